Background: an optimization exercise with open tools, aiming at small area and a short achievable clock period. Do not read the settings as production practice.
At most, simulation tests tie the RTL to the original design; equivalence was not proved.
Order is by start time. A run may have started before the one above it ended, and the first run may already hold edits.
Some runs may be left out. An edit can pass the tests and still lose a function that they never use.
No functional check of the RTL was part of runs 5, 17 and 24.
Power is estimated from default activity; no workload was simulated.

==> design.v <==
module node_rf_wr_arbiter #(
    parameter int NUM_WR   = 4,
    parameter int ADDR_W   = 5,
    parameter int WEIGHT_W = 7
) (
    input  logic [NUM_WR-1:0]          elig,
    input  logic [NUM_WR*ADDR_W-1:0]   addr,
    input  logic [NUM_WR*WEIGHT_W-1:0] weight,
    input  logic                       relax,
    output logic [NUM_WR-1:0]          win
);
    always_comb begin
        win = '0;
        for (int p = 0; p < NUM_WR; p++) begin
            win[p] = elig[p];
            for (int q = 0; q < NUM_WR; q++) begin
                if (q != p && elig[q] &&
                    addr[q*ADDR_W +: ADDR_W] == addr[p*ADDR_W +: ADDR_W]) begin
                    if (relax) begin
                        if (weight[q*WEIGHT_W +: WEIGHT_W] < weight[p*WEIGHT_W +: WEIGHT_W] ||
                            (weight[q*WEIGHT_W +: WEIGHT_W] == weight[p*WEIGHT_W +: WEIGHT_W] && q < p))
                            win[p] = 1'b0;
                    end else if (q < p) begin
                        win[p] = 1'b0;
                    end
                end
            end
        end
    end
endmodule
module node_weight_rf #(
    parameter int NUM_NODES  = 32,
    parameter int ADDR_W     = 5,
    parameter int NUM_RD     = 4,
    parameter int NUM_WR     = 4,
    parameter int INIT_LANES = 4
) (
    input  logic                       clk,
    input  logic                       rst,
    input  logic                       init_start,
    input  logic [ADDR_W-1:0]          init_src,
    output logic                       init_busy,
    output logic                       init_done,
    input  logic [NUM_RD*ADDR_W-1:0]   rd_addr,
    output logic [NUM_RD*7-1:0]        rd_weight,
    output logic [NUM_RD*5-1:0]        rd_pred,
    input  logic [NUM_WR-1:0]          wr_en,
    input  logic [NUM_WR*ADDR_W-1:0]   wr_addr,
    input  logic [NUM_WR*12-1:0]       wr_data,
    input  logic                       wr_relax,
    input  logic                       mark_en,
    input  logic [ADDR_W-1:0]          mark_addr,
    output logic [NUM_RD-1:0]          rd_visited,
    output logic [NUM_WR-1:0]          wr_ack,
    output logic                       any_update
);
    localparam int WEIGHT_W = 7;
    localparam int PRED_W   = 5;
    localparam int MEM_W    = WEIGHT_W + PRED_W;
    localparam logic [WEIGHT_W-1:0] INF = {WEIGHT_W{1'b1}};
    localparam logic IDLE  = 1'b0;
    localparam logic SWEEP = 1'b1;
    localparam int SWEEP_CYCLES = NUM_NODES / INIT_LANES;
    localparam int CNT_W        = $clog2(SWEEP_CYCLES) + 1;
    localparam int IDX_W        = (NUM_NODES > 1) ? $clog2(NUM_NODES) : 1;
    localparam logic [CNT_W-1:0] LAST_CNT = SWEEP_CYCLES - 1;
    logic state_q, state_d;
    logic [CNT_W-1:0] cnt_q, cnt_d;
    logic done_q, done_d;
    logic sweep_last;
    logic [MEM_W-1:0] mem_q [NUM_NODES];
    logic [MEM_W-1:0] mem_d [NUM_NODES];
    logic [NUM_NODES-1:0] vis_q, vis_d;
    logic [NUM_RD*WEIGHT_W-1:0] rd_weight_q, rd_weight_d;
    logic [NUM_RD*PRED_W-1:0]   rd_pred_q, rd_pred_d;
    logic [NUM_RD-1:0]          rd_vis_q, rd_vis_d;
    logic [NUM_WR-1:0]          ack_q, ack_d;
    logic                       any_q, any_d;
    logic [NUM_WR-1:0]          wr_elig, wr_win, wr_commit;
    logic [NUM_WR*WEIGHT_W-1:0] wr_weight;
    always_ff @(posedge clk) begin
        if (!rst) state_q <= IDLE;
        else      state_q <= state_d;
    end
    always_comb begin
        state_d = state_q;
        cnt_d   = '0;
        done_d  = 1'b0;
        case (state_q)
            IDLE:  if (init_start) state_d = SWEEP;
            SWEEP: begin
                cnt_d = cnt_q + 1'b1;
                if (sweep_last) begin
                    state_d = IDLE;
                    cnt_d   = '0;
                    done_d  = 1'b1;
                end
            end
            default: state_d = IDLE;
        endcase
    end
    always_comb begin
        init_busy  = (state_q == SWEEP);
        init_done  = done_q;
        sweep_last = (state_q == SWEEP) && (cnt_q == LAST_CNT);
    end
    always_comb begin
        logic [ADDR_W-1:0] wa;
        wr_elig   = '0;
        wr_weight = '0;
        for (int p = 0; p < NUM_WR; p++) begin
            wa = wr_addr[p*ADDR_W +: ADDR_W];
            wr_weight[p*WEIGHT_W +: WEIGHT_W] = wr_data[p*MEM_W + PRED_W +: WEIGHT_W];
            wr_elig[p] = wr_en[p] && (32'(wa) < NUM_NODES) && (state_q == IDLE);
            if (wr_relax && vis_q[wa[IDX_W-1:0]]) wr_elig[p] = 1'b0;
        end
    end
    node_rf_wr_arbiter #(
        .NUM_WR   (NUM_WR),
        .ADDR_W   (ADDR_W),
        .WEIGHT_W (WEIGHT_W)
    ) u_arb (
        .elig   (wr_elig),
        .addr   (wr_addr),
        .weight (wr_weight),
        .relax  (wr_relax),
        .win    (wr_win)
    );
    always_comb begin
        logic [IDX_W-1:0] idx;
        wr_commit = '0;
        for (int p = 0; p < NUM_WR; p++) begin
            idx = wr_addr[p*ADDR_W +: IDX_W];
            wr_commit[p] = wr_win[p] &&
                (!wr_relax || (wr_weight[p*WEIGHT_W +: WEIGHT_W] < mem_q[idx][PRED_W +: WEIGHT_W]));
        end
        ack_d = wr_commit;
        any_d = |wr_commit;
    end
    always_comb begin
        logic [IDX_W-1:0] idx;
        for (int n = 0; n < NUM_NODES; n++) mem_d[n] = mem_q[n];
        vis_d = vis_q;
        if (state_q == SWEEP) begin
            for (int n = 0; n < NUM_NODES; n++) begin
                if (32'(cnt_q) == 32'(n / INIT_LANES)) begin
                    mem_d[n] = {INF, PRED_W'(n)};
                    vis_d[n] = 1'b0;
                end
            end
            if (sweep_last && (32'(init_src) < NUM_NODES))
                mem_d[init_src[IDX_W-1:0]] = {{WEIGHT_W{1'b0}}, PRED_W'(init_src)};
        end
        for (int p = 0; p < NUM_WR; p++) begin
            idx = wr_addr[p*ADDR_W +: IDX_W];
            if (wr_commit[p])
                mem_d[idx] = wr_data[p*MEM_W +: MEM_W];
        end
        if (mark_en && (32'(mark_addr) < NUM_NODES)) vis_d[mark_addr[IDX_W-1:0]] = 1'b1;
    end
    always_comb begin
        logic [ADDR_W-1:0] ra;
        logic [MEM_W-1:0] e;
        rd_weight_d = '0;
        rd_pred_d   = '0;
        rd_vis_d    = '0;
        for (int r = 0; r < NUM_RD; r++) begin
            ra = rd_addr[r*ADDR_W +: ADDR_W];
            e  = {INF, {PRED_W{1'b0}}};
            if (32'(ra) < NUM_NODES) begin
                e = mem_d[ra[IDX_W-1:0]];
                rd_vis_d[r] = vis_d[ra[IDX_W-1:0]];
            end
            rd_weight_d[r*WEIGHT_W +: WEIGHT_W] = e[PRED_W +: WEIGHT_W];
            rd_pred_d[r*PRED_W +: PRED_W]       = e[PRED_W-1:0];
        end
    end
    always_ff @(posedge clk) begin
        if (!rst) begin
            cnt_q       <= '0;
            done_q      <= 1'b0;
            vis_q       <= '0;
            rd_weight_q <= '0;
            rd_pred_q   <= '0;
            rd_vis_q    <= '0;
            ack_q       <= '0;
            any_q       <= 1'b0;
            for (int n = 0; n < NUM_NODES; n++) mem_q[n] <= {INF, {PRED_W{1'b0}}};
        end else begin
            cnt_q       <= cnt_d;
            done_q      <= done_d;
            vis_q       <= vis_d;
            rd_weight_q <= rd_weight_d;
            rd_pred_q   <= rd_pred_d;
            rd_vis_q    <= rd_vis_d;
            ack_q       <= ack_d;
            any_q       <= any_d;
            for (int n = 0; n < NUM_NODES; n++) mem_q[n] <= mem_d[n];
        end
    end
    assign rd_weight  = rd_weight_q;
    assign rd_pred    = rd_pred_q;
    assign wr_ack     = ack_q;
    assign any_update = any_q;
    assign rd_visited = rd_vis_q;
endmodule
module node_rf_top (
    input  logic        clk,
    input  logic        rst,
    input  logic        init_start,
    input  logic [5:0]  init_src,
    output logic        init_busy,
    output logic        init_done,
    input  logic [23:0] rd_addr,
    output logic [27:0] rd_weight,
    output logic [19:0] rd_pred,
    input  logic [3:0]  wr_en,
    input  logic [23:0] wr_addr,
    input  logic [47:0] wr_data,
    input  logic        wr_relax,
    input  logic        mark_en,
    input  logic [5:0]  mark_addr,
    output logic [3:0]  rd_visited,
    output logic [3:0]  wr_ack,
    output logic        any_update
);
    node_weight_rf #(
        .NUM_NODES  (16),
        .ADDR_W     (6),
        .NUM_RD     (4),
        .NUM_WR     (4),
        .INIT_LANES (4)
    ) u_rf (
        .clk        (clk),
        .rst        (rst),
        .init_start (init_start),
        .init_src   (init_src),
        .init_busy  (init_busy),
        .init_done  (init_done),
        .rd_addr    (rd_addr),
        .rd_weight  (rd_weight),
        .rd_pred    (rd_pred),
        .wr_en      (wr_en),
        .wr_addr    (wr_addr),
        .wr_data    (wr_data),
        .wr_relax   (wr_relax),
        .mark_en    (mark_en),
        .mark_addr  (mark_addr),
        .rd_visited (rd_visited),
        .wr_ack     (wr_ack),
        .any_update (any_update)
    );
endmodule
==> run.sh <==
#!/bin/bash
# synth_recipe.tcl (not shown) runs the flow's synth.tcl, then flattens the netlist and writes it again
# the make line also repeats each setting of config.mk as NAME=value (left out here)
make -C /OpenROAD-flow-scripts/flow DESIGN_CONFIG=/design/flow/config.mk WORK_HOME=/design/flow/orfs CLKGATE_MAP_FILE= SYNTH_SCRIPT=/design/flow/synth_recipe.tcl finish
==> config.mk <==
export PLATFORM = sky130hd
export DESIGN_NAME = node_rf_top
export DESIGN_NICKNAME = node_rf_top
export VERILOG_FILES = /design/flow/design.v
export SDC_FILE = /design/flow/constraint.sdc
export NUM_CORES = 4
export LEC_CHECK = 0
export ABC_AREA = 1
export CAP_MARGIN = 20
export CELL_PAD_IN_SITES_DETAIL_PLACEMENT = 1
export CELL_PAD_IN_SITES_GLOBAL_PLACEMENT = 2
export CORE_MARGIN = 2
export CORE_UTILIZATION = 25
export GPL_ROUTABILITY_DRIVEN = 1
export PLACE_DENSITY = 0.35
export SLEW_MARGIN = 20
==> constraint.sdc <==
create_clock -name core_clock -period 10.0 [get_ports {clk}]
set_input_delay 2.0000 -clock core_clock [delete_from_list [all_inputs] [get_ports {clk}]]
set_output_delay 2.0000 -clock core_clock [all_outputs]
set_load 0.01 [all_outputs]
==> impl_results.md, run 1 <==
- Reg area: between 5000 and 6000 µm²
- Met1 Usage GRT: 0.605
- Worst Path Max Fanout: 17
- Top-count cell post-synth: nand2_1
- Clk pin slew, worst setup/hold paths: 0.07 ns
- Num Clock Sinks: 270
- Setup ws final: 1.51 ns
- Root Buffer: clkbuf_16
- Mapped Cells: 6623
- Total of max-cap violations: 0
- Slew Viols, Final: 0
- Most frequent CP cell: nand2_1
- Worst stage delay on the critical path: 0.91 ns
- Estimated wirelength of the detail-placed design: 252000 µm
- TNS Setup: 0 ns
- DR iter-0 viols: 7125
- Synth warn: 4
- Share of cells above drive strength 1: 0.0824
- Status: finished clean
- Slew of the pin with the lowest slew margin: 1.30 ns
- GP Congestion: 1.03
- Die Wd: about 370 µm
- Finished Core Util: 0.299
- Skew final: between 0.04 and 0.05 ns
- CTS-repair resized insts: 0
- Hold path cells: 1
- Hold crit path type: reg -> reg
- Synth Cell Area: 34100 µm²
- Period utilization: 0.849
- Number of global-route vias before repair: 47800
- Initial antenna violation count: 19
- Layout Cells excl Fill: 8613
- Worst EP arrival: 9.08 ns
- Register bit total from synthesis: 270
- Mapped Nets: 6815
- Crit Reg-Reg Startpoint: u_rf.mem_q[15][7]
- Max Clock Freq: 118 MHz
- H-tree level count: 2
- Synth top area share: 0.245
- GR Overflow Total: 0
- Core area: 135000 µm²
- Sequential area share after synthesis: 0.158
- GR Layer Usage met3: 0.144
- I/O Buffers: approximately 180
- Peak supply drop: 118 µV
- Final net count: 6980
- Clk buf depth: 3
- CP Class: in -> reg
- Largest net degree at the start of global routing: 82
- Filler cells: 18300
- Multi-input logic area: 23600 µm²
- CP Launch Type: primary input
- Post-CTS Hold Buffers: 0
- Placed Cells: 8522
- CTS buffer count: 44
- Crit end category: flop
- Die area: 140000 µm²
- Synthesis-to-finish area growth: 18.7%
- RSZ-0062 raised after global routing: no
- WP data required: around 11 ns
- Setup Viol. Count Final: 0
- GRT busiest layer: met2
- Hold path start: u_rf.cnt_q[0]
- Cell Rows: 135
- Yosys top cell by area: nand2_1
- Postcts setup bufs: 0
- Final Critical Period: 8.49 ns
- First-pass GRT wire length: about 430000 µm
- IO Pins: 176
- Synth top cells by count: nand2_1 (2226), nand3_1 (1047), inv_1 (924), nor2_1 (524), o21ai_0 (271)
- Wire per inst: around 37 µm
- Via count: between 50000 and 60000
- DRC errors left: 0
- Dominant cells by area after synthesis: nand2_1 (24%), dfxtp_1 (16%), nand3_1 (15%)
- TritonRoute pass-1 iters: 8
- Reg-to-reg slack, setup: 3.61 ns
- Static Leak: 21.2 nW
- Crit-path slowest cell: a2111oi_0
- Final Hold Viols: 0
- Pwr/cell area: between 100 and 150 nW/µm²
- Detail Route Antenna Nets: 0
- Via density: 5.92
- GR Layer Usage met2: 0.627
- Slew headroom: 0.131
- Die Y: approximately 370 µm
- Worst r2r path cells: 21
- Top FF cell, synth: dfxtp_1
- Gr usage total: 0.445
- Final wirelength: 323000 µm
- Overall power: about 0.0042 W
- Hold Crit Endpoint: u_rf.cnt_q[0]
- Number of synthesized flops with an enable pin: 0
- Synth cell types: between 50 and 60
- Ys async rst share: 0
- Clock insertion delay at the later pin of the skew report: 0.67 ns
- Initial Util: 0.252
- Synthesized area per cell: 5.15 µm²
- Pre-CTS WS: 1.11 ns
- TritonCTS clock tree: built
- Reg2reg end: u_rf.rd_pred_q[0]
==> where the power goes <==
group | internal [W] | switching, W
Sequential | 0.00111 | 0.0000328
Combinational | 0.000313 | 0.000980
Clock | 0.00104 | 0.000757
Total | 0.00246 | 0.00177
==> worst max-delay path by stage <==
stage | from | end | slack, ns | depth (start not counted)
5_1_grt | wr_addr[19] | u_rf.rd_pred_q[5] | 1.43 | 26
2_1_floorplan | wr_addr[2] | u_rf.rd_pred_q[3] | 4.42 | 29
6_report | wr_addr[19] | u_rf.rd_pred_q[0] | 1.51 | 26
3_5_place_dp | wr_addr[18] | u_rf.rd_pred_q[5] | 1.11 | 26
4_1_cts | wr_addr[18] | u_rf.rd_pred_q[5] | 1.76 | 26
3_3_place_gp | wr_addr[19] | u_rf.rd_pred_q[0] | 0.96 | 26
==> routing by layer <==
layer | wire, µm | part of all wire
met4 | 18200 | 0.056
met5 | 75 | 0.00023
met2 | 128000 | 0.40
met3 | 39000 | 0.12
met1 | 137000 | 0.43
==> worst max-delay path: cells and delay by family <==
| family | cells | cell delay [ns] |
|---|---|---|
| simple gates | 16 | 2.98 |
| compound gates | 5 | 1.90 |
| buf+inv | 4 | 1.83 |
| fa+ha+maj | 1 | 0.29 |
==> kinds of logic (layout without fill, tap and decap cells) <==
family                   count (synthesis)  after routing  share of synthesized area
AO/OA/AOI/OAI                          804            804                      0.136
XOR/XNOR                                18             18                    0.00462
adder cells (fa/ha/maj)                 75             75                     0.0275
buffers and inverters                 1347           1546                      0.157
flip-flops                             270            270                      0.158
other                                    0             10                          0
AND/OR/NAND/NOR                       4109           4109                      0.517
==> per-stage QoR <==
stage / hold slack, ns / cell area [µm²]
floorplan: 0.433 / 34100
global placement: 0.456 / 38900
detailed placement: 0.468 / 38900
CTS: 0.484 / 40500
global route: 0.506 / 40500
finish: 0.484 / 40500
==> state kept, by name, indices dropped and copies added, names as in the netlist <==
register          cells
u_rf.ack_q            4
u_rf.any_q            1
u_rf.cnt_q            3
u_rf.done_q           1
u_rf.mem_q          192
u_rf.rd_pred_q       20
u_rf.rd_vis_q         4
u_rf.rd_weight_q     28
u_rf.state_q          1
u_rf.vis_q           16
==> final cells by class <==
cell class                      count  share of cell area
Antenna cell                       10            0.000617
Clock buffer                       59              0.0308
Clock inverter                     21             0.00793
Inverter                         1006              0.0933
Multi-Input combinational cell   5006               0.581
Sequential cell                   270               0.133
Tap cell                         1781              0.0550
Timing Repair Buffer              460              0.0976
==> cell usage in the layout, fill, tap and decap left out, types with 34 or more instances in the layout <==
cell,count
nor2_1,460
buf_4,279
o21ai_1,77
o21ai_0,271
a21oi_1,182
o211ai_1,34
nand3_1,1047
inv_1,922
clkdlybuf4s50_1,173
inv_2,53
nor2_2,82
o22ai_1,140
clkbuf_16,44
ha_1,75
nand2_1,2223
nand4_1,202
dfxtp_1,270
==> run 2: changes to the inputs <==
==> design.v (replaced) <==
module node_rf_wr_arbiter #(
    parameter int NUM_WR   = 4,
    parameter int IDX_W    = 4,
    parameter int WEIGHT_W = 7
) (
    input  logic [NUM_WR-1:0]          elig,
    input  logic [NUM_WR*IDX_W-1:0]    idx,
    input  logic [NUM_WR*WEIGHT_W-1:0] weight,
    input  logic                       relax,
    output logic [NUM_WR-1:0]          win
);
    logic le [NUM_WR][NUM_WR];
    logic eq [NUM_WR][NUM_WR];
    always_comb begin
        for (int p = 0; p < NUM_WR; p++) begin
            for (int q = 0; q < NUM_WR; q++) begin
                le[q][p] = 1'b0;
                eq[q][p] = 1'b0;
            end
        end
        for (int p = 0; p < NUM_WR; p++) begin
            for (int q = 0; q < p; q++) begin
                le[q][p] = weight[q*WEIGHT_W +: WEIGHT_W] <= weight[p*WEIGHT_W +: WEIGHT_W];
                eq[q][p] = idx[q*IDX_W +: IDX_W] == idx[p*IDX_W +: IDX_W];
            end
        end
        for (int p = 0; p < NUM_WR; p++) begin
            win[p] = elig[p];
            for (int q = 0; q < NUM_WR; q++) begin
                if (q < p) begin
                    if (elig[q] && eq[q][p] && (!relax || le[q][p])) win[p] = 1'b0;
                end else if (q > p) begin
                    if (elig[q] && eq[p][q] && relax && !le[p][q]) win[p] = 1'b0;
                end
            end
        end
    end
endmodule
module node_weight_rf #(
    parameter int NUM_NODES  = 16,
    parameter int ADDR_W     = 6,
    parameter int NUM_RD     = 4,
    parameter int NUM_WR     = 4,
    parameter int INIT_LANES = 4
) (
    input  logic                       clk,
    input  logic                       rst,
    input  logic                       init_start,
    input  logic [ADDR_W-1:0]          init_src,
    output logic                       init_busy,
    output logic                       init_done,
    input  logic [NUM_RD*ADDR_W-1:0]   rd_addr,
    output logic [NUM_RD*7-1:0]        rd_weight,
    output logic [NUM_RD*5-1:0]        rd_pred,
    input  logic [NUM_WR-1:0]          wr_en,
    input  logic [NUM_WR*ADDR_W-1:0]   wr_addr,
    input  logic [NUM_WR*12-1:0]       wr_data,
    input  logic                       wr_relax,
    input  logic                       mark_en,
    input  logic [ADDR_W-1:0]          mark_addr,
    output logic [NUM_RD-1:0]          rd_visited,
    output logic [NUM_WR-1:0]          wr_ack,
    output logic                       any_update
);
    localparam int WEIGHT_W = 7;
    localparam int PRED_W   = 5;
    localparam int MEM_W    = WEIGHT_W + PRED_W;
    localparam int IDX_W    = $clog2(NUM_NODES);
    localparam int SWEEP_CYCLES = NUM_NODES / INIT_LANES;
    localparam int CNT_W    = (SWEEP_CYCLES > 1) ? $clog2(SWEEP_CYCLES) : 1;
    localparam logic [CNT_W-1:0] LAST_CNT = CNT_W'(SWEEP_CYCLES - 1);
    localparam logic [WEIGHT_W-1:0] INF = {WEIGHT_W{1'b1}};
    logic                busy_q, done_q;
    logic [CNT_W-1:0]    cnt_q;
    logic [WEIGHT_W-1:0] w_q [NUM_NODES];
    logic [PRED_W-1:0]   p_q [NUM_NODES];
    logic [NUM_NODES-1:0] vis_q;
    logic [IDX_W-1:0]    ridx_q [NUM_RD];
    logic [NUM_RD-1:0]   rval_q;
    logic                zero_q;        
    logic [NUM_WR-1:0]   ack_q;
    logic                busy_d, done_d, sweep_last;
    logic [CNT_W-1:0]    cnt_d;
    logic [WEIGHT_W-1:0] w_d [NUM_NODES];
    logic [PRED_W-1:0]   p_d [NUM_NODES];
    logic [NUM_NODES-1:0] vis_d;
    assign sweep_last = busy_q && (cnt_q == LAST_CNT);
    always_comb begin
        busy_d = busy_q ? !sweep_last : init_start;
        done_d = sweep_last;
        cnt_d  = busy_q ? cnt_q + 1'b1 : '0;
    end
    logic [NUM_WR-1:0]          wr_elig, wr_win, wr_commit;
    logic [NUM_WR*WEIGHT_W-1:0] wr_weight;
    logic [NUM_WR*IDX_W-1:0]    wr_idx;
    always_comb begin
        logic [ADDR_W-1:0] wa;
        for (int p = 0; p < NUM_WR; p++) begin
            wa = wr_addr[p*ADDR_W +: ADDR_W];
            wr_idx[p*IDX_W +: IDX_W]          = wa[IDX_W-1:0];
            wr_weight[p*WEIGHT_W +: WEIGHT_W] = wr_data[p*MEM_W + PRED_W +: WEIGHT_W];
            wr_elig[p] = wr_en[p] && (wa[ADDR_W-1:IDX_W] == '0) && !busy_q &&
                         !(wr_relax && vis_q[wa[IDX_W-1:0]]);
        end
    end
    node_rf_wr_arbiter #(
        .NUM_WR   (NUM_WR),
        .IDX_W    (IDX_W),
        .WEIGHT_W (WEIGHT_W)
    ) u_arb (
        .elig   (wr_elig),
        .idx    (wr_idx),
        .weight (wr_weight),
        .relax  (wr_relax),
        .win    (wr_win)
    );
    always_comb begin
        for (int p = 0; p < NUM_WR; p++)
            wr_commit[p] = wr_win[p] &&
                (!wr_relax || (wr_weight[p*WEIGHT_W +: WEIGHT_W] < w_q[wr_idx[p*IDX_W +: IDX_W]]));
    end
    always_comb begin
        logic [NUM_WR-1:0] sel;
        logic              we, sw, src;
        logic [MEM_W-1:0]  wd;
        for (int n = 0; n < NUM_NODES; n++) begin
            for (int p = 0; p < NUM_WR; p++)
                sel[p] = wr_commit[p] && (wr_idx[p*IDX_W +: IDX_W] == IDX_W'(n));
            we  = |sel;
            wd  = '0;
            for (int p = 0; p < NUM_WR; p++)
                if (sel[p]) wd = wd | wr_data[p*MEM_W +: MEM_W];
            sw  = busy_q && (cnt_q == CNT_W'(n / INIT_LANES));
            src = sweep_last && (init_src == ADDR_W'(n));
            if (src) begin
                w_d[n] = '0;
                p_d[n] = PRED_W'(n);
            end else if (sw) begin
                w_d[n] = INF;
                p_d[n] = PRED_W'(n);
            end else if (we) begin
                w_d[n] = wd[PRED_W +: WEIGHT_W];
                p_d[n] = wd[PRED_W-1:0];
            end else begin
                w_d[n] = w_q[n];
                p_d[n] = p_q[n];
            end
            vis_d[n] = (mark_en && mark_addr == ADDR_W'(n)) || (vis_q[n] && !sw);
        end
    end
    always_ff @(posedge clk) begin
        if (!rst) begin
            busy_q <= 1'b0;
            done_q <= 1'b0;
            cnt_q  <= '0;
            vis_q  <= '0;
            zero_q <= 1'b1;
            rval_q <= '0;
            ack_q  <= '0;
            for (int n = 0; n < NUM_NODES; n++) begin
                w_q[n] <= INF;
                p_q[n] <= '0;
            end
        end else begin
            busy_q <= busy_d;
            done_q <= done_d;
            cnt_q  <= cnt_d;
            vis_q  <= vis_d;
            zero_q <= 1'b0;
            ack_q  <= wr_commit;
            for (int r = 0; r < NUM_RD; r++)
                rval_q[r] <= rd_addr[r*ADDR_W + IDX_W +: ADDR_W - IDX_W] == '0;
            for (int n = 0; n < NUM_NODES; n++) begin
                w_q[n] <= w_d[n];
                p_q[n] <= p_d[n];
            end
        end
    end
    always_ff @(posedge clk) begin
        for (int r = 0; r < NUM_RD; r++)
            ridx_q[r] <= rd_addr[r*ADDR_W +: IDX_W];
    end
    always_comb begin
        for (int r = 0; r < NUM_RD; r++) begin
            if (rval_q[r]) begin
                rd_weight[r*WEIGHT_W +: WEIGHT_W] = w_q[ridx_q[r]];
                rd_pred[r*PRED_W +: PRED_W]       = p_q[ridx_q[r]];
                rd_visited[r]                     = vis_q[ridx_q[r]];
            end else begin
                rd_weight[r*WEIGHT_W +: WEIGHT_W] = {WEIGHT_W{!zero_q}};
                rd_pred[r*PRED_W +: PRED_W]       = '0;
                rd_visited[r]                     = 1'b0;
            end
        end
    end
    assign init_busy  = busy_q;
    assign init_done  = done_q;
    assign wr_ack     = ack_q;
    assign any_update = |ack_q;
endmodule
module node_rf_top (
    input  logic        clk,
    input  logic        rst,
    input  logic        init_start,
    input  logic [5:0]  init_src,
    output logic        init_busy,
    output logic        init_done,
    input  logic [23:0] rd_addr,
    output logic [27:0] rd_weight,
    output logic [19:0] rd_pred,
    input  logic [3:0]  wr_en,
    input  logic [23:0] wr_addr,
    input  logic [47:0] wr_data,
    input  logic        wr_relax,
    input  logic        mark_en,
    input  logic [5:0]  mark_addr,
    output logic [3:0]  rd_visited,
    output logic [3:0]  wr_ack,
    output logic        any_update
);
    node_weight_rf #(
        .NUM_NODES  (16),
        .ADDR_W     (6),
        .NUM_RD     (4),
        .NUM_WR     (4),
        .INIT_LANES (4)
    ) u_rf (
        .clk        (clk),
        .rst        (rst),
        .init_start (init_start),
        .init_src   (init_src),
        .init_busy  (init_busy),
        .init_done  (init_done),
        .rd_addr    (rd_addr),
        .rd_weight  (rd_weight),
        .rd_pred    (rd_pred),
        .wr_en      (wr_en),
        .wr_addr    (wr_addr),
        .wr_data    (wr_data),
        .wr_relax   (wr_relax),
        .mark_en    (mark_en),
        .mark_addr  (mark_addr),
        .rd_visited (rd_visited),
        .wr_ack     (wr_ack),
        .any_update (any_update)
    );
endmodule
==> impl_results.md, run 2 <==
- Status: finished clean (unchanged)
- IO Pins: 176 (unchanged)
- Commonest non-fill, non-tap cell in the layout: nand2_1 (unchanged)
- Final net count: 5003 (was 6980)
- Cell Rows: 122 (was 135)
- Adder-cell area share of the yosys netlist: 0.0316 (was 0.0275)
- Synthesized area per cell: 5.82 µm² (was 5.15 µm²)
- Share of cells above drive strength 1: 0.0671 (was 0.0824)
- Synthesis-to-finish area growth: 17.3% (was 18.7%)
- Via density: 6.56 (was 5.92)
- Clk buf depth: 3 (unchanged)
- Crit end category: flop (unchanged)
- Clk pin slew, worst setup/hold paths: 0.06 ns (was 0.07 ns)
- Mapped Cells: 4766 (was 6623)
- Most frequent cells in the layout: nand2_1 (836), nand4_1 (598), inv_1 (519) (was nand2_1 (2223), nand3_1 (1047), inv_1 (922))
- H-tree level count: 2 (unchanged)
- I/O Buffers: 175 (unchanged)
- Yosys top cell by area: dfxtp_1 (was nand2_1)
- TritonCTS clock tree: built (unchanged)
- Simple-Gate Fraction of Synth Area: 0.425 (was 0.517)
- Hold crit path type: reg -> reg (unchanged)
- Register bit total from synthesis: 237 (was 270)
- Initial antenna violation count: 14 (was 19)
- Largest net degree at the start of global routing: 87 (was 82)
- Finished Cell Area: 32500 µm² (was 40500 µm²)
- TNS Setup: 0 ns (unchanged)
- CP Launch Type: primary input (unchanged)
- Setup ws final: 2.62 ns (was 1.51 ns)
- Top-count cell post-synth: nand2_1 (unchanged)
- GR Overflow Total: 0 (unchanged)
- Worst Path Max Fanout: 31 (was 17)
- Skew final: 0.0293 ns (was 0.0483 ns)
- Final wirelength: 258000 µm (was 323000 µm)
- RSZ-0062 raised after global routing: no (unchanged)
- GP Congestion: 1.07 (was 1.03)
- Synth cell types: 45 (was 51)
- Postcts setup bufs: 0 (unchanged)
- Static Leak: 14.4 nW (was 21.2 nW)
- Number of global-route vias before repair: 39800 (was 47800)
- Detail Route Antenna Nets: 0 (unchanged)
- Mux share of post-synthesis cell area: 0 (unchanged)
- Slew Viols, Final: 0 (unchanged)
- Ys async rst share: 0 (unchanged)
- Core area: 110000 µm² (was 135000 µm²)
- Die Wd: 337 µm (was 374 µm)
- Num Clock Sinks: 237 (was 270)
- Gr usage total: 0.440 (was 0.445)
- Dominant cells by area after synthesis: dfxtp_1 (17%), nand4_1 (13%), nand2_1 (11%) (was nand2_1 (24%), dfxtp_1 (16%), nand3_1 (15%))
- Synth Cell Area: 27700 µm² (was 34100 µm²)
- Pre-CTS WS: 2.29 ns (was 1.11 ns)
- Top FF cell, synth: dfxtp_1 (unchanged)
- Period utilization: 0.738 (was 0.849)
- Max Clock Freq: 136 MHz (was 118 MHz)
- CP Class: in -> reg (unchanged)
- Post-place instance area: 31300 µm² (was 38900 µm²)
- CTS-repair resized insts: 0 (unchanged)
- TritonRoute pass-1 iters: 6 (was 8)
- Slew of the pin with the lowest slew margin: 1.21 ns (was 1.30 ns)
- Total of max-cap violations: 0 (unchanged)
- Slew headroom: 0.170 (was 0.131)
- DR iter-0 viols: 5335 (was 7125)
- Final Hold Viols: 0 (unchanged)
- Via count: 41600 (was 51000)
- Mapped Nets: 4953 (was 6815)
- Xor and xnor fraction of the mapped netlist area: 0.00758 (was 0.00462)
- Estimated wirelength of the detail-placed design: 192000 µm (was 252000 µm)
- Top reg by flops: u_rf.w_q (was u_rf.mem_q)
- Final Critical Period: 7.38 ns (was 8.49 ns)
- Synth top area share: 0.171 (was 0.245)
- Setup Viol. Count Final: 0 (unchanged)
- Synth top cells by count: nand2_1 (837), nand4_1 (598), inv_1 (519), nand3_1 (494), nor2_1 (405) (was nand2_1 (2226), nand3_1 (1047), inv_1 (924), nor2_1 (524), o21ai_0 (271))
- Max reg flops: 112 (was 192)
- Die Y: 337 µm (was 374 µm)
- Root Buffer: clkbuf_16 (unchanged)
- CTS buffer count: 36 (was 44)
- Largest registers: u_rf.w_q (112), u_rf.p_q (80) (was u_rf.mem_q (192), u_rf.rd_weight_q (28), u_rf.rd_pred_q (20))
- Largest family of logic cells by synthesized area: simple AND/OR/NAND/NOR gates (unchanged)
- Compound-Gate Fraction of Synth Area: 0.226 (was 0.136)
- DRC errors left: 0 (unchanged)
- Initial Util: 0.251 (was 0.252)
- Pwr/cell area: 113 nW/µm² (was 104 nW/µm²)
- Overall power: 0.00369 W (was 0.00423 W)
- Die area: 114000 µm² (was 140000 µm²)
- First-pass GRT wire length: 346000 µm (was 428000 µm)
- Clock insertion delay at the later pin of the skew report: 0.62 ns (was 0.67 ns)
- Synth warn: 9 (was 4)
- Peak supply drop: 88.5 µV (was 118 µV)
- WP data required: 10.50 ns (was 10.59 ns)
- Worst EP arrival: 7.88 ns (was 9.08 ns)
- Post-CTS Hold Buffers: 0 (unchanged)
- Sequential area share after synthesis: 0.171 (was 0.158)
- Wire per inst: 40.7 µm (was 37.5 µm)
- Number of synthesized flops with an enable pin: 0 (unchanged)
-- run 2: cell type report --
class                      instances  area, µm²
fill                           14300      77800
multi-input combinational       3602      19200
sequential                       237       4740
timing repair buffer             391       3420
inverter                         548       2060
tap                             1488       1860
clock buffer                      52       1040
clock inverter                    12        150
antenna                           10       25.0
-- run 2: per-stage QoR --
stage               hold slack, ns  cells  utilization
floorplan                    0.433   4766            -
global placement             0.456   6265        0.283
detailed placement           0.468   6265        0.283
CTS                          0.481   6329        0.294
global route                 0.501   6330        0.294
finish                       0.474   6340        0.295
-- run 2: kinds of logic (layout without fill, tap and decap cells) --
kind of cell,count (synthesis),after routing
xor+xnor,24,24
flops,237,237
simple gates,2480,2480
other cells,0,10
buf+inv,927,1003
fa+ha+maj,70,70
compound gates,1028,1028
-- run 2: power breakdown --
part | total (W) | leakage, nW | switching, W | internal [W]
registers | 0.00107 | 1.93 | 0.0000914 | 0.000979
clock network | 0.00137 | 0.590 | 0.000570 | 0.000803
logic | 0.00125 | 11.8 | 0.000935 | 0.000311
total | 0.00369 | 14.4 | 0.00160 | 0.00209
-- run 2: worst max-delay path: stages --
cell and delay (ns):
clkdlybuf4s50_1 0.85, nand2_1 0.53, nor2_1 0.09, buf_4 0.24
inv_1 0.20, o22ai_1 0.12, nor4_1 0.68, o2111ai_1 0.20
o32ai_1 0.40, ha_1 0.19, nand2_1 0.07, nor2_1 0.11
a211oi_1 0.05, nand2_1 0.10, nand2_4 0.27, nand3_1 0.36
nand2_1 0.10, nor2_2 0.66, buf_4 0.33, nand3_1 0.10
nand2_1 0.11, nor2_1 0.04
-- run 2: path summary, 6_finish.rpt --
| check | from | to | slack (ns) | cells after the start |
|---|---|---|---|---|
| setup reg to reg | u_rf.w_q[14][1] | u_rf.p_q[11][0] | 5.05 | 20 |
| hold reg to reg | u_rf.cnt_q[0] | u_rf.cnt_q[0] | 0.47 | 1 |
| hold / removal | u_rf.cnt_q[0] | u_rf.cnt_q[0] | 0.47 | 1 |
| setup / recovery | wr_addr[6] | u_rf.p_q[11][0] | 2.62 | 22 |
-- run 2: per-layer routing --
layer	GRT usage	share of wire
met1	0.566	0.41
met5	0	0.00022
met3	0.130	0.11
met4	0.298	0.080
met2	0.628	0.40
==> run 3: changes to the inputs <==
--- a/config.mk
+++ b/config.mk
@@ -5,7 +5,7 @@
 export SDC_FILE = /design/flow/constraint.sdc
 export NUM_CORES = 4
 export LEC_CHECK = 0
-export ABC_AREA = 1
+export ABC_AREA = 0
 export CAP_MARGIN = 20
 export CELL_PAD_IN_SITES_DETAIL_PLACEMENT = 1
 export CELL_PAD_IN_SITES_GLOBAL_PLACEMENT = 2
==> impl_results.md, run 3 <==
- Status: finished clean (unchanged)
- Final wirelength: 253000 µm (was 258000 µm)
- I/O Buffers: 175 (unchanged)
- TritonRoute pass-1 iters: 9 (was 6)
- Register bit total from synthesis: 237 (unchanged)
- Mapped Cells: 3327 (was 4766)
- TNS Setup: 0 ns (unchanged)
- Worst EP arrival: 8.96 ns (was 7.88 ns)
- RSZ-0062 raised after global routing: no (unchanged)
- Yosys top cell by area: dfxtp_1 (unchanged)
- Ys async rst share: 0 (unchanged)
- Top FF cell, synth: dfxtp_1 (unchanged)
- Pwr/cell area: 113 nW/µm² (about the same)
- Peak supply drop: 115 µV (was 88.5 µV)
- Mapped Nets: 3514 (was 4953)
- Via count: 36300 (was 41600)
- Detail Route Antenna Nets: 0 (unchanged)
- Synthesis-to-finish area growth: 19.8% (was 17.3%)
- CTS-repair resized insts: 0 (unchanged)
- Clk buf depth: 3 (unchanged)
- Filler cells: 11700 (was 14300)
- Die area: 103000 µm² (was 114000 µm²)
- Sequential area share after synthesis: 0.188 (was 0.171)
- Wire per inst: 54.4 µm (was 40.7 µm)
- Synth warn: 9 (unchanged)
- First-pass GRT wire length: 332000 µm (was 346000 µm)
- Synth cell types: 106 (was 45)
- Number of global-route vias before repair: 35000 (was 39800)
- Via density: 7.80 (was 6.56)
- WHS: 0.530 ns (was 0.474 ns)
- Period utilization: 0.841 (was 0.738)
- Largest net degree at the start of global routing: 60 (was 87)
- Dominant cells by area after synthesis: dfxtp_1 (19%), a22oi_1 (15%), clkbuf_1 (4.7%) (was dfxtp_1 (17%), nand4_1 (13%), nand2_1 (11%))
- Postcts setup bufs: 0 (unchanged)
- Hold crit path type: reg -> reg (unchanged)
- Gr usage total: 0.472 (was 0.440)
- Static Leak: 10.3 nW (was 14.4 nW)
- Largest registers: u_rf.w_q (112), u_rf.p_q (80) (unchanged)
- Synth Cell Area: 25200 µm² (was 27700 µm²)
- Final Critical Period: 8.41 ns (was 7.38 ns)
- TritonCTS clock tree: built (unchanged)
- Clock insertion delay at the later pin of the skew report: 0.66 ns (was 0.62 ns)
- Max Clock Freq: 119 MHz (was 136 MHz)
- DR iter-0 viols: 6751 (was 5335)
- GP Congestion: 1.05 (was 1.07)
- Skew final: 0.0456 ns (was 0.0293 ns)
- Initial Util: 0.252 (was 0.251)
- Slew Viols, Final: 0 (unchanged)
- CP Class: in -> reg (unchanged)
- Synth top cells by count: a22oi_1 (517), clkbuf_1 (315), dfxtp_1 (237), nand2_1 (218), nor2_1 (159) (was nand2_1 (837), nand4_1 (598), inv_1 (519), nand3_1 (494), nor2_1 (405))
- Slew of the pin with the lowest slew margin: 1.35 ns (was 1.21 ns)
- Synth top area share: 0.188 (was 0.171)
- Post-CTS Hold Buffers: 0 (unchanged)
- WP data required: 10.55 ns (was 10.50 ns)
- Setup Viol. Count Final: 0 (unchanged)
- Synthesized area per cell: 7.58 µm² (was 5.82 µm²)
- GR Overflow Total: 0 (unchanged)
- Clk pin slew, worst setup/hold paths: 0.06 ns (about the same)
- Most frequent cells in the layout: a22oi_1 (517), buf_4 (242), dfxtp_1 (236) (was nand2_1 (836), nand4_1 (598), inv_1 (519))
- Commonest non-fill, non-tap cell in the layout: a22oi_1 (was nand2_1)
- Cell Rows: 116 (was 122)
- DRC errors left: 0 (unchanged)
- Root Buffer: clkbuf_16 (unchanged)
- Top-count cell post-synth: a22oi_1 (was nand2_1)
- Final net count: 3509 (was 5003)
- Worst Path Max Fanout: 15 (was 31)
- Total of max-cap violations: 0 (unchanged)
- Number of synthesized flops with an enable pin: 0 (unchanged)
- Max reg flops: 112 (unchanged)
- Top reg by flops: u_rf.w_q (unchanged)
- IO Pins: 176 (unchanged)
- Slew headroom: 0.101 (was 0.170)
- Die Y: 322 µm (was 337 µm)
- Initial antenna violation count: 24 (was 14)
- Final Hold Viols: 0 (unchanged)
- Crit end category: flop (unchanged)
- Num Clock Sinks: 237 (unchanged)
- CTS buffer count: 36 (unchanged)
- Estimated wirelength of the detail-placed design: 181000 µm (was 192000 µm)
- H-tree level count: 2 (unchanged)
- CP Launch Type: primary input (unchanged)
- Core area: 100000 µm² (was 110000 µm²)
- Die Wd: 322 µm (was 337 µm)
- Share of cells above drive strength 1: 0.153 (was 0.0671)
## run 3: cell types whose count changed after synthesis, moves of 60 or more
cell / change
a22o_1: +98
a22oi_1: +511
and3_1: +60
buf_1: +60
clkbuf_1: +109
inv_1: -456
nand2_1: -619
nand3_1: -358
nand4_1: -486
nor2_1: -246
nor3_1: +63
o21ai_0: -210
o22ai_1: -372
## run 3: worst max-delay path, stage by stage
cell and delay [ns]:
clkdlybuf4s50_1 0.95, nand2_1 0.29, nor2_1 0.99, a22o_1 0.28
a221oi_1 0.05, o21ai_0 0.12, or3_1 0.13, o21ai_0 0.11
ha_1 0.37, and3_1 0.15, nand3_1 0.10, a2111oi_0 0.35
a31oi_1 0.17, and3_1 0.56, and3_1 0.67, a2111oi_4 0.72
nand3_1 0.48, o221a_2 0.43
## run 3: cells by family after synthesis
logic type | after synthesis | share of synthesized area
xor+xnor | 24 | 0.00833
flops | 237 | 0.188
fa+ha+maj | 70 | 0.0347
buf+inv | 526 | 0.0854
simple gates | 999 | 0.207
compound gates | 1411 | 0.439
mux | 60 | 0.0375
## run 3: path summary, 6_finish.rpt
| kind | from | end | slack (ns) | cells after the start |
|---|---|---|---|---|
| max | wr_addr[0] | u_rf.p_q[9][0] | 1.59 | 18 |
| max reg2reg | u_rf.w_q[2][5] | u_rf.p_q[9][0] | 3.99 | 14 |
| min reg2reg | u_rf.w_q[4][0] | u_rf.w_q[4][0] | 0.53 | 2 |
| min | u_rf.w_q[4][0] | u_rf.w_q[4][0] | 0.53 | 2 |
## run 3: cell type report
class | instances | area (µm²) | share of cell area
diodes | 9 | 22.5 | 0.000745
clock buffers | 53 | 1030 | 0.0342
flip-flops and latches | 237 | 4750 | 0.157
well taps | 1298 | 1620 | 0.0537
multi-input cells | 2564 | 18800 | 0.622
inverters | 63 | 236 | 0.00782
repair buffers | 420 | 3580 | 0.119
clock inverters | 11 | 163 | 0.00538
## run 3: through the flow
stage | worst slack, ns | total power (W) | utilization | cell area [µm²] | instances
floorplan | 3.59 | 0.00148 | - | 25200 | 3327
global route | 1.48 | 0.00347 | 0.302 | 30200 | 4647
CTS | 1.92 | 0.00336 | 0.301 | 30200 | 4645
detailed placement | 1.27 | 0.00200 | 0.289 | 29000 | 4581
finish | 1.59 | 0.00342 | 0.302 | 30200 | 4655
global placement | 0.792 | 0.00199 | 0.289 | 28900 | 4578
## run 3: metal layers
metal | GRT usage | wire (µm) | part of all wire | up-vias
li1 | - | - | - | 13500
met5 | 0 | 97 | 0.00038 | -
met3 | 0.195 | 34400 | 0.14 | 1027
met1 | 0.578 | 96700 | 0.38 | 18400
met4 | 0.312 | 20800 | 0.082 | 14
met2 | 0.673 | 101000 | 0.40 | 3371
## run 3: power by group
part	switching (W)	internal [W]	total, W
Sequential	0.000122	0.000969	0.00109
Combinational	0.000652	0.000300	0.000952
Clock	0.000604	0.000776	0.00138
Total	0.00138	0.00204	0.00342
==> run 4: changes to the inputs <==
--- a/config.mk
+++ b/config.mk
@@ -5,7 +5,7 @@
 export SDC_FILE = /design/flow/constraint.sdc
 export NUM_CORES = 4
 export LEC_CHECK = 0
-export ABC_AREA = 0
+export ABC_AREA = 1
 export CAP_MARGIN = 20
 export CELL_PAD_IN_SITES_DETAIL_PLACEMENT = 1
 export CELL_PAD_IN_SITES_GLOBAL_PLACEMENT = 2
@@ -13,4 +13,5 @@
 export CORE_UTILIZATION = 25
 export GPL_ROUTABILITY_DRIVEN = 1
 export PLACE_DENSITY = 0.35
+export SETUP_SLACK_MARGIN = 5
 export SLEW_MARGIN = 20
==> impl_results.md, run 4 <==
- GP Congestion: 1.09 (was 1.05)
- Share of cells above drive strength 1: 0.274 (was 0.153)
- Clk pin slew, worst setup/hold paths: 0.07 ns (was 0.06 ns)
- Crit end category: output pin (was flop)
- H-tree level count: 2 (unchanged)
- GR Overflow Total: 0 (unchanged)
- Filler cells: 13700 (was 11700)
- Wire per inst: 41.3 µm (was 54.4 µm)
- Worst-path cell chain: inv_1 > o22ai_2 > a2111oi_4 > nand2_1 > a21oi_1 > o21ai_1 > clkdlybuf4s50_1 (was clkdlybuf4s50_1 > nand2_1 > nor2_1 > a22o_1 > a221oi_1 > o21ai_0 > or3_1 > o21ai_0 > ha_1 > and3_1 > nand3_1 > a2111oi_0 > a31oi_1 > and3_1 > and3_1 > a2111oi_4 > nand3_1 > o221a_2)
- Worst stage delay on the critical path: 0.66 ns (was 0.99 ns)
- CP Launch Type: flop (was primary input)
- Status: finished clean (unchanged)
- Net Switching: 0.00194 W (was 0.00138 W)
- DR iter-0 viols: 5849 (was 6751)
- TritonRoute pass-1 iters: 8 (was 9)
- Slew of the pin with the lowest slew margin: 1.26 ns (was 1.35 ns)
- DRC errors left: 0 (unchanged)
- Synth cell types: 45 (was 106)
- Pre-CTS WS: 2.00 ns (was 1.27 ns)
- Synthesis-to-finish area growth: 51.9% (was 19.8%)
- Total of max-cap violations: 0 (unchanged)
- Max Clock Freq: 192 MHz (was 119 MHz)
- Flop pwr share: 0.243 (was 0.319)
- Core area: 110000 µm² (was 100000 µm²)
- Synth warn: 9 (unchanged)
- Post-CTS Hold Buffers: 0 (unchanged)
- CP Class: reg -> out (was in -> reg)
- Static Leak: 18.2 nW (was 10.3 nW)
- Detail Route Antenna Nets: 0 (unchanged)
- Root Buffer: clkbuf_16 (unchanged)
- WP data required: 8.00 ns (was 10.55 ns)
- GR Layer Usage met2: 0.675 (was 0.673)
- Gr usage total: 0.475 (was 0.472)
- Sequential area share after synthesis: 0.171 (was 0.188)
- IO Pins: 176 (unchanged)
- Placed Cells: 6258 (was 4581)
- Slew headroom: 0.160 (was 0.101)
- Skew final: 0.0603 ns (was 0.0456 ns)
- Top reg by flops: u_rf.w_q (unchanged)
- Via count: 45400 (was 36300)
- Yosys top cell by area: dfxtp_1 (unchanged)
- Mapped Nets: 4953 (was 3514)
- Estimated wirelength of the detail-placed design: 190000 µm (was 181000 µm)
- Max reg flops: 112 (unchanged)
- Number of synthesized flops with an enable pin: 0 (unchanged)
- Hold crit path type: reg -> reg (unchanged)
- Top FF cell, synth: dfxtp_1 (unchanged)
- Internal: 0.00247 W (was 0.00204 W)
- Synth top cells by count: nand2_1 (837), nand4_1 (598), inv_1 (519), nand3_1 (494), nor2_1 (405) (was a22oi_1 (517), clkbuf_1 (315), dfxtp_1 (237), nand2_1 (218), nor2_1 (159))
- Clk buf depth: 3 (unchanged)
- RSZ-0062 raised after global routing: yes (was no)
- Die Wd: 337 µm (was 322 µm)
- Crit-path slowest cell: inv_1 (was nor2_1)
- Synthesized area per cell: 5.82 µm² (was 7.58 µm²)
- Initial Util: 0.251 (was 0.252)
- Initial antenna violation count: 8 (was 24)
- Clock network fraction of total power: 0.334 (was 0.403)
- Clock insertion delay at the later pin of the skew report: 0.66 ns (about the same)
- Largest net degree at the start of global routing: 69 (was 60)
- Period utilization: 0.522 (was 0.841)
- Top-count cell post-synth: nand2_1 (was a22oi_1)
- Worst EP arrival: 3.22 ns (was 8.96 ns)
- Ys async rst share: 0 (unchanged)
- CTS buffer count: 38 (was 36)
- Commonest non-fill, non-tap cell in the layout: nand2_1 (was a22oi_1)
- Final Hold Viols: 0 (unchanged)
- Number of global-route vias before repair: 43000 (was 35000)
- Setup ws final: 4.78 ns (was 1.59 ns)
- Worst Path Max Fanout: 8 (was 15)
- Met1 Usage GRT: 0.574 (was 0.578)
- Peak supply drop: 98.7 µV (was 115 µV)
- First-pass GRT wire length: 373000 µm (was 332000 µm)
- Synth Cell Area: 27700 µm² (was 25200 µm²)
- Most frequent cells in the layout: nand2_1 (748), nand4_1 (598), buf_4 (434) (was a22oi_1 (517), buf_4 (242), dfxtp_1 (236))
- Final Critical Period: 5.22 ns (was 8.41 ns)
- Die Y: 337 µm (was 322 µm)
- TNS Setup: 0 ns (unchanged)
- Reg area: 4780 µm² (was 4750 µm²)
- Layout Cells excl Fill: 6796 (was 4655)
- Die area: 114000 µm² (was 103000 µm²)
- Via density: 6.68 (was 7.80)
- Share of total power in combinational logic: 0.423 (was 0.278)
- Sw frac: 0.440 (was 0.403)
- Num Clock Sinks: 237 (unchanged)
- TritonCTS clock tree: built (unchanged)
- Setup Viol. Count Final: 0 (unchanged)
- Synth top area share: 0.171 (was 0.188)
- Multi-input logic area: 22800 µm² (was 18800 µm²)
- Dominant cells by area after synthesis: dfxtp_1 (17%), nand4_1 (13%), nand2_1 (11%) (was dfxtp_1 (19%), a22oi_1 (15%), clkbuf_1 (4.7%))
- GRT busiest layer: met2 (unchanged)
- Cell Rows: 122 (was 116)
- I/O Buffers: 175 (unchanged)
- Largest registers: u_rf.w_q (112), u_rf.p_q (80) (unchanged)
- Slew Viols, Final: 0 (unchanged)
- Pwr/cell area: 105 nW/µm² (was 113 nW/µm²)
- Final wirelength: 281000 µm (was 253000 µm)
- GR Layer Usage met3: 0.192 (was 0.195)
- Mapped Cells: 4766 (was 3327)
- Final net count: 5461 (was 3509)
- Register bit total from synthesis: 237 (unchanged)
run 4: changes by cell type after synthesis, sizes merged, moves of 210 or more:
cell / delta
nand2: +625
a22oi: -513
nand4: +486
inv: +461
o22ai: +372
nand3: +357
nor2: +270
o21ai: +210
run 4: worst max-delay path: cells and delay by family (launching register included):
kind	cells	cell delay, ns
flops	1	0.33
simple gates	1	0.10
buf+inv	2	1.16
compound gates	4	0.97
run 4: final cells by class:
type / count / share of cell area
Multi-Input combinational cell: 3620 / 0.543
Timing Repair Buffer: 828 / 0.210
Sequential cell: 237 / 0.114
Inverter: 548 / 0.0590
Tap cell: 1488 / 0.0442
Clock buffer: 57 / 0.0257
Clock inverter: 12 / 0.00452
Antenna cell: 5 / 0.000297
Timing Repair inverter: 1 / 0.000178
run 4: path summary, 6_finish.rpt:
check                                    start  cells past startpoint  slack (ns)         endpoint
worst max-delay path            u_rf.w_q[7][1]                      7        4.78     rd_weight[1]
worst max register to register  u_rf.w_q[7][6]                     18        5.79  u_rf.w_q[12][5]
worst min register to register   u_rf.vis_q[3]                      2        0.47    u_rf.vis_q[3]
worst min-delay path             u_rf.vis_q[3]                      2        0.47    u_rf.vis_q[3]
run 4: logic make-up (layout without fill, tap and decap cells):
group,Yosys count,in the layout,share of synthesized area
AO/OA/AOI/OAI,1028,1028,0.226
XOR/XNOR,24,24,0.00758
adder cells (fa/ha/maj),70,70,0.0316
buffers and inverters,927,1446,0.139
flip-flops,237,237,0.171
other,0,5,0
AND/OR/NAND/NOR,2480,2498,0.425
run 4: what timing repair did:
item,in CTS,in global routing
cloned,37,4
pin swaps,127,154
gates resized for setup,1011,467
setup buffers,277,146
endpoints found under the setup margin,244,224
run 4: metal layers:
metal,share of wire,vias up
met3,0.13,1191
li1,-,18300
met1,0.38,22400
met4,0.093,6
met2,0.40,3500
met5,0.00052,-
run 4: stage by stage:
| stage | hold WS, ns | utilization | area (µm²) | total power [W] |
|---|---|---|---|---|
| after floorplan | 0.433 | - | 27700 | 0.00164 |
| after CTS | 0.471 | 0.355 | 39200 | 0.00416 |
| after detailed placement | 0.463 | 0.283 | 31200 | 0.00227 |
| after global routing | 0.491 | 0.381 | 42100 | 0.00445 |
| final | 0.472 | 0.381 | 42100 | 0.00442 |
| after global placement | 0.459 | 0.283 | 31200 | 0.00227 |
run 4: power by group through the flow:
stage          registers (W)  logic, W  clock network (W)
5_1_grt              0.00107   0.00188            0.00151
3_3_place_gp         0.00107   0.00119                  0
4_1_cts              0.00106   0.00162            0.00148
6_report             0.00108   0.00187            0.00148
3_5_place_dp         0.00107   0.00119                  0
2_1_floorplan        0.00102  0.000620                  0
==> run 5: changes to the inputs <==
--- a/design.v
+++ b/design.v
@@ -1,38 +1,22 @@
 module node_rf_wr_arbiter #(
-    parameter int NUM_WR   = 4,
-    parameter int IDX_W    = 4,
-    parameter int WEIGHT_W = 7
+    parameter int NUM_WR = 4
 ) (
-    input  logic [NUM_WR-1:0]          elig,
-    input  logic [NUM_WR*IDX_W-1:0]    idx,
-    input  logic [NUM_WR*WEIGHT_W-1:0] weight,
-    input  logic                       relax,
-    output logic [NUM_WR-1:0]          win
+    input  logic [NUM_WR-1:0]         hit,     
+    input  logic                      open,    
+    input  logic [NUM_WR-1:0]         lt,      
+    input  logic [NUM_WR*NUM_WR-1:0]  le,      
+    input  logic                      relax,
+    output logic [NUM_WR-1:0]         commit
 );
-    logic le [NUM_WR][NUM_WR];
-    logic eq [NUM_WR][NUM_WR];
-    always_comb begin
+    always_comb begin
+        logic beaten;
         for (int p = 0; p < NUM_WR; p++) begin
+            beaten = 1'b0;
             for (int q = 0; q < NUM_WR; q++) begin
-                le[q][p] = 1'b0;
-                eq[q][p] = 1'b0;
-            end
-        end
-        for (int p = 0; p < NUM_WR; p++) begin
-            for (int q = 0; q < p; q++) begin
-                le[q][p] = weight[q*WEIGHT_W +: WEIGHT_W] <= weight[p*WEIGHT_W +: WEIGHT_W];
-                eq[q][p] = idx[q*IDX_W +: IDX_W] == idx[p*IDX_W +: IDX_W];
-            end
-        end
-        for (int p = 0; p < NUM_WR; p++) begin
-            win[p] = elig[p];
-            for (int q = 0; q < NUM_WR; q++) begin
-                if (q < p) begin
-                    if (elig[q] && eq[q][p] && (!relax || le[q][p])) win[p] = 1'b0;
-                end else if (q > p) begin
-                    if (elig[q] && eq[p][q] && relax && !le[p][q]) win[p] = 1'b0;
-                end
-            end
+                if (q < p && hit[q] && (!relax || le[q*NUM_WR + p])) beaten = 1'b1;
+                if (q > p && hit[q] && relax && !le[p*NUM_WR + q])   beaten = 1'b1;
+            end
+            commit[p] = hit[p] && open && !beaten && (!relax || lt[p]);
         end
     end
 endmodule
@@ -70,6 +54,13 @@
     localparam int CNT_W    = (SWEEP_CYCLES > 1) ? $clog2(SWEEP_CYCLES) : 1;
     localparam logic [CNT_W-1:0] LAST_CNT = CNT_W'(SWEEP_CYCLES - 1);
     localparam logic [WEIGHT_W-1:0] INF = {WEIGHT_W{1'b1}};
+    function automatic logic lt_f(input logic [WEIGHT_W-1:0] a, input logic [WEIGHT_W-1:0] b);
+        logic lt;
+        lt = 1'b0;
+        for (int i = 0; i < WEIGHT_W; i++)
+            lt = (~a[i] & b[i]) | (~(a[i] ^ b[i]) & lt);
+        lt_f = lt;
+    endfunction
     logic                busy_q, done_q;
     logic [CNT_W-1:0]    cnt_q;
     logic [WEIGHT_W-1:0] w_q [NUM_NODES];
@@ -90,46 +81,49 @@
         done_d = sweep_last;
         cnt_d  = busy_q ? cnt_q + 1'b1 : '0;
     end
-    logic [NUM_WR-1:0]          wr_elig, wr_win, wr_commit;
-    logic [NUM_WR*WEIGHT_W-1:0] wr_weight;
-    logic [NUM_WR*IDX_W-1:0]    wr_idx;
-    always_comb begin
-        logic [ADDR_W-1:0] wa;
-        for (int p = 0; p < NUM_WR; p++) begin
-            wa = wr_addr[p*ADDR_W +: ADDR_W];
-            wr_idx[p*IDX_W +: IDX_W]          = wa[IDX_W-1:0];
-            wr_weight[p*WEIGHT_W +: WEIGHT_W] = wr_data[p*MEM_W + PRED_W +: WEIGHT_W];
-            wr_elig[p] = wr_en[p] && (wa[ADDR_W-1:IDX_W] == '0) && !busy_q &&
-                         !(wr_relax && vis_q[wa[IDX_W-1:0]]);
-        end
-    end
-    node_rf_wr_arbiter #(
-        .NUM_WR   (NUM_WR),
-        .IDX_W    (IDX_W),
-        .WEIGHT_W (WEIGHT_W)
-    ) u_arb (
-        .elig   (wr_elig),
-        .idx    (wr_idx),
-        .weight (wr_weight),
-        .relax  (wr_relax),
-        .win    (wr_win)
-    );
+    logic [WEIGHT_W-1:0]       wr_w [NUM_WR];
+    logic [NUM_WR*NUM_WR-1:0]  wr_le;
+    logic [NUM_WR-1:0]         wr_hit [NUM_NODES];
+    logic [NUM_WR-1:0]         wr_lt [NUM_NODES];
+    logic [NUM_WR-1:0]         wr_commit [NUM_NODES];
+    logic [NUM_WR-1:0]         ack_d;
     always_comb begin
         for (int p = 0; p < NUM_WR; p++)
-            wr_commit[p] = wr_win[p] &&
-                (!wr_relax || (wr_weight[p*WEIGHT_W +: WEIGHT_W] < w_q[wr_idx[p*IDX_W +: IDX_W]]));
-    end
-    always_comb begin
-        logic [NUM_WR-1:0] sel;
-        logic              we, sw, src;
+            wr_w[p] = wr_data[p*MEM_W + PRED_W +: WEIGHT_W];
+        wr_le = '0;
+        for (int p = 0; p < NUM_WR; p++)
+            for (int q = 0; q < p; q++)
+                wr_le[q*NUM_WR + p] = !lt_f(wr_w[p], wr_w[q]);
+        for (int n = 0; n < NUM_NODES; n++) begin
+            for (int p = 0; p < NUM_WR; p++) begin
+                wr_hit[n][p] = wr_en[p] && !busy_q && (wr_addr[p*ADDR_W +: ADDR_W] == ADDR_W'(n));
+                wr_lt[n][p]  = lt_f(wr_w[p], w_q[n]);
+            end
+        end
+    end
+    for (genvar n = 0; n < NUM_NODES; n++) begin : g_arb
+        node_rf_wr_arbiter #(
+            .NUM_WR (NUM_WR)
+        ) u_arb (
+            .hit    (wr_hit[n]),
+            .open   (!(wr_relax && vis_q[n])),
+            .lt     (wr_lt[n]),
+            .le     (wr_le),
+            .relax  (wr_relax),
+            .commit (wr_commit[n])
+        );
+    end
+    always_comb begin
+        ack_d = '0;
+        for (int n = 0; n < NUM_NODES; n++) ack_d = ack_d | wr_commit[n];
+    end
+    always_comb begin
+        logic              sw, src;
         logic [MEM_W-1:0]  wd;
         for (int n = 0; n < NUM_NODES; n++) begin
-            for (int p = 0; p < NUM_WR; p++)
-                sel[p] = wr_commit[p] && (wr_idx[p*IDX_W +: IDX_W] == IDX_W'(n));
-            we  = |sel;
             wd  = '0;
             for (int p = 0; p < NUM_WR; p++)
-                if (sel[p]) wd = wd | wr_data[p*MEM_W +: MEM_W];
+                wd = wd | (wr_data[p*MEM_W +: MEM_W] & {MEM_W{wr_commit[n][p]}});
             sw  = busy_q && (cnt_q == CNT_W'(n / INIT_LANES));
             src = sweep_last && (init_src == ADDR_W'(n));
             if (src) begin
@@ -138,7 +132,7 @@
             end else if (sw) begin
                 w_d[n] = INF;
                 p_d[n] = PRED_W'(n);
-            end else if (we) begin
+            end else if (|wr_commit[n]) begin
                 w_d[n] = wd[PRED_W +: WEIGHT_W];
                 p_d[n] = wd[PRED_W-1:0];
             end else begin
@@ -167,7 +161,7 @@
             cnt_q  <= cnt_d;
             vis_q  <= vis_d;
             zero_q <= 1'b0;
-            ack_q  <= wr_commit;
+            ack_q  <= ack_d;
             for (int r = 0; r < NUM_RD; r++)
                 rval_q[r] <= rd_addr[r*ADDR_W + IDX_W +: ADDR_W - IDX_W] == '0;
             for (int n = 0; n < NUM_NODES; n++) begin
@@ -181,16 +175,21 @@
             ridx_q[r] <= rd_addr[r*ADDR_W +: IDX_W];
     end
     always_comb begin
+        logic [NUM_NODES-1:0] dec;
+        logic [WEIGHT_W-1:0]  w;
+        logic [PRED_W-1:0]    pr;
         for (int r = 0; r < NUM_RD; r++) begin
-            if (rval_q[r]) begin
-                rd_weight[r*WEIGHT_W +: WEIGHT_W] = w_q[ridx_q[r]];
-                rd_pred[r*PRED_W +: PRED_W]       = p_q[ridx_q[r]];
-                rd_visited[r]                     = vis_q[ridx_q[r]];
-            end else begin
-                rd_weight[r*WEIGHT_W +: WEIGHT_W] = {WEIGHT_W{!zero_q}};
-                rd_pred[r*PRED_W +: PRED_W]       = '0;
-                rd_visited[r]                     = 1'b0;
-            end
+            for (int n = 0; n < NUM_NODES; n++)
+                dec[n] = rval_q[r] && (ridx_q[r] == IDX_W'(n));
+            w  = {WEIGHT_W{!(rval_q[r] || zero_q)}};
+            pr = '0;
+            for (int n = 0; n < NUM_NODES; n++) begin
+                w  = w  | (w_q[n] & {WEIGHT_W{dec[n]}});
+                pr = pr | (p_q[n] & {PRED_W{dec[n]}});
+            end
+            rd_weight[r*WEIGHT_W +: WEIGHT_W] = w;
+            rd_pred[r*PRED_W +: PRED_W]       = pr;
+            rd_visited[r]                     = |(vis_q & dec);
         end
     end
     assign init_busy  = busy_q;
==> flow/run.sh (new file) <==
#!/bin/bash
# Standard layout (standard.sh) with three changes, all passed as ORFS make variables:
#  - abc maps with flow/map.abc (area-oriented) instead of ORFS's abc_area.script;
#  - port buffers are buf_2 cells;
#  - repair_timing aims at a tighter setup target (SETUP_SLACK_MARGIN).
# The make run's full output goes to flow_make.log in this folder.
set -uo pipefail
HERE=$(pwd)
export FLOW_ABC_SCRIPT=$HERE/flow/map.abc
source $HERE/flow/settings.sh
bash standard.sh SYNTH_SCRIPT=$HERE/flow/synth.tcl \
  "BUFFER_PORTS_ARGS=-buffer_cell sky130_fd_sc_hd__buf_2" \
  SETUP_SLACK_MARGIN=$MARGIN finish > $HERE/flow_make.log 2>&1
==> flow/map.abc (new file) <==
&get -n
&st
&dch
&nf -a
&put
topo
stime -c
==> flow/settings.sh (new file) <==
MARGIN=6.0
==> flow/synth.tcl (new file) <==
# Standard synthesis (synth_recipe.tcl) with one change: abc maps with flow/map.abc.
proc synth {args} { yosys synth -nofsm -noshare {*}$args }
proc abc {args} {
  set i [lsearch -exact $args -script]
  if { $i >= 0 } { set args [lreplace $args [expr {$i + 1}] [expr {$i + 1}] $::env(FLOW_ABC_SCRIPT)] }
  yosys abc {*}$args
}
source $::env(SCRIPTS_DIR)/synth.tcl
# left out here: clear keep_hierarchy, flatten, clean up, hide names made inside functions, write 1_2_yosys.v
==> standard.sh (new file) <==
#!/bin/bash
# synth_recipe.tcl (not shown) runs the flow's synth.tcl, then flattens the netlist and writes it again
# the make line also repeats each setting of config.mk as NAME=value (left out here)
make -C /OpenROAD-flow-scripts/flow DESIGN_CONFIG=/design/flow/config.mk WORK_HOME=/design/flow/orfs CLKGATE_MAP_FILE= SYNTH_SCRIPT=/design/flow/synth_recipe.tcl "${@:-finish}"
--- a/config.mk
+++ b/config.mk
@@ -13,5 +13,4 @@
 export CORE_UTILIZATION = 25
 export GPL_ROUTABILITY_DRIVEN = 1
 export PLACE_DENSITY = 0.35
-export SETUP_SLACK_MARGIN = 5
 export SLEW_MARGIN = 20
removed: run.sh
==> impl_results.md, run 5 <==
- Post-CTS Hold Buffers: 0 (unchanged)
- WP depth: 12 (was 7)
- Synth cell types: 51 (was 45)
- Crit end category: output pin (unchanged)
- TNS Setup: 0 ns (unchanged)
- Commonest non-fill, non-tap cell in the layout: ha_1 (was nand2_1)
- Num Clock Sinks: 237 (unchanged)
- Slew headroom: 0.151 (was 0.160)
- Pwr/cell area: 85.3 nW/µm² (was 105 nW/µm²)
- CP Class: reg -> out (unchanged)
- Final Critical Period: 6.24 ns (was 5.22 ns)
- Core area: 109000 µm² (was 110000 µm²)
- Die area: 112000 µm² (was 114000 µm²)
- Top FF cell, synth: dfxtp_1 (unchanged)
- First-pass GRT wire length: 317000 µm (was 373000 µm)
- Via count: 38100 (was 45400)
- Net Switching: 0.00141 W (was 0.00194 W)
- Register bit total from synthesis: 237 (unchanged)
- Max Clock Freq: 160 MHz (was 192 MHz)
- Yosys top cell by area: ha_1 (was dfxtp_1)
- Slew of the pin with the lowest slew margin: 1.27 ns (was 1.26 ns)
- Die Y: 335 µm (was 337 µm)
- Internal: 0.00217 W (was 0.00247 W)
- Worst path bufs/invs: 2 (unchanged)
- Worst stage delay on the critical path: 0.41 ns (was 0.66 ns)
- Number of synthesized flops with an enable pin: 0 (unchanged)
- Filler cells: 12200 (was 13700)
- Max reg flops: 112 (unchanged)
- Multi-input logic area: 26300 µm² (was 22800 µm²)
- Most frequent CP cell: a221o_1
- Worst r2r path cells: 15 (was 18)
- H-tree level count: 1 (was 2)
- Clk pin slew, worst setup/hold paths: 0.06 ns (was 0.07 ns)
- Hold path cells: 2 (unchanged)
- Worst EP arrival: 4.24 ns (was 3.22 ns)
- Hold crit path type: reg -> reg (unchanged)
- Synth top area share: 0.194 (was 0.171)
- Layout Cells excl Fill: 5439 (was 6796)
- Number of global-route vias before repair: 37700 (was 43000)
- Mapped Nets: 3707 (was 4953)
- Top-count cell post-synth: ha_1 (was nand2_1)
- Mapped Cells: 3166 (was 4766)
- Sequential area share after synthesis: 0.173 (was 0.171)
- Clock network fraction of total power: 0.342 (was 0.334)
- IO Pins: 176 (unchanged)
- Share of total power in combinational logic: 0.344 (was 0.423)
- Via density: 7.00 (was 6.68)
- Gr usage total: 0.402 (was 0.475)
- Detail Route Antenna Nets: 0 (unchanged)
- Placed Cells: 4880 (was 6258)
- Top reg by flops: u_rf.w_q (unchanged)
- Worst-path cell chain: nand3b_1 > nor3_2 > buf_6 > a221o_1 > a221o_1 > a221o_1 > a221o_1 > a221o_1 > a221o_1 > a221o_1 > a221o_1 > buf_2 (was inv_1 > o22ai_2 > a2111oi_4 > nand2_1 > a21oi_1 > o21ai_1 > clkdlybuf4s50_1)
- Share of cells above drive strength 1: 0.339 (was 0.274)
- Worst Path Max Fanout: 10 (was 8)
- Final net count: 4534 (was 5461)
- Crit-path slowest cell: dfxtp_4 (was inv_1)
- Largest net degree at the start of global routing: 71 (was 69)
- Total of max-cap violations: 0 (unchanged)
- Estimated wirelength of the detail-placed design: 162000 µm (was 190000 µm)
- Period utilization: 0.624 (was 0.522)
- Wire per inst: 43.5 µm (was 41.3 µm)
- Skew final: 0.0194 ns (was 0.0603 ns)
- TritonRoute pass-1 iters: 11 (was 8)
- WP data required: 8.00 ns (about the same)
- Synth Cell Area: 27400 µm² (was 27700 µm²)
- Final wirelength: 236000 µm (was 281000 µm)
- Synth top cells by count: ha_1 (424), a221o_1 (301), o21a_1 (280), nand2_1 (260), dfxtp_1 (237) (was nand2_1 (837), nand4_1 (598), inv_1 (519), nand3_1 (494), nor2_1 (405))
- Synth warn: 19 (was 9)
- Slew Viols, Final: 0 (unchanged)
- Setup Viol. Count Final: 0 (unchanged)
- CP Launch Type: flop (unchanged)
- DR iter-0 viols: 5325 (was 5849)
- Synthesis-to-finish area growth: 53.2% (was 51.9%)
- Peak supply drop: 144 µV (was 98.7 µV)
- Initial Util: 0.252 (was 0.251)
- I/O Buffers: 175 (unchanged)
- Largest registers: u_rf.w_q (112), u_rf.p_q (80) (unchanged)
- Flop pwr share: 0.314 (was 0.243)
- Dominant cells by area after synthesis: ha_1 (19%), dfxtp_1 (17%), a221o_1 (11%) (was dfxtp_1 (17%), nand4_1 (13%), nand2_1 (11%))
- CTS buffer count: 30 (was 38)
- Synthesized area per cell: 8.65 µm² (was 5.82 µm²)
- RSZ-0062 raised after global routing: yes (unchanged)
- Die Wd: 335 µm (was 337 µm)
- Sw frac: 0.393 (was 0.440)
- Clk buf depth: 3 (unchanged)
- DRC errors left: 0 (unchanged)
- Status: finished clean (unchanged)
- Most frequent cells in the layout: ha_1 (408), buf_4 (337), a221o_1 (298) (was nand2_1 (748), nand4_1 (598), buf_4 (434))
- Cell Rows: 121 (was 122)
- Root Buffer: clkbuf_16 (unchanged)
- CP top delay family: compound AO/OA/AOI/OAI gates (was buffers and inverters)
- GR Overflow Total: 0 (unchanged)
- Initial antenna violation count: 12 (was 8)
- Static Leak: 15.9 nW (was 18.2 nW)
- Ys async rst share: 0 (unchanged)
- Final Hold Viols: 0 (unchanged)
- Clock insertion delay at the later pin of the skew report: 0.64 ns (was 0.66 ns)
- TritonCTS clock tree: built (unchanged)
- GP Congestion: 0.962 (was 1.09)
- Reg area: 4810 µm² (was 4780 µm²)
==> run 5: per-layer routing <==
| metal | up-vias | wire length, µm | global-route usage |
|---|---|---|---|
| met5 | - | 13 | 0 |
| met4 | 2 | 16600 | 0.228 |
| met3 | 574 | 23800 | 0.105 |
| met2 | 2465 | 99700 | 0.605 |
| met1 | 19500 | 96200 | 0.518 |
| li1 | 15500 | - | - |
==> run 5: per-stage QoR <==
| stage | area, µm² | hold WS [ns] | power (W) | setup slack, ns | utilization |
|---|---|---|---|---|---|
| floorplan | 28900 | 0.472 | 0.00154 | 4.84 | - |
| global placement | 32500 | 0.509 | 0.00204 | 2.84 | 0.299 |
| detailed placement | 32600 | 0.517 | 0.00207 | 2.90 | 0.300 |
| CTS | 40200 | 0.530 | 0.00349 | 3.86 | 0.370 |
| global route | 41900 | 0.568 | 0.00367 | 3.76 | 0.386 |
| finish | 42000 | 0.539 | 0.00358 | 3.76 | 0.386 |
==> run 5: logic make-up after synthesis <==
logic type                 Yosys count  synth area share
AOI/OAI and AO/OA                 1519             0.445
adders and majority gates          424             0.194
buffers and inverters               52           0.00713
DFF                                237             0.173
and+or+nand+nor                    934             0.181
==> run 5: tightest hold or removal path: stages, from the launching register on <==
cell,delay [ns]
dfxtp_1,0.35
nand2_1,0.08
a31oi_1,0.06
==> run 5: worst paths after layout <==
path	start	to	slack, ns
max	u_rf.ridx_q[0][1]	rd_weight[1]	3.76
min reg2reg	u_rf.p_q[12][0]	u_rf.p_q[12][0]	0.54
min	u_rf.p_q[12][0]	u_rf.p_q[12][0]	0.54
max reg2reg	u_rf.w_q[4][1]	u_rf.w_q[4][2]	5.94
==> run 5: power groups by stage <==
stage | logic (W) | registers [W] | clock network (W)
after CTS | 0.00114 | 0.00112 | 0.00123
after detailed placement | 0.000935 | 0.00114 | 0
final | 0.00123 | 0.00112 | 0.00122
after global placement | 0.000911 | 0.00113 | 0
after floorplan | 0.000489 | 0.00105 | 0
after global routing | 0.00129 | 0.00112 | 0.00126
==> run 5: cell type report <==
| class | instances | share of cell area |
|---|---|---|
| clock buffer | 46 | 0.0217 |
| timing repair buffer | 786 | 0.180 |
| antenna | 8 | 0.000477 |
| tap | 1414 | 0.0422 |
| multi-input combinational | 2886 | 0.626 |
| sequential | 237 | 0.115 |
| inverter | 52 | 0.0119 |
| clock inverter | 10 | 0.00310 |
==> run 5: timing repair <==
action / in CTS / in global routing
pin swaps: 283 / 249
gates cloned: 20 / 2
resized for setup: 608 / 244
setup endpoints to repair: 248 / 248
setup buffers: 400 / 72
==> run 6: changes to the inputs <==
--- a/design.v
+++ b/design.v
@@ -3,21 +3,22 @@
 ) (
     input  logic [NUM_WR-1:0]         hit,     
     input  logic                      open,    
-    input  logic [NUM_WR-1:0]         lt,      
-    input  logic [NUM_WR*NUM_WR-1:0]  le,      
-    input  logic                      relax,
-    output logic [NUM_WR-1:0]         commit
+    input  logic [NUM_WR-1:0]         beat,    
+    input  logic [NUM_WR*NUM_WR-1:0]  kill,    
+    output logic [NUM_WR-1:0]         commit,
+    output logic                      we       
 );
     always_comb begin
-        logic beaten;
+        logic killed;
+        we = 1'b0;
         for (int p = 0; p < NUM_WR; p++) begin
-            beaten = 1'b0;
-            for (int q = 0; q < NUM_WR; q++) begin
-                if (q < p && hit[q] && (!relax || le[q*NUM_WR + p])) beaten = 1'b1;
-                if (q > p && hit[q] && relax && !le[p*NUM_WR + q])   beaten = 1'b1;
-            end
-            commit[p] = hit[p] && open && !beaten && (!relax || lt[p]);
-        end
+            killed = 1'b0;
+            for (int q = 0; q < NUM_WR; q++)
+                if (q != p) killed = killed | (hit[q] & kill[q*NUM_WR + p]);
+            commit[p] = hit[p] & open & beat[p] & !killed;
+            we = we | (hit[p] & beat[p]);
+        end
+        we = we & open;
     end
 endmodule
 module node_weight_rf #(
@@ -55,11 +56,25 @@
     localparam logic [CNT_W-1:0] LAST_CNT = CNT_W'(SWEEP_CYCLES - 1);
     localparam logic [WEIGHT_W-1:0] INF = {WEIGHT_W{1'b1}};
     function automatic logic lt_f(input logic [WEIGHT_W-1:0] a, input logic [WEIGHT_W-1:0] b);
-        logic lt;
-        lt = 1'b0;
-        for (int i = 0; i < WEIGHT_W; i++)
-            lt = (~a[i] & b[i]) | (~(a[i] ^ b[i]) & lt);
-        lt_f = lt;
+        logic [WEIGHT_W-1:0] g, p;
+        logic [WEIGHT_W-1:0] g1, p1;
+        logic [WEIGHT_W-1:0] g2, p2;
+        logic [WEIGHT_W-1:0] g3, p3;
+        g = ~a & b;      
+        p = ~a | b;      
+        for (int i = 0; i < WEIGHT_W; i++) begin
+            if (i >= 1) begin g1[i] = g[i] | (p[i] & g[i-1]); p1[i] = p[i] & p[i-1]; end
+            else        begin g1[i] = g[i];                   p1[i] = p[i];          end
+        end
+        for (int i = 0; i < WEIGHT_W; i++) begin
+            if (i >= 2) begin g2[i] = g1[i] | (p1[i] & g1[i-2]); p2[i] = p1[i] & p1[i-2]; end
+            else        begin g2[i] = g1[i];                     p2[i] = p1[i];           end
+        end
+        for (int i = 0; i < WEIGHT_W; i++) begin
+            if (i >= 4) begin g3[i] = g2[i] | (p2[i] & g2[i-4]); p3[i] = p2[i] & p2[i-4]; end
+            else        begin g3[i] = g2[i];                     p3[i] = p2[i];           end
+        end
+        lt_f = g3[WEIGHT_W-1];
     endfunction
     logic                busy_q, done_q;
     logic [CNT_W-1:0]    cnt_q;
@@ -82,22 +97,33 @@
         cnt_d  = busy_q ? cnt_q + 1'b1 : '0;
     end
     logic [WEIGHT_W-1:0]       wr_w [NUM_WR];
-    logic [NUM_WR*NUM_WR-1:0]  wr_le;
+    logic [NUM_WR*NUM_WR-1:0]  wr_kill;
+    logic [3:0]                wr_lo [NUM_WR];    
+    logic [3:0]                wr_hi [NUM_WR];    
     logic [NUM_WR-1:0]         wr_hit [NUM_NODES];
-    logic [NUM_WR-1:0]         wr_lt [NUM_NODES];
+    logic [NUM_WR-1:0]         wr_beat [NUM_NODES];
     logic [NUM_WR-1:0]         wr_commit [NUM_NODES];
+    logic [NUM_NODES-1:0]      wr_we;
     logic [NUM_WR-1:0]         ack_d;
     always_comb begin
+        logic [ADDR_W-1:0] wa;
+        for (int p = 0; p < NUM_WR; p++) begin
+            wr_w[p] = wr_data[p*MEM_W + PRED_W +: WEIGHT_W];
+            wa = wr_addr[p*ADDR_W +: ADDR_W];
+            for (int k = 0; k < 4; k++) begin
+                wr_lo[p][k] = wa[1:0] == 2'(k);
+                wr_hi[p][k] = wr_en[p] && !busy_q && (wa[ADDR_W-1:IDX_W] == '0) && (wa[3:2] == 2'(k));
+            end
+        end
+        wr_kill = '0;
         for (int p = 0; p < NUM_WR; p++)
-            wr_w[p] = wr_data[p*MEM_W + PRED_W +: WEIGHT_W];
-        wr_le = '0;
-        for (int p = 0; p < NUM_WR; p++)
-            for (int q = 0; q < p; q++)
-                wr_le[q*NUM_WR + p] = !lt_f(wr_w[p], wr_w[q]);
+            for (int q = 0; q < NUM_WR; q++)
+                if (q < p)      wr_kill[q*NUM_WR + p] = !wr_relax || !lt_f(wr_w[p], wr_w[q]);
+                else if (q > p) wr_kill[q*NUM_WR + p] = wr_relax && lt_f(wr_w[q], wr_w[p]);
         for (int n = 0; n < NUM_NODES; n++) begin
             for (int p = 0; p < NUM_WR; p++) begin
-                wr_hit[n][p] = wr_en[p] && !busy_q && (wr_addr[p*ADDR_W +: ADDR_W] == ADDR_W'(n));
-                wr_lt[n][p]  = lt_f(wr_w[p], w_q[n]);
+                wr_hit[n][p]  = wr_hi[p][n / 4] && wr_lo[p][n % 4];
+                wr_beat[n][p] = !wr_relax || lt_f(wr_w[p], w_q[n]);
             end
         end
     end
@@ -107,10 +133,10 @@
         ) u_arb (
             .hit    (wr_hit[n]),
             .open   (!(wr_relax && vis_q[n])),
-            .lt     (wr_lt[n]),
-            .le     (wr_le),
-            .relax  (wr_relax),
-            .commit (wr_commit[n])
+            .beat   (wr_beat[n]),
+            .kill   (wr_kill),
+            .commit (wr_commit[n]),
+            .we     (wr_we[n])
         );
     end
     always_comb begin
@@ -132,7 +158,7 @@
             end else if (sw) begin
                 w_d[n] = INF;
                 p_d[n] = PRED_W'(n);
-            end else if (|wr_commit[n]) begin
+            end else if (wr_we[n]) begin
                 w_d[n] = wd[PRED_W +: WEIGHT_W];
                 p_d[n] = wd[PRED_W-1:0];
             end else begin
==> flow/map.abc (replaced) <==
strash
balance
dch
map -a
topo
stime -c
==> flow/settings.sh (replaced) <==
MARGIN=4
--- a/config.mk
+++ b/config.mk
@@ -10,7 +10,7 @@
 export CELL_PAD_IN_SITES_DETAIL_PLACEMENT = 1
 export CELL_PAD_IN_SITES_GLOBAL_PLACEMENT = 2
 export CORE_MARGIN = 2
-export CORE_UTILIZATION = 25
+export CORE_UTILIZATION = 45
 export GPL_ROUTABILITY_DRIVEN = 1
-export PLACE_DENSITY = 0.35
+export PLACE_DENSITY = 0.6
 export SLEW_MARGIN = 20
==> impl_results.md, run 6 <==
- H-tree level count: 1 (unchanged)
- Register bit total from synthesis: 237 (unchanged)
- Tool error: [ERROR GRT-0116] Global routing finished with congestion. Check the congestion regions in the DRC Viewer.
- Mapped Cells: 3770 (was 3166)
- Initial Util: 0.458 (was 0.252)
- Top-count cell post-synth: clkinv_1 (was ha_1)
- GR Overflow Total: 25
- Num Clock Sinks: 237 (unchanged)
- Synth warn: 23 (was 19)
- Synth cell types: 36 (was 51)
- Clk buf depth: 3 (unchanged)
- Synth top area share: 0.197 (was 0.194)
- Synth top cells by count: clkinv_1 (516), o22ai_1 (471), nand2_1 (433), nor2_1 (418), a21oi_1 (250) (was ha_1 (424), a221o_1 (301), o21a_1 (280), nand2_1 (260), dfxtp_1 (237))
- Number of synthesized flops with an enable pin: 0 (unchanged)
- Sequential area share after synthesis: 0.197 (was 0.173)
- Die Y: 236 µm (was 335 µm)
- First-pass GRT wire length: 325000 µm
- Estimated wirelength of the detail-placed design: 147000 µm (was 162000 µm)
- Number of global-route vias before repair: between 40000 and 50000
- Synth Cell Area: 24100 µm² (was 27400 µm²)
- Dominant cells by area after synthesis: dfxtp_1 (20%), o22ai_1 (12%), clkinv_1 (8.0%) (was ha_1 (19%), dfxtp_1 (17%), a221o_1 (11%))
- Cell Rows: 84 (was 121)
- Synthesized area per cell: 6.40 µm² (was 8.65 µm²)
- Largest net degree at the start of global routing: 65
- Status: stopped before the end (was finished clean)
- IO Pins: 176 (unchanged)
- Post-place instance area: 26600 µm² (was 32600 µm²)
- Root Buffer: clkbuf_16 (unchanged)
- I/O Buffers: 175 (unchanged)
- GP Congestion: 1.37 (was 0.962)
- Post-CTS Hold Buffers: 0 (unchanged)
- CTS buffer count: 30 (unchanged)
- Ys async rst share: 0 (unchanged)
- Die Wd: 236 µm (was 335 µm)
- Top FF cell, synth: dfxtp_1 (unchanged)
- Yosys top cell by area: dfxtp_1 (was ha_1)
- Failing step: global routing
- Mapped Nets: 3891 (was 3707)
- Gr usage total: 0.788
run 6: cell count changes after synthesis, sizes merged, moves of 125 or more:
cell	before	now
nor2	137	418
ha	424	4
nand2	260	433
clkinv	52	516
o21a	280	9
a221oi	93	220
a222oi	125	0
o22ai	0	471
a221o	301	0
run 6: how the worst max path moves through the flow:
stage	startpoint	end	slack, ns	depth (start not counted)
4_1_cts	wr_data[33]	u_rf.p_q[5][2]	3.99	13
2_1_floorplan	wr_data[18]	u_rf.p_q[10][1]	4.03	9
3_3_place_gp	wr_data[45]	u_rf.ack_q[3]	2.76	14
3_5_place_dp	wr_data[33]	u_rf.p_q[5][2]	2.69	13
run 6: metal layers:
layer / GRT overflow / GRT usage
met1: 1 / 0.815
met2: 12 / 0.913
met3: 1 / 0.690
met4: 11 / 0.681
met5: 0 / 0.457
run 6: stage by stage:
stage	power, W	setup slack, ns	hold slack, ns	std cells	util
detailed placement	0.00186	2.69	0.471	4719	0.504
global placement	0.00183	2.76	0.457	4718	0.503
CTS	0.00298	3.99	0.484	4773	0.524
floorplan	0.00142	4.03	0.437	3770	-
run 6: kinds of logic after synthesis:
group                    after synthesis  synth area share
AO/OA/AOI/OAI                       1779             0.502
AND/OR/NAND/NOR                     1234             0.219
buffers and inverters                516            0.0802
flip-flops                           237             0.197
adder cells (fa/ha/maj)                4           0.00207
run 6: power by group through the flow:
stage          logic [W]  registers (W)  clock network, W
2_1_floorplan   0.000376        0.00104                 0
3_3_place_gp    0.000753        0.00108                 0
4_1_cts         0.000785        0.00106           0.00113
3_5_place_dp    0.000779        0.00108                 0
run 6: repair_timing:
action	in CTS
hold endpoints to repair	0
setup buffers	1
pin swaps	1
setup endpoints to repair	165
gates resized for setup	17
==> run 7: changes to the inputs <==
==> flow/settings.sh (replaced) <==
MARGIN=5
==> impl_results.md, run 7 <==
- Synth Cell Area: 24100 µm² (unchanged)
- Mapped Cells: 3770 (unchanged)
- Die Y: 236 µm (unchanged)
- Tool error: [ERROR GRT-0116] Global routing finished with congestion. Check the congestion regions in the DRC Viewer. (unchanged)
- Status: stopped before the end (unchanged)
- Yosys top cell by area: dfxtp_1 (unchanged)
- Die Wd: 236 µm (unchanged)
- Sequential area share after synthesis: 0.197 (unchanged)
- Number of global-route vias before repair: 44200
- Synth top area share: 0.197 (unchanged)
- Failing step: global routing (unchanged)
- Register bit total from synthesis: 237 (unchanged)
- Initial Util: 0.458 (unchanged)
- GR Overflow Total: 66
- Synthesized area per cell: 6.40 µm² (unchanged)
- Gr usage total: 0.779
- GP Congestion: 1.44 (was 1.37)
- I/O Buffers: 175 (unchanged)
- IO Pins: 176 (unchanged)
- Cell Rows: 84 (unchanged)
- Top FF cell, synth: dfxtp_1 (unchanged)
- Post-place instance area: 26500 µm² (was 26600 µm²)
- Synth cell types: 36 (unchanged)
- Ys async rst share: 0 (unchanged)
- Synth warn: 23 (unchanged)
- Number of synthesized flops with an enable pin: 0 (unchanged)
- First-pass GRT wire length: 319000 µm
- H-tree level count: 1 (unchanged)
- Post-CTS Hold Buffers: 0 (unchanged)
- Mapped Nets: 3891 (unchanged)
- Clk buf depth: 3 (unchanged)
- Estimated wirelength of the detail-placed design: 146000 µm (was 147000 µm)
- Num Clock Sinks: 237 (unchanged)
- Largest net degree at the start of global routing: 72
- Dominant cells by area after synthesis: dfxtp_1 (20%), o22ai_1 (12%), clkinv_1 (8.0%) (unchanged)
- Root Buffer: clkbuf_16 (unchanged)
- CTS buffer count: 30 (unchanged)
- Synth top cells by count: clkinv_1 (516), o22ai_1 (471), nand2_1 (433), nor2_1 (418), a21oi_1 (250) (unchanged)
- Top-count cell post-synth: clkinv_1 (unchanged)
==> run 7: cell counts after synthesis <==
Identical to the previous run, type by type.
==> run 7: worst max-delay path by stage <==
stage                 from               to  slack, ns  cells past startpoint
3_5_place_dp   wr_data[45]    u_rf.ack_q[3]       2.68                     16
3_3_place_gp   wr_data[45]    u_rf.ack_q[3]       2.83                     16
4_1_cts        wr_data[45]    u_rf.ack_q[3]       4.88                     12
2_1_floorplan  wr_data[18]  u_rf.p_q[10][1]       4.98                      9
==> run 7: layer usage <==
layer  GRT usage  GRT overflow
met1       0.808             4
met4       0.685            29
met5       0.408             2
met2       0.911            20
met3       0.666            11
==> run 7: through the flow <==
step	cells	setup WS, ns	total power (W)
after floorplan	3770	4.98	0.00142
after detailed placement	4706	2.68	0.00185
after global placement	4706	2.83	0.00182
after CTS	4772	4.88	0.00300
==> run 7: logic make-up after synthesis <==
family | count (synthesis) | synth area share
buffers and inverters | 516 | 0.0802
DFF | 237 | 0.197
adders and majority gates | 4 | 0.00207
AOI/OAI and AO/OA | 1779 | 0.502
and+or+nand+nor | 1234 | 0.219
==> run 7: timing repair <==
action                                  4_1_cts
cloned                                        2
endpoints found under the setup margin      248
pin swaps                                     5
setup buffers                                11
gates resized for setup                     188
==> run 7: power groups by stage <==
stage	Clock [W]	Sequential, W	Combinational, W
global placement	0	0.00108	0.000739
detailed placement	0	0.00109	0.000764
CTS	0.00114	0.00106	0.000791
floorplan	0	0.00104	0.000377
==> run 8: changes to the inputs <==
==> flow/settings.sh (replaced) <==
MARGIN=6
--- a/config.mk
+++ b/config.mk
@@ -10,7 +10,7 @@
 export CELL_PAD_IN_SITES_DETAIL_PLACEMENT = 1
 export CELL_PAD_IN_SITES_GLOBAL_PLACEMENT = 2
 export CORE_MARGIN = 2
-export CORE_UTILIZATION = 45
+export CORE_UTILIZATION = 33
 export GPL_ROUTABILITY_DRIVEN = 1
-export PLACE_DENSITY = 0.6
+export PLACE_DENSITY = 0.45
 export SLEW_MARGIN = 20
==> impl_results.md, run 8 <==
- Initial Util: 0.332 (was 0.458)
- H-tree level count: 2 (was 1)
- First-pass GRT wire length: 482000 µm
- Num Clock Sinks: 237 (unchanged)
- Largest net degree at the start of global routing: 69
- Mapped Cells: 3770 (unchanged)
- Die Wd: 274 µm (was 236 µm)
- Root Buffer: clkbuf_16 (unchanged)
- Top FF cell, synth: dfxtp_1 (unchanged)
- Gr usage total: 0.883
- GP Congestion: 1.20 (was 1.44)
- IO Pins: 176 (unchanged)
- Synthesized area per cell: 6.40 µm² (unchanged)
- Yosys top cell by area: dfxtp_1 (unchanged)
- I/O Buffers: 175 (unchanged)
- Top-count cell post-synth: clkinv_1 (unchanged)
- Number of global-route vias before repair: 55900
- Ys async rst share: 0 (unchanged)
- CTS buffer count: 34 (was 30)
- Synth top area share: 0.197 (unchanged)
- Clk buf depth: 3 (unchanged)
- Dominant cells by area after synthesis: dfxtp_1 (20%), o22ai_1 (12%), clkinv_1 (8.0%) (unchanged)
- Synth Cell Area: 24100 µm² (unchanged)
- Estimated wirelength of the detail-placed design: 173000 µm (was 146000 µm)
- Synth top cells by count: clkinv_1 (516), o22ai_1 (471), nand2_1 (433), nor2_1 (418), a21oi_1 (250) (unchanged)
- Cell Rows: 99 (was 84)
- Post-place instance area: 27500 µm² (was 26500 µm²)
- Synth warn: 23 (unchanged)
- Status: stopped before the end (unchanged)
- GR Overflow Total: 1135
- Tool error: [ERROR GRT-0116] Global routing finished with congestion. Check the congestion regions in the DRC Viewer. (unchanged)
- Number of synthesized flops with an enable pin: 0 (unchanged)
- Register bit total from synthesis: 237 (unchanged)
- Mapped Nets: 3891 (unchanged)
- Failing step: global routing (unchanged)
- Synth cell types: 36 (unchanged)
- Die Y: 274 µm (was 236 µm)
- Post-CTS Hold Buffers: 0 (unchanged)
- Sequential area share after synthesis: 0.197 (unchanged)
==> run 8: cell counts after synthesis <==
No cell type changed its count.
==> run 8: kinds of logic after synthesis <==
kind of cell | after synthesis | synth area share
DFF | 237 | 0.197
buffers and inverters | 516 | 0.0802
AOI/OAI and AO/OA | 1779 | 0.502
and+or+nand+nor | 1234 | 0.219
adders and majority gates | 4 | 0.00207
==> run 8: stage by stage <==
step                      hold slack [ns]   util  std cells  setup WS (ns)
after floorplan                     0.437      -       3770           5.68
after global placement              0.452  0.377       4972           3.03
after detailed placement            0.460  0.378       4974           3.00
after CTS                           0.467  0.572       5564           5.56
==> run 8: timing repair <==
action | 4_1_cts
endpoints found under the setup margin | 248
pin swaps | 300
gates resized for setup | 1575
cloned | 64
setup buffers | 464
==> run 8: worst max path at each step <==
stage | from | endpoint | slack, ns | cells past startpoint
after floorplan | wr_data[35] | u_rf.ack_q[2] | 5.68 | 13
after global placement | wr_data[31] | u_rf.p_q[8][3] | 3.03 | 13
after detailed placement | wr_data[31] | u_rf.p_q[8][3] | 3.00 | 13
after CTS | u_rf.ridx_q[0][1] | rd_weight[1] | 5.56 | 10
==> run 8: routing by layer <==
metal / global-route usage / overflow
met5: 0.626 / 37
met4: 0.860 / 375
met3: 0.814 / 113
met2: 0.980 / 486
met1: 0.877 / 124
==> run 8: power by group through the flow <==
| stage | Combinational [W] | Sequential [W] | Clock [W] |
|---|---|---|---|
| 4_1_cts | 0.00125 | 0.00109 | 0.00132 |
| 3_5_place_dp | 0.000819 | 0.00110 | 0 |
| 3_3_place_gp | 0.000799 | 0.00110 | 0 |
| 2_1_floorplan | 0.000391 | 0.00104 | 0 |
==> run 9: changes to the inputs <==
==> flow/settings.sh (replaced) <==
MARGIN=5
==> impl_results.md, run 9 <==
- Status: finished clean (was stopped before the end)
- Pwr/cell area: 115 nW/µm²
- Share of cells above drive strength 1: 0.164
- Die Y: 274 µm (unchanged)
- RSZ-0062 raised after global routing: yes
- Crit Reg-Reg Startpoint: u_rf.w_q[8][5]
- Finished Cell Area: 30600 µm²
- Die area: 75300 µm²
- Hold path start: u_rf.p_q[13][4]
- TritonRoute pass-1 iters: 11
- Final Hold Viols: 0
- Initial Util: 0.332 (unchanged)
- TNS Setup: 0 ns
- Die Wd: 274 µm (unchanged)
- Number of global-route vias before repair: between 40000 and 50000
- Synth cell types: 36 (unchanged)
- Largest registers: u_rf.w_q (112), u_rf.p_q (80)
- Max reg flops: 112
- Total of max-cap violations: 0
- Cell Rows: 99 (unchanged)
- Largest net degree at the start of global routing: 63
- Slew headroom: 0.146
- Crit end category: output pin
- WP data required: 8.00 ns
- Mapped Nets: 3891 (unchanged)
- Synthesis-to-finish area growth: 26.9%
- Worst Path Max Fanout: 9
- Mapped Cells: 3770 (unchanged)
- Worst setup startpoint: u_rf.w_q[13][3]
- Number of synthesized flops with an enable pin: 0 (unchanged)
- Post-place instance area: 27200 µm² (was 27500 µm²)
- Sequential area share after synthesis: 0.197 (unchanged)
- First-pass GRT wire length: 331000 µm
- Top reg by flops: u_rf.w_q
- Synth warn: 23 (unchanged)
- CP Class: reg -> out
- Sw frac: 0.414
- Clk buf depth: 3 (unchanged)
- Net Switching: about 0.0015 W
- Slew Viols, Final: 0
- H-tree level count: 2 (unchanged)
- Synth top area share: 0.197 (unchanged)
- Share of total power in combinational logic: 0.281
- DRC errors left: 0
- Flop pwr share: 0.310
- Internal: 0.00206 W
- Worst EP arrival: between 3 and 4 ns
- Crit-path slowest cell: dfxtp_1
- Most frequent cells in the layout: o22ai_1 (466), clkinv_1 (431), nand2_1 (411)
- GP Congestion: 1.20 (about the same)
- Ys async rst share: 0 (unchanged)
- Max Clock Freq: about 190 MHz
- CP Launch Type: flop
- Dominant cells by area after synthesis: dfxtp_1 (20%), o22ai_1 (12%), clkinv_1 (8.0%) (unchanged)
- Synth Cell Area: 24100 µm² (unchanged)
- Peak supply drop: 138 µV
- Reg-to-reg slack, setup: 5.59 ns
- Detail Route Antenna Nets: 0
- Gr usage total: 0.627
- Core area: 72700 µm²
- Filler cells: 9413
- Clock insertion delay at the later pin of the skew report: 0.64 ns
- Static Leak: around 10 nW
- Worst stage delay on the critical path: roughly 0.94 ns
- Via count: 44200
- Register bit total from synthesis: 237 (unchanged)
- IO Pins: 176 (unchanged)
- Clk pin slew, worst setup/hold paths: approximately 0.060 ns
- TritonCTS clock tree: built
- DR iter-0 viols: 9647
- Commonest non-fill, non-tap cell in the layout: o22ai_1
- Clock network fraction of total power: 0.410
- Root Buffer: clkbuf_16 (unchanged)
- Num Clock Sinks: 237 (unchanged)
- Setup crit end: rd_weight[24]
- Final net count: 4289
- Yosys top cell by area: dfxtp_1 (unchanged)
- Wire per inst: between 40 and 50 µm
- CTS buffer count: 35 (was 34)
- Final wirelength: ~250000 µm
- Hold crit path type: reg -> reg
- Overall power: 0.00352 W
- Synth top cells by count: clkinv_1 (516), o22ai_1 (471), nand2_1 (433), nor2_1 (418), a21oi_1 (250) (unchanged)
- Final Critical Period: 5.32 ns
- Period utilization: 0.532
- Worst r2r path cells: 13
- Top-count cell post-synth: clkinv_1 (unchanged)
- Slew of the pin with the lowest slew margin: 1.28 ns
- Synthesized area per cell: 6.40 µm² (unchanged)
- Initial antenna violation count: 28
- Reg2reg end: u_rf.w_q[8][6]
- I/O Buffers: 175 (unchanged)
- GR Overflow Total: 0
- Worst-path cell chain: clkinv_1 > o21ai_0 > nor3_1 > nand4_1 > buf_2
- WHS: ~0.48 ns
- Setup Viol. Count Final: 0
- Skew final: 0.0561 ns
- Via density: 8.54
- Estimated wirelength of the detail-placed design: 177000 µm (was 173000 µm)
- Top FF cell, synth: dfxtp_1 (unchanged)
run 9: cell counts after synthesis:
No cell type changed its count.
run 9: cell type report:
cell class,instances,area (µm²),area share
sequential,237,4740,0.155
inverter,516,2190,0.0714
timing repair buffer,360,2460,0.0802
antenna,30,75.1,0.00245
clock inverter,15,275,0.00899
clock buffer,48,985,0.0321
tap,959,1200,0.0392
multi-input combinational,3018,18700,0.611
run 9: cell families (layout without fill, tap and decap cells):
group	Yosys count	after routing	synth area share
compound gates	1779	1780	0.502
simple gates	1234	1234	0.219
buf+inv	516	939	0.0802
flops	237	237	0.197
fa+ha+maj	4	4	0.00207
other cells	0	30	0
run 9: worst min path at each step:
stage                 endpoint  slack [ns]  cells after the start
6_report       u_rf.p_q[13][4]        0.48                      2
5_1_grt         u_rf.p_q[9][2]        0.50                      2
4_1_cts        u_rf.p_q[10][0]        0.48                      2
3_5_place_dp   u_rf.p_q[10][0]        0.47                      2
3_3_place_gp     u_rf.cnt_q[0]        0.45                      1
2_1_floorplan    u_rf.cnt_q[0]        0.44                      1
run 9: power groups by stage:
| stage | registers [W] | logic [W] | clock network [W] |
|---|---|---|---|
| 6_report | 0.00109 | 0.000987 | 0.00144 |
| 4_1_cts | 0.00107 | 0.000852 | 0.00141 |
| 3_5_place_dp | 0.00109 | 0.000824 | 0 |
| 2_1_floorplan | 0.00104 | 0.000377 | 0 |
| 5_1_grt | 0.00108 | 0.000964 | 0.00146 |
| 3_3_place_gp | 0.00109 | 0.000805 | 0 |
run 9: worst max-delay path, delay by kind of cell (launching register included):
| family | cells | cell delay, ns |
|---|---|---|
| compound gates | 1 | 0.53 |
| flops | 1 | 0.94 |
| buf+inv | 2 | 0.97 |
| simple gates | 2 | 0.24 |
run 9: layer usage:
layer  vias to the layer above  wire length [µm]  part of all wire  track usage
li1                      15900                 -                 -            -
met5                         -               147           0.00059       0.0205
met1                     21000             81400              0.33        0.685
met2                      5307             88600              0.36        0.809
met3                      2059             47300              0.19        0.427
met4                        10             30000              0.12        0.540
run 9: what timing repair did:
item / 4_1_cts / 5_1_grt
cloned: 1 / 0
pin swaps: 8 / 27
hold buffers: 0 / 0
resized for setup: 240 / 162
setup buffers: 17 / 48
endpoints found under the setup margin: 248 / 227
run 9: stage by stage:
stage | utilization | worst slack [ns] | std cells
global route | 0.420 | 4.79 | 5158
CTS | 0.406 | 4.90 | 5105
global placement | 0.374 | 2.92 | 5022
finish | 0.421 | 4.68 | 5183
floorplan | - | 4.98 | 3770
detailed placement | 0.375 | 3.11 | 5024
==> run 10: changes to the inputs <==
--- a/design.v
+++ b/design.v
@@ -81,9 +81,8 @@
     logic [WEIGHT_W-1:0] w_q [NUM_NODES];
     logic [PRED_W-1:0]   p_q [NUM_NODES];
     logic [NUM_NODES-1:0] vis_q;
-    logic [IDX_W-1:0]    ridx_q [NUM_RD];
-    logic [NUM_RD-1:0]   rval_q;
-    logic                zero_q;        
+    logic [NUM_NODES-1:0] rsel_q [NUM_RD];   
+    logic [NUM_RD-1:0]   rinf_q;        
     logic [NUM_WR-1:0]   ack_q;
     logic                busy_d, done_d, sweep_last;
     logic [CNT_W-1:0]    cnt_d;
@@ -174,8 +173,8 @@
             done_q <= 1'b0;
             cnt_q  <= '0;
             vis_q  <= '0;
-            zero_q <= 1'b1;
-            rval_q <= '0;
+            rinf_q <= '0;
+            for (int r = 0; r < NUM_RD; r++) rsel_q[r] <= '0;
             ack_q  <= '0;
             for (int n = 0; n < NUM_NODES; n++) begin
                 w_q[n] <= INF;
@@ -186,28 +185,25 @@
             done_q <= done_d;
             cnt_q  <= cnt_d;
             vis_q  <= vis_d;
-            zero_q <= 1'b0;
             ack_q  <= ack_d;
-            for (int r = 0; r < NUM_RD; r++)
-                rval_q[r] <= rd_addr[r*ADDR_W + IDX_W +: ADDR_W - IDX_W] == '0;
+            for (int r = 0; r < NUM_RD; r++) begin
+                rinf_q[r] <= rd_addr[r*ADDR_W + IDX_W +: ADDR_W - IDX_W] != '0;
+                for (int n = 0; n < NUM_NODES; n++)
+                    rsel_q[r][n] <= rd_addr[r*ADDR_W +: ADDR_W] == ADDR_W'(n);
+            end
             for (int n = 0; n < NUM_NODES; n++) begin
                 w_q[n] <= w_d[n];
                 p_q[n] <= p_d[n];
             end
         end
-    end
-    always_ff @(posedge clk) begin
-        for (int r = 0; r < NUM_RD; r++)
-            ridx_q[r] <= rd_addr[r*ADDR_W +: IDX_W];
     end
     always_comb begin
         logic [NUM_NODES-1:0] dec;
         logic [WEIGHT_W-1:0]  w;
         logic [PRED_W-1:0]    pr;
         for (int r = 0; r < NUM_RD; r++) begin
-            for (int n = 0; n < NUM_NODES; n++)
-                dec[n] = rval_q[r] && (ridx_q[r] == IDX_W'(n));
-            w  = {WEIGHT_W{!(rval_q[r] || zero_q)}};
+            dec = rsel_q[r];
+            w  = {WEIGHT_W{rinf_q[r]}};
             pr = '0;
             for (int n = 0; n < NUM_NODES; n++) begin
                 w  = w  | (w_q[n] & {WEIGHT_W{dec[n]}});
==> flow/settings.sh (replaced) <==
MARGIN=5.5
--- a/config.mk
+++ b/config.mk
@@ -10,7 +10,7 @@
 export CELL_PAD_IN_SITES_DETAIL_PLACEMENT = 1
 export CELL_PAD_IN_SITES_GLOBAL_PLACEMENT = 2
 export CORE_MARGIN = 2
-export CORE_UTILIZATION = 33
+export CORE_UTILIZATION = 25
 export GPL_ROUTABILITY_DRIVEN = 1
-export PLACE_DENSITY = 0.45
+export PLACE_DENSITY = 0.35
 export SLEW_MARGIN = 20
==> impl_results.md, run 10 <==
- Crit-path slowest cell: dfxtp_1 (unchanged)
- Slew of the pin with the lowest slew margin: 1.09 ns (was 1.28 ns)
- Most frequent cells in the layout: o22ai_1 (526), clkinv_1 (396), nor2_1 (391) (was o22ai_1 (466), clkinv_1 (431), nand2_1 (411))
- Synthesis-to-finish area growth: 32.6% (was 26.9%)
- CP Launch Type: flop (unchanged)
- Crit end category: output pin (unchanged)
- Synth top cells by count: o22ai_1 (528), clkinv_1 (524), nor2_1 (441), nand2_1 (378), dfxtp_1 (284) (was clkinv_1 (516), o22ai_1 (471), nand2_1 (433), nor2_1 (418), a21oi_1 (250))
- Clk buf depth: 3 (unchanged)
- WP data required: 8.00 ns (about the same)
- Cell Rows: 116 (was 99)
- Peak supply drop: 112 µV (was 138 µV)
- Pwr/cell area: 116 nW/µm² (was 115 nW/µm²)
- Period utilization: 0.462 (was 0.532)
- Final wirelength: 269000 µm (was 247000 µm)
- Number of synthesized flops with an enable pin: 0 (unchanged)
- Share of cells above drive strength 1: 0.190 (was 0.164)
- Synth Cell Area: 25000 µm² (was 24100 µm²)
- DRC errors left: 0 (unchanged)
- RSZ-0062 raised after global routing: yes (unchanged)
- Number of global-route vias before repair: 38900 (was 40900)
- Largest registers: u_rf.w_q (112), u_rf.p_q (80), u_rf.rsel_q (64) (was u_rf.w_q (112), u_rf.p_q (80))
- DR iter-0 viols: 6580 (was 9647)
- Simple-Gate Fraction of Synth Area: 0.205 (was 0.219)
- TritonCTS clock tree: built (unchanged)
- Compound-Gate Fraction of Synth Area: 0.488 (was 0.502)
- Adder-cell area share of the yosys netlist: 0.00200 (was 0.00207)
- GR Overflow Total: 0 (unchanged)
- Total of max-cap violations: 0 (unchanged)
- Detail Route Antenna Nets: 0 (unchanged)
- Post-CTS Hold Buffers: 0 (unchanged)
- Mapped Nets: 3942 (was 3891)
- I/O Buffers: 175 (unchanged)
- Final Hold Viols: 0 (unchanged)
- Mux share of post-synthesis cell area: 0 (unchanged)
- Max reg flops: 112 (unchanged)
- Xor and xnor fraction of the mapped netlist area: 0 (unchanged)
- Die area: 103000 µm² (was 75300 µm²)
- GP Congestion: 1.08 (was 1.20)
- Max Clock Freq: 216 MHz (was 188 MHz)
- Slew Viols, Final: 0 (unchanged)
- Root Buffer: clkbuf_16 (unchanged)
- Synth warn: 23 (unchanged)
- Core area: 99700 µm² (was 72700 µm²)
- Slew headroom: 0.271 (was 0.146)
- CTS buffer count: 40 (was 35)
- Gr usage total: 0.501 (was 0.627)
- Worst-path cell chain: clkinv_2 > o22ai_1 > a21oi_1 > nand4_1 > buf_2 (was clkinv_1 > o21ai_0 > nor3_1 > nand4_1 > buf_2)
- Worst EP arrival: 2.62 ns (was 3.32 ns)
- Worst stage delay on the critical path: 0.70 ns (was 0.94 ns)
- H-tree level count: 2 (unchanged)
- Final Critical Period: 4.62 ns (was 5.32 ns)
- Largest family of logic cells by synthesized area: compound AO/OA/AOI/OAI gates (unchanged)
- CP Class: reg -> out (unchanged)
- Sequential area share after synthesis: 0.227 (was 0.197)
- Top reg by flops: u_rf.w_q (unchanged)
- Top FF cell, synth: dfxtp_1 (unchanged)
- IO Pins: 176 (unchanged)
- Die Y: 320 µm (was 274 µm)
- Static Leak: 10.8 nW (was 10.0 nW)
- Synth cell types: 41 (was 36)
- Ys async rst share: 0 (unchanged)
- Largest net degree at the start of global routing: 45 (was 63)
- Final net count: 4382 (was 4289)
- Status: finished clean (unchanged)
- Setup ws final: 5.38 ns (was 4.68 ns)
- Commonest non-fill, non-tap cell in the layout: o22ai_1 (unchanged)
- Hold crit path type: reg -> reg (unchanged)
- Clk pin slew, worst setup/hold paths: 0.06 ns (about the same)
- Initial antenna violation count: 8 (was 28)
- Synth top area share: 0.227 (was 0.197)
- Register bit total from synthesis: 284 (was 237)
- Num Clock Sinks: 284 (was 237)
- Via count: 41500 (was 44200)
- Initial Util: 0.251 (was 0.332)
- Skew final: 0.0222 ns (was 0.0561 ns)
- Mapped Cells: 3821 (was 3770)
- Pre-CTS WS: 3.03 ns (was 3.11 ns)
- Clock insertion delay at the later pin of the skew report: 0.65 ns (was 0.64 ns)
- Synthesized area per cell: 6.55 µm² (was 6.40 µm²)
- Estimated wirelength of the detail-placed design: 197000 µm (was 177000 µm)
- Via density: 7.41 (was 8.54)
- Top-count cell post-synth: o22ai_1 (was clkinv_1)
- First-pass GRT wire length: 353000 µm (was 331000 µm)
- Worst path bufs/invs: 2 (unchanged)
- TritonRoute pass-1 iters: 9 (was 11)
- Yosys top cell by area: dfxtp_1 (unchanged)
- Wire per inst: 48.1 µm (was 47.7 µm)
- Dominant cells by area after synthesis: dfxtp_1 (23%), o22ai_1 (13%), clkinv_1 (7.9%) (was dfxtp_1 (20%), o22ai_1 (12%), clkinv_1 (8.0%))
- Die Wd: 320 µm (was 274 µm)
- Setup Viol. Count Final: 0 (unchanged)
- Worst Path Max Fanout: 8 (was 9)
- CP top delay family: flip-flops (was buffers and inverters)
- TNS Setup: 0 ns (unchanged)
[run 10: path summary, 6_finish.rpt]
kind	start	endpoint	slack [ns]	cells past startpoint
worst max-delay path	u_rf.rsel_q[0][8]	rd_weight[1]	5.38	5
worst min-delay path	u_rf.w_q[1][2]	u_rf.w_q[1][2]	0.48	2
worst min register to register	u_rf.w_q[1][2]	u_rf.w_q[1][2]	0.48	2
worst max register to register	u_rf.w_q[3][5]	u_rf.w_q[3][2]	6.31	14
[run 10: metal layers]
| layer | share of wire | wire length, µm | GRT usage | up-vias |
|---|---|---|---|---|
| li1 | - | - | - | 16100 |
| met1 | 0.37 | 100000 | 0.613 | 20600 |
| met2 | 0.39 | 105000 | 0.702 | 3705 |
| met3 | 0.13 | 34600 | 0.168 | 1147 |
| met4 | 0.11 | 29800 | 0.424 | 2 |
| met5 | 0.000056 | 15 | 0 | - |
[run 10: cell type report]
type                       count  area, µm²
antenna                        6       15.0
timing repair buffer         391       3190
timing repair inverter         3       43.8
clock buffer                  59       1170
inverter                     524       2530
clock inverter                12        175
fill                       12400      66500
sequential                   284       5720
multi-input combinational   3017      18700
tap                         1298       1620
[run 10: tightest hold or removal path, cell delays in order (launching register included)]
cell and delay, ns:
dfxtp_1 0.33, a21oi_1 0.07, nand2_1 0.06
[run 10: stage by stage]
step / util / cells / hold slack (ns) / cell area, µm² / total power, W
after floorplan: - / 3821 / 0.437 / 25200 / 0.00161
after global placement: 0.287 / 5418 / 0.467 / 28600 / 0.00214
after detailed placement: 0.287 / 5418 / 0.473 / 28600 / 0.00214
after CTS: 0.322 / 5540 / 0.485 / 32100 / 0.00377
after global routing: 0.333 / 5588 / 0.510 / 33200 / 0.00391
final: 0.333 / 5594 / 0.480 / 33200 / 0.00386
[run 10: repair_timing]
item | in CTS | in global routing
setup endpoints to repair | 248 | 217
gates cloned | 5 | 4
pin swaps | 27 | 28
gates resized for setup | 407 | 165
hold endpoints to repair | 0 | 0
setup buffers | 46 | 44
[run 10: kinds of logic after synthesis]
| group | Yosys count |
|---|---|
| flops | 284 |
| buf+inv | 524 |
| simple gates | 1191 |
| fa+ha+maj | 4 |
| compound gates | 1818 |
[run 10: report_power, final]
| part | switching (W) | internal, W |
|---|---|---|
| logic | 0.000765 | 0.000263 |
| clock network | 0.000675 | 0.000893 |
| registers | 0.000101 | 0.00117 |
| total | 0.00154 | 0.00232 |
==> run 11: changes to the inputs <==
==> flow/map.abc (replaced) <==
strash
balance
dch
map -D 1500
topo
upsize -D 1500
dnsize -D 1500
stime -c
==> impl_results.md, run 11 <==
- Status: finished clean (unchanged)
- Synthesis-to-finish area growth: 33.8% (was 32.6%)
- Static Leak: 11.4 nW (was 10.8 nW)
- Slew Viols, Final: 0 (unchanged)
- Synth warn: 23 (unchanged)
- Total of max-cap violations: 0 (unchanged)
- Ys async rst share: 0 (unchanged)
- IO Pins: 176 (unchanged)
- CP Launch Type: flop (unchanged)
- Period utilization: 0.476 (was 0.462)
- Largest registers: u_rf.w_q (112), u_rf.p_q (80), u_rf.rsel_q (64) (unchanged)
- Clock insertion delay at the later pin of the skew report: 0.70 ns (was 0.65 ns)
- Die area: 103000 µm² (about the same)
- Worst stage delay on the critical path: 0.57 ns (was 0.70 ns)
- Mapped Cells: 3752 (was 3821)
- Estimated wirelength of the detail-placed design: 207000 µm (was 197000 µm)
- TNS Setup: 0 ns (unchanged)
- DRC errors left: 0 (unchanged)
- Synth cell types: 69 (was 41)
- Net Switching: 0.00161 W (was 0.00154 W)
- Skew final: 0.0799 ns (was 0.0222 ns)
- Slew of the pin with the lowest slew margin: 1.31 ns (was 1.09 ns)
- CP top delay family: buffers and inverters (was flip-flops)
- Max reg flops: 112 (unchanged)
- Detail Route Antenna Nets: 0 (unchanged)
- First-pass GRT wire length: 371000 µm (was 353000 µm)
- Sw frac: 0.414 (was 0.399)
- WP data required: 8.00 ns (about the same)
- Gr usage total: 0.526 (was 0.501)
- Synthesized area per cell: 6.72 µm² (was 6.55 µm²)
- Worst EP arrival: 2.76 ns (was 2.62 ns)
- TritonRoute pass-1 iters: 8 (was 9)
- Sequential area share after synthesis: 0.225 (was 0.227)
- Top reg by flops: u_rf.w_q (unchanged)
- GP Congestion: 1.16 (was 1.08)
- WHS: 0.469 ns (was 0.480 ns)
- RSZ-0062 raised after global routing: yes (unchanged)
- CTS buffer count: 39 (was 40)
- Peak supply drop: 125 µV (was 112 µV)
- TritonCTS clock tree: built (unchanged)
- Worst Path Max Fanout: 7 (was 8)
- Final Critical Period: 4.76 ns (was 4.62 ns)
- Initial antenna violation count: 36 (was 8)
- Final net count: 4334 (was 4382)
- Post-CTS Hold Buffers: 0 (unchanged)
- Final Hold Viols: 0 (unchanged)
- Crit-path slowest cell: nand4_1 (was dfxtp_1)
- Clk pin slew, worst setup/hold paths: 0.06 ns (about the same)
- Synth top cells by count: o22ai_1 (535), clkinv_1 (437), nand2_1 (404), nor2_1 (403), dfxtp_1 (284) (was o22ai_1 (528), clkinv_1 (524), nor2_1 (441), nand2_1 (378), dfxtp_1 (284))
- Largest net degree at the start of global routing: 53 (was 45)
- Finished Cell Area: 33700 µm² (was 33200 µm²)
- Initial Util: 0.252 (was 0.251)
- Commonest non-fill, non-tap cell in the layout: o22ai_1 (unchanged)
- GR Overflow Total: 0 (unchanged)
- Number of synthesized flops with an enable pin: 0 (unchanged)
- Top-count cell post-synth: o22ai_1 (unchanged)
- Wire per inst: 51.1 µm (was 48.1 µm)
- Clk buf depth: 3 (unchanged)
- Via density: 7.68 (was 7.41)
- Internal: 0.00227 W (was 0.00232 W)
- Hold crit path type: reg -> reg (unchanged)
- Synth top area share: 0.225 (was 0.227)
- I/O Buffers: 175 (unchanged)
- Share of total power in combinational logic: 0.277 (was 0.266)
- Num Clock Sinks: 284 (unchanged)
- Via count: 42600 (was 41500)
- CP Class: reg -> out (unchanged)
- DR iter-0 viols: 6982 (was 6580)
- Flop pwr share: 0.330 (was 0.328)
- Number of global-route vias before repair: 40900 (was 38900)
- Final wirelength: 284000 µm (was 269000 µm)
- Worst-path cell chain: buf_4 > clkinv_1 > o22ai_1 > a21oi_2 > nand4_1 > buf_2 (was clkinv_2 > o22ai_1 > a21oi_1 > nand4_1 > buf_2)
- Yosys top cell by area: dfxtp_1 (unchanged)
- Synth Cell Area: 25200 µm² (was 25000 µm²)
- Clock network fraction of total power: 0.394 (was 0.406)
- Die Y: 322 µm (was 320 µm)
- Top FF cell, synth: dfxtp_1 (unchanged)
- Core area: 100000 µm² (was 99700 µm²)
- Register bit total from synthesis: 284 (unchanged)
- Most frequent cells in the layout: o22ai_1 (521), nand2_1 (395), nor2_1 (376) (was o22ai_1 (526), clkinv_1 (396), nor2_1 (391))
- H-tree level count: 2 (unchanged)
- Setup Viol. Count Final: 0 (unchanged)
- Cell Rows: 116 (unchanged)
- Pwr/cell area: 115 nW/µm² (was 116 nW/µm²)
- Mapped Nets: 3873 (was 3942)
- Crit end category: output pin (unchanged)
- Post-place instance area: 28500 µm² (was 28600 µm²)
- Share of cells above drive strength 1: 0.233 (was 0.190)
- Dominant cells by area after synthesis: dfxtp_1 (23%), o22ai_1 (13%), clkinv_1 (6.5%) (was dfxtp_1 (23%), o22ai_1 (13%), clkinv_1 (7.9%))
- Die Wd: 322 µm (was 320 µm)
- Worst path bufs/invs: 3 (was 2)
- Root Buffer: clkbuf_16 (unchanged)
- Slew headroom: 0.120 (was 0.271)
- Max Clock Freq: 210 MHz (was 216 MHz)
==> run 11: kinds of logic (layout without fill, tap and decap cells) <==
kind of cell / count (synthesis) / in the layout / synth area share
buffers and inverters: 482 / 966 / 0.0761
flip-flops: 284 / 284 / 0.225
AO/OA/AOI/OAI: 1812 / 1812 / 0.494
adder cells (fa/ha/maj): 4 / 4 / 0.00198
other: 0 / 8 / 0
AND/OR/NAND/NOR: 1170 / 1174 / 0.203
==> run 11: cell type report <==
cell class,instances,area (µm²)
Clock buffer,50,1060
Multi-Input combinational cell,2990,19000
Fill cell,12300,66300
Sequential cell,284,5810
Antenna cell,8,20.0
Clock inverter,18,230
Timing Repair Buffer,416,3400
Inverter,482,2580
Tap cell,1298,1620
==> run 11: what timing repair did <==
action	in CTS	in global routing
cloned	4	1
endpoints found under the setup margin	246	227
setup buffers	76	65
resized for setup	528	267
pin swaps	41	49
==> run 11: path summary, 6_finish.rpt <==
path	from	end	slack (ns)	depth (start not counted)
hold / removal	u_rf.cnt_q[0]	u_rf.cnt_q[0]	0.47	1
setup reg to reg	u_rf.busy_q	u_rf.w_q[5][2]	5.59	15
hold reg to reg	u_rf.cnt_q[0]	u_rf.cnt_q[0]	0.47	1
setup / recovery	u_rf.rsel_q[1][1]	rd_weight[7]	5.24	6
==> run 11: power by group through the flow <==
stage                     Clock, W  Combinational, W  Sequential (W)
after floorplan                  0          0.000384         0.00123
after global placement           0          0.000870         0.00128
after detailed placement         0          0.000882         0.00128
after CTS                  0.00152          0.000947         0.00126
after global routing       0.00156           0.00106         0.00127
final                      0.00153           0.00107         0.00128
==> run 11: metrics by stage <==
step	total power [W]	worst slack [ns]	util	std cells
after floorplan	0.00161	5.73	-	3752
after global placement	0.00215	3.37	0.285	5324
after detailed placement	0.00217	3.39	0.285	5324
after CTS	0.00373	5.43	0.321	5472
after global routing	0.00389	5.32	0.337	5538
final	0.00388	5.24	0.337	5546
==> run 11: per-layer routing <==
metal | global-route usage | up-vias | wire [µm]
met1 | 0.585 | 20900 | 98700
met2 | 0.738 | 4281 | 111000
li1 | - | 16000 | -
met5 | 0.00189 | - | 267
met4 | 0.501 | 24 | 33700
met3 | 0.235 | 1417 | 40400
==> run 12: changes to the inputs <==
==> flow/run.sh (replaced) <==
#!/bin/bash
# Standard layout (standard.sh) with changes passed as ORFS make variables:
#  - abc maps with flow/map.abc (area-oriented) instead of ORFS's abc_area.script;
#  - port buffers are buf_2 cells;
#  - repair_timing aims at a tighter setup target (SETUP_SLACK_MARGIN);
#  - any further variables listed in flow/settings.sh (EXTRA).
# The make run's full output goes to flow_make.log in this folder.
set -uo pipefail
HERE=$(pwd)
export FLOW_ABC_SCRIPT=$HERE/flow/map.abc
EXTRA=()
source $HERE/flow/settings.sh
bash standard.sh SYNTH_SCRIPT=$HERE/flow/synth.tcl \
  "BUFFER_PORTS_ARGS=-buffer_cell sky130_fd_sc_hd__buf_2" \
  SETUP_SLACK_MARGIN=$MARGIN "${EXTRA[@]}" finish > $HERE/flow_make.log 2>&1
==> flow/map.abc (replaced) <==
strash
balance
dch
map -a
topo
stime -c
==> flow/settings.sh (replaced) <==
MARGIN=5.5
EXTRA=("CTS_ARGS=-sink_clustering_enable -repair_clock_nets -dont_use_dummy_load -buf_list sky130_fd_sc_hd__clkbuf_8 -root_buf sky130_fd_sc_hd__clkbuf_16 -sink_clustering_size 16 -sink_clustering_max_diameter 50")
==> impl_results.md, run 12 <==
- Net Switching: 0.00145 W (was 0.00161 W)
- WP data required: 8.00 ns (about the same)
- Yosys top cell by area: dfxtp_1 (unchanged)
- Share of total power in combinational logic: 0.307 (was 0.277)
- Via density: 7.43 (was 7.68)
- Wire per inst: 48.6 µm (was 51.1 µm)
- Synth warn: 23 (unchanged)
- Flop pwr share: 0.371 (was 0.330)
- Final net count: 4398 (was 4334)
- Initial antenna violation count: 15 (was 36)
- Top FF cell, synth: dfxtp_1 (unchanged)
- H-tree level count: 2 (unchanged)
- GR Overflow Total: 0 (unchanged)
- Dominant cells by area after synthesis: dfxtp_1 (23%), o22ai_1 (13%), clkinv_1 (7.9%) (was dfxtp_1 (23%), o22ai_1 (13%), clkinv_1 (6.5%))
- Largest registers: u_rf.w_q (112), u_rf.p_q (80), u_rf.rsel_q (64) (unchanged)
- Sequential area share after synthesis: 0.227 (was 0.225)
- TritonCTS clock tree: built (unchanged)
- Detail Route Antenna Nets: 0 (unchanged)
- Estimated wirelength of the detail-placed design: 197000 µm (was 207000 µm)
- DR iter-0 viols: 6816 (was 6982)
- Total of max-cap violations: 0 (unchanged)
- Num Clock Sinks: 284 (unchanged)
- Commonest non-fill, non-tap cell in the layout: o22ai_1 (unchanged)
- Initial Util: 0.251 (was 0.252)
- WHS: 0.476 ns (was 0.469 ns)
- Crit end category: output pin (unchanged)
- Register bit total from synthesis: 284 (unchanged)
- Pwr/cell area: 104 nW/µm² (was 115 nW/µm²)
- Mapped Nets: 3942 (was 3873)
- Final Hold Viols: 0 (unchanged)
- RSZ-0062 raised after global routing: yes (unchanged)
- Hold crit path type: reg -> reg (unchanged)
- Period utilization: 0.464 (was 0.476)
- Die area: 103000 µm² (about the same)
- Static Leak: 10.6 nW (was 11.4 nW)
- First-pass GRT wire length: 355000 µm (was 371000 µm)
- CTS buffer count: 56 (was 39)
- Worst Path Max Fanout: 7 (unchanged)
- Worst EP arrival: 2.64 ns (was 2.76 ns)
- Die Y: 320 µm (was 322 µm)
- TritonRoute pass-1 iters: 6 (was 8)
- Synthesis-to-finish area growth: 31.0% (was 33.8%)
- DRC errors left: 0 (unchanged)
- Clk buf depth: 3 (unchanged)
- Setup Viol. Count Final: 0 (unchanged)
- Mapped Cells: 3821 (was 3752)
- Final wirelength: 271000 µm (was 284000 µm)
- Synth top area share: 0.227 (was 0.225)
- Share of cells above drive strength 1: 0.195 (was 0.233)
- CP Launch Type: flop (unchanged)
- Synth cell types: 41 (was 69)
- Top reg by flops: u_rf.w_q (unchanged)
- Layout Cells excl Fill: 5579 (was 5546)
- CP Class: reg -> out (unchanged)
- Max reg flops: 112 (unchanged)
- Largest net degree at the start of global routing: 45 (was 53)
- Ys async rst share: 0 (unchanged)
- I/O Buffers: 175 (unchanged)
- Synth Cell Area: 25000 µm² (was 25200 µm²)
- Gr usage total: 0.503 (was 0.526)
- TNS Setup: 0 ns (unchanged)
- Core area: 99700 µm² (was 100000 µm²)
- Via count: 41500 (was 42600)
- Placed Cells: 5418 (was 5324)
- Clock network fraction of total power: 0.322 (was 0.394)
- Final Critical Period: 4.64 ns (was 4.76 ns)
- Slew Viols, Final: 0 (unchanged)
- Root Buffer: clkbuf_16 (unchanged)
- Internal: 0.00197 W (was 0.00227 W)
- Clock insertion delay at the later pin of the skew report: 0.67 ns (was 0.70 ns)
- Synth top cells by count: o22ai_1 (528), clkinv_1 (524), nor2_1 (441), nand2_1 (378), dfxtp_1 (284) (was o22ai_1 (535), clkinv_1 (437), nand2_1 (404), nor2_1 (403), dfxtp_1 (284))
- Clk pin slew, worst setup/hold paths: 0.06 ns (about the same)
- Peak supply drop: 110 µV (was 125 µV)
- Number of synthesized flops with an enable pin: 0 (unchanged)
- Die Wd: 320 µm (was 322 µm)
- Number of global-route vias before repair: 39400 (was 40900)
- Synthesized area per cell: 6.55 µm² (was 6.72 µm²)
- Overall power: 0.00342 W (was 0.00388 W)
- Slew of the pin with the lowest slew margin: 1.06 ns (was 1.31 ns)
- IO Pins: 176 (unchanged)
- Sw frac: 0.423 (was 0.414)
- Skew final: 0.104 ns (was 0.0799 ns)
- GP Congestion: 1.08 (was 1.16)
- Slew headroom: 0.294 (was 0.120)
- Most frequent cells in the layout: o22ai_1 (527), clkinv_1 (394), nor2_1 (380) (was o22ai_1 (521), nand2_1 (395), nor2_1 (376))
- Status: finished clean (unchanged)
- Max Clock Freq: 215 MHz (was 210 MHz)
- Top-count cell post-synth: o22ai_1 (unchanged)
- Cell Rows: 116 (unchanged)
[run 12: layer usage]
metal,up-vias,global-route usage,wire (µm)
met1,20500,0.603,100000
li1,16100,-,-
met4,10,0.436,30300
met2,3653,0.705,105000
met3,1239,0.183,35300
met5,-,0.00898,158
[run 12: kinds of logic after synthesis]
family / count (synthesis) / synth area share
AO/OA/AOI/OAI: 1818 / 0.488
flip-flops: 284 / 0.227
buffers and inverters: 524 / 0.0786
AND/OR/NAND/NOR: 1191 / 0.205
adder cells (fa/ha/maj): 4 / 0.00200
[run 12: path summary, 6_finish.rpt]
check / slack (ns) / startpoint / to / depth (start not counted)
max: 5.36 / u_rf.rsel_q[1][9] / rd_weight[11] / 5
min reg2reg: 0.48 / u_rf.p_q[3][0] / u_rf.p_q[3][0] / 2
min: 0.48 / u_rf.p_q[3][0] / u_rf.p_q[3][0] / 2
max reg2reg: 6.20 / u_rf.w_q[3][5] / u_rf.w_q[3][1] / 12
[run 12: through the flow]
stage                      util  cell area (µm²)  setup slack [ns]
after global routing      0.329            32800              5.43
after detailed placement  0.287            28600              3.03
after floorplan               -            25200              5.51
final                     0.329            32800              5.36
after global placement    0.287            28600              3.08
after CTS                 0.319            31800              5.47
[run 12: what timing repair did]
action / 4_1_cts / 5_1_grt
endpoints found under the setup margin: 248 / 202
hold buffers: 0 / 0
cloned: 8 / 5
resized for setup: 420 / 190
setup buffers: 56 / 30
pin swaps: 25 / 21
[run 12: layout make-up]
| type | instances | area [µm²] |
|---|---|---|
| inverter | 524 | 2560 |
| multi-input combinational | 3016 | 18800 |
| clock buffer | 56 | 827 |
| fill | 12400 | 66900 |
| antenna | 6 | 15.0 |
| timing repair inverter | 4 | 53.8 |
| timing repair buffer | 391 | 3240 |
| sequential | 284 | 5720 |
| tap | 1298 | 1620 |
[run 12: critical path, stage by stage, from the launching register on]
cell and delay, ns:
dfxtp_1 0.75, clkinv_1 0.46, o22ai_1 0.29, a221oi_1 0.10
nand4_1 0.23, buf_2 0.18
[run 12: power by group through the flow]
stage                     Sequential (W)  Combinational (W)  Clock (W)
after floorplan                  0.00123           0.000378          0
final                            0.00127            0.00105    0.00110
after global routing             0.00126            0.00105    0.00115
after global placement           0.00128           0.000861          0
after detailed placement         0.00128           0.000859          0
after CTS                        0.00126           0.000947    0.00111
==> run 13: changes to the inputs <==
--- a/config.mk
+++ b/config.mk
@@ -12,5 +12,6 @@
 export CORE_MARGIN = 2
 export CORE_UTILIZATION = 25
 export GPL_ROUTABILITY_DRIVEN = 1
+export GPL_TIMING_DRIVEN = 0
 export PLACE_DENSITY = 0.35
 export SLEW_MARGIN = 20
==> impl_results.md, run 13 <==
- Most frequent cells in the layout: o22ai_1 (524), clkinv_1 (392), nor2_1 (380) (was o22ai_1 (527), clkinv_1 (394), nor2_1 (380))
- Die Y: 320 µm (unchanged)
- Sequential area share after synthesis: 0.227 (unchanged)
- Largest net degree at the start of global routing: 117 (was 45)
- Slew Viols, Final: 0 (unchanged)
- Top-count cell post-synth: o22ai_1 (unchanged)
- Worst r2r path cells: 10 (was 12)
- Synthesized area per cell: 6.55 µm² (unchanged)
- Die Wd: 320 µm (unchanged)
- Synth top area share: 0.227 (unchanged)
- Top reg by flops: u_rf.w_q (unchanged)
- Initial antenna violation count: 21 (was 15)
- Pwr/cell area: 105 nW/µm² (was 104 nW/µm²)
- Number of global-route vias before repair: 38000 (was 39400)
- Synth cell types: 41 (unchanged)
- Register bit total from synthesis: 284 (unchanged)
- Pre-CTS WS: 1.60 ns (was 3.03 ns)
- I/O Buffers: 175 (unchanged)
- Die area: 103000 µm² (unchanged)
- Hold path start: u_rf.cnt_q[0] (was u_rf.p_q[3][0])
- Cell Rows: 116 (unchanged)
- DR iter-0 viols: 6868 (was 6816)
- Period utilization: 0.465 (was 0.464)
- Num Clock Sinks: 284 (unchanged)
- Clk pin slew, worst setup/hold paths: 0.09 ns (was 0.06 ns)
- Root Buffer: clkbuf_16 (unchanged)
- Share of total power in combinational logic: 0.309 (was 0.307)
- Slew of the pin with the lowest slew margin: 1.27 ns (was 1.06 ns)
- Hold path cells: 1 (was 2)
- DRC errors left: 0 (unchanged)
- Via density: 7.51 (was 7.43)
- Clock insertion delay at the later pin of the skew report: 0.67 ns (about the same)
- GP Congestion: 1.08 (about the same)
- Share of cells above drive strength 1: 0.190 (was 0.195)
- Peak supply drop: 125 µV (was 110 µV)
- Yosys top cell by area: dfxtp_1 (unchanged)
- RSZ-0062 raised after global routing: yes (unchanged)
- Commonest non-fill, non-tap cell in the layout: o22ai_1 (unchanged)
- Final wirelength: 269000 µm (was 271000 µm)
- TNS Setup: 0 ns (unchanged)
- Worst EP arrival: 2.65 ns (was 2.64 ns)
- TritonRoute pass-1 iters: 8 (was 6)
- Final Hold Viols: 0 (unchanged)
- Slew headroom: 0.151 (was 0.294)
- Worst setup startpoint: u_rf.rsel_q[0][8] (was u_rf.rsel_q[1][9])
- CTS buffer count: 59 (was 56)
- Skew final: 0.0980 ns (was 0.104 ns)
- First-pass GRT wire length: 347000 µm (was 355000 µm)
- Initial Util: 0.251 (unchanged)
- Via count: 41300 (was 41500)
- Static Leak: 10.5 nW (was 10.6 nW)
- Gr usage total: 0.495 (was 0.503)
- Wire per inst: 49.0 µm (was 48.6 µm)
- Max reg flops: 112 (unchanged)
- Overall power: 0.00347 W (was 0.00342 W)
- Worst Path Max Fanout: 8 (was 7)
- Ys async rst share: 0 (unchanged)
- Dominant cells by area after synthesis: dfxtp_1 (23%), o22ai_1 (13%), clkinv_1 (7.9%) (unchanged)
- Mapped Cells: 3821 (unchanged)
- TritonCTS clock tree: built (unchanged)
- Final Critical Period: 4.65 ns (was 4.64 ns)
- Setup Viol. Count Final: 0 (unchanged)
- Sw frac: 0.423 (about the same)
- Detail Route Antenna Nets: 0 (unchanged)
- Crit Reg-Reg Startpoint: u_rf.cnt_q[0] (was u_rf.w_q[3][5])
- Internal: 0.00200 W (was 0.00197 W)
- CP Class: reg -> out (unchanged)
- Final net count: 4312 (was 4398)
- Flop pwr share: 0.367 (was 0.371)
- WP data required: 8.00 ns (about the same)
- Clock network fraction of total power: 0.324 (was 0.322)
- Hold crit path type: reg -> reg (unchanged)
- Filler cells: 12300 (was 12400)
- Top FF cell, synth: dfxtp_1 (unchanged)
- Setup ws final: 5.35 ns (was 5.36 ns)
- Largest registers: u_rf.w_q (112), u_rf.p_q (80), u_rf.rsel_q (64) (unchanged)
- WHS: 0.475 ns (was 0.476 ns)
- Net Switching: 0.00147 W (was 0.00145 W)
- IO Pins: 176 (unchanged)
- Crit end category: output pin (unchanged)
- Status: finished clean (unchanged)
- CP Launch Type: flop (unchanged)
- Estimated wirelength of the detail-placed design: 186000 µm (was 197000 µm)
- Core area: 99700 µm² (unchanged)
- Synth top cells by count: o22ai_1 (528), clkinv_1 (524), nor2_1 (441), nand2_1 (378), dfxtp_1 (284) (unchanged)
- Mapped Nets: 3942 (unchanged)
- Max Clock Freq: 215 MHz (about the same)
- Synth Cell Area: 25000 µm² (unchanged)
- Synth warn: 23 (unchanged)
- Total of max-cap violations: 0 (unchanged)
- Synthesis-to-finish area growth: 32.4% (was 31.0%)
- Clk buf depth: 3 (unchanged)
- GR Overflow Total: 0 (unchanged)
- Post-place instance area: 28100 µm² (was 28600 µm²)
- Number of synthesized flops with an enable pin: 0 (unchanged)
- H-tree level count: 2 (unchanged)
- Finished Cell Area: 33200 µm² (was 32800 µm²)
## run 13: kinds of logic after synthesis
logic type | count (synthesis) | share of synthesized area
compound gates | 1818 | 0.488
simple gates | 1191 | 0.205
fa+ha+maj | 4 | 0.00200
buf+inv | 524 | 0.0786
flops | 284 | 0.227
## run 13: worst paths after layout
kind	slack (ns)	to
max	5.35	rd_weight[5]
min	0.47	u_rf.cnt_q[0]
max reg2reg	5.86	u_rf.w_q[3][2]
min reg2reg	0.47	u_rf.cnt_q[0]
## run 13: metal layers
layer / track usage / part of all wire / vias to the layer above
met4: 0.413 / 0.11 / 8
met5: 0 / 0.00020 / -
met3: 0.175 / 0.12 / 1155
li1: - / - / 15900
met1: 0.604 / 0.38 / 20500
met2: 0.691 / 0.39 / 3656
## run 13: worst max-delay path, cell delays in order, from the launching register on
cell,delay (ns)
dfxtp_1,0.77
clkinv_2,0.49
o22ai_1,0.26
nor4_1,0.11
nand4_1,0.20
buf_2,0.18
## run 13: final cells by class
class,instances,area (µm²),share of cell area
Antenna cell,10,25.0,0.000755
Clock buffer,59,868,0.0262
Inverter,524,2870,0.0865
Multi-Input combinational cell,3019,19300,0.583
Sequential cell,284,5740,0.173
Tap cell,1298,1620,0.0490
Timing Repair Buffer,290,2550,0.0770
Timing Repair inverter,13,161,0.00487
## run 13: power groups by stage
| stage | clock network [W] | registers [W] | logic, W |
|---|---|---|---|
| 6_report | 0.00112 | 0.00127 | 0.00107 |
| 5_1_grt | 0.00118 | 0.00127 | 0.00107 |
| 4_1_cts | 0.00113 | 0.00126 | 0.000956 |
| 3_5_place_dp | 0 | 0.00129 | 0.000840 |
| 3_3_place_gp | 0 | 0.00129 | 0.000828 |
| 2_1_floorplan | 0 | 0.00123 | 0.000378 |
## run 13: what timing repair did
item                                    CTS  global route
hold buffers                              0             0
setup buffers                            40            55
cloned                                   10            11
endpoints found under the setup margin  248           207
pin swaps                                34            38
gates resized for setup                 508           186
## run 13: through the flow
stage                     utilization  cells
after floorplan                     -   3821
after detailed placement        0.282   5312
final                           0.333   5497
after global routing            0.332   5488
after CTS                       0.318   5421
after global placement          0.277   5294
==> run 14: changes to the inputs <==
==> flow/settings.sh (replaced) <==
MARGIN=5.3
EXTRA=("CTS_ARGS=-sink_clustering_enable -repair_clock_nets -dont_use_dummy_load -buf_list sky130_fd_sc_hd__clkbuf_8 -root_buf sky130_fd_sc_hd__clkbuf_16 -sink_clustering_size 16 -sink_clustering_max_diameter 50")
--- a/config.mk
+++ b/config.mk
@@ -12,6 +12,5 @@
 export CORE_MARGIN = 2
 export CORE_UTILIZATION = 25
 export GPL_ROUTABILITY_DRIVEN = 1
-export GPL_TIMING_DRIVEN = 0
 export PLACE_DENSITY = 0.35
 export SLEW_MARGIN = 20
==> impl_results.md, run 14 <==
- Synthesized area per cell: 6.55 µm² (unchanged)
- Hold crit path type: reg -> reg (unchanged)
- Clk buf depth: 3 (unchanged)
- CP Class: in -> reg (was reg -> out)
- Final Critical Period: 4.87 ns (was 4.65 ns)
- Most frequent cells in the layout: o22ai_1 (526), clkinv_1 (440), nor2_1 (402) (was o22ai_1 (524), clkinv_1 (392), nor2_1 (380))
- Register bit total from synthesis: 284 (unchanged)
- Pwr/cell area: 107 nW/µm² (was 105 nW/µm²)
- Share of total power in combinational logic: 0.293 (was 0.309)
- Worst Path Max Fanout: 22 (was 8)
- Largest net degree at the start of global routing: 52 (was 117)
- Via count: 41300 (about the same)
- DR iter-0 viols: 6711 (was 6868)
- Flop pwr share: 0.369 (was 0.367)
- Reg area: 5690 µm² (was 5740 µm²)
- Synthesis-to-finish area growth: 28.5% (was 32.4%)
- IO Pins: 176 (unchanged)
- Die Y: 320 µm (unchanged)
- Filler cells: 12500 (was 12300)
- Peak supply drop: 113 µV (was 125 µV)
- Root Buffer: clkbuf_16 (unchanged)
- Number of synthesized flops with an enable pin: 0 (unchanged)
- Final Hold Viols: 0 (unchanged)
- Sw frac: 0.420 (was 0.423)
- Die area: 103000 µm² (unchanged)
- Largest registers: u_rf.w_q (112), u_rf.p_q (80), u_rf.rsel_q (64) (unchanged)
- Initial Util: 0.251 (unchanged)
- Detail Route Antenna Nets: 0 (unchanged)
- Net Switching: 0.00144 W (was 0.00147 W)
- Gr usage total: 0.499 (was 0.495)
- Final wirelength: 268000 µm (was 269000 µm)
- Compound-Gate Fraction of Synth Area: 0.488 (unchanged)
- H-tree level count: 2 (unchanged)
- Slew headroom: 0.0822 (was 0.151)
- Cell Rows: 116 (unchanged)
- Dominant cells by area after synthesis: dfxtp_1 (23%), o22ai_1 (13%), clkinv_1 (7.9%) (unchanged)
- Die Wd: 320 µm (unchanged)
- Final net count: 4384 (was 4312)
- Setup Viol. Count Final: 0 (unchanged)
- Crit end category: flop (was output pin)
- Largest family of logic cells by synthesized area: compound AO/OA/AOI/OAI gates (unchanged)
- WP data required: 10.42 ns (was 8.00 ns)
- Max reg flops: 112 (unchanged)
- Adder-cell area share of the yosys netlist: 0.00200 (unchanged)
- DRC errors left: 0 (unchanged)
- Mapped Cells: 3821 (unchanged)
- Top-count cell post-synth: o22ai_1 (unchanged)
- Clock insertion delay at the later pin of the skew report: 0.67 ns (about the same)
- Status: finished clean (unchanged)
- TNS Setup: 0 ns (unchanged)
- Max Clock Freq: 205 MHz (was 215 MHz)
- Clk pin slew, worst setup/hold paths: 0.06 ns (was 0.09 ns)
- Synth warn: 23 (unchanged)
- Period utilization: 0.487 (was 0.465)
- Via density: 7.43 (was 7.51)
- TritonCTS clock tree: built (unchanged)
- Num Clock Sinks: 284 (unchanged)
- Core area: 99700 µm² (unchanged)
- I/O Buffers: 175 (unchanged)
- TritonRoute pass-1 iters: 8 (unchanged)
- Sequential area share after synthesis: 0.227 (unchanged)
- Synth Cell Area: 25000 µm² (unchanged)
- Top reg by flops: u_rf.w_q (unchanged)
- Worst EP arrival: 5.29 ns (was 2.65 ns)
- CP Launch Type: primary input (was flop)
- Clock network fraction of total power: 0.338 (was 0.324)
- Mux share of post-synthesis cell area: 0 (unchanged)
- Skew final: 0.0878 ns (was 0.0980 ns)
- Total of max-cap violations: 0 (unchanged)
- GP Congestion: 1.07 (was 1.08)
- Synth top cells by count: o22ai_1 (528), clkinv_1 (524), nor2_1 (441), nand2_1 (378), dfxtp_1 (284) (unchanged)
- Initial antenna violation count: 12 (was 21)
- Wire per inst: 48.2 µm (was 49.0 µm)
- RSZ-0062 raised after global routing: yes (unchanged)
- GR Overflow Total: 0 (unchanged)
- Commonest non-fill, non-tap cell in the layout: o22ai_1 (unchanged)
- Share of cells above drive strength 1: 0.168 (was 0.190)
- Slew Viols, Final: 0 (unchanged)
- First-pass GRT wire length: 351000 µm (was 347000 µm)
- Estimated wirelength of the detail-placed design: 200000 µm (was 186000 µm)
- Synth top area share: 0.227 (unchanged)
- Synth cell types: 41 (unchanged)
- WHS: 0.476 ns (was 0.475 ns)
- Number of global-route vias before repair: 38700 (was 38000)
- Xor and xnor fraction of the mapped netlist area: 0 (unchanged)
- Ys async rst share: 0 (unchanged)
- Slew of the pin with the lowest slew margin: 1.37 ns (was 1.27 ns)
- Static Leak: 10.4 nW (was 10.5 nW)
- Multi-input logic area: 18700 µm² (was 19300 µm²)
- Top FF cell, synth: dfxtp_1 (unchanged)
- Internal: 0.00199 W (was 0.00200 W)
- Simple-Gate Fraction of Synth Area: 0.205 (unchanged)
- Mapped Nets: 3942 (unchanged)
- Yosys top cell by area: dfxtp_1 (unchanged)
- CTS buffer count: 61 (was 59)
run 14: area by class of cell:
class,instances,area share
well taps,1298,0.0505
multi-input cells,3015,0.581
repair buffers,377,0.0908
clock buffers,61,0.0279
flip-flops and latches,284,0.177
diodes,5,0.000389
inverters,524,0.0727
run 14: worst paths after layout:
path	startpoint	slack, ns	end	depth (start not counted)
setup / recovery	wr_data[30]	5.13	u_rf.ack_q[2]	15
hold / removal	u_rf.cnt_q[0]	0.48	u_rf.cnt_q[0]	1
setup reg to reg	u_rf.busy_q	5.97	u_rf.w_q[1][0]	16
hold reg to reg	u_rf.cnt_q[0]	0.48	u_rf.cnt_q[0]	1
run 14: through the flow:
stage / area (µm²) / cells / power (W) / utilization / setup WS (ns)
detailed placement: 28600 / 5425 / 0.00215 / 0.287 / 3.04
finish: 32200 / 5564 / 0.00343 / 0.323 / 5.13
floorplan: 25100 / 3821 / 0.00161 / - / 5.30
CTS: 31000 / 5521 / 0.00334 / 0.311 / 5.25
global route: 32200 / 5559 / 0.00348 / 0.322 / 5.17
global placement: 28600 / 5425 / 0.00216 / 0.287 / 3.11
run 14: metal layers:
metal	share of wire	routed length (µm)	global-route usage	up-vias
met5	0.00015	41	0	-
met4	0.11	28800	0.408	8
met3	0.12	32900	0.151	1102
met2	0.39	105000	0.704	3594
met1	0.38	102000	0.621	20600
li1	-	-	-	16000
run 14: critical path, stage by stage:
cell,delay [ns]
buf_2,0.10
buf_8,0.27
clkinv_8,0.22
buf_4,0.30
o211ai_1,0.27
a211oi_2,0.12
o21ai_4,0.16
buf_12,0.25
clkinv_8,0.18
nor2_1,0.19
clkinv_1,0.11
o2111ai_2,0.21
clkinv_2,0.28
nor3_2,0.32
a41oi_1,0.18
run 14: logic make-up (layout without fill, tap and decap cells):
family / count (synthesis) / in the layout
other: 0 / 5
adder cells (fa/ha/maj): 4 / 4
buffers and inverters: 524 / 962
AO/OA/AOI/OAI: 1818 / 1818
AND/OR/NAND/NOR: 1191 / 1193
flip-flops: 284 / 284
run 14: repair_timing:
| item | 4_1_cts | 5_1_grt |
|---|---|---|
| setup buffers | 34 | 33 |
| endpoints found under the setup margin | 220 | 200 |
| hold buffers | 0 | 0 |
| pin swaps | 20 | 21 |
| gates cloned | 1 | 4 |
| gates resized for setup | 272 | 166 |
run 14: power groups by stage:
stage	Sequential, W	Clock [W]	Combinational (W)
global placement	0.00128	0	0.000876
floorplan	0.00123	0	0.000377
finish	0.00127	0.00116	0.00101
global route	0.00126	0.00121	0.00101
CTS	0.00126	0.00117	0.000921
detailed placement	0.00128	0	0.000876
==> run 15: changes to the inputs <==
==> flow/abc_dont_use.txt (new file) <==
sky130_fd_sc_hd__nor4_1 sky130_fd_sc_hd__nor4_2 sky130_fd_sc_hd__nor4_4 sky130_fd_sc_hd__nor4b_1 sky130_fd_sc_hd__nor4b_2 sky130_fd_sc_hd__nor4b_4 sky130_fd_sc_hd__nor4bb_1 sky130_fd_sc_hd__nor4bb_2 sky130_fd_sc_hd__nor4bb_4 sky130_fd_sc_hd__a2111oi_0 sky130_fd_sc_hd__a2111oi_1 sky130_fd_sc_hd__a2111oi_2 sky130_fd_sc_hd__a2111oi_4 sky130_fd_sc_hd__o41ai_1 sky130_fd_sc_hd__o41ai_2 sky130_fd_sc_hd__o41ai_4 sky130_fd_sc_hd__a41oi_1 sky130_fd_sc_hd__a41oi_2 sky130_fd_sc_hd__a41oi_4  sky130_fd_sc_hd__nor3_1 sky130_fd_sc_hd__nor3_2 sky130_fd_sc_hd__nor3_4 sky130_fd_sc_hd__nor3b_1 sky130_fd_sc_hd__nor3b_2 sky130_fd_sc_hd__nor3b_4 sky130_fd_sc_hd__a311oi_1 sky130_fd_sc_hd__a311oi_2 sky130_fd_sc_hd__a311oi_4 sky130_fd_sc_hd__a2111o_1 sky130_fd_sc_hd__a2111o_2 sky130_fd_sc_hd__a2111o_4 sky130_fd_sc_hd__o311ai_0 sky130_fd_sc_hd__o311ai_1 sky130_fd_sc_hd__o311ai_2 sky130_fd_sc_hd__o311ai_4 sky130_fd_sc_hd__a221oi_1 sky130_fd_sc_hd__a221oi_2 sky130_fd_sc_hd__a221oi_4 sky130_fd_sc_hd__a222oi_1 sky130_fd_sc_hd__o2111ai_1 sky130_fd_sc_hd__o2111ai_2 sky130_fd_sc_hd__o2111ai_4
==> flow/settings.sh (replaced) <==
MARGIN=5.5
EXTRA=("CTS_ARGS=-sink_clustering_enable -repair_clock_nets -dont_use_dummy_load -buf_list sky130_fd_sc_hd__clkbuf_8 -root_buf sky130_fd_sc_hd__clkbuf_16 -sink_clustering_size 16 -sink_clustering_max_diameter 50")
==> flow/synth.tcl (replaced) <==
# Standard synthesis (synth_recipe.tcl) with one change: abc maps with flow/map.abc,
# leaving out any cells listed in flow/abc_dont_use.txt.
proc synth {args} { yosys synth -nofsm -noshare {*}$args }
proc abc {args} {
  set i [lsearch -exact $args -script]
  if { $i >= 0 } { set args [lreplace $args [expr {$i + 1}] [expr {$i + 1}] $::env(FLOW_ABC_SCRIPT)] }
  set f [file join [file dirname $::env(FLOW_ABC_SCRIPT)] abc_dont_use.txt]
  if { [file exists $f] } {
    set fh [open $f r]
    foreach c [split [string trim [read $fh]]] { if { $c ne "" } { lappend args -dont_use $c } }
    close $fh
  }
  yosys abc {*}$args
}
source $::env(SCRIPTS_DIR)/synth.tcl
# left out here: clear keep_hierarchy, flatten, clean up, hide names made inside functions, write 1_2_yosys.v
==> impl_results.md, run 15 <==
- Synth Cell Area: 25500 µm² (was 25000 µm²)
- Largest net degree at the start of global routing: 99 (was 52)
- Worst EP arrival: 2.72 ns (was 5.29 ns)
- Wire per inst: 46.9 µm (was 48.2 µm)
- Worst stage delay on the critical path: 0.57 ns (was 0.32 ns)
- Max reg flops: 112 (unchanged)
- Die Wd: 323 µm (was 320 µm)
- Number of global-route vias before repair: 39900 (was 38700)
- Largest family of logic cells by synthesized area: compound AO/OA/AOI/OAI gates (unchanged)
- Core area: 101000 µm² (was 99700 µm²)
- Setup Viol. Count Final: 0 (unchanged)
- GP Congestion: 1.10 (was 1.07)
- Crit-path slowest cell: or4_4 (was nor3_2)
- Number of synthesized flops with an enable pin: 0 (unchanged)
- Synthesized area per cell: 6.41 µm² (was 6.55 µm²)
- Hold crit path type: reg -> reg (unchanged)
- CP Class: reg -> out (was in -> reg)
- Clk pin slew, worst setup/hold paths: 0.10 ns (was 0.06 ns)
- Num Clock Sinks: 284 (unchanged)
- Synth cell types: 36 (was 41)
- Filler cells: 12700 (was 12500)
- Final Critical Period: 4.72 ns (was 4.87 ns)
- Mux share of post-synthesis cell area: 0 (unchanged)
- Slew of the pin with the lowest slew margin: 1.20 ns (was 1.37 ns)
- Slew headroom: 0.196 (was 0.0822)
- Largest registers: u_rf.w_q (112), u_rf.p_q (80), u_rf.rsel_q (64) (unchanged)
- Top FF cell, synth: dfxtp_1 (unchanged)
- Final Hold Viols: 0 (unchanged)
- GR Overflow Total: 0 (unchanged)
- TritonRoute pass-1 iters: 8 (unchanged)
- Adder-cell area share of the yosys netlist: 0.00196 (was 0.00200)
- Yosys top cell by area: dfxtp_1 (unchanged)
- CP Launch Type: flop (was primary input)
- Static Leak: 11.9 nW (was 10.4 nW)
- DRC errors left: 0 (unchanged)
- Die area: 105000 µm² (was 103000 µm²)
- Skew final: 0.0743 ns (was 0.0878 ns)
- Via density: 7.14 (was 7.43)
- Estimated wirelength of the detail-placed design: 199000 µm (was 200000 µm)
- Dominant cells by area after synthesis: dfxtp_1 (22%), o22ai_1 (11%), nand2_1 (7.6%) (was dfxtp_1 (23%), o22ai_1 (13%), clkinv_1 (7.9%))
- I/O Buffers: 175 (unchanged)
- Synth top area share: 0.223 (was 0.227)
- Worst-path cell chain: clkinv_8 > o22ai_2 > or4_4 > a211oi_4 > nand4_1 > buf_4 (was buf_2 > buf_8 > clkinv_8 > buf_4 > o211ai_1 > a211oi_2 > o21ai_4 > buf_12 > clkinv_8 > nor2_1 > clkinv_1 > o2111ai_2 > clkinv_2 > nor3_2 > a41oi_1)
- Max Clock Freq: 212 MHz (was 205 MHz)
- Share of cells above drive strength 1: 0.237 (was 0.168)
- Peak supply drop: 108 µV (was 113 µV)
- Synth warn: 23 (unchanged)
- WHS: 0.476 ns (about the same)
- Mapped Cells: 3977 (was 3821)
- Total of max-cap violations: 0 (unchanged)
- Top-count cell post-synth: nand2_1 (was o22ai_1)
- Root Buffer: clkbuf_16 (unchanged)
- Worst Path Max Fanout: 6 (was 22)
- Slew Viols, Final: 0 (unchanged)
- Via count: 42600 (was 41300)
- First-pass GRT wire length: 363000 µm (was 351000 µm)
- Initial antenna violation count: 26 (was 12)
- Clk buf depth: 3 (unchanged)
- Most frequent cells in the layout: nand2_1 (502), o22ai_1 (445), nor2_1 (426) (was o22ai_1 (526), clkinv_1 (440), nor2_1 (402))
- Commonest non-fill, non-tap cell in the layout: nand2_1 (was o22ai_1)
- Ys async rst share: 0 (unchanged)
- Top reg by flops: u_rf.w_q (unchanged)
- Compound-Gate Fraction of Synth Area: 0.480 (was 0.488)
- H-tree level count: 3 (was 2)
- Simple-Gate Fraction of Synth Area: 0.221 (was 0.205)
- Final net count: 4708 (was 4384)
- Status: finished clean (unchanged)
- IO Pins: 176 (unchanged)
- Synth top cells by count: nand2_1 (515), clkinv_1 (505), o22ai_1 (460), nor2_1 (458), a21oi_1 (352) (was o22ai_1 (528), clkinv_1 (524), nor2_1 (441), nand2_1 (378), dfxtp_1 (284))
- Post-CTS Hold Buffers: 0 (unchanged)
- Reg area: 5900 µm² (was 5690 µm²)
- Sequential area share after synthesis: 0.223 (was 0.227)
- Die Y: 323 µm (was 320 µm)
- Period utilization: 0.472 (was 0.487)
- CTS buffer count: 68 (was 61)
- Mapped Nets: 4098 (was 3942)
- RSZ-0062 raised after global routing: yes (unchanged)
- Initial Util: 0.251 (about the same)
- WP data required: 8.00 ns (was 10.42 ns)
- TritonCTS clock tree: built (unchanged)
- Xor and xnor fraction of the mapped netlist area: 0 (unchanged)
- Gr usage total: 0.515 (was 0.499)
- Pwr/cell area: 106 nW/µm² (was 107 nW/µm²)
- Multi-input logic area: 19300 µm² (was 18700 µm²)
- DR iter-0 viols: 6515 (was 6711)
- Crit end category: output pin (was flop)
- Final wirelength: 280000 µm (was 268000 µm)
- Finished Core Util: 0.346 (was 0.323)
- Cell Rows: 117 (was 116)
- Detail Route Antenna Nets: 0 (unchanged)
- TNS Setup: 0 ns (unchanged)
- Clock insertion delay at the later pin of the skew report: 0.66 ns (was 0.67 ns)
- Register bit total from synthesis: 284 (unchanged)
- Synthesis-to-finish area growth: 37.5% (was 28.5%)
run 15: worst paths after layout:
| path | startpoint | end | slack [ns] | cells past startpoint |
|---|---|---|---|---|
| max | u_rf.w_q[6][6] | rd_weight[6] | 5.28 | 6 |
| min | u_rf.vis_q[7] | u_rf.vis_q[7] | 0.48 | 2 |
| max reg2reg | u_rf.busy_q | u_rf.w_q[3][2] | 6.23 | 13 |
| min reg2reg | u_rf.vis_q[7] | u_rf.vis_q[7] | 0.48 | 2 |
run 15: final cells by class:
| cell class | instances | share of cell area |
|---|---|---|
| clock buffers | 68 | 0.0296 |
| flip-flops and latches | 284 | 0.168 |
| diodes | 13 | 0.000928 |
| well taps | 1368 | 0.0488 |
| multi-input cells | 3193 | 0.550 |
| inverters | 505 | 0.0798 |
| repair buffers | 535 | 0.123 |
run 15: layer usage:
layer	GRT usage	vias to the layer above	part of all wire
met5	0	-	0.00051
met4	0.444	20	0.10
met3	0.223	1159	0.14
li1	-	16700	-
met2	0.710	3775	0.39
met1	0.607	21000	0.37
run 15: timing repair:
item | 4_1_cts | 5_1_grt
gates resized for setup | 659 | 200
endpoints found under the setup margin | 239 | 198
pin swaps | 50 | 60
setup buffers | 161 | 73
cloned | 6 | 2
run 15: kinds of logic (layout without fill, tap and decap cells):
family | Yosys count | after routing
compound gates | 1885 | 1885
simple gates | 1299 | 1304
buf+inv | 505 | 1108
flops | 284 | 284
other cells | 0 | 13
fa+ha+maj | 4 | 4
run 15: report_power, final:
group | leakage, nW | switching, W | internal (W)
Sequential | 2.32 | 0.000105 | 0.00116
Clock | 0.535 | 0.000636 | 0.000674
Combinational | 9.09 | 0.000856 | 0.000299
run 15: critical path: cells and delay by family (launching register included):
family / cells / cell delay, ns
simple gates: 2 / 0.79
flops: 1 / 0.36
compound gates: 2 / 0.66
buf+inv: 2 / 0.29
run 15: per-stage QoR:
stage                     area (µm²)  total power [W]  std cells  setup WS (ns)
after global routing           35000          0.00373       5955           5.32
after detailed placement       29100          0.00219       5643           3.09
after floorplan                25600          0.00160       3977           5.49
after CTS                      33600          0.00358       5878           5.35
after global placement         29100          0.00220       5642           3.22
final                          35100          0.00373       5966           5.28
==> run 16: changes to the inputs <==
==> flow/abc_dont_use.txt (replaced) <==
sky130_fd_sc_hd__nor4_1 sky130_fd_sc_hd__nor4_2 sky130_fd_sc_hd__nor4_4 sky130_fd_sc_hd__nor4b_1 sky130_fd_sc_hd__nor4b_2 sky130_fd_sc_hd__nor4b_4 sky130_fd_sc_hd__nor4bb_1 sky130_fd_sc_hd__nor4bb_2 sky130_fd_sc_hd__nor4bb_4 sky130_fd_sc_hd__a2111oi_0 sky130_fd_sc_hd__a2111oi_1 sky130_fd_sc_hd__a2111oi_2 sky130_fd_sc_hd__a2111oi_4 sky130_fd_sc_hd__o41ai_1 sky130_fd_sc_hd__o41ai_2 sky130_fd_sc_hd__o41ai_4 sky130_fd_sc_hd__a41oi_1 sky130_fd_sc_hd__a41oi_2 sky130_fd_sc_hd__a41oi_4
==> impl_results.md, run 16 <==
- Status: finished clean (unchanged)
- Share of cells above drive strength 1: 0.176 (was 0.237)
- Core area: 99700 µm² (was 101000 µm²)
- Slew headroom: 0.232 (was 0.196)
- Die area: 103000 µm² (was 105000 µm²)
- GP Congestion: 1.08 (was 1.10)
- Placed Cells: 5444 (was 5643)
- Mapped Nets: 3986 (was 4098)
- Filler cells: 12500 (was 12700)
- IO Pins: 176 (unchanged)
- Clock insertion delay at the later pin of the skew report: 0.65 ns (was 0.66 ns)
- Crit end category: flop (was output pin)
- Register bit total from synthesis: 284 (unchanged)
- Setup Viol. Count Final: 0 (unchanged)
- Post-CTS Hold Buffers: 0 (unchanged)
- Worst EP arrival: 5.04 ns (was 2.72 ns)
- Initial antenna violation count: 19 (was 26)
- Pwr/cell area: 106 nW/µm² (about the same)
- Synth top cells by count: clkinv_1 (503), nand2_1 (492), o22ai_1 (431), nor2_1 (383), a21oi_1 (314) (was nand2_1 (515), clkinv_1 (505), o22ai_1 (460), nor2_1 (458), a21oi_1 (352))
- Worst path bufs/invs: 6 (was 2)
- CP Launch Type: primary input (was flop)
- Multi-input logic area: 18700 µm² (was 19300 µm²)
- Finished Core Util: 0.321 (was 0.346)
- Wire per inst: 47.3 µm (was 46.9 µm)
- Synth warn: 23 (unchanged)
- Cell Rows: 116 (was 117)
- Mapped Cells: 3865 (was 3977)
- Worst r2r path cells: 17 (was 13)
- First-pass GRT wire length: 345000 µm (was 363000 µm)
- Most frequent cells in the layout: nand2_1 (468), o22ai_1 (429), clkinv_1 (373) (was nand2_1 (502), o22ai_1 (445), nor2_1 (426))
- Reg area: 5740 µm² (was 5900 µm²)
- Skew final: 0.0718 ns (was 0.0743 ns)
- Estimated wirelength of the detail-placed design: 193000 µm (was 199000 µm)
- Synthesis-to-finish area growth: 27.6% (was 37.5%)
- Hold Crit Endpoint: u_rf.cnt_q[0] (was u_rf.vis_q[7])
- Gr usage total: 0.489 (was 0.515)
- RSZ-0062 raised after global routing: yes (unchanged)
- TNS Setup: 0 ns (unchanged)
- Hold path start: u_rf.cnt_q[0] (was u_rf.vis_q[7])
- CTS buffer count: 55 (was 68)
- Top reg by flops: u_rf.w_q (unchanged)
- Top-count cell post-synth: clkinv_1 (was nand2_1)
- Crit Reg-Reg Startpoint: u_rf.w_q[3][6] (was u_rf.busy_q)
- Final Hold Viols: 0 (unchanged)
- Top FF cell, synth: dfxtp_1 (unchanged)
- Initial Util: 0.252 (was 0.251)
- Number of global-route vias before repair: 38200 (was 39900)
- Total of max-cap violations: 0 (unchanged)
- Ys async rst share: 0 (unchanged)
- Final net count: 4404 (was 4708)
- Final wirelength: 264000 µm (was 280000 µm)
- Synth top area share: 0.227 (was 0.223)
- Clk buf depth: 3 (unchanged)
- CP top delay family: simple AND/OR/NAND/NOR gates (unchanged)
- Detail Route Antenna Nets: 0 (unchanged)
- Yosys top cell by area: dfxtp_1 (unchanged)
- Commonest non-fill, non-tap cell in the layout: nand2_1 (unchanged)
- Via density: 7.30 (was 7.14)
- WP data required: 10.43 ns (was 8.00 ns)
- Dominant cells by area after synthesis: dfxtp_1 (23%), o22ai_1 (11%), clkinv_1 (7.5%) (was dfxtp_1 (22%), o22ai_1 (11%), nand2_1 (7.6%))
- Worst stage delay on the critical path: 0.31 ns (was 0.57 ns)
- Max reg flops: 112 (unchanged)
- WHS: 0.472 ns (was 0.476 ns)
- GR Overflow Total: 0 (unchanged)
- Via count: 40800 (was 42600)
- H-tree level count: 2 (was 3)
- Synthesized area per cell: 6.49 µm² (was 6.41 µm²)
- Worst Path Max Fanout: 23 (was 6)
- Period utilization: 0.461 (was 0.472)
- Largest net degree at the start of global routing: 111 (was 99)
- I/O Buffers: 175 (unchanged)
- DRC errors left: 0 (unchanged)
- Die Y: 321 µm (was 323 µm)
- Sequential area share after synthesis: 0.227 (was 0.223)
- Max Clock Freq: 217 MHz (was 212 MHz)
- Reg2reg end: u_rf.w_q[3][6] (was u_rf.w_q[3][2])
- Worst-path cell chain: buf_2 > clkinv_1 > buf_12 > o21ai_0 > a21oi_1 > nand3_1 > nand4_1 > nand2_1 > nand2_1 > nand2_1 > nand2_4 > clkinvlp_4 > nand2_4 > clkinv_1 > nor2_4 > buf_12 > o21ai_1 > o211ai_1 (was clkinv_8 > o22ai_2 > or4_4 > a211oi_4 > nand4_1 > buf_4)
- Number of synthesized flops with an enable pin: 0 (unchanged)
- DR iter-0 viols: 6026 (was 6515)
- Synth Cell Area: 25100 µm² (was 25500 µm²)
- CP Class: in -> reg (was reg -> out)
- Final Critical Period: 4.61 ns (was 4.72 ns)
- Peak supply drop: 114 µV (was 108 µV)
- Die Wd: 321 µm (was 323 µm)
- Synth cell types: 36 (unchanged)
- Hold path cells: 1 (was 2)
- Root Buffer: clkbuf_16 (unchanged)
- TritonCTS clock tree: built (unchanged)
- Layout Cells excl Fill: 5585 (was 5966)
- Hold crit path type: reg -> reg (unchanged)
- Crit-path slowest cell: nand4_1 (was or4_4)
- Slew of the pin with the lowest slew margin: 1.15 ns (was 1.20 ns)
- Reg-to-reg slack, setup: 6.25 ns (was 6.23 ns)
- TritonRoute pass-1 iters: 8 (unchanged)
- Clk pin slew, worst setup/hold paths: 0.05 ns (was 0.10 ns)
- Static Leak: 10.3 nW (was 11.9 nW)
- Largest registers: u_rf.w_q (112), u_rf.p_q (80), u_rf.rsel_q (64) (unchanged)
- Num Clock Sinks: 284 (unchanged)
- Slew Viols, Final: 0 (unchanged)
- Most frequent CP cell: nand2_1
run 16: what timing repair did:
action / CTS / global route
pin swaps: 16 / 21
gates resized for setup: 325 / 190
setup buffers: 38 / 33
endpoints found under the setup margin: 248 / 214
cloned: 4 / 5
run 16: power by group:
group | switching [W] | internal, W | leakage, nW | total [W]
Sequential | 0.0000893 | 0.00117 | 2.32 | 0.00126
Combinational | 0.000775 | 0.000258 | 7.56 | 0.00103
Clock | 0.000570 | 0.000526 | 0.421 | 0.00110
Total | 0.00143 | 0.00195 | 10.3 | 0.00339
run 16: kinds of logic (layout without fill, tap and decap cells):
logic type                 Yosys count  after routing  share of synthesized area
AOI/OAI and AO/OA                 1783           1783                      0.474
and+or+nand+nor                   1291           1297                      0.222
buffers and inverters              503            913                     0.0753
DFF                                284            284                      0.227
adders and majority gates            4              4                    0.00200
other                                0              6                          0
run 16: final cells by class:
class / count / area share
multi-input cells: 3084 / 0.583
repair inverters: 2 / 0.000703
repair buffers: 353 / 0.0856
inverters: 503 / 0.0743
well taps: 1298 / 0.0507
flip-flops and latches: 284 / 0.179
diodes: 6 / 0.000469
clock buffers: 55 / 0.0254
run 16: worst max path at each step:
stage / from / slack (ns) / to / cells past startpoint
4_1_cts: wr_data[23] / 5.50 / u_rf.p_q[11][1] / 17
2_1_floorplan: wr_data[32] / 5.53 / u_rf.w_q[10][4] / 11
3_5_place_dp: wr_data[23] / 3.01 / u_rf.p_q[5][2] / 16
3_3_place_gp: wr_data[35] / 2.92 / u_rf.w_q[14][6] / 15
5_1_grt: wr_data[34] / 5.41 / u_rf.w_q[15][0] / 16
6_report: wr_data[9] / 5.39 / u_rf.w_q[3][6] / 18
run 16: metal layers:
layer  track usage  wire length [µm]
met1         0.608            101000
met2         0.671            102000
met3         0.177             35200
met4         0.398             26400
met5             0                71
run 16: per-stage QoR:
stage               cell area (µm²)  power, W  setup slack, ns
floorplan                     25200   0.00160             5.53
global placement              28500   0.00214             2.92
detailed placement            28500   0.00214             3.01
CTS                           30800   0.00328             5.50
global route                  32000   0.00343             5.41
finish                        32000   0.00339             5.39
==> run 17: changes to the inputs <==
--- a/design.v
+++ b/design.v
@@ -80,6 +80,14 @@
     logic [CNT_W-1:0]    cnt_q;
     logic [WEIGHT_W-1:0] w_q [NUM_NODES];
     logic [PRED_W-1:0]   p_q [NUM_NODES];
+    logic [WEIGHT_W-1:0] wn_q [NUM_NODES];
+    logic [PRED_W-1:0]   pn_q [NUM_NODES];
+    always_comb begin
+        for (int n = 0; n < NUM_NODES; n++) begin
+            w_q[n] = ~wn_q[n];
+            p_q[n] = ~pn_q[n];
+        end
+    end
     logic [NUM_NODES-1:0] vis_q;
     logic [NUM_NODES-1:0] rsel_q [NUM_RD];   
     logic [NUM_RD-1:0]   rinf_q;        
@@ -177,8 +185,8 @@
             for (int r = 0; r < NUM_RD; r++) rsel_q[r] <= '0;
             ack_q  <= '0;
             for (int n = 0; n < NUM_NODES; n++) begin
-                w_q[n] <= INF;
-                p_q[n] <= '0;
+                wn_q[n] <= ~INF;
+                pn_q[n] <= '1;
             end
         end else begin
             busy_q <= busy_d;
@@ -192,8 +200,8 @@
                     rsel_q[r][n] <= rd_addr[r*ADDR_W +: ADDR_W] == ADDR_W'(n);
             end
             for (int n = 0; n < NUM_NODES; n++) begin
-                w_q[n] <= w_d[n];
-                p_q[n] <= p_d[n];
+                wn_q[n] <= ~w_d[n];
+                pn_q[n] <= ~p_d[n];
             end
         end
     end
==> impl_results.md, run 17 <==
- Sequential area share after synthesis: 0.229 (was 0.227)
- Gr usage total: 0.500 (was 0.489)
- Period utilization: 0.465 (was 0.461)
- Top-count cell post-synth: o22ai_1 (was clkinv_1)
- Slew headroom: 0.117 (was 0.232)
- Synth cell types: 37 (was 36)
- Synth warn: 27 (was 23)
- Register bit total from synthesis: 284 (unchanged)
- Detail Route Antenna Nets: 0 (unchanged)
- WP data required: 8.00 ns (was 10.43 ns)
- Slew Viols, Final: 0 (unchanged)
- Initial Util: 0.253 (was 0.252)
- Crit end category: output pin (was flop)
- Hold crit path type: reg -> reg (unchanged)
- Number of synthesized flops with an enable pin: 0 (unchanged)
- GP Congestion: 1.06 (was 1.08)
- Hold path start: u_rf.cnt_q[0] (unchanged)
- DRC errors left: 0 (unchanged)
- Reg-to-reg slack, setup: 6.18 ns (was 6.25 ns)
- Max reg flops: 84 (was 112)
- H-tree level count: 2 (unchanged)
- Synth top cells by count: o22ai_1 (494), clkinv_1 (476), nor2_1 (442), nand2_1 (343), o21ai_0 (327) (was clkinv_1 (503), nand2_1 (492), o22ai_1 (431), nor2_1 (383), a21oi_1 (314))
- Via density: 7.39 (was 7.30)
- Max Clock Freq: 215 MHz (was 217 MHz)
- IO Pins: 176 (unchanged)
- Mapped Nets: 3946 (was 3986)
- Ys async rst share: 0 (unchanged)
- Final Critical Period: 4.65 ns (was 4.61 ns)
- GR Overflow Total: 0 (unchanged)
- Cell Rows: 115 (was 116)
- Synthesis-to-finish area growth: 32.1% (was 27.6%)
- Die Y: 319 µm (was 321 µm)
- Wire per inst: 48.3 µm (was 47.3 µm)
- Overall power: 0.00326 W (was 0.00339 W)
- Die area: 102000 µm² (was 103000 µm²)
- Mapped Cells: 3825 (was 3865)
- Final net count: 4379 (was 4404)
- Worst r2r path cells: 8 (was 17)
- Via count: 41000 (was 40800)
- Skew final: 0.0848 ns (was 0.0718 ns)
- Estimated wirelength of the detail-placed design: 197000 µm (was 193000 µm)
- Reg2reg end: u_rf.pn_q[3][1] (was u_rf.w_q[3][6])
- TNS Setup: 0 ns (unchanged)
- Pwr/cell area: 99.3 nW/µm² (was 106 nW/µm²)
- Peak supply drop: 113 µV (was 114 µV)
- RSZ-0062 raised after global routing: yes (unchanged)
- Hold path cells: 1 (unchanged)
- Share of cells above drive strength 1: 0.210 (was 0.176)
- Top FF cell, synth: dfxtp_1 (unchanged)
- Hold Crit Endpoint: u_rf.cnt_q[0] (unchanged)
- Clk pin slew, worst setup/hold paths: 0.06 ns (was 0.05 ns)
- Clk buf depth: 3 (unchanged)
- Number of global-route vias before repair: 38100 (was 38200)
- Dominant cells by area after synthesis: dfxtp_1 (23%), o22ai_1 (12%), clkinv_1 (7.2%) (was dfxtp_1 (23%), o22ai_1 (11%), clkinv_1 (7.5%))
- Largest registers: u_rf.wn_q (84), u_rf.pn_q (80), u_rf.rsel_q (64) (was u_rf.w_q (112), u_rf.p_q (80), u_rf.rsel_q (64))
- First-pass GRT wire length: 349000 µm (was 345000 µm)
- Largest net degree at the start of global routing: 46 (was 111)
- Worst EP arrival: 2.65 ns (was 5.04 ns)
- Synth top area share: 0.229 (was 0.227)
- Final Hold Viols: 0 (unchanged)
- Synthesized area per cell: 6.50 µm² (was 6.49 µm²)
- Initial antenna violation count: 15 (was 19)
- Num Clock Sinks: 284 (unchanged)
- Slew of the pin with the lowest slew margin: 1.31 ns (was 1.15 ns)
- Commonest non-fill, non-tap cell in the layout: o22ai_1 (was nand2_1)
- Root Buffer: clkbuf_16 (unchanged)
- CTS buffer count: 57 (was 55)
- Status: finished clean (unchanged)
- Setup Viol. Count Final: 0 (unchanged)
- Yosys top cell by area: dfxtp_1 (unchanged)
- CP Class: reg -> out (was in -> reg)
- Static Leak: 10.3 nW (about the same)
- Total of max-cap violations: 0 (unchanged)
- Final wirelength: 268000 µm (was 264000 µm)
- Top reg by flops: u_rf.wn_q (was u_rf.w_q)
- DR iter-0 viols: 6175 (was 6026)
- Most frequent cells in the layout: o22ai_1 (490), nor2_1 (407), nand2_1 (328) (was nand2_1 (468), o22ai_1 (429), clkinv_1 (373))
- Post-CTS Hold Buffers: 0 (unchanged)
- Worst Path Max Fanout: 9 (was 23)
- TritonRoute pass-1 iters: 6 (was 8)
- Synth Cell Area: 24900 µm² (was 25100 µm²)
- CP Launch Type: flop (was primary input)
- Crit Reg-Reg Startpoint: u_rf.cnt_q[1] (was u_rf.w_q[3][6])
- TritonCTS clock tree: built (unchanged)
- I/O Buffers: 175 (unchanged)
- Die Wd: 319 µm (was 321 µm)
- Filler cells: 12300 (was 12500)
- Core area: 98400 µm² (was 99700 µm²)
- Clock insertion delay at the later pin of the skew report: 0.65 ns (about the same)
[run 17: cell count changes in the layout (fill, tap and decap cells not counted), sizes merged, moves of 31 or more]
cell	before	now
o22ai	431	494
nand2	496	345
a221oi	203	146
o221ai	150	114
o31ai	18	50
nor2	383	443
o21ai	242	327
nand3	140	109
[run 17: what timing repair did]
action                                  in CTS  in global routing
resized for setup                          486                226
pin swaps                                   35                 40
setup buffers                               58                 54
endpoints found under the setup margin     247                221
gates cloned                                 6                  7
[run 17: worst max-delay path by stage]
stage	to	startpoint
5_1_grt	u_rf.pn_q[8][3]	wr_data[17]
6_report	rd_weight[24]	u_rf.wn_q[4][3]
3_5_place_dp	u_rf.wn_q[5][4]	wr_data[45]
2_1_floorplan	flop	wr_data[32]
3_3_place_gp	u_rf.ack_q[1]	wr_data[45]
4_1_cts	rd_weight[21]	u_rf.wn_q[6][0]
[run 17: layout make-up]
class / instances / area (µm²) / area share
Antenna cell: 9 / 22.5 / 0.000686
Inverter: 476 / 2430 / 0.0741
Tap cell: 1287 / 1610 / 0.0490
Multi-Input combinational cell: 3069 / 19300 / 0.587
Clock buffer: 57 / 841 / 0.0256
Sequential cell: 284 / 5790 / 0.176
Timing Repair inverter: 6 / 55.1 / 0.00168
Timing Repair Buffer: 364 / 2800 / 0.0853
[run 17: where the power goes]
| part | total [W] | leakage (nW) | internal, W | switching [W] |
|---|---|---|---|---|
| combinational | 0.000912 | 7.50 | 0.000214 | 0.000698 |
| sequential | 0.00122 | 2.34 | 0.00116 | 0.0000693 |
| clock | 0.00112 | 0.436 | 0.000543 | 0.000580 |
[run 17: cell families (layout without fill, tap and decap cells)]
family                     Yosys count  after routing  synth area share
adders and majority gates            4              4           0.00201
and+or+nand+nor                   1157           1161             0.199
AOI/OAI and AO/OA                 1904           1904             0.498
buffers and inverters              476            903            0.0719
other                                0              9                 0
DFF                                284            284             0.229
[run 17: per-stage QoR]
| step | setup WS (ns) | instance area, µm² | hold WS, ns | utilization | std cells |
|---|---|---|---|---|---|
| after global routing | 5.42 | 32800 | 0.536 | 0.333 | 5543 |
| after CTS | 5.36 | 31400 | 0.516 | 0.319 | 5482 |
| after global placement | 3.25 | 28000 | 0.503 | 0.285 | 5361 |
| after detailed placement | 3.15 | 28000 | 0.503 | 0.285 | 5361 |
| final | 5.35 | 32800 | 0.508 | 0.334 | 5552 |
| after floorplan | 5.51 | 25000 | 0.466 | - | 3825 |
[run 17: layer usage]
metal  GRT usage  wire (µm)  up-vias
li1            -          -    16000
met4       0.415      28100        4
met2       0.671     102000     3576
met5           0         65        -
met1       0.623     102000    20400
met3       0.192      36800      972
[run 17: worst max-delay path, stage by stage (launching register included)]
cell and delay [ns]:
dfxtp_1 0.57, clkinv_2 0.35, a221oi_2 0.60, nand4_1 0.27
buf_2 0.22
==> run 18: changes to the inputs <==
--- a/design.v
+++ b/design.v
@@ -80,14 +80,6 @@
     logic [CNT_W-1:0]    cnt_q;
     logic [WEIGHT_W-1:0] w_q [NUM_NODES];
     logic [PRED_W-1:0]   p_q [NUM_NODES];
-    logic [WEIGHT_W-1:0] wn_q [NUM_NODES];
-    logic [PRED_W-1:0]   pn_q [NUM_NODES];
-    always_comb begin
-        for (int n = 0; n < NUM_NODES; n++) begin
-            w_q[n] = ~wn_q[n];
-            p_q[n] = ~pn_q[n];
-        end
-    end
     logic [NUM_NODES-1:0] vis_q;
     logic [NUM_NODES-1:0] rsel_q [NUM_RD];   
     logic [NUM_RD-1:0]   rinf_q;        
@@ -185,8 +177,8 @@
             for (int r = 0; r < NUM_RD; r++) rsel_q[r] <= '0;
             ack_q  <= '0;
             for (int n = 0; n < NUM_NODES; n++) begin
-                wn_q[n] <= ~INF;
-                pn_q[n] <= '1;
+                w_q[n] <= INF;
+                p_q[n] <= '0;
             end
         end else begin
             busy_q <= busy_d;
@@ -200,8 +192,8 @@
                     rsel_q[r][n] <= rd_addr[r*ADDR_W +: ADDR_W] == ADDR_W'(n);
             end
             for (int n = 0; n < NUM_NODES; n++) begin
-                wn_q[n] <= ~w_d[n];
-                pn_q[n] <= ~p_d[n];
+                w_q[n] <= w_d[n];
+                p_q[n] <= p_d[n];
             end
         end
     end
--- a/config.mk
+++ b/config.mk
@@ -12,5 +12,5 @@
 export CORE_MARGIN = 2
 export CORE_UTILIZATION = 25
 export GPL_ROUTABILITY_DRIVEN = 1
-export PLACE_DENSITY = 0.35
+export PLACE_DENSITY = 0.5
 export SLEW_MARGIN = 20
==> impl_results.md, run 18 <==
- Setup ws final: 5.39 ns (was 5.35 ns)
- Skew final: 0.0718 ns (was 0.0848 ns)
- Register bit total from synthesis: 284 (unchanged)
- Synth top area share: 0.227 (was 0.229)
- Synth top cells by count: clkinv_1 (503), nand2_1 (492), o22ai_1 (431), nor2_1 (383), a21oi_1 (314) (was o22ai_1 (494), clkinv_1 (476), nor2_1 (442), nand2_1 (343), o21ai_0 (327))
- Clk buf depth: 3 (unchanged)
- Gr usage total: 0.489 (was 0.500)
- Synthesized area per cell: 6.49 µm² (was 6.50 µm²)
- Wire per inst: 47.3 µm (was 48.3 µm)
- Number of global-route vias before repair: 38200 (was 38100)
- RSZ-0062 raised after global routing: yes (unchanged)
- H-tree level count: 2 (unchanged)
- GR Overflow Total: 0 (unchanged)
- TritonCTS clock tree: built (unchanged)
- Share of cells above drive strength 1: 0.176 (was 0.210)
- Max reg flops: 112 (was 84)
- Placed Cells: 5444 (was 5361)
- Pre-CTS WS: 3.01 ns (was 3.15 ns)
- Cell Rows: 116 (was 115)
- Commonest non-fill, non-tap cell in the layout: nand2_1 (was o22ai_1)
- Initial antenna violation count: 19 (was 15)
- Period utilization: 0.461 (was 0.465)
- DRC errors left: 0 (unchanged)
- Core area: 99700 µm² (was 98400 µm²)
- Synth warn: 23 (was 27)
- Die area: 103000 µm² (was 102000 µm²)
- Synthesis-to-finish area growth: 27.6% (was 32.1%)
- Synth cell types: 36 (was 37)
- Estimated wirelength of the detail-placed design: 193000 µm (was 197000 µm)
- Sequential area share after synthesis: 0.227 (was 0.229)
- IO Pins: 176 (unchanged)
- Num Clock Sinks: 284 (unchanged)
- Root Buffer: clkbuf_16 (unchanged)
- Slew Viols, Final: 0 (unchanged)
- Top FF cell, synth: dfxtp_1 (unchanged)
- Crit end category: flop (was output pin)
- Largest registers: u_rf.w_q (112), u_rf.p_q (80), u_rf.rsel_q (64) (was u_rf.wn_q (84), u_rf.pn_q (80), u_rf.rsel_q (64))
- Total of max-cap violations: 0 (unchanged)
- Static Leak: 10.3 nW (about the same)
- CTS buffer count: 55 (was 57)
- Setup Viol. Count Final: 0 (unchanged)
- TNS Setup: 0 ns (unchanged)
- Hold crit path type: reg -> reg (unchanged)
- Initial Util: 0.252 (was 0.253)
- Final Critical Period: 4.61 ns (was 4.65 ns)
- Mapped Nets: 3986 (was 3946)
- Clk pin slew, worst setup/hold paths: 0.05 ns (was 0.06 ns)
- Top reg by flops: u_rf.w_q (was u_rf.wn_q)
- Number of synthesized flops with an enable pin: 0 (unchanged)
- Die Wd: 321 µm (was 319 µm)
- Final wirelength: 264000 µm (was 268000 µm)
- First-pass GRT wire length: 345000 µm (was 349000 µm)
- Detail Route Antenna Nets: 0 (unchanged)
- Slew headroom: 0.232 (was 0.117)
- Yosys top cell by area: dfxtp_1 (unchanged)
- Final net count: 4404 (was 4379)
- GP Congestion: 1.08 (was 1.06)
- Largest net degree at the start of global routing: 111 (was 46)
- DR iter-0 viols: 6026 (was 6175)
- Peak supply drop: 114 µV (was 113 µV)
- Worst Path Max Fanout: 23 (was 9)
- Via count: 40800 (was 41000)
- Dominant cells by area after synthesis: dfxtp_1 (23%), o22ai_1 (11%), clkinv_1 (7.5%) (was dfxtp_1 (23%), o22ai_1 (12%), clkinv_1 (7.2%))
- Mapped Cells: 3865 (was 3825)
- Status: finished clean (unchanged)
- Layout Cells excl Fill: 5585 (was 5552)
- Max Clock Freq: 217 MHz (was 215 MHz)
- Pwr/cell area: 106 nW/µm² (was 99.3 nW/µm²)
- WHS: 0.472 ns (was 0.508 ns)
- Final Hold Viols: 0 (unchanged)
- CP Launch Type: primary input (was flop)
- WP data required: 10.43 ns (was 8.00 ns)
- Clock insertion delay at the later pin of the skew report: 0.65 ns (about the same)
- Worst EP arrival: 5.04 ns (was 2.65 ns)
- CP Class: in -> reg (was reg -> out)
- Slew of the pin with the lowest slew margin: 1.15 ns (was 1.31 ns)
- I/O Buffers: 175 (unchanged)
- Ys async rst share: 0 (unchanged)
- Top-count cell post-synth: clkinv_1 (was o22ai_1)
- Most frequent cells in the layout: nand2_1 (468), o22ai_1 (429), clkinv_1 (373) (was o22ai_1 (490), nor2_1 (407), nand2_1 (328))
- Finished Core Util: 0.321 (was 0.334)
- Die Y: 321 µm (was 319 µm)
- TritonRoute pass-1 iters: 8 (was 6)
- Via density: 7.30 (was 7.39)
- Synth Cell Area: 25100 µm² (was 24900 µm²)
[run 18: changes by cell type in the layout (fill, tap and decap cells not counted), moves of 37 or more]
cell / before / now
a221oi_1: 90 / 191
nor2_1: 407 / 355
o21ai_0: 303 / 224
o221ai_1: 111 / 148
nand3_1: 65 / 104
clkinv_1: 326 / 373
o22ai_1: 490 / 429
nand2_1: 328 / 468
[run 18: repair_timing]
action                     CTS  global route
setup buffers               38            33
hold buffers                 0             0
resized for setup          325           190
gates cloned                 4             5
setup endpoints to repair  248           214
pin swaps                   16            21
[run 18: final timing paths]
check | startpoint | endpoint | slack [ns] | depth (start not counted)
max | wr_data[9] | u_rf.w_q[3][6] | 5.39 | 18
max reg2reg | u_rf.w_q[3][6] | u_rf.w_q[3][6] | 6.25 | 17
min reg2reg | u_rf.cnt_q[0] | u_rf.cnt_q[0] | 0.47 | 1
min | u_rf.cnt_q[0] | u_rf.cnt_q[0] | 0.47 | 1
[run 18: area by class of cell]
class / instances / area (µm²)
Antenna cell: 6 / 15.0
Clock buffer: 55 / 813
Fill cell: 12500 / 67700
Inverter: 503 / 2380
Multi-Input combinational cell: 3084 / 18700
Sequential cell: 284 / 5740
Tap cell: 1298 / 1620
Timing Repair Buffer: 353 / 2740
Timing Repair inverter: 2 / 22.5
[run 18: layer usage]
metal | vias up | track usage | share of wire
li1 | 16100 | - | -
met1 | 20200 | 0.608 | 0.38
met2 | 3501 | 0.671 | 0.38
met3 | 944 | 0.177 | 0.13
met4 | 10 | 0.398 | 0.10
met5 | - | 0 | 0.00027
[run 18: worst max-delay path: stages]
cell and delay [ns]:
buf_2 0.26, clkinv_1 0.17, buf_12 0.22, o21ai_0 0.20
a21oi_1 0.09, nand3_1 0.11, nand4_1 0.31, nand2_1 0.18
nand2_1 0.07, nand2_1 0.12, nand2_4 0.17, clkinvlp_4 0.19
nand2_4 0.16, clkinv_1 0.15, nor2_4 0.06, buf_12 0.16
o21ai_1 0.22, o211ai_1 0.13
[run 18: power breakdown]
group	leakage (nW)	internal (W)	switching, W	total (W)
Sequential	2.32	0.00117	0.0000893	0.00126
Clock	0.421	0.000526	0.000570	0.00110
Combinational	7.56	0.000258	0.000775	0.00103
[run 18: logic make-up after synthesis]
logic type                 share of synthesized area
and+or+nand+nor                                0.222
AOI/OAI and AO/OA                              0.474
adders and majority gates                    0.00200
buffers and inverters                         0.0753
DFF                                            0.227
[run 18: metrics by stage]
| step | total power (W) | cell area [µm²] |
|---|---|---|
| detailed placement | 0.00214 | 28500 |
| global placement | 0.00214 | 28500 |
| CTS | 0.00328 | 30800 |
| floorplan | 0.00160 | 25200 |
| global route | 0.00343 | 32000 |
| finish | 0.00339 | 32000 |
==> run 19: changes to the inputs <==
==> flow/settings.sh (replaced) <==
MARGIN=5.4
EXTRA=("CTS_ARGS=-sink_clustering_enable -repair_clock_nets -dont_use_dummy_load -buf_list sky130_fd_sc_hd__clkbuf_8 -root_buf sky130_fd_sc_hd__clkbuf_16 -sink_clustering_size 16 -sink_clustering_max_diameter 50")
--- a/config.mk
+++ b/config.mk
@@ -12,5 +12,5 @@
 export CORE_MARGIN = 2
 export CORE_UTILIZATION = 25
 export GPL_ROUTABILITY_DRIVEN = 1
-export PLACE_DENSITY = 0.5
+export PLACE_DENSITY = 0.35
 export SLEW_MARGIN = 20
==> impl_results.md, run 19 <==
- Hold crit path type: reg -> reg (unchanged)
- TritonRoute pass-1 iters: 6 (was 8)
- Synth top area share: 0.227 (unchanged)
- Mux share of post-synthesis cell area: 0 (unchanged)
- CTS buffer count: 56 (was 55)
- Sequential area share after synthesis: 0.227 (unchanged)
- I/O Buffers: 175 (unchanged)
- Root Buffer: clkbuf_16 (unchanged)
- Worst-path cell chain: clkinv_1 > o22ai_1 > a221oi_1 > nand4_1 > buf_2 (was buf_2 > clkinv_1 > buf_12 > o21ai_0 > a21oi_1 > nand3_1 > nand4_1 > nand2_1 > nand2_1 > nand2_1 > nand2_4 > clkinvlp_4 > nand2_4 > clkinv_1 > nor2_4 > buf_12 > o21ai_1 > o211ai_1)
- Slew of the pin with the lowest slew margin: 1.19 ns (was 1.15 ns)
- Largest family of logic cells by synthesized area: compound AO/OA/AOI/OAI gates (unchanged)
- Total of max-cap violations: 0 (unchanged)
- Top reg by flops: u_rf.w_q (unchanged)
- Max reg flops: 112 (unchanged)
- Period utilization: 0.478 (was 0.461)
- Estimated wirelength of the detail-placed design: 193000 µm (about the same)
- Mapped Cells: 3865 (unchanged)
- Synth warn: 23 (unchanged)
- Final Critical Period: 4.78 ns (was 4.61 ns)
- H-tree level count: 2 (unchanged)
- Synthesized area per cell: 6.49 µm² (unchanged)
- Max Clock Freq: 209 MHz (was 217 MHz)
- Synthesis-to-finish area growth: 26.5% (was 27.6%)
- CP Launch Type: flop (was primary input)
- RSZ-0062 raised after global routing: yes (unchanged)
- TritonCTS clock tree: built (unchanged)
- DR iter-0 viols: 6133 (was 6026)
- Num Clock Sinks: 284 (unchanged)
- Clock insertion delay at the later pin of the skew report: 0.67 ns (was 0.65 ns)
- Number of global-route vias before repair: 38200 (about the same)
- Setup Viol. Count Final: 0 (unchanged)
- Share of cells above drive strength 1: 0.167 (was 0.176)
- Slew Viols, Final: 0 (unchanged)
- Gr usage total: 0.491 (was 0.489)
- Via count: 40700 (was 40800)
- Synth cell types: 36 (unchanged)
- Simple-Gate Fraction of Synth Area: 0.222 (unchanged)
- Dominant cells by area after synthesis: dfxtp_1 (23%), o22ai_1 (11%), clkinv_1 (7.5%) (unchanged)
- Core area: 99700 µm² (unchanged)
- Register bit total from synthesis: 284 (unchanged)
- Crit-path slowest cell: dfxtp_1 (was nand4_1)
- Worst stage delay on the critical path: 0.77 ns (was 0.31 ns)
- GR Overflow Total: 0 (unchanged)
- Mapped Nets: 3986 (unchanged)
- Final wirelength: 264000 µm (about the same)
- Finished Core Util: 0.318 (was 0.321)
- CP top delay family: flip-flops (was simple AND/OR/NAND/NOR gates)
- Top-count cell post-synth: clkinv_1 (unchanged)
- Overall power: 0.00336 W (was 0.00339 W)
- Slew headroom: 0.201 (was 0.232)
- IO Pins: 176 (unchanged)
- Die Wd: 321 µm (unchanged)
- Synth Cell Area: 25100 µm² (unchanged)
- WP data required: 8.00 ns (was 10.43 ns)
- Largest registers: u_rf.w_q (112), u_rf.p_q (80), u_rf.rsel_q (64) (unchanged)
- Status: finished clean (unchanged)
- Final Hold Viols: 0 (unchanged)
- Detail Route Antenna Nets: 0 (unchanged)
- Die Y: 321 µm (unchanged)
- Ys async rst share: 0 (unchanged)
- TNS Setup: 0 ns (unchanged)
- Wire per inst: 47.2 µm (was 47.3 µm)
- Clk pin slew, worst setup/hold paths: 0.06 ns (was 0.05 ns)
- CP Class: reg -> out (was in -> reg)
- Clk buf depth: 3 (unchanged)
- Worst EP arrival: 2.78 ns (was 5.04 ns)
- Worst path bufs/invs: 2 (was 6)
- Final net count: 4405 (was 4404)
- Synth top cells by count: clkinv_1 (503), nand2_1 (492), o22ai_1 (431), nor2_1 (383), a21oi_1 (314) (unchanged)
- Post-CTS Hold Buffers: 0 (unchanged)
- Compound-Gate Fraction of Synth Area: 0.474 (unchanged)
- Initial antenna violation count: 14 (was 19)
- Die area: 103000 µm² (unchanged)
- Peak supply drop: 131 µV (was 114 µV)
- GP Congestion: 1.06 (was 1.08)
- DRC errors left: 0 (unchanged)
- Commonest non-fill, non-tap cell in the layout: nand2_1 (unchanged)
- Pwr/cell area: 106 nW/µm² (about the same)
- Worst Path Max Fanout: 8 (was 23)
- Cell Rows: 116 (unchanged)
- Layout Cells excl Fill: 5584 (was 5585)
- Most frequent cells in the layout: nand2_1 (470), o22ai_1 (427), clkinv_1 (397) (was nand2_1 (468), o22ai_1 (429), clkinv_1 (373))
- Adder-cell area share of the yosys netlist: 0.00200 (unchanged)
- Static Leak: 10.3 nW (about the same)
- Number of synthesized flops with an enable pin: 0 (unchanged)
- Via density: 7.29 (was 7.30)
- Placed Cells: 5456 (was 5444)
- Skew final: 0.123 ns (was 0.0718 ns)
- First-pass GRT wire length: 345000 µm (about the same)
- Xor and xnor fraction of the mapped netlist area: 0 (unchanged)
- Yosys top cell by area: dfxtp_1 (unchanged)
- Largest net degree at the start of global routing: 59 (was 111)
- Crit end category: output pin (was flop)
- Top FF cell, synth: dfxtp_1 (unchanged)
- Initial Util: 0.252 (unchanged)
==> run 19: cell count changes in the layout (fill, tap and decap cells not counted), sizes merged <==
cell      before  now
buf          349  352
clkbuf        59   63
clkinv       452  475
clkinvlp      32   12
diode          6    4
inv           21   17
nand2        496  493
nand3        140  138
==> run 19: worst register-to-register path: stages, from the launching register on <==
cell and delay (ns):
dfxtp_1 0.38, clkinv_1 0.38, nand3_1 0.25, nor3_1 0.24
clkinv_1 0.37, nor2_1 0.46, o21ai_0 0.21, nand4_1 0.22
o21ai_2 0.19, nand2_2 0.24, clkinv_1 0.32, a2111o_1 0.48
==> run 19: layer usage <==
metal	wire, µm	share of wire	global-route usage	up-vias
met5	104	0.00039	0	-
met4	26300	0.10	0.383	12
met3	34500	0.13	0.184	963
met2	103000	0.39	0.689	3364
met1	99300	0.38	0.600	20300
li1	-	-	-	16100
==> run 19: area by class of cell <==
cell class,instances,area [µm²]
repair inverters,1,8.76
inverters,503,2200
flip-flops and latches,284,5720
diodes,4,10.0
multi-input cells,3079,18600
fillers,12600,68000
well taps,1298,1620
repair buffers,359,2780
clock buffers,56,827
==> run 19: repair_timing <==
item,in CTS,in global routing
endpoints found under the setup margin,237,211
cloned,2,4
gates resized for setup,287,155
pin swaps,18,19
setup buffers,32,30
==> run 19: cells by family (layout without fill, tap and decap cells) <==
group | after synthesis | in the layout
AOI/OAI and AO/OA | 1783 | 1783
adders and majority gates | 4 | 4
buffers and inverters | 503 | 919
DFF | 284 | 284
other | 0 | 4
and+or+nand+nor | 1291 | 1292
==> run 19: final timing paths <==
path / from / endpoint / slack, ns / depth (start not counted)
setup / recovery: u_rf.w_q[0][2] / rd_weight[9] / 5.22 / 5
hold / removal: u_rf.cnt_q[0] / u_rf.cnt_q[0] / 0.47 / 1
setup reg to reg: u_rf.busy_q / u_rf.w_q[15][0] / 6.17 / 11
hold reg to reg: u_rf.cnt_q[0] / u_rf.cnt_q[0] / 0.47 / 1
==> run 19: report_power, final <==
part / switching, W / total, W / leakage [nW] / internal [W]
Clock: 0.000563 / 0.00110 / 0.428 / 0.000534
Combinational: 0.000770 / 0.00101 / 7.54 / 0.000242
Sequential: 0.0000876 / 0.00126 / 2.31 / 0.00117
Total: 0.00142 / 0.00336 / 10.3 / 0.00194
==> run 19: metrics by stage <==
stage / instance area, µm² / setup WS [ns] / hold slack (ns)
2_1_floorplan: 25200 / 5.40 / 0.437
4_1_cts: 30700 / 5.39 / 0.475
6_report: 31700 / 5.22 / 0.468
3_3_place_gp: 28600 / 3.19 / 0.460
5_1_grt: 31700 / 5.30 / 0.496
3_5_place_dp: 28600 / 3.21 / 0.466
==> run 20: changes to the inputs <==
==> flow/settings.sh (replaced) <==
MARGIN=5.6
EXTRA=("CTS_ARGS=-sink_clustering_enable -repair_clock_nets -dont_use_dummy_load -buf_list sky130_fd_sc_hd__clkbuf_8 -root_buf sky130_fd_sc_hd__clkbuf_16 -sink_clustering_size 16 -sink_clustering_max_diameter 50")
==> impl_results.md, run 20 <==
- Status: finished clean (unchanged)
- Crit Reg-Reg Startpoint: u_rf.cnt_q[0] (was u_rf.busy_q)
- Synth warn: 23 (unchanged)
- Pwr/cell area: 104 nW/µm² (was 106 nW/µm²)
- Largest registers: u_rf.w_q (112), u_rf.p_q (80), u_rf.rsel_q (64) (unchanged)
- Root Buffer: clkbuf_16 (unchanged)
- Number of global-route vias before repair: 38800 (was 38200)
- Reg2reg end: u_rf.w_q[0][6] (was u_rf.w_q[15][0])
- Max reg flops: 112 (unchanged)
- Estimated wirelength of the detail-placed design: 192000 µm (was 193000 µm)
- Die Wd: 321 µm (unchanged)
- DR iter-0 viols: 6257 (was 6133)
- Slew Viols, Final: 0 (unchanged)
- Setup crit end: rd_weight[22] (was rd_weight[9])
- GR Layer Usage met3: 0.182 (was 0.184)
- Skew final: 0.0963 ns (was 0.123 ns)
- First-pass GRT wire length: 350000 µm (was 345000 µm)
- Synth top area share: 0.227 (unchanged)
- Hold crit path type: reg -> reg (unchanged)
- Filler cells: 12400 (was 12600)
- Peak supply drop: 121 µV (was 131 µV)
- Top reg by flops: u_rf.w_q (unchanged)
- Final Hold Viols: 0 (unchanged)
- GRT busiest layer: met2 (unchanged)
- GP Congestion: 1.09 (was 1.06)
- Final wirelength: 270000 µm (was 264000 µm)
- CTS buffer count: 55 (was 56)
- Worst setup startpoint: u_rf.rsel_q[3][7] (was u_rf.w_q[0][2])
- Initial Util: 0.252 (unchanged)
- Reg area: 5750 µm² (was 5720 µm²)
- Final net count: 4459 (was 4405)
- IO Pins: 176 (unchanged)
- TritonRoute pass-1 iters: 7 (was 6)
- Via count: 41300 (was 40700)
- DRC errors left: 0 (unchanged)
- Sequential area share after synthesis: 0.227 (unchanged)
- TritonCTS clock tree: built (unchanged)
- Worst r2r path cells: 10 (was 11)
- Share of cells above drive strength 1: 0.203 (was 0.167)
- Wire per inst: 47.8 µm (was 47.2 µm)
- Ys async rst share: 0 (unchanged)
- CP Launch Type: flop (unchanged)
- Die Y: 321 µm (unchanged)
- Synth Cell Area: 25100 µm² (unchanged)
- Clk buf depth: 3 (unchanged)
- Worst Path Max Fanout: 10 (was 8)
- WP data required: 8.00 ns (about the same)
- Met1 Usage GRT: 0.609 (was 0.600)
- Number of synthesized flops with an enable pin: 0 (unchanged)
- Overall power: 0.00344 W (was 0.00336 W)
- Static Leak: 10.8 nW (was 10.3 nW)
- Most frequent cells in the layout: nand2_1 (469), o22ai_1 (430), clkinv_1 (347) (was nand2_1 (470), o22ai_1 (427), clkinv_1 (397))
- Mapped Nets: 3986 (unchanged)
- Clk pin slew, worst setup/hold paths: 0.08 ns (was 0.06 ns)
- Detail Route Antenna Nets: 0 (unchanged)
- Top-count cell post-synth: clkinv_1 (unchanged)
- Num Clock Sinks: 284 (unchanged)
- Max Clock Freq: 219 MHz (was 209 MHz)
- GR Overflow Total: 0 (unchanged)
- Crit end category: output pin (unchanged)
- Synth top cells by count: clkinv_1 (503), nand2_1 (492), o22ai_1 (431), nor2_1 (383), a21oi_1 (314) (unchanged)
- Slew of the pin with the lowest slew margin: 1.22 ns (was 1.19 ns)
- Reg-to-reg slack, setup: 6.26 ns (was 6.17 ns)
- Register bit total from synthesis: 284 (unchanged)
- Worst EP arrival: 2.57 ns (was 2.78 ns)
- Initial antenna violation count: 23 (was 14)
- Mapped Cells: 3865 (unchanged)
- Slew headroom: 0.183 (was 0.201)
- Synthesis-to-finish area growth: 32.0% (was 26.5%)
- I/O Buffers: 175 (unchanged)
- RSZ-0062 raised after global routing: yes (unchanged)
- Largest net degree at the start of global routing: 56 (was 59)
- CP Class: reg -> out (unchanged)
- TNS Setup: 0 ns (unchanged)
- Clock insertion delay at the later pin of the skew report: 0.66 ns (was 0.67 ns)
- Gr usage total: 0.496 (was 0.491)
- GR Layer Usage met2: 0.686 (was 0.689)
- Cell Rows: 116 (unchanged)
- Synth cell types: 36 (unchanged)
- Top FF cell, synth: dfxtp_1 (unchanged)
- Setup Viol. Count Final: 0 (unchanged)
- Finished Core Util: 0.332 (was 0.318)
- Via density: 7.33 (was 7.29)
- Commonest non-fill, non-tap cell in the layout: nand2_1 (unchanged)
- H-tree level count: 2 (unchanged)
- Synthesized area per cell: 6.49 µm² (unchanged)
- Multi-input logic area: 18900 µm² (was 18600 µm²)
- Total of max-cap violations: 0 (unchanged)
- Yosys top cell by area: dfxtp_1 (unchanged)
- Period utilization: 0.457 (was 0.478)
- Final Critical Period: 4.57 ns (was 4.78 ns)
- Dominant cells by area after synthesis: dfxtp_1 (23%), o22ai_1 (11%), clkinv_1 (7.5%) (unchanged)
- Die area: 103000 µm² (unchanged)
- Core area: 99700 µm² (unchanged)
==> run 20: cell types whose count changed in the layout (fill, tap and decap cells not counted), moves of 12 or more <==
cell      previous run  this run
buf_12              20        48
dfxtp_2             26        46
clkinv_2            63        92
buf_4              132       161
clkinv_1           397       347
dfxtp_1            258       236
buf_6               22        10
nor2_1             356       341
==> run 20: how the worst min path moves through the flow <==
stage	end	cells past startpoint	start	slack, ns
finish	u_rf.cnt_q[0]	1	u_rf.cnt_q[0]	0.46
global route	u_rf.p_q[15][4]	2	u_rf.p_q[15][4]	0.49
CTS	u_rf.cnt_q[0]	1	u_rf.cnt_q[0]	0.47
detailed placement	u_rf.cnt_q[0]	1	u_rf.cnt_q[0]	0.46
global placement	u_rf.cnt_q[0]	1	u_rf.cnt_q[0]	0.45
floorplan	u_rf.cnt_q[0]	1	u_rf.cnt_q[0]	0.44
==> run 20: critical path: stages, from the launching register on <==
cell      delay, ns
dfxtp_1        0.56
clkinv_2       0.41
o22ai_1        0.33
a221oi_1       0.10
nand4_1        0.33
buf_2          0.21
==> run 20: layer usage <==
metal	share of wire	wire (µm)	vias up
li1	-	-	16200
met1	0.37	101000	20600
met2	0.38	102000	3470
met4	0.11	29100	22
met5	0.0015	400	-
met3	0.14	37100	1079
==> run 20: cell type report <==
class | instances | area share
timing repair buffer | 406 | 0.106
inverter | 503 | 0.0729
timing repair inverter | 3 | 0.00125
sequential | 284 | 0.174
clock buffer | 55 | 0.0246
multi-input combinational | 3085 | 0.572
tap | 1298 | 0.0491
antenna | 5 | 0.000378
==> run 20: per-stage QoR <==
| step | std cells | setup WS (ns) | hold WS (ns) | instance area, µm² |
|---|---|---|---|---|
| 2_1_floorplan | 3865 | 5.60 | 0.437 | 25200 |
| 3_3_place_gp | 5449 | 3.12 | 0.454 | 28500 |
| 3_5_place_dp | 5450 | 3.15 | 0.457 | 28600 |
| 4_1_cts | 5566 | 5.60 | 0.471 | 31600 |
| 5_1_grt | 5635 | 5.54 | 0.491 | 33100 |
| 6_report | 5639 | 5.43 | 0.464 | 33100 |
==> run 20: cells by family after synthesis <==
family / after synthesis / synth area share
AO/OA/AOI/OAI: 1783 / 0.474
buffers and inverters: 503 / 0.0753
AND/OR/NAND/NOR: 1291 / 0.222
adder cells (fa/ha/maj): 4 / 0.00200
flip-flops: 284 / 0.227
==> run 20: where the power goes <==
group | leakage (nW) | switching, W | internal, W
combinational | 8.11 | 0.000813 | 0.000277
clock | 0.421 | 0.000567 | 0.000525
sequential | 2.31 | 0.0000882 | 0.00117
total | 10.8 | 0.00147 | 0.00197
==> run 20: what timing repair did <==
action,4_1_cts,5_1_grt
setup buffers,53,57
setup endpoints to repair,248,219
resized for setup,430,187
gates cloned,8,11
pin swaps,29,42
hold buffers,0,0
==> run 21: changes to the inputs <==
==> flow/settings.sh (replaced) <==
MARGIN=5.5
EXTRA=("CTS_ARGS=-sink_clustering_enable -repair_clock_nets -dont_use_dummy_load -buf_list sky130_fd_sc_hd__clkbuf_8 -root_buf sky130_fd_sc_hd__clkbuf_16 -sink_clustering_size 16 -sink_clustering_max_diameter 50")
--- a/config.mk
+++ b/config.mk
@@ -10,7 +10,7 @@
 export CELL_PAD_IN_SITES_DETAIL_PLACEMENT = 1
 export CELL_PAD_IN_SITES_GLOBAL_PLACEMENT = 2
 export CORE_MARGIN = 2
-export CORE_UTILIZATION = 25
+export CORE_UTILIZATION = 30
 export GPL_ROUTABILITY_DRIVEN = 1
-export PLACE_DENSITY = 0.35
+export PLACE_DENSITY = 0.4
 export SLEW_MARGIN = 20
==> impl_results.md, run 21 <==
- Total of max-cap violations: 0 (unchanged)
- Crit Reg-Reg Startpoint: u_rf.busy_q (was u_rf.cnt_q[0])
- CTS buffer count: 51 (was 55)
- Worst EP arrival: 2.66 ns (was 2.57 ns)
- Slew headroom: 0.131 (was 0.183)
- Skew final: 0.0956 ns (was 0.0963 ns)
- Cell Rows: 106 (was 116)
- DRC errors left: 0 (unchanged)
- Die area: 86000 µm² (was 103000 µm²)
- TritonRoute pass-1 iters: 7 (unchanged)
- GR Overflow Total: 0 (unchanged)
- Peak supply drop: 114 µV (was 121 µV)
- Most frequent cells in the layout: nand2_1 (470), o22ai_1 (428), clkinv_1 (403) (was nand2_1 (469), o22ai_1 (430), clkinv_1 (347))
- Commonest non-fill, non-tap cell in the layout: nand2_1 (unchanged)
- Share of total power in combinational logic: 0.307 (was 0.317)
- Final Hold Viols: 0 (unchanged)
- Reg2reg end: u_rf.w_q[3][2] (was u_rf.w_q[0][6])
- Synthesis-to-finish area growth: 26.9% (was 32.0%)
- Clock network fraction of total power: 0.312 (was 0.318)
- Worst path bufs/invs: 2 (unchanged)
- Detail Route Antenna Nets: 0 (unchanged)
- RSZ-0062 raised after global routing: yes (unchanged)
- Worst-path cell chain: clkinv_1 > o22ai_1 > a21oi_1 > nand4_1 > buf_2 (was clkinv_2 > o22ai_1 > a221oi_1 > nand4_1 > buf_2)
- WP data required: 8.00 ns (about the same)
- Initial antenna violation count: 14 (was 23)
- Sw frac: 0.424 (was 0.427)
- Largest net degree at the start of global routing: 63 (was 56)
- Num Clock Sinks: 284 (unchanged)
- Flop pwr share: 0.380 (was 0.365)
- DR iter-0 viols: 7287 (was 6257)
- Pre-CTS WS: 3.09 ns (was 3.15 ns)
- Number of global-route vias before repair: 38400 (was 38800)
- Ys async rst share: 0 (unchanged)
- Final wirelength: 249000 µm (was 270000 µm)
- CP Class: reg -> out (unchanged)
- Dominant cells by area after synthesis: dfxtp_1 (23%), o22ai_1 (11%), clkinv_1 (7.5%) (unchanged)
- Share of cells above drive strength 1: 0.166 (was 0.203)
- Initial Util: 0.302 (was 0.252)
- Final Critical Period: 4.66 ns (was 4.57 ns)
- Reg-to-reg slack, setup: 6.18 ns (was 6.26 ns)
- I/O Buffers: 175 (unchanged)
- Mapped Cells: 3865 (unchanged)
- Crit end category: output pin (unchanged)
- Core area: 83200 µm² (was 99700 µm²)
- Wire per inst: 46.4 µm (was 47.8 µm)
- First-pass GRT wire length: 329000 µm (was 350000 µm)
- Hold Crit Endpoint: u_rf.cnt_q[0] (unchanged)
- Internal: 0.00192 W (was 0.00197 W)
- IO Pins: 176 (unchanged)
- Overall power: 0.00332 W (was 0.00344 W)
- H-tree level count: 2 (unchanged)
- Worst r2r path cells: 15 (was 10)
- Top FF cell, synth: dfxtp_1 (unchanged)
- Die Y: 293 µm (was 321 µm)
- Synthesized area per cell: 6.49 µm² (unchanged)
- Clock insertion delay at the later pin of the skew report: 0.63 ns (was 0.66 ns)
- CP top delay family: flip-flops (was buffers and inverters)
- Yosys top cell by area: dfxtp_1 (unchanged)
- Via density: 7.72 (was 7.33)
- Synth top cells by count: clkinv_1 (503), nand2_1 (492), o22ai_1 (431), nor2_1 (383), a21oi_1 (314) (unchanged)
- Static Leak: 10.4 nW (was 10.8 nW)
- Synth top area share: 0.227 (unchanged)
- CP Launch Type: flop (unchanged)
- Setup ws final: 5.34 ns (was 5.43 ns)
- Crit-path slowest cell: dfxtp_1 (unchanged)
- Pwr/cell area: 104 nW/µm² (about the same)
- Top reg by flops: u_rf.w_q (unchanged)
- Slew Viols, Final: 0 (unchanged)
- Number of synthesized flops with an enable pin: 0 (unchanged)
- Period utilization: 0.466 (was 0.457)
- Net Switching: 0.00141 W (was 0.00147 W)
- Estimated wirelength of the detail-placed design: 179000 µm (was 192000 µm)
- Setup Viol. Count Final: 0 (unchanged)
- Status: finished clean (unchanged)
- Register bit total from synthesis: 284 (unchanged)
- Top-count cell post-synth: clkinv_1 (unchanged)
- Sequential area share after synthesis: 0.227 (unchanged)
- Mapped Nets: 3986 (unchanged)
- Synth cell types: 36 (unchanged)
- Worst Path Max Fanout: 11 (was 10)
- Synth Cell Area: 25100 µm² (unchanged)
- Hold path cells: 1 (unchanged)
- Final net count: 4415 (was 4459)
- Slew of the pin with the lowest slew margin: 1.29 ns (was 1.22 ns)
- Worst stage delay on the critical path: 1.00 ns (was 0.56 ns)
- Clk buf depth: 3 (unchanged)
- Max reg flops: 112 (unchanged)
- Gr usage total: 0.551 (was 0.496)
- Clk pin slew, worst setup/hold paths: 0.07 ns (was 0.08 ns)
- TritonCTS clock tree: built (unchanged)
- GP Congestion: 1.09 (about the same)
- Hold path start: u_rf.cnt_q[0] (unchanged)
- Max Clock Freq: 215 MHz (was 219 MHz)
- Hold crit path type: reg -> reg (unchanged)
- Root Buffer: clkbuf_16 (unchanged)
- Die Wd: 293 µm (was 321 µm)
- Filler cells: 10600 (was 12400)
- Largest registers: u_rf.w_q (112), u_rf.p_q (80), u_rf.rsel_q (64) (unchanged)
- TNS Setup: 0 ns (unchanged)
- Via count: 41500 (was 41300)
- Synth warn: 23 (unchanged)
[run 21: cell counts after synthesis]
No cell type changed its count.
[run 21: metal layers]
metal,GRT usage,routed length (µm),vias to the layer above
li1,-,-,16100
met1,0.664,89300,20200
met2,0.737,93400,4020
met3,0.248,39200,1231
met4,0.465,27100,12
met5,0.0170,388,-
[run 21: how the worst max path moves through the flow]
stage	from	end	cells past startpoint
final	u_rf.rsel_q[0][8]	rd_weight[1]	5
after global routing	u_rf.rsel_q[3][5]	rd_weight[24]	6
after CTS	u_rf.w_q[14][5]	rd_weight[19]	5
after detailed placement	wr_data[32]	u_rf.w_q[10][4]	15
after global placement	wr_data[32]	u_rf.w_q[10][6]	15
after floorplan	wr_data[32]	u_rf.w_q[10][4]	11
[run 21: metrics by stage]
step / instances / utilization / cell area [µm²] / hold WS (ns)
finish: 5377 / 0.383 / 31800 / 0.480
global route: 5372 / 0.383 / 31800 / 0.511
CTS: 5317 / 0.369 / 30700 / 0.480
detailed placement: 5216 / 0.339 / 28200 / 0.465
global placement: 5216 / 0.339 / 28200 / 0.452
floorplan: 3865 / - / 25200 / 0.437
[run 21: area by class of cell]
cell class / count / area, µm² / share of cell area
multi-input cells: 3084 / 18700 / 0.586
flip-flops and latches: 284 / 5720 / 0.180
repair inverters: 4 / 33.8 / 0.00106
well taps: 1080 / 1350 / 0.0424
repair buffers: 366 / 3020 / 0.0949
inverters: 503 / 2280 / 0.0717
clock buffers: 51 / 758 / 0.0238
diodes: 5 / 12.5 / 0.000393
[run 21: kinds of logic after synthesis]
kind of cell             count (synthesis)  share of synthesized area
AO/OA/AOI/OAI                         1783                      0.474
buffers and inverters                  503                     0.0753
adder cells (fa/ha/maj)                  4                    0.00200
flip-flops                             284                      0.227
AND/OR/NAND/NOR                       1291                      0.222
[run 21: worst reg2reg max path, delay by kind of cell, from the launching register on]
| family | cells | cell delay [ns] |
|---|---|---|
| DFF | 1 | 0.39 |
| and+or+nand+nor | 9 | 1.91 |
| buffers and inverters | 4 | 1.11 |
| AOI/OAI and AO/OA | 2 | 0.29 |
[run 21: repair_timing]
item | 4_1_cts | 5_1_grt
setup buffers | 43 | 49
setup endpoints to repair | 245 | 210
pin swaps | 27 | 28
gates cloned | 7 | 6
hold buffers | 0 | 0
gates resized for setup | 321 | 164
[run 21: power by group through the flow]
stage               clock network [W]  registers (W)  logic (W)
CTS                           0.00103        0.00125   0.000901
floorplan                           0        0.00123   0.000370
global route                  0.00107        0.00126    0.00101
global placement                    0        0.00128   0.000836
finish                        0.00104        0.00126    0.00102
detailed placement                  0        0.00128   0.000836
==> run 22: changes to the inputs <==
--- a/flow/run.sh
+++ b/flow/run.sh
@@ -11,5 +11,5 @@
 EXTRA=()
 source $HERE/flow/settings.sh
 bash standard.sh SYNTH_SCRIPT=$HERE/flow/synth.tcl \
-  "BUFFER_PORTS_ARGS=-buffer_cell sky130_fd_sc_hd__buf_2" \
+  "BUFFER_PORTS_ARGS=-buffer_cell sky130_fd_sc_hd__buf_4" \
   SETUP_SLACK_MARGIN=$MARGIN "${EXTRA[@]}" finish > $HERE/flow_make.log 2>&1
--- a/config.mk
+++ b/config.mk
@@ -10,7 +10,7 @@
 export CELL_PAD_IN_SITES_DETAIL_PLACEMENT = 1
 export CELL_PAD_IN_SITES_GLOBAL_PLACEMENT = 2
 export CORE_MARGIN = 2
-export CORE_UTILIZATION = 30
+export CORE_UTILIZATION = 25
 export GPL_ROUTABILITY_DRIVEN = 1
-export PLACE_DENSITY = 0.4
+export PLACE_DENSITY = 0.35
 export SLEW_MARGIN = 20
==> impl_results.md, run 22 <==
- Top-count cell post-synth: clkinv_1 (unchanged)
- Share of cells above drive strength 1: 0.171 (was 0.166)
- TNS Setup: 0 ns (unchanged)
- Dominant cells by area after synthesis: dfxtp_1 (23%), o22ai_1 (11%), clkinv_1 (7.5%) (unchanged)
- Max reg flops: 112 (unchanged)
- Final wirelength: 267000 µm (was 249000 µm)
- Most frequent cells in the layout: nand2_1 (472), o22ai_1 (429), clkinv_1 (378) (was nand2_1 (470), o22ai_1 (428), clkinv_1 (403))
- Detail Route Antenna Nets: 0 (unchanged)
- Core area: 99700 µm² (was 83200 µm²)
- Crit Reg-Reg Startpoint: u_rf.cnt_q[0] (was u_rf.busy_q)
- Placed Cells: 5420 (was 5216)
- Gr usage total: 0.495 (was 0.551)
- Post-CTS Hold Buffers: 0 (unchanged)
- Yosys top cell by area: dfxtp_1 (unchanged)
- Synthesized area per cell: 6.49 µm² (unchanged)
- Sequential area share after synthesis: 0.227 (unchanged)
- Filler cells: 12500 (was 10600)
- Period utilization: 0.469 (was 0.466)
- Hold path cells: 2 (was 1)
- Slew of the pin with the lowest slew margin: 1.15 ns (was 1.29 ns)
- GP Congestion: 1.08 (was 1.09)
- Reg2reg end: u_rf.w_q[0][2] (was u_rf.w_q[3][2])
- Reg-to-reg slack, setup: 6.15 ns (was 6.18 ns)
- Die area: 103000 µm² (was 86000 µm²)
- Clock insertion delay at the later pin of the skew report: 0.66 ns (was 0.63 ns)
- Root Buffer: clkbuf_16 (unchanged)
- Initial Util: 0.252 (was 0.302)
- Mapped Nets: 3986 (unchanged)
- Top FF cell, synth: dfxtp_1 (unchanged)
- Static Leak: 10.4 nW (about the same)
- Final Critical Period: 4.69 ns (was 4.66 ns)
- GR Overflow Total: 0 (unchanged)
- Status: finished clean (unchanged)
- First-pass GRT wire length: 349000 µm (was 329000 µm)
- Synth top area share: 0.227 (unchanged)
- Setup Viol. Count Final: 0 (unchanged)
- CP Launch Type: flop (unchanged)
- CTS buffer count: 59 (was 51)
- Slew headroom: 0.232 (was 0.131)
- Via density: 7.35 (was 7.72)
- Ys async rst share: 0 (unchanged)
- CP Class: reg -> out (unchanged)
- Die Wd: 321 µm (was 293 µm)
- Peak supply drop: 113 µV (was 114 µV)
- Estimated wirelength of the detail-placed design: 193000 µm (was 179000 µm)
- DR iter-0 viols: 6726 (was 7287)
- Final net count: 4392 (was 4415)
- Max Clock Freq: 213 MHz (was 215 MHz)
- I/O Buffers: 175 (unchanged)
- Mapped Cells: 3865 (unchanged)
- Worst Path Max Fanout: 7 (was 11)
- Skew final: 0.102 ns (was 0.0956 ns)
- Num Clock Sinks: 284 (unchanged)
- Crit end category: output pin (unchanged)
- H-tree level count: 2 (unchanged)
- Pwr/cell area: 107 nW/µm² (was 104 nW/µm²)
- Register bit total from synthesis: 284 (unchanged)
- Worst EP arrival: 2.69 ns (was 2.66 ns)
- Number of global-route vias before repair: 38500 (was 38400)
- TritonRoute pass-1 iters: 6 (was 7)
- Commonest non-fill, non-tap cell in the layout: nand2_1 (unchanged)
- Clk buf depth: 3 (unchanged)
- Hold crit path type: reg -> reg (unchanged)
- Largest net degree at the start of global routing: 54 (was 63)
- Top reg by flops: u_rf.w_q (unchanged)
- Via count: 40900 (was 41500)
- Hold Crit Endpoint: u_rf.w_q[2][2] (was u_rf.cnt_q[0])
- Hold path start: u_rf.w_q[2][2] (was u_rf.cnt_q[0])
- Synthesis-to-finish area growth: 29.2% (was 26.9%)
- WP data required: 8.00 ns (about the same)
- Synth Cell Area: 25100 µm² (unchanged)
- DRC errors left: 0 (unchanged)
- Initial antenna violation count: 19 (was 14)
- Layout Cells excl Fill: 5572 (was 5377)
- Cell Rows: 116 (was 106)
- RSZ-0062 raised after global routing: yes (unchanged)
- Synth warn: 23 (unchanged)
- Number of synthesized flops with an enable pin: 0 (unchanged)
- Die Y: 321 µm (was 293 µm)
- Synth cell types: 36 (unchanged)
- Largest registers: u_rf.w_q (112), u_rf.p_q (80), u_rf.rsel_q (64) (unchanged)
- Overall power: 0.00346 W (was 0.00332 W)
- Slew Viols, Final: 0 (unchanged)
- Clk pin slew, worst setup/hold paths: 0.06 ns (was 0.07 ns)
- Synth top cells by count: clkinv_1 (503), nand2_1 (492), o22ai_1 (431), nor2_1 (383), a21oi_1 (314) (unchanged)
- Total of max-cap violations: 0 (unchanged)
- IO Pins: 176 (unchanged)
- Final Hold Viols: 0 (unchanged)
- TritonCTS clock tree: built (unchanged)
- Wire per inst: 47.8 µm (was 46.4 µm)
- Worst r2r path cells: 11 (was 15)
run 22: cell counts after synthesis:
No cell type changed its count.
run 22: what timing repair did:
item,in CTS,in global routing
hold endpoints to repair,0,0
pin swaps,30,18
setup endpoints to repair,248,224
gates resized for setup,344,169
setup buffers,51,27
cloned,7,3
run 22: cell type report:
class                      instances  area (µm²)  share of cell area
sequential                       284        5730               0.177
inverter                         503        2370              0.0732
timing repair inverter             3        43.8             0.00135
antenna                            5        12.5            0.000386
multi-input combinational       3084       18700               0.577
tap                             1298        1620              0.0501
timing repair buffer             336        3070              0.0947
clock buffer                      59         868              0.0268
run 22: cell families (layout without fill, tap and decap cells):
logic type                 Yosys count  after routing  synth area share
AOI/OAI and AO/OA                 1783           1784             0.474
and+or+nand+nor                   1291           1296             0.222
buffers and inverters              503            901            0.0753
DFF                                284            284             0.227
adders and majority gates            4              4           0.00200
other                                0              5                 0
run 22: worst max path at each step:
stage	from	end	slack, ns	cells after the start
global route	wr_addr[17]	u_rf.w_q[15][0]	5.44	12
global placement	wr_data[6]	u_rf.w_q[1][1]	2.91	15
CTS	u_rf.rsel_q[0][6]	rd_weight[0]	5.44	5
floorplan	wr_data[32]	u_rf.w_q[10][4]	5.53	11
detailed placement	wr_data[31]	u_rf.w_q[10][4]	2.84	12
finish	u_rf.w_q[13][3]	rd_weight[17]	5.31	5
run 22: power breakdown:
| group | internal (W) | leakage, nW | switching, W | total [W] |
|---|---|---|---|---|
| sequential | 0.00117 | 2.32 | 0.0000859 | 0.00125 |
| clock | 0.000558 | 0.450 | 0.000575 | 0.00113 |
| combinational | 0.000272 | 7.66 | 0.000800 | 0.00107 |
run 22: per-layer routing:
layer	part of all wire	GRT usage	vias up	wire (µm)
li1	-	-	16000	-
met1	0.38	0.615	20400	101000
met2	0.38	0.677	3520	102000
met3	0.14	0.196	983	37200
met4	0.096	0.383	16	25600
met5	0.00064	0.00662	-	170
run 22: worst max-delay path: stages (launching register included):
cell and delay [ns]:
dfxtp_1 0.41, clkinvlp_4 0.37, o22ai_1 0.14, nor3_1 0.58
nand4_1 0.30, buf_4 0.23
run 22: per-stage QoR:
stage | setup slack (ns) | instance area, µm² | hold WS [ns] | util
2_1_floorplan | 5.53 | 25200 | 0.437 | -
3_3_place_gp | 2.91 | 28800 | 0.453 | 0.288
3_5_place_dp | 2.84 | 28800 | 0.466 | 0.288
4_1_cts | 5.44 | 31500 | 0.477 | 0.316
5_1_grt | 5.44 | 32400 | 0.484 | 0.325
6_report | 5.31 | 32400 | 0.482 | 0.325
==> run 23: changes to the inputs <==
--- a/flow/run.sh
+++ b/flow/run.sh
@@ -11,5 +11,5 @@
 EXTRA=()
 source $HERE/flow/settings.sh
 bash standard.sh SYNTH_SCRIPT=$HERE/flow/synth.tcl \
-  "BUFFER_PORTS_ARGS=-buffer_cell sky130_fd_sc_hd__buf_4" \
+  "BUFFER_PORTS_ARGS=-buffer_cell sky130_fd_sc_hd__buf_2" \
   SETUP_SLACK_MARGIN=$MARGIN "${EXTRA[@]}" finish > $HERE/flow_make.log 2>&1
--- a/config.mk
+++ b/config.mk
@@ -6,11 +6,11 @@
 export NUM_CORES = 4
 export LEC_CHECK = 0
 export ABC_AREA = 1
-export CAP_MARGIN = 20
+export CAP_MARGIN = 5
 export CELL_PAD_IN_SITES_DETAIL_PLACEMENT = 1
 export CELL_PAD_IN_SITES_GLOBAL_PLACEMENT = 2
 export CORE_MARGIN = 2
 export CORE_UTILIZATION = 25
 export GPL_ROUTABILITY_DRIVEN = 1
 export PLACE_DENSITY = 0.35
-export SLEW_MARGIN = 20
+export SLEW_MARGIN = 5
==> impl_results.md, run 23 <==
- Synthesis-to-finish area growth: 27.6% (was 29.2%)
- Reg area: 5750 µm² (was 5730 µm²)
- Reg-to-reg slack, setup: 6.11 ns (was 6.15 ns)
- Setup ws final: 5.38 ns (was 5.31 ns)
- DR iter-0 viols: 6533 (was 6726)
- Final wirelength: 265000 µm (was 267000 µm)
- TritonRoute pass-1 iters: 9 (was 6)
- Adder-cell area share of the yosys netlist: 0.00200 (unchanged)
- Commonest non-fill, non-tap cell in the layout: nand2_1 (unchanged)
- First-pass GRT wire length: 346000 µm (was 349000 µm)
- Wire per inst: 47.4 µm (was 47.8 µm)
- CP Launch Type: flop (unchanged)
- Largest registers: u_rf.w_q (112), u_rf.p_q (80), u_rf.rsel_q (64) (unchanged)
- GR Layer Usage met3: 0.179 (was 0.196)
- Internal: 0.00196 W (was 0.00200 W)
- TNS Setup: 0 ns (unchanged)
- Clock network fraction of total power: 0.327 (was 0.328)
- Worst Path Max Fanout: 10 (was 7)
- WP data required: 8.00 ns (about the same)
- Pwr/cell area: 106 nW/µm² (was 107 nW/µm²)
- Slew of the pin with the lowest slew margin: 1.22 ns (was 1.15 ns)
- Net Switching: 0.00143 W (was 0.00146 W)
- Clk buf depth: 3 (unchanged)
- I/O Buffers: 175 (unchanged)
- Top reg by flops: u_rf.w_q (unchanged)
- Reg2reg end: u_rf.w_q[0][4] (was u_rf.w_q[0][2])
- Mux share of post-synthesis cell area: 0 (unchanged)
- Worst EP arrival: 2.62 ns (was 2.69 ns)
- Worst r2r path cells: 10 (was 11)
- Final Hold Viols: 0 (unchanged)
- Skew final: 0.0612 ns (was 0.102 ns)
- Hold Crit Endpoint: u_rf.w_q[2][5] (was u_rf.w_q[2][2])
- Synth top area share: 0.227 (unchanged)
- Max reg flops: 112 (unchanged)
- GR Overflow Total: 0 (unchanged)
- Gr usage total: 0.491 (was 0.495)
- Max Clock Freq: 216 MHz (was 213 MHz)
- GRT busiest layer: met2 (unchanged)
- Number of synthesized flops with an enable pin: 0 (unchanged)
- Overall power: 0.00340 W (was 0.00346 W)
- Filler cells: 12500 (about the same)
- Estimated wirelength of the detail-placed design: 193000 µm (about the same)
- Cell Rows: 116 (unchanged)
- Synth warn: 23 (unchanged)
- Period utilization: 0.462 (was 0.469)
- Dominant cells by area after synthesis: dfxtp_1 (23%), o22ai_1 (11%), clkinv_1 (7.5%) (unchanged)
- Detail Route Antenna Nets: 0 (unchanged)
- Hold path cells: 2 (unchanged)
- Via density: 7.31 (was 7.35)
- Synth top cells by count: clkinv_1 (503), nand2_1 (492), o22ai_1 (431), nor2_1 (383), a21oi_1 (314) (unchanged)
- Crit-path slowest cell: dfxtp_1 (was nor3_1)
- Top-count cell post-synth: clkinv_1 (unchanged)
- Largest family of logic cells by synthesized area: compound AO/OA/AOI/OAI gates (unchanged)
- DRC errors left: 0 (unchanged)
- RSZ-0062 raised after global routing: yes (unchanged)
- Mapped Nets: 3986 (unchanged)
- Via count: 40800 (was 40900)
- Multi-input logic area: 18700 µm² (about the same)
- TritonCTS clock tree: built (unchanged)
- Yosys top cell by area: dfxtp_1 (unchanged)
- Hold crit path type: reg -> reg (unchanged)
- Clk pin slew, worst setup/hold paths: 0.05 ns (was 0.06 ns)
- Root Buffer: clkbuf_16 (unchanged)
- Die Y: 321 µm (unchanged)
- Crit Reg-Reg Startpoint: u_rf.cnt_q[0] (unchanged)
- IO Pins: 176 (unchanged)
- Die Wd: 321 µm (unchanged)
- Status: finished clean (unchanged)
- Slew headroom: 0.183 (was 0.232)
- Met1 Usage GRT: 0.613 (was 0.615)
- Clock insertion delay at the later pin of the skew report: 0.65 ns (was 0.66 ns)
- Simple-Gate Fraction of Synth Area: 0.222 (unchanged)
- Number of global-route vias before repair: 38100 (was 38500)
- Slew Viols, Final: 0 (unchanged)
- Synthesized area per cell: 6.49 µm² (unchanged)
- CP Class: reg -> out (unchanged)
- Initial antenna violation count: 13 (was 19)
- Pre-CTS WS: 2.97 ns (was 2.84 ns)
- Peak supply drop: 114 µV (was 113 µV)
- GR Layer Usage met2: 0.676 (was 0.677)
- Die area: 103000 µm² (unchanged)
- Most frequent cells in the layout: nand2_1 (469), o22ai_1 (429), clkinv_1 (372) (was nand2_1 (472), o22ai_1 (429), clkinv_1 (378))
- GP Congestion: 1.08 (about the same)
- Synth cell types: 36 (unchanged)
- Compound-Gate Fraction of Synth Area: 0.474 (unchanged)
- Final net count: 4401 (was 4392)
- CTS buffer count: 57 (was 59)
- Top FF cell, synth: dfxtp_1 (unchanged)
- Total of max-cap violations: 0 (unchanged)
- Worst-path cell chain: clkinvlp_4 > o221ai_1 > nor3_1 > nand4_1 > buf_2 (was clkinvlp_4 > o22ai_1 > nor3_1 > nand4_1 > buf_4)
- Crit end category: output pin (unchanged)
- Static Leak: 10.3 nW (was 10.4 nW)
- Share of total power in combinational logic: 0.303 (was 0.310)
- Share of cells above drive strength 1: 0.177 (was 0.171)
- Sequential area share after synthesis: 0.227 (unchanged)
- Worst setup startpoint: u_rf.w_q[4][5] (was u_rf.w_q[13][3])
- Worst stage delay on the critical path: 0.59 ns (was 0.58 ns)
- Largest net degree at the start of global routing: 111 (was 54)
- Sw frac: 0.422 (about the same)
- Flop pwr share: 0.370 (was 0.363)
- Post-CTS Hold Buffers: 0 (unchanged)
- Ys async rst share: 0 (unchanged)
- H-tree level count: 2 (unchanged)
- Num Clock Sinks: 284 (unchanged)
- Core area: 99700 µm² (unchanged)
- Xor and xnor fraction of the mapped netlist area: 0 (unchanged)
- Final Critical Period: 4.62 ns (was 4.69 ns)
- Mapped Cells: 3865 (unchanged)
- Synth Cell Area: 25100 µm² (unchanged)
- Hold path start: u_rf.w_q[2][5] (was u_rf.w_q[2][2])
- Setup Viol. Count Final: 0 (unchanged)
- Initial Util: 0.252 (unchanged)
- Register bit total from synthesis: 284 (unchanged)
## run 23: cell types whose count changed in the layout (fill, tap and decap cells not counted), sizes merged
cell / change
buf: +11
clkinv: -21
clkinvlp: +14
diode: -3
inv: +6
nand2: -1
nand3: +1
o221ai: -1
## run 23: metrics by stage
stage	area, µm²	hold WS [ns]	std cells	utilization
CTS	31000	0.475	5541	0.311
global placement	28500	0.461	5444	0.286
floorplan	25200	0.437	3865	-
finish	32000	0.478	5578	0.321
global route	32000	0.511	5576	0.321
detailed placement	28500	0.464	5444	0.286
## run 23: worst max-delay path by stage
stage / endpoint / cells after the start
finish: rd_weight[12] / 5
floorplan: u_rf.w_q[10][4] / 11
CTS: u_rf.p_q[3][2] / 12
global route: u_rf.p_q[4][2] / 16
detailed placement: u_rf.w_q[14][6] / 15
global placement: u_rf.w_q[14][6] / 15
## run 23: kinds of logic after synthesis
| group | after synthesis |
|---|---|
| AOI/OAI and AO/OA | 1783 |
| and+or+nand+nor | 1291 |
| buffers and inverters | 503 |
| DFF | 284 |
| adders and majority gates | 4 |
## run 23: layout make-up
type                       count  area share
multi-input combinational   3083       0.583
sequential                   284       0.180
timing repair buffer         349      0.0853
inverter                     503      0.0747
tap                         1298      0.0507
clock buffer                  57      0.0263
timing repair inverter         2    0.000508
antenna                        2    0.000156
## run 23: critical path: cells and delay by family (launching register included)
kind                   cells  cell delay, ns
and+or+nand+nor            2            0.32
DFF                        1            0.59
AOI/OAI and AO/OA          1            0.54
buffers and inverters      2            0.58
## run 23: layer usage
layer  part of all wire  wire length (µm)
met1               0.39            102000
met2               0.38            101000
met3               0.13             34600
met4               0.10             26500
met5            0.00066               175
## run 23: what timing repair did
item | 4_1_cts | 5_1_grt
cloned | 4 | 5
pin swaps | 18 | 20
setup buffers | 36 | 30
gates resized for setup | 342 | 179
setup endpoints to repair | 248 | 217
## run 23: power by group through the flow
stage	Clock, W	Combinational (W)	Sequential, W
4_1_cts	0.00112	0.000936	0.00125
2_1_floorplan	0	0.000370	0.00123
5_1_grt	0.00117	0.00103	0.00125
3_5_place_dp	0	0.000872	0.00127
3_3_place_gp	0	0.000872	0.00127
6_report	0.00111	0.00103	0.00126
==> run 24: changes to the inputs <==
--- a/design.v
+++ b/design.v
@@ -11,14 +11,15 @@
     always_comb begin
         logic killed;
         we = 1'b0;
+        for (int p = 0; p < NUM_WR; p++)
+            we = we | (hit[p] & beat[p]);
+        we = we & open;
         for (int p = 0; p < NUM_WR; p++) begin
             killed = 1'b0;
             for (int q = 0; q < NUM_WR; q++)
                 if (q != p) killed = killed | (hit[q] & kill[q*NUM_WR + p]);
-            commit[p] = hit[p] & open & beat[p] & !killed;
-            we = we | (hit[p] & beat[p]);
-        end
-        we = we & open;
+            commit[p] = hit[p] & !killed & we;
+        end
     end
 endmodule
 module node_weight_rf #(
--- a/config.mk
+++ b/config.mk
@@ -6,11 +6,11 @@
 export NUM_CORES = 4
 export LEC_CHECK = 0
 export ABC_AREA = 1
-export CAP_MARGIN = 5
+export CAP_MARGIN = 20
 export CELL_PAD_IN_SITES_DETAIL_PLACEMENT = 1
 export CELL_PAD_IN_SITES_GLOBAL_PLACEMENT = 2
 export CORE_MARGIN = 2
 export CORE_UTILIZATION = 25
 export GPL_ROUTABILITY_DRIVEN = 1
 export PLACE_DENSITY = 0.35
-export SLEW_MARGIN = 5
+export SLEW_MARGIN = 20
==> impl_results.md, run 24 <==
- Sequential area share after synthesis: 0.229 (was 0.227)
- Gr usage total: 0.513 (was 0.491)
- Crit end category: output pin (unchanged)
- Final Hold Viols: 0 (unchanged)
- Max reg flops: 112 (unchanged)
- Hold Crit Endpoint: u_rf.p_q[15][2] (was u_rf.w_q[2][5])
- Filler cells: 12200 (was 12500)
- Share of total power in combinational logic: 0.299 (was 0.303)
- Reg-to-reg slack, setup: 5.87 ns (was 6.11 ns)
- Share of cells above drive strength 1: 0.216 (was 0.177)
- Overall power: 0.00346 W (was 0.00340 W)
- Synth warn: 23 (unchanged)
- Final wirelength: 274000 µm (was 265000 µm)
- Status: finished clean (unchanged)
- WP data required: 8.00 ns (about the same)
- Synth top area share: 0.229 (was 0.227)
- Worst r2r path cells: 17 (was 10)
- Detail Route Antenna Nets: 0 (unchanged)
- Period utilization: 0.467 (was 0.462)
- Reg2reg end: u_rf.w_q[6][6] (was u_rf.w_q[0][4])
- Hold path start: u_rf.p_q[15][2] (was u_rf.w_q[2][5])
- Register bit total from synthesis: 284 (unchanged)
- Die Wd: 319 µm (was 321 µm)
- Finished Core Util: 0.332 (was 0.321)
- Num Clock Sinks: 284 (unchanged)
- Initial antenna violation count: 12 (was 13)
- CP Class: reg -> out (unchanged)
- Top FF cell, synth: dfxtp_1 (unchanged)
- Worst Path Max Fanout: 7 (was 10)
- Via count: 41900 (was 40800)
- Ys async rst share: 0 (unchanged)
- Number of global-route vias before repair: 39800 (was 38100)
- CP Launch Type: flop (unchanged)
- GR Overflow Total: 0 (unchanged)
- Cell Rows: 115 (was 116)
- Slew Viols, Final: 0 (unchanged)
- Clock insertion delay at the later pin of the skew report: 0.69 ns (was 0.65 ns)
- Max Clock Freq: 214 MHz (was 216 MHz)
- Setup Viol. Count Final: 0 (unchanged)
- Largest family of logic cells by synthesized area: compound AO/OA/AOI/OAI gates (unchanged)
- RSZ-0062 raised after global routing: yes (unchanged)
- Post-CTS Hold Buffers: 0 (unchanged)
- TNS Setup: 0 ns (unchanged)
- Placed Cells: 5310 (was 5444)
- Layout Cells excl Fill: 5495 (was 5578)
- Simple-Gate Fraction of Synth Area: 0.200 (was 0.222)
- Slew headroom: 0.174 (was 0.183)
- Clock network fraction of total power: 0.334 (was 0.327)
- Hold path cells: 2 (unchanged)
- Reg area: 5740 µm² (was 5750 µm²)
- Die Y: 319 µm (was 321 µm)
- GP Congestion: 1.07 (was 1.08)
- IO Pins: 176 (unchanged)
- Hold crit path type: reg -> reg (unchanged)
- Top-count cell post-synth: clkinv_1 (unchanged)
- Adder-cell area share of the yosys netlist: 0.00202 (was 0.00200)
- Sw frac: 0.428 (was 0.422)
- Mapped Cells: 3737 (was 3865)
- H-tree level count: 2 (unchanged)
- Clk pin slew, worst setup/hold paths: 0.06 ns (was 0.05 ns)
- I/O Buffers: 175 (unchanged)
- Xor and xnor fraction of the mapped netlist area: 0 (unchanged)
- Synth Cell Area: 24800 µm² (was 25100 µm²)
- Final Critical Period: 4.67 ns (was 4.62 ns)
- Clk buf depth: 3 (unchanged)
- Final net count: 4323 (was 4401)
- Compound-Gate Fraction of Synth Area: 0.493 (was 0.474)
- CTS buffer count: 60 (was 57)
- First-pass GRT wire length: 358000 µm (was 346000 µm)
- Initial Util: 0.252 (about the same)
- Most frequent cells in the layout: o22ai_1 (369), nand2_1 (358), clkinv_1 (325) (was nand2_1 (469), o22ai_1 (429), clkinv_1 (372))
- Via density: 7.63 (was 7.31)
- Pwr/cell area: 106 nW/µm² (about the same)
- Net Switching: 0.00148 W (was 0.00143 W)
- Total of max-cap violations: 0 (unchanged)
- Root Buffer: clkbuf_16 (unchanged)
- Peak supply drop: 112 µV (was 114 µV)
- Flop pwr share: 0.368 (was 0.370)
- Largest net degree at the start of global routing: 78 (was 111)
- Slew of the pin with the lowest slew margin: 1.24 ns (was 1.22 ns)
- Mapped Nets: 3858 (was 3986)
- Core area: 98300 µm² (was 99700 µm²)
- DRC errors left: 0 (unchanged)
- Synthesis-to-finish area growth: 31.8% (was 27.6%)
- WHS: 0.479 ns (was 0.478 ns)
- Skew final: 0.120 ns (was 0.0612 ns)
- Yosys top cell by area: dfxtp_1 (unchanged)
- Synth cell types: 30 (was 36)
- Mux share of post-synthesis cell area: 0 (unchanged)
- Dominant cells by area after synthesis: dfxtp_1 (23%), o22ai_1 (9.4%), a221oi_1 (9.2%) (was dfxtp_1 (23%), o22ai_1 (11%), clkinv_1 (7.5%))
- DR iter-0 viols: 7381 (was 6533)
- Estimated wirelength of the detail-placed design: 196000 µm (was 193000 µm)
- TritonRoute pass-1 iters: 8 (was 9)
- Top reg by flops: u_rf.w_q (unchanged)
- Largest registers: u_rf.w_q (112), u_rf.p_q (80), u_rf.rsel_q (64) (unchanged)
- Commonest non-fill, non-tap cell in the layout: o22ai_1 (was nand2_1)
- Crit Reg-Reg Startpoint: u_rf.busy_q (was u_rf.cnt_q[0])
- Number of synthesized flops with an enable pin: 0 (unchanged)
- Die area: 102000 µm² (was 103000 µm²)
- Multi-input logic area: 18600 µm² (was 18700 µm²)
- Synth top cells by count: clkinv_1 (497), nand2_1 (409), nor2_1 (380), o22ai_1 (373), a21oi_1 (303) (was clkinv_1 (503), nand2_1 (492), o22ai_1 (431), nor2_1 (383), a21oi_1 (314))
- Worst EP arrival: 2.67 ns (was 2.62 ns)
- Synthesized area per cell: 6.63 µm² (was 6.49 µm²)
- Internal: 0.00198 W (was 0.00196 W)
- Wire per inst: 49.9 µm (was 47.4 µm)
- TritonCTS clock tree: built (unchanged)
- Static Leak: 10.6 nW (was 10.3 nW)
[run 24: how the worst max path moves through the flow]
stage	from	end	slack (ns)	depth (start not counted)
CTS	wr_addr[11]	u_rf.w_q[11][1]	5.42	15
finish	u_rf.w_q[4][1]	rd_weight[22]	5.33	5
global route	wr_addr[5]	u_rf.p_q[8][3]	5.39	16
floorplan	wr_data[47]	u_rf.p_q[9][3]	5.50	12
global placement	wr_data[21]	u_rf.w_q[11][1]	2.85	15
detailed placement	wr_data[44]	u_rf.w_q[11][3]	2.74	15
[run 24: layer usage]
metal / up-vias / wire length (µm) / track usage
met3: 1182 / 41100 / 0.234
met2: 4064 / 103000 / 0.685
met4: 10 / 27600 / 0.410
met1: 20800 / 103000 / 0.627
li1: 15800 / - / -
met5: - / 280 / 0.00331
[run 24: cell type report]
type | count | share of cell area
multi-input combinational | 2958 | 0.568
sequential | 284 | 0.176
timing repair buffer | 396 | 0.100
inverter | 497 | 0.0774
tap | 1287 | 0.0493
clock buffer | 60 | 0.0270
timing repair inverter | 5 | 0.00180
antenna | 8 | 0.000613
[run 24: worst max-delay path, cell delays in order, from the launching register on]
cell and delay, ns:
dfxtp_1 0.74, clkinv_2 0.44, o22ai_1 0.31, a221oi_1 0.10
nand4_1 0.21, buf_2 0.17
[run 24: cells by family after synthesis]
logic type	Yosys count
AOI/OAI and AO/OA	1813
DFF	284
buffers and inverters	497
and+or+nand+nor	1139
adders and majority gates	4
[run 24: stage by stage]
| stage | area, µm² | setup slack, ns |
|---|---|---|
| 2_1_floorplan | 24900 | 5.50 |
| 3_3_place_gp | 28200 | 2.85 |
| 3_5_place_dp | 28200 | 2.74 |
| 4_1_cts | 31300 | 5.42 |
| 5_1_grt | 32600 | 5.39 |
| 6_report | 32700 | 5.33 |
[run 24: power by group through the flow]
stage	Sequential (W)	Combinational, W	Clock (W)
2_1_floorplan	0.00122	0.000348	0
3_3_place_gp	0.00128	0.000837	0
3_5_place_dp	0.00128	0.000847	0
4_1_cts	0.00126	0.000923	0.00115
5_1_grt	0.00126	0.00102	0.00119
6_report	0.00127	0.00103	0.00115
[run 24: timing repair]
action                     in CTS  in global routing
pin swaps                      25                 32
setup endpoints to repair     246                233
resized for setup             496                249
gates cloned                    9                  4
setup buffers                  63                 41
==> run 25: changes to the inputs <==
--- a/design.v
+++ b/design.v
@@ -11,15 +11,14 @@
     always_comb begin
         logic killed;
         we = 1'b0;
-        for (int p = 0; p < NUM_WR; p++)
-            we = we | (hit[p] & beat[p]);
-        we = we & open;
         for (int p = 0; p < NUM_WR; p++) begin
             killed = 1'b0;
             for (int q = 0; q < NUM_WR; q++)
                 if (q != p) killed = killed | (hit[q] & kill[q*NUM_WR + p]);
-            commit[p] = hit[p] & !killed & we;
-        end
+            commit[p] = hit[p] & open & beat[p] & !killed;
+            we = we | (hit[p] & beat[p]);
+        end
+        we = we & open;
     end
 endmodule
 module node_weight_rf #(
==> flow/map.abc (replaced) <==
strash
balance
dc2
balance
dch
map -a
topo
stime -c
==> impl_results.md, run 25 <==
- Clock network fraction of total power: 0.309 (was 0.334)
- Clk pin slew, worst setup/hold paths: 0.05 ns (was 0.06 ns)
- Via count: 43800 (was 41900)
- Multi-input logic area: 18300 µm² (was 18600 µm²)
- Detail Route Antenna Nets: 0 (unchanged)
- Slew Viols, Final: 0 (unchanged)
- Met1 Usage GRT: 0.629 (was 0.627)
- Number of global-route vias before repair: 40500 (was 39800)
- Max Clock Freq: 206 MHz (was 214 MHz)
- Final net count: 4325 (was 4323)
- GR Overflow Total: 0 (unchanged)
- Setup Viol. Count Final: 0 (unchanged)
- Finished Cell Area: 33500 µm² (was 32700 µm²)
- Wire per inst: 53.2 µm (was 49.9 µm)
- Ys async rst share: 0 (unchanged)
- Period utilization: 0.484 (was 0.467)
- Die area: 100000 µm² (was 102000 µm²)
- Yosys top cell by area: dfxtp_1 (unchanged)
- Top FF cell, synth: dfxtp_1 (unchanged)
- Crit end category: flop (was output pin)
- TNS Setup: 0 ns (unchanged)
- Worst stage delay on the critical path: 0.71 ns (was 0.74 ns)
- Estimated wirelength of the detail-placed design: 211000 µm (was 196000 µm)
- GRT busiest layer: met2 (unchanged)
- Net Switching: 0.00151 W (was 0.00148 W)
- GR Layer Usage met2: 0.728 (was 0.685)
- Initial Util: 0.252 (about the same)
- Sw frac: 0.437 (was 0.428)
- Worst-path cell chain: buf_2 > buf_12 > o22ai_2 > a31oi_4 > o21ai_2 > a22oi_2 > a221oi_2 > o21ai_2 > nand4_1 > o21ai_1 > buf_4 > nand2_8 > buf_12 > o211ai_1 (was clkinv_2 > o22ai_1 > a221oi_1 > nand4_1 > buf_2)
- Synthesis-to-finish area growth: 37.5% (was 31.8%)
- Die Y: 316 µm (was 319 µm)
- Synth top cells by count: o22ai_1 (554), clkinv_1 (519), nor2_1 (351), nand2_1 (331), o21ai_0 (324) (was clkinv_1 (497), nand2_1 (409), nor2_1 (380), o22ai_1 (373), a21oi_1 (303))
- CTS buffer count: 51 (was 60)
- Post-CTS Hold Buffers: 0 (unchanged)
- Overall power: 0.00345 W (was 0.00346 W)
- Slew headroom: 0.291 (was 0.174)
- Most frequent cells in the layout: o22ai_1 (538), clkinv_1 (342), nor2_1 (304) (was o22ai_1 (369), nand2_1 (358), clkinv_1 (325))
- Clk buf depth: 3 (unchanged)
- Synth warn: 23 (unchanged)
- Clock insertion delay at the later pin of the skew report: 0.67 ns (was 0.69 ns)
- Register bit total from synthesis: 284 (unchanged)
- Synth top area share: 0.233 (was 0.229)
- Commonest non-fill, non-tap cell in the layout: o22ai_1 (unchanged)
- Filler cells: 11900 (was 12200)
- Share of cells above drive strength 1: 0.243 (was 0.216)
- Root Buffer: clkbuf_16 (unchanged)
- Final wirelength: 293000 µm (was 274000 µm)
- Synth Cell Area: 24400 µm² (was 24800 µm²)
- WP data required: 10.39 ns (was 8.00 ns)
- Gr usage total: 0.557 (was 0.513)
- Worst EP arrival: 5.23 ns (was 2.67 ns)
- Skew final: 0.106 ns (was 0.120 ns)
- Top-count cell post-synth: o22ai_1 (was clkinv_1)
- H-tree level count: 2 (unchanged)
- RSZ-0062 raised after global routing: yes (unchanged)
- Reg area: 5790 µm² (was 5740 µm²)
- CP Class: in -> reg (was reg -> out)
- Hold crit path type: reg -> reg (unchanged)
- Initial antenna violation count: 28 (was 12)
- Top reg by flops: u_rf.w_q (unchanged)
- Synth cell types: 33 (was 30)
- Largest net degree at the start of global routing: 68 (was 78)
- Mapped Cells: 3674 (was 3737)
- Final Critical Period: 4.84 ns (was 4.67 ns)
- Slew of the pin with the lowest slew margin: 1.06 ns (was 1.24 ns)
- GR Layer Usage met3: 0.330 (was 0.234)
- Worst Path Max Fanout: 6 (was 7)
- Num Clock Sinks: 284 (unchanged)
- First-pass GRT wire length: 376000 µm (was 358000 µm)
- Via density: 7.95 (was 7.63)
- Final Hold Viols: 0 (unchanged)
- CP Launch Type: primary input (was flop)
- Status: finished clean (unchanged)
- DRC errors left: 0 (unchanged)
- GP Congestion: 1.17 (was 1.07)
- TritonRoute pass-1 iters: 15 (was 8)
- Peak supply drop: 101 µV (was 112 µV)
- Internal: 0.00194 W (was 0.00198 W)
- Total of max-cap violations: 0 (unchanged)
- IO Pins: 176 (unchanged)
- DR iter-0 viols: 8387 (was 7381)
- Die Wd: 316 µm (was 319 µm)
- Post-place instance area: 27700 µm² (was 28200 µm²)
- I/O Buffers: 175 (unchanged)
- Number of synthesized flops with an enable pin: 0 (unchanged)
- Pwr/cell area: 103 nW/µm² (was 106 nW/µm²)
- Dominant cells by area after synthesis: dfxtp_1 (23%), o22ai_1 (14%), clkinv_1 (8.0%) (was dfxtp_1 (23%), o22ai_1 (9.4%), a221oi_1 (9.2%))
- Flop pwr share: 0.374 (was 0.368)
- Cell Rows: 114 (was 115)
- Synthesized area per cell: 6.64 µm² (was 6.63 µm²)
- Core area: 96700 µm² (was 98300 µm²)
- Share of total power in combinational logic: 0.317 (was 0.299)
- Static Leak: 10.9 nW (was 10.6 nW)
- Crit-path slowest cell: o211ai_1 (was dfxtp_1)
- Mapped Nets: 3795 (was 3858)
- Sequential area share after synthesis: 0.233 (was 0.229)
- Max reg flops: 112 (unchanged)
- Largest registers: u_rf.w_q (112), u_rf.p_q (80), u_rf.rsel_q (64) (unchanged)
- TritonCTS clock tree: built (unchanged)
-- run 25: changes by cell type in the layout (fill, tap and decap cells not counted), sizes merged, moves of 28 or more --
cell     delta
nor2       -29
o2111ai    -28
a22oi      -31
o21ai      +43
o22ai     +181
a211oi     +56
nand2      -80
o211ai     +51
buf        +76
o221ai     -31
a221oi     -78
a21oi      -52
nor3       -58
-- run 25: power by group through the flow --
stage / sequential [W] / clock, W / combinational (W)
6_report: 0.00129 / 0.00107 / 0.00109
5_1_grt: 0.00128 / 0.00109 / 0.00107
4_1_cts: 0.00127 / 0.00105 / 0.000936
3_5_place_dp: 0.00130 / 0 / 0.000838
3_3_place_gp: 0.00130 / 0 / 0.000831
2_1_floorplan: 0.00124 / 0 / 0.000347
-- run 25: critical path, delay by kind of cell --
kind,cells,cell delay (ns)
simple gates,2,0.49
buf+inv,4,0.61
compound gates,8,2.10
-- run 25: metal layers --
layer,wire length (µm),vias up
met1,102000,21500
met5,1010,-
met3,49100,1708
met4,33900,31
li1,-,15700
met2,107000,4828
-- run 25: repair_timing --
item,in CTS,in global routing
gates resized for setup,585,281
pin swaps,42,59
endpoints found under the setup margin,248,221
setup buffers,97,96
cloned,5,4
-- run 25: area by class of cell --
class | instances | area share
Clock buffer | 51 | 0.0226
Timing Repair inverter | 3 | 0.000858
Timing Repair Buffer | 474 | 0.126
Sequential cell | 284 | 0.173
Antenna cell | 22 | 0.00164
Multi-Input combinational cell | 2871 | 0.546
Tap cell | 1276 | 0.0476
Inverter | 519 | 0.0835
-- run 25: logic make-up after synthesis --
logic type,synth area share
adder cells (fa/ha/maj),0.00205
flip-flops,0.233
AND/OR/NAND/NOR,0.164
buffers and inverters,0.0798
AO/OA/AOI/OAI,0.521
-- run 25: worst paths after layout --
path / start / end / slack, ns / cells after the start
setup / recovery: wr_data[7] / u_rf.w_q[3][3] / 5.16 / 14
hold reg to reg: u_rf.cnt_q[0] / u_rf.cnt_q[0] / 0.48 / 1
setup reg to reg: u_rf.w_q[3][2] / u_rf.w_q[3][3] / 5.82 / 15
hold / removal: u_rf.cnt_q[0] / u_rf.cnt_q[0] / 0.48 / 1
-- run 25: through the flow --
step                      std cells  hold slack (ns)   util  worst slack [ns]
final                          5500            0.480  0.347              5.16
after global routing           5479            0.533  0.346              5.22
after CTS                      5378            0.494  0.325              5.48
after detailed placement       5225            0.482  0.286              2.60
after global placement         5225            0.450  0.286              2.60
after floorplan                3674            0.437      -              5.51

==> separate check: timing with driven ports <==
The flow's constraints put no driver on any port. The routed layouts listed below were extracted and timed again, unchanged, in two steps. Step 1: set_driving_cell puts a clkbuf_16 on clk and a buf_2 on each other input, an assumption about the parent block. Step 2, shift: input delay + t, output delay - t, t = (earliest + latest rising clock arrival at the registers) / 2. This alone moves slack from input paths to output paths. Three values: no drivers, after step 1, after step 2; two values: the first two.
run | t, ns | slack for setup (ns) | latest minus earliest clock arrival (ns) | slew at the worst register clock pin (ns)
run 1 | 0.730 | 1.509 / 1.549 / 0.819 | 0.048 / 0.048 | 0.08 / 0.08
run 2 | 0.688 | 2.620 / 2.678 / 1.991 | 0.030 / 0.029 | 0.07 / 0.07
run 3 | 0.715 | 1.586 / 1.623 / 0.908 | 0.045 / 0.046 | 0.07 / 0.07
run 4 | 0.711 | 4.780 / 4.701 / 4.209 | 0.061 / 0.060 | 0.07 / 0.07
run 5 | 0.702 | 3.764 / 3.694 / 4.325 | 0.021 / 0.021 | 0.07 / 0.07
run 9 | 0.688 | 4.679 / 4.605 / 4.157 | 0.056 / 0.056 | 0.07 / 0.07
run 10 | 0.718 | 5.377 / 5.298 / 4.799 | 0.025 / 0.026 | 0.07 / 0.07
run 11 | 0.740 | 5.236 / 5.156 / 4.658 | 0.080 / 0.080 | 0.07 / 0.07
run 12 | 0.699 | 5.358 / 5.279 / 4.753 | 0.105 / 0.105 | 0.09 / 0.09
run 13 | 0.698 | 5.345 / 5.266 / 4.602 | 0.098 / 0.098 | 0.09 / 0.09
run 14 | 0.703 | 5.130 / 5.127 / 4.482 | 0.087 / 0.088 | 0.08 / 0.08
run 15 | 0.702 | 5.277 / 5.190 / 4.652 | 0.095 / 0.095 | 0.10 / 0.10
run 16 | 0.691 | 5.392 / 5.351 / 4.747 | 0.076 / 0.077 | 0.09 / 0.09
run 17 | 0.693 | 5.355 / 5.274 / 4.782 | 0.085 / 0.085 | 0.09 / 0.09
run 18 | 0.691 | 5.392 / 5.351 / 4.747 | 0.076 / 0.077 | 0.09 / 0.09
run 19 | 0.685 | 5.224 / 5.150 / 4.699 | 0.124 / 0.124 | 0.08 / 0.08
run 20 | 0.684 | 5.427 / 5.352 / 4.829 | 0.109 / 0.109 | 0.08 / 0.08
run 21 | 0.660 | 5.340 / 5.265 / 4.811 | 0.098 / 0.098 | 0.09 / 0.09
run 22 | 0.687 | 5.314 / 5.238 / 4.742 | 0.120 / 0.120 | 0.10 / 0.10
run 23 | 0.694 | 5.381 / 5.302 / 4.750 | 0.072 / 0.072 | 0.09 / 0.09
run 24 | 0.706 | 5.334 / 5.257 / 4.707 | 0.120 / 0.121 | 0.09 / 0.09
run 25 | 0.693 | 5.157 / 5.191 / 4.498 | 0.106 / 0.106 | 0.10 / 0.10
After both steps every run listed still meets setup and hold. The setup slack of run 13, which loses most, moves by -0.079 ns with the drivers and by -0.743 ns with both steps.
